This design comes from an exercise in tuning for small area and a short achievable clock period on the open sky130 flow, not from production work. In this exercise RTL edits were held to simulation tests only and were not proved equivalent to the original. Order is by start time. A run may have started before the one above it ended, and the first run may already hold edits. Not every run is shown, and edits may drop behaviour that the tests do not exercise. No activity file was given, so power comes from the tool's default toggle rates.

## flow/design.v

```verilog
package psram_pkg;
    typedef enum logic [1:0] {
        ST_IDLE  = 2'd0,
        ST_LAT   = 2'd1,
        ST_WRITE = 2'd2,
        ST_READ  = 2'd3
    } psram_state_e;
    localparam int PSRAM_ADR_W = 23;
    localparam int PSRAM_DAT_W = 16;
    localparam int PSRAM_LATENCY_MIN = 2;
    localparam int PSRAM_LATENCY_MAX = 7;
endpackage
module psram_resp_mem
#(
    parameter int ADR_W = 8
) (
    input  logic                   clk_i,
    input  logic                   i_we,
    input  logic [ADR_W-1:0]       i_adr,
    input  logic [psram_pkg::PSRAM_DAT_W-1:0] i_wdat,
    output logic [psram_pkg::PSRAM_DAT_W-1:0] o_rdat
);
    logic [psram_pkg::PSRAM_DAT_W-1:0] r_mem [2**ADR_W];
    always_ff @(posedge clk_i) begin
        if (i_we) begin
            r_mem[i_adr] <= i_wdat;
        end
    end
    assign o_rdat = r_mem[i_adr];
endmodule
module psram_burst_responder
#(
    parameter int ADR_W   = 8,
    parameter int LATENCY = 3
) (
    input  logic                   clk_i,
    input  logic                   rst_i,
    input  logic [psram_pkg::PSRAM_ADR_W-1:0] psram_adr,
    input  logic [psram_pkg::PSRAM_DAT_W-1:0] psram_dat_i,
    output logic [psram_pkg::PSRAM_DAT_W-1:0] psram_dat_o,
    output logic                   psram_dat_oe,
    output logic                   psram_wait,
    input  logic                   psram_ce_n,
    input  logic                   psram_adv_n,
    input  logic                   psram_we_n,
    input  logic                   psram_oe_n
);
    localparam logic [2:0]       CNT_LOAD = 3'(LATENCY - 2);
    localparam logic [ADR_W-1:0] PTR_ONE  = ADR_W'(1);
    psram_pkg::psram_state_e           r_state;
    logic [ADR_W-1:0]       r_ptr;
    logic [2:0]             r_cnt;
    logic                   r_wr;
    logic [psram_pkg::PSRAM_DAT_W-1:0] r_dat_o;
    logic                   r_dat_oe;
    logic                   r_wait;
    logic                   w_data_edge;
    logic                   w_mem_we;
    logic [psram_pkg::PSRAM_DAT_W-1:0] w_rdat;
    logic                   w_adr_unused;
    assign w_adr_unused = ^psram_adr[psram_pkg::PSRAM_ADR_W-1:ADR_W];
    assign w_data_edge = ~psram_ce_n & psram_adv_n;
    assign w_mem_we    = ~rst_i & w_data_edge & (r_state == psram_pkg::ST_WRITE);
    psram_resp_mem #(
        .ADR_W (ADR_W)
    ) u_mem (
        .clk_i  (clk_i),
        .i_we   (w_mem_we),
        .i_adr  (r_ptr),
        .i_wdat (psram_dat_i),
        .o_rdat (w_rdat)
    );
    always_ff @(posedge clk_i) begin
        if (rst_i) begin
            r_state  <= psram_pkg::ST_IDLE;
            r_ptr    <= '0;
            r_cnt    <= '0;
            r_wr     <= 1'b0;
            r_dat_o  <= '0;
            r_dat_oe <= 1'b0;
            r_wait   <= 1'b0;
        end else if (psram_ce_n) begin
            r_state  <= psram_pkg::ST_IDLE;
            r_wait   <= 1'b0;
            r_dat_oe <= 1'b0;
        end else if (!psram_adv_n) begin
            r_state  <= psram_pkg::ST_LAT;
            r_ptr    <= psram_adr[ADR_W-1:0];
            r_wr     <= ~psram_we_n;
            r_cnt    <= CNT_LOAD;
            r_wait   <= 1'b1;
            r_dat_oe <= 1'b0;
        end else begin
            unique case (r_state)
                psram_pkg::ST_IDLE: begin
                end
                psram_pkg::ST_LAT: begin
                    if (r_cnt != 3'd0) begin
                        r_cnt <= r_cnt - 3'd1;
                    end else if (r_wr) begin
                        r_state <= psram_pkg::ST_WRITE;
                        r_wait  <= 1'b0;
                    end else begin
                        r_state  <= psram_pkg::ST_READ;
                        r_wait   <= 1'b0;
                        r_dat_o  <= w_rdat;
                        r_ptr    <= r_ptr + PTR_ONE;
                        r_dat_oe <= ~psram_oe_n;
                    end
                end
                psram_pkg::ST_WRITE: begin
                    r_ptr <= r_ptr + PTR_ONE;
                end
                psram_pkg::ST_READ: begin
                    r_dat_o  <= w_rdat;
                    r_ptr    <= r_ptr + PTR_ONE;
                    r_dat_oe <= ~psram_oe_n;
                end
                default: begin
                    r_state <= psram_pkg::ST_IDLE;
                end
            endcase
        end
    end
    assign psram_dat_o  = r_dat_o;
    assign psram_dat_oe = r_dat_oe;
    assign psram_wait   = r_wait;
endmodule
```

## flow/run.sh

```bash
#!/bin/bash
# synth_recipe.tcl (not shown) runs the flow's synth.tcl, then flattens the netlist and writes it again
# the make line also repeats each setting of config.mk as NAME=value (left out here)
make -C /OpenROAD-flow-scripts/flow DESIGN_CONFIG=/design/flow/config.mk WORK_HOME=/design/flow/orfs CLKGATE_MAP_FILE= SYNTH_SCRIPT=/design/flow/synth_recipe.tcl finish
```

## flow/config.mk

```make
export PLATFORM = sky130hd
export DESIGN_NAME = psram_burst_responder
export DESIGN_NICKNAME = psram_burst_responder
export VERILOG_FILES = /design/flow/design.v
export SDC_FILE = /design/flow/constraint.sdc
export NUM_CORES = 4
export LEC_CHECK = 0
export CAP_MARGIN = 20
export CORE_MARGIN = 2
export CORE_UTILIZATION = 50
export SLEW_MARGIN = 20
export SYNTH_MEMORY_MAX_BITS = 8192
```

## flow/constraint.sdc

```tcl
create_clock -name core_clock -period 5.0 [get_ports {clk_i}]
set_input_delay 1.0000 -clock core_clock [delete_from_list [all_inputs] [get_ports {clk_i}]]
set_output_delay 1.0000 -clock core_clock [all_outputs]
set_load 0.01 [all_outputs]
```

==> results of run 1 <==
-- cell families (layout without fill, tap and decap cells) --
family          count (synthesis)  in the layout
other cells                     0              7
simple gates                  793            793
compound gates                847            847
flops                        4136           4136
fa+ha+maj                       6              6
mux                          1366           1366
buf+inv                       472           1452
-- power groups by stage --
stage	Combinational [mW]	Sequential (mW)	Clock, mW
floorplan	2.31	38.8	0
global route	4.42	38.1	32.8
global placement	4.18	38.9	0
CTS	4.25	38.2	31.5
detailed placement	4.24	38.9	0
finish	4.23	38.2	31.2
-- flip-flops by register name (all words and copies together), names as in the netlist, named ones only --
name and cells:
r_dat_o 16, r_wr 1, r_state 2, r_wait 1, r_ptr 8, r_cnt 3
r_dat_oe 1, u_mem.r_mem 4096
-- final cells by class --
cell class | count | area [µm²]
clock buffers | 508 | 11200
fillers | 23300 | 136000
multi-input cells | 3012 | 32900
well taps | 4180 | 5230
flip-flops and latches | 4136 | 124000
diodes | 7 | 17.5
clock inverters | 263 | 2450
repair buffers | 670 | 6220
inverters | 11 | 48.8
-- placed cells by master, fill, tap and decap left out, types with 88 or more instances in the layout --
cell                        netlist  final
sky130_fd_sc_hd__edfxtp_1      4096   4096
sky130_fd_sc_hd__mux4_2         752    752
sky130_fd_sc_hd__mux2i_1        598    598
sky130_fd_sc_hd__buf_4           67    543
sky130_fd_sc_hd__clkbuf_16        0    430
sky130_fd_sc_hd__nor2_1         317    269
sky130_fd_sc_hd__nand2_1        247    246
sky130_fd_sc_hd__o22ai_1        187    187
sky130_fd_sc_hd__a22oi_1        121    121
sky130_fd_sc_hd__o221ai_1       107    107
sky130_fd_sc_hd__clkinv_1         1    100
sky130_fd_sc_hd__a21oi_1         97     97
sky130_fd_sc_hd__clkinv_2         0     88
-- critical path, delay by kind of cell (launching register included) --
kind | cells | cell delay (ps)
flops | 1 | 960
compound gates | 3 | 900
buf+inv | 2 | 1460
simple gates | 1 | 830
mux | 1 | 500
-- metal layers --
metal | vias up | GRT usage, %
li1 | 33200 | -
met1 | 43600 | 39.8
met2 | 4250 | 43.0
met3 | 705 | 5.15
met4 | 12 | 10.1
met5 | - | 0
-- stage by stage --
step	cell area (µm²)	instances
floorplan	159000	7620
global placement	168000	12000
detailed placement	168000	12000
CTS	182000	12800
global route	182000	12800
finish	182000	12800
-- how the worst min path moves through the flow --
stage	to	depth (start not counted)
5_1_grt	u_mem.r_mem[62][13]	1
2_1_floorplan	r_cnt[0]	1
6_report	u_mem.r_mem[166][15]	1
3_5_place_dp	r_cnt[0]	1
4_1_cts	u_mem.r_mem[162][2]	1
3_3_place_gp	r_cnt[0]	1
==> parameters.txt, run 1 <==
Parameter                              Value

Layout
  Layout Area Growth over Synthesis ... 14.1%
  NumNets Final ... 8300
  Post-route core utilization ... a little under three fifths
  Fraction of layout cells with a size suffix above 1 ... 24.5%

Worst setup path
  Path type of the worst setup path ... reg2reg
  Endpoint kind of the worst setup timing path ... register
  Critical path capture point ... r_dat_o[5]
  Standard cell with the maximum stage delay on the critical path ... sky130_fd_sc_hd__clkinv_1
  Data arrival time of the critical path ... 5730 ps
  Critical path peak fanout ... 22
  CP peak stage delay ... 1170 ps
  Critical path cell sequence ... clkinv_1 > mux2_2 > a21oi_1 > a2111oi_1 > buf_4 > nor4bb_1 > a211o_1
  Req. time, crit path ... 5950 ps
  Critical Path Source Type ... register
  Endpoint of the worst-slack reg-to-reg timing path ... r_dat_o[5]
  Worst reg2reg path depth ... 7
  Reg2reg setup slack ... 220 ps

Logic synthesis
  Cell types with the highest counts after synthesis ... 4096 x sky130_fd_sc_hd__edfxtp_1, 752 x sky130_fd_sc_hd__mux4_2, 598 x sky130_fd_sc_hd__mux2i_1
  Total of flip-flops plus latches after synthesis ... 4136
  Compound-Gate Fraction of Synth Area ... 3.78%
  Main combinational cell family by area after synthesis ... multiplexers
  Sequential element share of the synthesized area ... 77.7%
  Adder-Cell Fraction of Synth Area ... less than 1%
  Post-synthesis instance total ... 7620
  Fraction of synthesized area in multiplexers ... between 10% and 20%
  Proportion of netlist area held by the largest area contributor ... 77.2%
  Basic-gate share of the synthesized area counting and, or, nand and nor cells ... ~2.2%
  Share of synthesized flip-flops with an asynchronous set or reset ... 0%
  Dominant cell by count in the synthesized netlist ... sky130_fd_sc_hd__edfxtp_1
  Synthesized netlist net count ... 7671
  Leading cell types by total area after synthesis ... sky130_fd_sc_hd__edfxtp_1 77%, sky130_fd_sc_hd__mux4_2 11%, sky130_fd_sc_hd__mux2i_1 3.8%, sky130_fd_sc_hd__nor2_1 0.75%, sky130_fd_sc_hd__o22ai_1 0.73%
  Synth warnings ... 2
  Post-synthesis cell type count ... 75
  Number of synthesized flops with an enable pin ... 4096
  Netlist area before placement ... roughly 160000 µm²
  Avg Cell Area, Syn ... around 21 µm²
  Library cell occupying the most area in the post-synthesis netlist ... sky130_fd_sc_hd__edfxtp_1
  Xor/xnor cell area share of the yosys netlist ... 0%
  Primary flip-flop cell chosen by synthesis mapping ... sky130_fd_sc_hd__edfxtp_1

CTS
  Latest clock arrival within the worst-skew pair ... 1010 ps
  CTS tree ... done
  Clock Sinks ... 4136
  Inserted Clock Buffers ... 418
  Clock transition time at the flip-flop clock pins of the worst setup and hold paths ... 60 ps
  CTS H-Tree Depth ... 5
  Cts repair resizes ... 0
  CTS Buffer Depth ... 4
  Post-CTS Setup Inserts ... 0
  Hold buffers post-CTS ... 0
  CTS root buffer ... sky130_fd_sc_hd__clkbuf_16

Global routing
  Aggregate global routing overflow ... 0
  Overall fraction of global-route tracks in use ... between 20% and 30%
  First-pass GRT wire length ... 627 mm
  Antenna violations before repair ... 21
  Via count of the first global-routing pass ... 79400
  Maximum number of pins on one net before global-route repair ... 129

Die
  Number of placed I/O pins ... 63
  Die Y ... 569 µm
  Floorplan core area ... 318000 µm²
  Starting density of the core ... 50.2%
  Standard-cell rows ... 207
  Horizontal die dimension ... roughly 570 µm
  Die area ... 323000 µm²

Routing
  Wire length per cell ... 35.4 µm
  Top layer reached by signal wires ... met5
  Post-Route WL ... around 450 mm
  Metal-1 WL ... 181 mm
  Met3 routed WL ... 41.7 mm
  Met2 wire length ... about 210 mm
  Detailed Routing Iterations Pass 1 ... 5
  Avg Vias per Cell ... 6.40
  Antenna-violating nets left ... 0
  Via count ... 81800
  First DRT Iteration DRCs ... 11200
  Remaining routing DRC violations ... 0

Timing
  Final period utilization ... 95.6%
  Measured slew at the worst slew-check pin ... 1150 ps
  Number of hold violations in the final report ... 0
  Normalized max-slew margin ... 23.4%
  Final setup vio count ... 0
  Crit path time final ... 4780 ps
  RSZ-0062 raised after global routing ... no
  Total negative setup slack ... 0 ps
  Smallest setup slack after layout ... 221 ps
  Final-layout worst hold slack ... 447 ps
  Count of final max-slew check failures ... 0
  Highest clock rate ... 209 MHz
  Fin Clk Skew ... 57.4 ps

Pwr
  Combinational share of power ... 5.8%
  Portion of total power attributed to sequential cells ... between 50% and 60%
  Leakage power figure ... 56.3 nW
  Clock share of power ... 42.4%
  Largest voltage drop on the vdd net ... between 0.2 and 0.3 mV
  Power spent charging and discharging nets ... 15.9 mW
  Total internal power ... 57.6 mW
  Switching power share of the total ... 21.7%
  Final Total Pwr ... 73.6 mW
  Power density over the cells ... approximately 400 nW/µm²

Placed design
  Placement-stage worst setup slack ... 377 ps
  Gpl congestion ... 0.876
  Post-detailed-placement half-perimeter wirelength ... 281 mm
  Number of buffer cells added on primary ports ... 47

Min path
  Class of the most critical hold timing path ... in2reg
  Launch point of the worst hold path ... psram_dat_i[15]

Status
  Outcome ... finished clean

Run
  Count of max-cap constraint violations ... 0
==> run 2: changes to the inputs <==
--- a/flow/design.v
+++ b/flow/design.v
@@ -16,16 +16,42 @@
 ) (
     input  logic                   clk_i,
+    input  logic                   i_par,
     input  logic                   i_we,
-    input  logic [ADR_W-1:0]       i_adr,
+    input  logic                   i_we_n,
+    input  logic [(1<<(ADR_W-ADR_W/2))-1:0] i_hi,
+    input  logic [(1<<(ADR_W-ADR_W/2))-1:0] i_hi_n,
+    input  logic [(1<<(ADR_W/2))-1:0]       i_lo,
+    input  logic [(1<<(ADR_W/2))-1:0]       i_lo_n,
     input  logic [psram_pkg::PSRAM_DAT_W-1:0] i_wdat,
     output logic [psram_pkg::PSRAM_DAT_W-1:0] o_rdat
 );
-    logic [psram_pkg::PSRAM_DAT_W-1:0] r_mem [2**ADR_W];
-    always_ff @(posedge clk_i) begin
-        if (i_we) begin
-            r_mem[i_adr] <= i_wdat;
-        end
-    end
-    assign o_rdat = r_mem[i_adr];
+    localparam int LO_N  = 1 << (ADR_W / 2);
+    localparam int HI_N  = 1 << (ADR_W - ADR_W / 2);
+    localparam int WORDS = 1 << ADR_W;
+    localparam int DW    = psram_pkg::PSRAM_DAT_W;
+    logic [WORDS-1:0][DW-1:0] r_mem;
+    logic [WORDS-1:0]         w_sel;
+    logic [WORDS-1:0]         w_we;
+    logic [WORDS-1:0]         w_we_n;
+    logic [DW-1:0]            w_x;
+    logic [WORDS-1:0][DW-1:0] w_hit;
+    logic [DW-1:0]            w_or;
+    assign w_x = i_wdat ^ {DW{i_par}};
+    for (genvar w = 0; w < WORDS; w++) begin : g_word
+        assign w_sel[w]  = i_hi[w / LO_N] & i_lo[w % LO_N];
+        assign w_we[w]   = i_we & w_sel[w];
+        assign w_we_n[w] = i_we_n | i_hi_n[w / LO_N] | i_lo_n[w % LO_N];
+        assign w_hit[w]  = r_mem[w] & {DW{w_sel[w]}};
+        always_ff @(posedge clk_i) begin
+            r_mem[w] <= ~(({DW{w_we[w]}} | r_mem[w]) & ({DW{w_we_n[w]}} | w_x));
+        end
+    end
+    always_comb begin
+        w_or = '0;
+        for (int w = 0; w < WORDS; w++) begin
+            w_or = w_or | w_hit[w];
+        end
+    end
+    assign o_rdat = w_or ^ {DW{i_par}};
 endmodule
 module psram_burst_responder
@@ -46,36 +72,89 @@
     input  logic                   psram_oe_n
 );
-    localparam logic [2:0]       CNT_LOAD = 3'(LATENCY - 2);
-    localparam logic [ADR_W-1:0] PTR_ONE  = ADR_W'(1);
+    localparam int LO_W = ADR_W / 2;
+    localparam int HI_W = ADR_W - LO_W;
+    localparam int LO_N = 1 << LO_W;
+    localparam int HI_N = 1 << HI_W;
+    localparam logic [2:0] CNT_LOAD = 3'(LATENCY - 2);
     psram_pkg::psram_state_e           r_state;
-    logic [ADR_W-1:0]       r_ptr;
     logic [2:0]             r_cnt;
     logic                   r_wr;
+    logic [HI_N-1:0]        r_hi, r_hi_n;
+    logic [LO_N-1:0]        r_lo, r_lo_n;
+    logic                   r_par;
     logic [psram_pkg::PSRAM_DAT_W-1:0] r_dat_o;
     logic                   r_dat_oe;
     logic                   r_wait;
     logic                   w_data_edge;
+    logic                   w_load;
+    logic                   w_inc;
+    logic                   w_to_read;
     logic                   w_mem_we;
+    logic [HI_N-1:0]        w_hi_nx;
+    logic [LO_N-1:0]        w_lo_nx;
+    logic [HI_N-1:0]        w_adr_hi;
+    logic [LO_N-1:0]        w_adr_lo;
     logic [psram_pkg::PSRAM_DAT_W-1:0] w_rdat;
     logic                   w_adr_unused;
     assign w_adr_unused = ^psram_adr[psram_pkg::PSRAM_ADR_W-1:ADR_W];
     assign w_data_edge = ~psram_ce_n & psram_adv_n;
+    assign w_load      = ~psram_ce_n & ~psram_adv_n;
     assign w_mem_we    = ~rst_i & w_data_edge & (r_state == psram_pkg::ST_WRITE);
+    assign w_to_read   = w_data_edge &
+                         ((r_state == psram_pkg::ST_READ) |
+                          ((r_state == psram_pkg::ST_LAT) & (r_cnt == 3'd0) & ~r_wr));
+    assign w_inc       = w_data_edge &
+                         ((r_state == psram_pkg::ST_READ) | (r_state == psram_pkg::ST_WRITE) |
+                          ((r_state == psram_pkg::ST_LAT) & (r_cnt == 3'd0) & ~r_wr));
+    for (genvar i = 0; i < HI_N; i++) begin : g_adr_hi
+        assign w_adr_hi[i] = (psram_adr[ADR_W-1:LO_W] == HI_W'(i));
+    end
+    for (genvar i = 0; i < LO_N; i++) begin : g_adr_lo
+        assign w_adr_lo[i] = (psram_adr[LO_W-1:0] == LO_W'(i));
+    end
+    always_comb begin
+        if (rst_i) begin
+            w_hi_nx = HI_N'(1);
+            w_lo_nx = LO_N'(1);
+        end else if (w_load) begin
+            w_hi_nx = w_adr_hi;
+            w_lo_nx = w_adr_lo;
+        end else if (w_inc) begin
+            w_lo_nx = {r_lo[LO_N-2:0], r_lo[LO_N-1]};
+            w_hi_nx = r_lo[LO_N-1] ? {r_hi[HI_N-2:0], r_hi[HI_N-1]} : r_hi;
+        end else begin
+            w_hi_nx = r_hi;
+            w_lo_nx = r_lo;
+        end
+    end
     psram_resp_mem #(
         .ADR_W (ADR_W)
     ) u_mem (
         .clk_i  (clk_i),
+        .i_par  (r_par),
         .i_we   (w_mem_we),
-        .i_adr  (r_ptr),
+        .i_we_n (~w_mem_we),
+        .i_hi   (r_hi),
+        .i_hi_n (r_hi_n),
+        .i_lo   (r_lo),
+        .i_lo_n (r_lo_n),
         .i_wdat (psram_dat_i),
         .o_rdat (w_rdat)
     );
     always_ff @(posedge clk_i) begin
+        r_par <= ~r_par;
+    end
+    always_ff @(posedge clk_i) begin
+        r_hi   <= w_hi_nx;
+        r_lo   <= w_lo_nx;
+        r_hi_n <= ~w_hi_nx;
+        r_lo_n <= ~w_lo_nx;
+        r_dat_o <= w_rdat;
+    end
+    always_ff @(posedge clk_i) begin
         if (rst_i) begin
             r_state  <= psram_pkg::ST_IDLE;
-            r_ptr    <= '0;
             r_cnt    <= '0;
             r_wr     <= 1'b0;
-            r_dat_o  <= '0;
             r_dat_oe <= 1'b0;
             r_wait   <= 1'b0;
@@ -86,5 +165,4 @@
         end else if (!psram_adv_n) begin
             r_state  <= psram_pkg::ST_LAT;
-            r_ptr    <= psram_adr[ADR_W-1:0];
             r_wr     <= ~psram_we_n;
             r_cnt    <= CNT_LOAD;
@@ -104,15 +182,10 @@
                         r_state  <= psram_pkg::ST_READ;
                         r_wait   <= 1'b0;
-                        r_dat_o  <= w_rdat;
-                        r_ptr    <= r_ptr + PTR_ONE;
                         r_dat_oe <= ~psram_oe_n;
                     end
                 end
                 psram_pkg::ST_WRITE: begin
-                    r_ptr <= r_ptr + PTR_ONE;
                 end
                 psram_pkg::ST_READ: begin
-                    r_dat_o  <= w_rdat;
-                    r_ptr    <= r_ptr + PTR_ONE;
                     r_dat_oe <= ~psram_oe_n;
                 end
==> run 2 against run 1 <==
Against the previous run:
- still clean
- flip-flop and latch count up 49
- critical path depth up 3
- total power down 4.6%
- via count up 69%
- critical endpoint is now r_dat_o[0]
==> parameters.txt, run 2 <==
Parameter                              Value

Timing
  Count of final max-slew check failures ... 0 (unchanged)
  Total negative setup slack ... 0 ps (unchanged)
  Smallest setup slack after layout ... 284 ps (+63.1 ps)
  Measured slew at the worst slew-check pin ... 1370 ps (+217 ps)
  Final setup vio count ... 0 (unchanged)
  Final period utilization ... 94.3% (-1.3 points)
  RSZ-0062 raised after global routing ... no
  Fin Clk Skew ... 54.6 ps (-2.81 ps)
  Highest clock rate ... 212 MHz (+1.3%)
  Number of hold violations in the final report ... 0 (unchanged)
  Normalized max-slew margin ... 8.80% (-15 points)
  Crit path time final ... 4720 ps (-63.1 ps)

Placed design
  Post-detailed-placement half-perimeter wirelength ... 419 mm (+49%)
  Area after DPL ... 149000 µm² (-11%)
  Number of buffer cells added on primary ports ... 47 (unchanged)
  Placement-stage worst setup slack ... 625 ps (+248 ps)
  Gpl congestion ... 1.03 (+17%)
  Placed instance count ... 17100 (+43%)

Logic synthesis
  Compound-Gate Fraction of Synth Area ... 27.4% (+24 points)
  Dominant cell by count in the synthesized netlist ... sky130_fd_sc_hd__dfxtp_1
  Post-synthesis instance total ... 15000 (+97%)
  Primary flip-flop cell chosen by synthesis mapping ... sky130_fd_sc_hd__dfxtp_1
  Share of synthesized flip-flops with an asynchronous set or reset ... 0% (unchanged)
  Library cell occupying the most area in the post-synthesis netlist ... sky130_fd_sc_hd__dfxtp_1
  Basic-gate share of the synthesized area counting and, or, nand and nor cells ... 9.35% (+7.2 points)
  Avg Cell Area, Syn ... 9.90 µm² (-53%)
  Xor/xnor cell area share of the yosys netlist ... 0.201% (+0.20 points)
  Proportion of netlist area held by the largest area contributor ... 56.4% (-21 points)
  Main combinational cell family by area after synthesis ... compound AO/OA/AOI/OAI gates
  Netlist area before placement ... 148000 µm² (-6.9%)
  Synthesized netlist net count ... 15000 (+96%)
  Cell types with the highest counts after synthesis ... 4185 x sky130_fd_sc_hd__dfxtp_1, 4165 x sky130_fd_sc_hd__o22ai_1, 1657 x sky130_fd_sc_hd__clkbuf_1
  Leading cell types by total area after synthesis ... sky130_fd_sc_hd__dfxtp_1 56%, sky130_fd_sc_hd__o22ai_1 18%, sky130_fd_sc_hd__clkbuf_1 4.2%, sky130_fd_sc_hd__nand3_1 3.4%, sky130_fd_sc_hd__a22oi_1 3.4%
  Post-synthesis cell type count ... 65 (-13%)
  Adder-Cell Fraction of Synth Area ... 0.0169% (-0.030 points)
  Number of synthesized flops with an enable pin ... 0 (-100%)
  Sequential element share of the synthesized area ... 56.4% (-21 points)
  Fraction of synthesized area in multiplexers ... 0.209% (-14 points)
  Synth warnings ... 2 (unchanged)
  Total of flip-flops plus latches after synthesis ... 4185 (+1.2%)

Worst setup path
  Crit path top cell by count ... sky130_fd_sc_hd__nand4_1
  Data arrival time of the critical path ... 5560 ps (-170 ps)
  CP peak stage delay ... 780 ps (-390 ps)
  Path type of the worst setup path ... reg2reg
  Endpoint of the worst-slack reg-to-reg timing path ... r_dat_o[0]
  Standard cell with the maximum stage delay on the critical path ... sky130_fd_sc_hd__nor4_1
  Critical Path Source Type ... register
  Launch instance of the worst register-to-register path ... r_hi[9]
  Req. time, crit path ... 5840 ps (-110 ps)
  Worst reg2reg path depth ... 10 (+3)
  Reg2reg setup slack ... 280 ps (+60 ps)
  Endpoint kind of the worst setup timing path ... register
  Critical path cell sequence ... buf_12 > nand3_1 > nand4_1 > nor4_1 > nand4_1 > buf_4 > nor4_1 > buf_4 > nand4_1 > xnor2_1
  Critical path peak fanout ... 110 (+400%)

CTS
  CTS Buffer Depth ... 4 (unchanged)
  Clock Sinks ... 4185 (+1.2%)
  CTS tree ... done
  CTS H-Tree Depth ... 5 (unchanged)
  Cts repair resizes ... 0 (unchanged)
  Clock transition time at the flip-flop clock pins of the worst setup and hold paths ... 60 ps (about the same)
  Post-CTS Setup Inserts ... 0 (unchanged)
  CTS root buffer ... sky130_fd_sc_hd__clkbuf_16
  Hold buffers post-CTS ... 0 (unchanged)
  Latest clock arrival within the worst-skew pair ... 1000 ps (about the same)
  Inserted Clock Buffers ... 421 (+0.72%)

Global routing
  First-pass GRT wire length ... 934 mm (+49%)
  Antenna violations before repair ... 77 (+270%)
  Maximum number of pins on one net before global-route repair ... 123 (-4.7%)
  Via count of the first global-routing pass ... 126000 (+59%)
  Overall fraction of global-route tracks in use ... 41.9% (+14 points)
  Aggregate global routing overflow ... 0 (unchanged)

Min path
  Class of the most critical hold timing path ... reg2reg
  WHS Endpoint ... u_mem.r_mem[2236]
  Launch point of the worst hold path ... u_mem.r_mem[2236]
  WHS Path Cells ... 1 (unchanged)

Die
  Horizontal die dimension ... 549 µm (-3.5%)
  Floorplan core area ... 296000 µm² (-6.8%)
  Standard-cell rows ... 200 (-3.4%)
  Die Y ... 549 µm (-3.5%)
  Starting density of the core ... 50.2% (about the same)
  Number of placed I/O pins ... 63 (unchanged)
  Die area ... 301000 µm² (-6.8%)

Pwr
  Switching power share of the total ... 23.8% (+2.1 points)
  Leakage power figure ... 59.6 nW (+5.9%)
  Total internal power ... 53.5 mW (-7.2%)
  Largest voltage drop on the vdd net ... 0.352 mV (+20%)
  Power spent charging and discharging nets ... 16.7 mW (+4.8%)
  Power density over the cells ... 428 nW/µm² (+5.7%)
  Clock share of power ... 47.6% (+5.2 points)
  Combinational share of power ... 4.0% (-1.8 points)
  Portion of total power attributed to sequential cells ... 48.4% (-3.5 points)

Layout
  Commonest non-fill, non-tap cell in the layout ... sky130_fd_sc_hd__o22ai_1
  Fill count ... 25400 (+8.9%)
  Final cell area excluding filler cells ... 164000 µm² (-9.8%)
  NumNets Final ... 13600 (+64%)
  Layout Area Growth over Synthesis ... 10.5%
  Largest register FFs ... 4096 (unchanged)
  Register name with the most flops ... u_mem.r_mem
  Fraction of layout cells with a size suffix above 1 ... 8.75% (-16 points)
  Most frequent cells in the layout ... 4165 x sky130_fd_sc_hd__o22ai_1, 4144 x sky130_fd_sc_hd__dfxtp_1, 1013 x sky130_fd_sc_hd__nand3_1, 664 x sky130_fd_sc_hd__a22oi_1, 439 x sky130_fd_sc_hd__nand4_1
  Cell Count, Final, Fillers Out ... 18000 (+41%)

Routing
  Remaining routing DRC violations ... 0 (unchanged)
  Antenna-violating nets left ... 0 (unchanged)
  Avg Vias per Cell ... 7.70 (+20%)
  Detailed Routing Iterations Pass 1 ... 10 (+5)
  Post-Route WL ... 665 mm (+47%)
  Wire length per cell ... 36.9 µm (+4.2%)
  First DRT Iteration DRCs ... 23800 (+110%)
  Via count ... 139000 (+69%)

Run
  Count of max-cap constraint violations ... 0 (unchanged)

Status
  Outcome ... finished clean
[run 2: cell count changes after synthesis, sizes merged, moves of 382 or more]
cell,delta
dfxtp,+4145
edfxtp,-4096
o22ai,+3978
clkbuf,+1471
nand3,+933
mux4,-752
mux2i,-567
a22oi,+543
nand4,+421
a22o,+382
[run 2: layout make-up]
| cell class | count | area (µm²) | share of cell area [%] |
|---|---|---|---|
| Sequential cell | 4185 | 83900 | 51.1 |
| Antenna cell | 134 | 335 | 0.204 |
| Clock buffer | 624 | 12500 | 7.64 |
| Tap cell | 3939 | 4930 | 3.00 |
| Inverter | 33 | 124 | 0.0755 |
| Clock inverter | 143 | 2080 | 1.26 |
| Multi-Input combinational cell | 8508 | 55600 | 33.9 |
| Timing Repair Buffer | 450 | 4570 | 2.79 |
[run 2: power groups by stage]
stage               clock [mW]  combinational (mW)  sequential, mW
floorplan                    0                1.36            34.3
detailed placement           0                2.59            34.7
CTS                       33.4                2.60            33.9
global route              34.8                2.73            33.9
finish                    33.4                2.79            34.0
global placement             0                2.56            34.6
[run 2: critical path, delay by kind of cell, from the launching register on]
kind / cells / cell delay, ps
flops: 1 / 400
buf+inv: 3 / 770
xor+xnor: 1 / 400
simple gates: 6 / 2730
[run 2: per-stage QoR]
stage               hold slack [ps]  power (mW)  utilization [%]
floorplan                       404        35.7                -
global route                    436        71.4             55.4
finish                          427        70.2             55.4
CTS                             427        69.9             55.3
global placement                412        37.2             50.4
detailed placement              419        37.2             50.4
[run 2: how the worst max path moves through the flow]
stage / depth (start not counted) / start / endpoint
6_report: 10 / r_hi[9] / r_dat_o[0]
3_3_place_gp: 10 / r_lo[11] / r_dat_o[0]
5_1_grt: 11 / r_hi[13] / r_dat_o[0]
3_5_place_dp: 10 / r_lo[11] / r_dat_o[0]
4_1_cts: 10 / r_lo[11] / r_dat_o[0]
2_1_floorplan: 9 / psram_ce_n / u_mem.r_mem[261]
[run 2: per-layer routing]
metal / up-vias / part of all wire [%] / global-route usage [%]
met5: - / 0.069 / 0
met3: 2153 / 15 / 17.0
met1: 69100 / 38 / 54.6
met2: 11100 / 41 / 58.1
li1: 56300 / - / -
met4: 46 / 6.5 / 24.2
[run 2: logic make-up (layout without fill, tap and decap cells)]
| family | after synthesis | after routing |
|---|---|---|
| AO/OA/AOI/OAI | 5975 | 5975 |
| flip-flops | 4185 | 4185 |
| AND/OR/NAND/NOR | 2466 | 2466 |
| buffers and inverters | 2302 | 1250 |
| XOR/XNOR | 34 | 34 |
| multiplexers | 31 | 31 |
| adder cells (fa/ha/maj) | 2 | 2 |
| other | 0 | 134 |
==> run 3: changes to the inputs <==
--- a/flow/design.v
+++ b/flow/design.v
@@ -13,14 +13,13 @@
 module psram_resp_mem
 #(
-    parameter int ADR_W = 8
+    parameter int ADR_W  = 8,
+    parameter int GROUPS = 8,
+    parameter int LINES  = 4
 ) (
     input  logic                   clk_i,
     input  logic                   i_par,
     input  logic                   i_we,
-    input  logic                   i_we_n,
-    input  logic [(1<<(ADR_W-ADR_W/2))-1:0] i_hi,
     input  logic [(1<<(ADR_W-ADR_W/2))-1:0] i_hi_n,
-    input  logic [(1<<(ADR_W/2))-1:0]       i_lo,
-    input  logic [(1<<(ADR_W/2))-1:0]       i_lo_n,
+    input  logic [LINES-1:0][(1<<(ADR_W/2))-1:0]  i_gl_n,
     input  logic [psram_pkg::PSRAM_DAT_W-1:0] i_wdat,
     output logic [psram_pkg::PSRAM_DAT_W-1:0] o_rdat
@@ -29,29 +28,44 @@
     localparam int HI_N  = 1 << (ADR_W - ADR_W / 2);
     localparam int WORDS = 1 << ADR_W;
+    localparam int GW    = WORDS / GROUPS;
+    localparam int LW    = WORDS / LINES;
     localparam int DW    = psram_pkg::PSRAM_DAT_W;
-    logic [WORDS-1:0][DW-1:0] r_mem;
-    logic [WORDS-1:0]         w_sel;
-    logic [WORDS-1:0]         w_we;
-    logic [WORDS-1:0]         w_we_n;
-    logic [DW-1:0]            w_x;
-    logic [WORDS-1:0][DW-1:0] w_hit;
-    logic [DW-1:0]            w_or;
-    assign w_x = i_wdat ^ {DW{i_par}};
+    logic [WORDS-1:0][DW-1:0]  r_mem;
+    logic [GROUPS-1:0][DW-1:0] r_grp;
+    logic [WORDS-1:0]          w_we;
+    logic [HI_N-1:0]           w_hi_we_n;
+    logic [WORDS-1:0]          w_sel_n;
+    logic [DW-1:0]             w_x;
+    logic [WORDS-1:0][DW-1:0]  w_hit;
+    logic [GROUPS-1:0][DW-1:0] w_grp;
+    logic [DW-1:0]             w_and;
+    assign w_x = ~{DW{i_we}} | (i_wdat ^ {DW{i_par}});
+    assign w_hi_we_n = i_hi_n | ~{HI_N{i_we}};
     for (genvar w = 0; w < WORDS; w++) begin : g_word
-        assign w_sel[w]  = i_hi[w / LO_N] & i_lo[w % LO_N];
-        assign w_we[w]   = i_we & w_sel[w];
-        assign w_we_n[w] = i_we_n | i_hi_n[w / LO_N] | i_lo_n[w % LO_N];
-        assign w_hit[w]  = r_mem[w] & {DW{w_sel[w]}};
+        assign w_we[w]    = ~(w_hi_we_n[w / LO_N] | i_gl_n[w / LW][w % LO_N]);
+        assign w_sel_n[w] = i_hi_n[w / LO_N] | i_gl_n[w / LW][w % LO_N];
+        assign w_hit[w]   = r_mem[w] | {DW{w_sel_n[w]}};
         always_ff @(posedge clk_i) begin
-            r_mem[w] <= ~(({DW{w_we[w]}} | r_mem[w]) & ({DW{w_we_n[w]}} | w_x));
+            r_mem[w] <= ~(({DW{w_we[w]}} | r_mem[w]) & ({DW{w_sel_n[w]}} | w_x));
         end
     end
     always_comb begin
-        w_or = '0;
-        for (int w = 0; w < WORDS; w++) begin
-            w_or = w_or | w_hit[w];
-        end
-    end
-    assign o_rdat = w_or ^ {DW{i_par}};
+        for (int g = 0; g < GROUPS; g++) begin
+            w_grp[g] = '1;
+            for (int w = g * GW; w < (g + 1) * GW; w++) begin
+                w_grp[g] = w_grp[g] & w_hit[w];
+            end
+        end
+    end
+    always_ff @(posedge clk_i) begin
+        r_grp <= w_grp;
+    end
+    always_comb begin
+        w_and = '1;
+        for (int g = 0; g < GROUPS; g++) begin
+            w_and = w_and & r_grp[g];
+        end
+    end
+    assign o_rdat = w_and ^ ~{DW{i_par}};
 endmodule
 module psram_burst_responder
@@ -76,10 +90,14 @@
     localparam int LO_N = 1 << LO_W;
     localparam int HI_N = 1 << HI_W;
+    localparam int GROUPS = 8;               
+    localparam int LINES  = 4;               
+    localparam int GROWS  = HI_N / LINES;
     localparam logic [2:0] CNT_LOAD = 3'(LATENCY - 2);
     psram_pkg::psram_state_e           r_state;
     logic [2:0]             r_cnt;
     logic                   r_wr;
-    logic [HI_N-1:0]        r_hi, r_hi_n;
-    logic [LO_N-1:0]        r_lo, r_lo_n;
+    logic [HI_N-1:0]        r_hi_n;
+    logic [LO_N-1:0]        r_lo_n;
+    logic [LINES-1:0][LO_N-1:0] r_gl_n;
     logic                   r_par;
     logic [psram_pkg::PSRAM_DAT_W-1:0] r_dat_o;
@@ -89,5 +107,4 @@
     logic                   w_load;
     logic                   w_inc;
-    logic                   w_to_read;
     logic                   w_mem_we;
     logic [HI_N-1:0]        w_hi_nx;
@@ -101,10 +118,7 @@
     assign w_load      = ~psram_ce_n & ~psram_adv_n;
     assign w_mem_we    = ~rst_i & w_data_edge & (r_state == psram_pkg::ST_WRITE);
-    assign w_to_read   = w_data_edge &
-                         ((r_state == psram_pkg::ST_READ) |
-                          ((r_state == psram_pkg::ST_LAT) & (r_cnt == 3'd0) & ~r_wr));
     assign w_inc       = w_data_edge &
                          ((r_state == psram_pkg::ST_READ) | (r_state == psram_pkg::ST_WRITE) |
-                          ((r_state == psram_pkg::ST_LAT) & (r_cnt == 3'd0) & ~r_wr));
+                          ((r_state == psram_pkg::ST_LAT) & (r_cnt <= 3'd1) & ~r_wr));
     for (genvar i = 0; i < HI_N; i++) begin : g_adr_hi
         assign w_adr_hi[i] = (psram_adr[ADR_W-1:LO_W] == HI_W'(i));
@@ -115,28 +129,27 @@
     always_comb begin
         if (rst_i) begin
-            w_hi_nx = HI_N'(1);
-            w_lo_nx = LO_N'(1);
+            w_hi_nx = ~HI_N'(1);
+            w_lo_nx = ~LO_N'(1);
         end else if (w_load) begin
-            w_hi_nx = w_adr_hi;
-            w_lo_nx = w_adr_lo;
+            w_hi_nx = ~w_adr_hi;
+            w_lo_nx = ~w_adr_lo;
         end else if (w_inc) begin
-            w_lo_nx = {r_lo[LO_N-2:0], r_lo[LO_N-1]};
-            w_hi_nx = r_lo[LO_N-1] ? {r_hi[HI_N-2:0], r_hi[HI_N-1]} : r_hi;
+            w_lo_nx = {r_lo_n[LO_N-2:0], r_lo_n[LO_N-1]};
+            w_hi_nx = r_lo_n[LO_N-1] ? r_hi_n : {r_hi_n[HI_N-2:0], r_hi_n[HI_N-1]};
         end else begin
-            w_hi_nx = r_hi;
-            w_lo_nx = r_lo;
+            w_hi_nx = r_hi_n;
+            w_lo_nx = r_lo_n;
         end
     end
     psram_resp_mem #(
-        .ADR_W (ADR_W)
+        .ADR_W  (ADR_W),
+        .GROUPS (GROUPS),
+        .LINES  (LINES)
     ) u_mem (
         .clk_i  (clk_i),
         .i_par  (r_par),
         .i_we   (w_mem_we),
-        .i_we_n (~w_mem_we),
-        .i_hi   (r_hi),
         .i_hi_n (r_hi_n),
-        .i_lo   (r_lo),
-        .i_lo_n (r_lo_n),
+        .i_gl_n (r_gl_n),
         .i_wdat (psram_dat_i),
         .o_rdat (w_rdat)
@@ -146,8 +159,9 @@
     end
     always_ff @(posedge clk_i) begin
-        r_hi   <= w_hi_nx;
-        r_lo   <= w_lo_nx;
-        r_hi_n <= ~w_hi_nx;
-        r_lo_n <= ~w_lo_nx;
+        r_hi_n <= w_hi_nx;
+        r_lo_n <= w_lo_nx;
+        for (int g = 0; g < LINES; g++) begin
+            r_gl_n[g] <= w_lo_nx | {LO_N{&w_hi_nx[g*GROWS +: GROWS]}};
+        end
         r_dat_o <= w_rdat;
     end
--- a/flow/config.mk
+++ b/flow/config.mk
@@ -6,7 +6,10 @@
 export NUM_CORES = 4
 export LEC_CHECK = 0
-export CAP_MARGIN = 20
+export CAP_MARGIN = 30
 export CORE_MARGIN = 2
 export CORE_UTILIZATION = 50
-export SLEW_MARGIN = 20
+export CTS_CLUSTER_DIAMETER = 60
+export CTS_CLUSTER_SIZE = 20
+export SETUP_SLACK_MARGIN = 2.2
+export SLEW_MARGIN = 30
 export SYNTH_MEMORY_MAX_BITS = 8192
==> run 3 against run 2 <==
Against the previous run:
- clock power is 25% lower
- critical path depth is 3 lower
- setup slack better by 1700 ps
- maximum frequency is 55% higher
- clock-buffer cell count is 281 lower
- global-route usage is 2.4 points lower
- sequential share of layout area is 2.0 points higher
- utilization is 1.0 points higher
- highest routed layer unchanged
- still clean on timing, DRC and antenna
- clock skew is 17 ps lower
- final cell count is 0.43% lower
==> parameters.txt, run 3 <==
Parameter                              Value

Status
  Outcome ... finished clean

Timing
  Number of hold violations in the final report ... 0 (unchanged)
  Fin Clk Skew ... 37.5 ps (-17.2 ps)
  Normalized max-slew margin ... 22.1% (+13 points)
  Count of final max-slew check failures ... 0 (unchanged)
  Final setup vio count ... 0 (unchanged)
  Crit path time final ... 3050 ps (-1670 ps)
  Measured slew at the worst slew-check pin ... 1170 ps (-198 ps)
  Final period utilization ... 61.0% (-33 points)
  Highest clock rate ... 328 MHz (+55%)
  RSZ-0062 raised after global routing ... yes
  Smallest setup slack after layout ... 1950 ps (+1670 ps)
  Total negative setup slack ... 0 ps (unchanged)

Worst setup path
  Top cell family by delay on the critical path ... simple AND/OR/NAND/NOR gates
  CP peak stage delay ... 690 ps (-90 ps)
  Req. time, crit path ... 5890 ps (+50 ps)
  Crit path top cell by count ... sky130_fd_sc_hd__buf_4
  Endpoint kind of the worst setup timing path ... register
  Total buffers and inverters traversed by the critical path ... 2 (-1)
  Critical Path Source Type ... register
  Standard cell with the maximum stage delay on the critical path ... sky130_fd_sc_hd__or4_1
  Path type of the worst setup path ... reg2reg
  Reg2reg setup slack ... 1950 ps (+1670 ps)
  Critical path peak fanout ... 16 (-85%)
  Critical path cell sequence ... or2_4 > buf_4 > o22a_1 > o21ai_0 > or4_1 > nor3_4 > buf_4
  Data arrival time of the critical path ... 3940 ps (-1620 ps)

Run
  Count of max-cap constraint violations ... 0 (unchanged)

Routing
  Detailed Routing Iterations Pass 1 ... 9 (-1)
  Wire length per cell ... 34.3 µm (-7.2%)
  Avg Vias per Cell ... 7.40 (-3.9%)
  First DRT Iteration DRCs ... 21200 (-11%)
  Antenna-violating nets left ... 0 (unchanged)
  Post-Route WL ... 615 mm (-7.6%)
  Via count ... 133000 (-4.3%)
  Remaining routing DRC violations ... 0 (unchanged)

Logic synthesis
  Total of flip-flops plus latches after synthesis ... 4345 (+3.8%)
  Avg Cell Area, Syn ... 10.2 µm² (+2.6%)
  Share of synthesized flip-flops with an asynchronous set or reset ... 0% (unchanged)
  Post-synthesis instance total ... 14400 (-4.2%)
  Primary flip-flop cell chosen by synthesis mapping ... sky130_fd_sc_hd__dfxtp_1
  Number of synthesized flops with an enable pin ... 0 (unchanged)
  Synthesized netlist net count ... 14400 (-4.1%)
  Library cell occupying the most area in the post-synthesis netlist ... sky130_fd_sc_hd__dfxtp_1
  Synth warnings ... 2 (unchanged)
  Post-synthesis cell type count ... 69 (+6.2%)
  Leading cell types by total area after synthesis ... sky130_fd_sc_hd__dfxtp_1 60%, sky130_fd_sc_hd__o22ai_1 25%, sky130_fd_sc_hd__clkbuf_1 3.1%, sky130_fd_sc_hd__nor2_4 1.8%, sky130_fd_sc_hd__nor2_1 1.7%
  Netlist area before placement ... 146000 µm² (-1.6%)
  Dominant cell by count in the synthesized netlist ... sky130_fd_sc_hd__o22ai_1
  Proportion of netlist area held by the largest area contributor ... 59.6% (+3.1 points)
  Sequential element share of the synthesized area ... 59.6% (+3.1 points)
  Cell types with the highest counts after synthesis ... 5928 x sky130_fd_sc_hd__o22ai_1, 4345 x sky130_fd_sc_hd__dfxtp_1, 1188 x sky130_fd_sc_hd__clkbuf_1

Placed design
  Post-detailed-placement half-perimeter wirelength ... 371 mm (-11%)
  Number of buffer cells added on primary ports ... 47 (unchanged)
  Gpl congestion ... 0.928 (-9.7%)
  Placement-stage worst setup slack ... 760 ps (+135 ps)
  Area after DPL ... 149000 µm² (about the same)

Layout
  Register name with the most flops ... u_mem.r_mem
  Fraction of layout cells with a size suffix above 1 ... 14.5% (+5.8 points)
  Final cell area excluding filler cells ... 164000 µm² (about the same)
  Registers with the most flip-flops ... u_mem.r_mem x4096, u_mem.r_grp x128, r_gl_n x64
  Commonest non-fill, non-tap cell in the layout ... sky130_fd_sc_hd__o22ai_1
  NumNets Final ... 13900 (+1.8%)
  Largest register FFs ... 4096 (unchanged)
  Footprint of the multi-input gates ... 52600 µm² (-5.6%)
  Most frequent cells in the layout ... 5928 x sky130_fd_sc_hd__o22ai_1, 4268 x sky130_fd_sc_hd__dfxtp_1, 628 x sky130_fd_sc_hd__nor2_1, 624 x sky130_fd_sc_hd__buf_4, 301 x sky130_fd_sc_hd__clkbuf_16
  Fill count ... 24600 (-2.9%)
  Sequential cell area ... 87200 µm² (+3.9%)
  Layout Area Growth over Synthesis ... 12.5%

Die
  Number of placed I/O pins ... 63 (unchanged)
  Die Y ... 544 µm (-0.81%)
  Die area ... 296000 µm² (-1.6%)
  Standard-cell rows ... 198 (-1.0%)
  Horizontal die dimension ... 544 µm (-0.81%)
  Floorplan core area ... 291000 µm² (-1.8%)
  Starting density of the core ... 50.2% (+0.061 points)

Global routing
  Via count of the first global-routing pass ... 124000 (-2.1%)
  Antenna violations before repair ... 42 (-45%)
  Maximum number of pins on one net before global-route repair ... 150 (+22%)
  Overall fraction of global-route tracks in use ... 39.5% (-2.4 points)
  Aggregate global routing overflow ... 0 (unchanged)
  First-pass GRT wire length ... 872 mm (-6.6%)

CTS
  CTS root buffer ... sky130_fd_sc_hd__clkbuf_16
  Latest clock arrival within the worst-skew pair ... 950 ps (-50 ps)
  Clock Sinks ... 4345 (+3.8%)
  CTS H-Tree Depth ... 5 (unchanged)
  CTS tree ... done
  Inserted Clock Buffers ... 292 (-31%)
  Clock transition time at the flip-flop clock pins of the worst setup and hold paths ... 80 ps (+20 ps)
  CTS Buffer Depth ... 4 (unchanged)

Pwr
  Largest voltage drop on the vdd net ... 0.363 mV (+3.1%)
  Leakage power figure ... 58.5 nW (-1.8%)
  Power density over the cells ... 445 nW/µm² (+4.2%)

Min path
  Class of the most critical hold timing path ... reg2reg
## run 3: cell type report
| type | instances | area share (%) |
|---|---|---|
| Antenna cell | 30 | 0.0457 |
| Clock buffer | 343 | 4.82 |
| Clock inverter | 112 | 0.814 |
| Inverter | 36 | 0.0868 |
| Multi-Input combinational cell | 8241 | 32.0 |
| Sequential cell | 4345 | 53.1 |
| Tap cell | 3900 | 2.97 |
| Timing Repair Buffer | 932 | 6.15 |
## run 3: worst paths after layout
kind         cells past startpoint              start           endpoint
max                              7         r_hi_n[14]   u_mem.r_grp[118]
min                              1  u_mem.r_mem[3387]  u_mem.r_mem[3387]
max reg2reg                      7         r_hi_n[14]   u_mem.r_grp[118]
min reg2reg                      1  u_mem.r_mem[3387]  u_mem.r_mem[3387]
## run 3: per-stage QoR
step | hold slack (ps) | power [mW] | util, % | cells
after CTS | 433 | 72.5 | 55.9 | 17800
after detailed placement | 422 | 48.1 | 51.3 | 17100
after floorplan | 406 | 44.7 | - | 14400
final | 433 | 73.1 | 56.5 | 17900
after global placement | 414 | 47.8 | 51.2 | 17100
after global routing | 444 | 74.9 | 56.5 | 17900
## run 3: logic make-up (layout without fill, tap and decap cells)
| logic type | after synthesis | count (layout) | synth area share [%] |
|---|---|---|---|
| compound gates | 6402 | 6402 | 27.8 |
| xor+xnor | 34 | 34 | 0.204 |
| fa+ha+maj | 3 | 3 | 0.0257 |
| buf+inv | 1789 | 1423 | 5.28 |
| flops | 4345 | 4345 | 59.6 |
| mux | 18 | 18 | 0.123 |
| other cells | 0 | 30 | 0 |
| simple gates | 1779 | 1784 | 7.04 |
## run 3: repair_timing
item / 4_1_cts / 5_1_grt
setup endpoints to repair: 3039 / 892
gates resized for setup: 245 / 91
pin swaps: 118 / 48
setup buffers: 236 / 81
hold buffers: 0 / 0
gates cloned: 3 / 2
## run 3: metal layers
layer	up-vias	GRT usage, %	share of wire, %
met5	-	0	0.026
met4	26	23.3	6.7
met3	2130	9.54	13
met2	10500	58.3	42
met1	65100	52.4	38
li1	55000	-	-
## run 3: where the power goes
group / internal (mW) / leakage (nW) / switching, mW / total, mW
clock: 12.2 / 4.55 / 12.9 / 25.1
sequential: 37.8 / 38.5 / 2.15 / 39.9
combinational: 2.66 / 15.5 / 5.49 / 8.15
total: 52.6 / 58.5 / 20.5 / 73.1
==> run 4: changes to the inputs <==
--- a/flow/config.mk
+++ b/flow/config.mk
@@ -11,5 +11,5 @@
 export CTS_CLUSTER_DIAMETER = 60
 export CTS_CLUSTER_SIZE = 20
-export SETUP_SLACK_MARGIN = 2.2
+export SETUP_SLACK_MARGIN = 1.2
 export SLEW_MARGIN = 30
 export SYNTH_MEMORY_MAX_BITS = 8192
==> run 4 against run 3 <==
Against the previous run:
- flip-flop and latch count did not move
- wire length fell by 1.4%
- synthesized area unchanged
- critical path depth rose by 1
- setup slack worse by 940 ps
- final cell count fell by 1.8%
- register-to-register slack worse by 940 ps
- clock power hardly changed
- critical endpoint is now u_mem.r_grp[104]
- largest cell class unchanged
==> parameters.txt, run 4 <==
Parameter                              Value

Status
  Outcome ... finished clean

Die
  Die Y ... 544 µm (unchanged)
  Number of placed I/O pins ... 63 (unchanged)
  Standard-cell rows ... 198 (unchanged)
  Starting density of the core ... 50.2% (unchanged)
  Horizontal die dimension ... 544 µm (unchanged)
  Floorplan core area ... 291000 µm² (unchanged)
  Die area ... 296000 µm² (unchanged)

Timing
  Final setup vio count ... 0 (unchanged)
  RSZ-0062 raised after global routing ... no
  Number of hold violations in the final report ... 0 (unchanged)
  Crit path time final ... 3990 ps (+942 ps)
  Highest clock rate ... 250 MHz (-24%)
  Normalized max-slew margin ... 18.3% (-3.8 points)
  Final period utilization ... 79.9% (+19 points)
  Fin Clk Skew ... 35.9 ps (-1.57 ps)
  Count of final max-slew check failures ... 0 (unchanged)
  Total negative setup slack ... 0 ps (unchanged)
  Measured slew at the worst slew-check pin ... 1210 ps (+46.3 ps)

Logic synthesis
  Library cell occupying the most area in the post-synthesis netlist ... sky130_fd_sc_hd__dfxtp_1
  Synthesized netlist net count ... 14400 (unchanged)
  Sequential element share of the synthesized area ... 59.6% (unchanged)
  Cell types with the highest counts after synthesis ... 5928 x sky130_fd_sc_hd__o22ai_1, 4345 x sky130_fd_sc_hd__dfxtp_1, 1188 x sky130_fd_sc_hd__clkbuf_1
  Number of synthesized flops with an enable pin ... 0 (unchanged)
  Dominant cell by count in the synthesized netlist ... sky130_fd_sc_hd__o22ai_1
  Netlist area before placement ... 146000 µm² (unchanged)
  Post-synthesis instance total ... 14400 (unchanged)
  Synth warnings ... 2 (unchanged)
  Share of synthesized flip-flops with an asynchronous set or reset ... 0% (unchanged)
  Total of flip-flops plus latches after synthesis ... 4345 (unchanged)
  Proportion of netlist area held by the largest area contributor ... 59.6% (unchanged)
  Primary flip-flop cell chosen by synthesis mapping ... sky130_fd_sc_hd__dfxtp_1
  Post-synthesis cell type count ... 69 (unchanged)
  Avg Cell Area, Syn ... 10.2 µm² (unchanged)
  Leading cell types by total area after synthesis ... sky130_fd_sc_hd__dfxtp_1 60%, sky130_fd_sc_hd__o22ai_1 25%, sky130_fd_sc_hd__clkbuf_1 3.1%, sky130_fd_sc_hd__nor2_4 1.8%, sky130_fd_sc_hd__nor2_1 1.7%

Min path
  Launch point of the worst hold path ... u_mem.r_mem[1003]
  WHS Endpoint ... u_mem.r_mem[1003]
  Class of the most critical hold timing path ... reg2reg
  WHS Path Cells ... 1 (unchanged)

Worst setup path
  Critical path peak fanout ... 18 (+2)
  Launch instance of the worst register-to-register path ... r_gl_n[50]
  CP peak stage delay ... 1000 ps (+310 ps)
  Critical Path Source Type ... register
  Worst reg2reg path depth ... 8 (+1)
  Endpoint kind of the worst setup timing path ... register
  Endpoint of the worst-slack reg-to-reg timing path ... u_mem.r_grp[104]
  Reg2reg setup slack ... 1010 ps (-940 ps)
  Path type of the worst setup path ... reg2reg
  Standard cell with the maximum stage delay on the critical path ... sky130_fd_sc_hd__nor4_1
  Crit path top cell by count ... sky130_fd_sc_hd__buf_4
  Req. time, crit path ... 5890 ps (about the same)
  Critical Path Start ... r_gl_n[50]
  Critical path cell sequence ... buf_4 > buf_4 > or2_2 > o22ai_1 > nor3_1 > o221ai_1 > nor4_1 > buf_4
  Data arrival time of the critical path ... 4880 ps (+940 ps)

Layout
  Registers with the most flip-flops ... u_mem.r_mem x4096, u_mem.r_grp x128, r_gl_n x64
  NumNets Final ... 13600 (-2.3%)
  Fill count ... 25300 (+2.5%)
  Sequential cell area ... 87100 µm² (-0.18%)
  Most frequent cells in the layout ... 5928 x sky130_fd_sc_hd__o22ai_1, 4274 x sky130_fd_sc_hd__dfxtp_1, 642 x sky130_fd_sc_hd__nor2_1, 513 x sky130_fd_sc_hd__buf_4, 301 x sky130_fd_sc_hd__clkbuf_16
  Footprint of the multi-input gates ... 51600 µm² (-1.8%)
  Layout Area Growth over Synthesis ... 8.49%
  Commonest non-fill, non-tap cell in the layout ... sky130_fd_sc_hd__o22ai_1
  Fraction of layout cells with a size suffix above 1 ... 11.8% (-2.7 points)
  Register name with the most flops ... u_mem.r_mem
  Largest register FFs ... 4096 (unchanged)
  Post-route core utilization ... 54.5% (-2.0 points)

Run
  Count of max-cap constraint violations ... 0 (unchanged)

Global routing
  Aggregate global routing overflow ... 0 (unchanged)
  First-pass GRT wire length ... 863 mm (-1.1%)
  Via count of the first global-routing pass ... 122000 (-0.98%)
  Overall fraction of global-route tracks in use ... 39.0% (-0.44 points)
  Maximum number of pins on one net before global-route repair ... 150 (unchanged)
  Antenna violations before repair ... 45 (+7.1%)

CTS
  CTS Buffer Depth ... 4 (unchanged)
  Hold buffers post-CTS ... 0 (unchanged)
  CTS H-Tree Depth ... 5 (unchanged)
  Post-CTS Setup Inserts ... 0 (-100%)
  Inserted Clock Buffers ... 292 (unchanged)
  Latest clock arrival within the worst-skew pair ... 970 ps (+20 ps)
  CTS tree ... done
  Clock Sinks ... 4345 (unchanged)
  Cts repair resizes ... 1 (-99.6%)
  Clock transition time at the flip-flop clock pins of the worst setup and hold paths ... 80 ps (about the same)
  CTS root buffer ... sky130_fd_sc_hd__clkbuf_16

Routing
  First DRT Iteration DRCs ... 20500 (-3.1%)
  Post-Route WL ... 606 mm (-1.4%)
  Antenna-violating nets left ... 0 (unchanged)
  Avg Vias per Cell ... 7.43 (+0.46%)
  Wire length per cell ... 34.4 µm (+0.43%)
  Remaining routing DRC violations ... 0 (unchanged)
  Detailed Routing Iterations Pass 1 ... 8 (-1)
  Via count ... 131000 (-1.4%)

Pwr
  Power spent charging and discharging nets ... 20.3 mW (-0.94%)
  Combinational share of power ... 10.8% (-0.3 points)
  Largest voltage drop on the vdd net ... 0.351 mV (-3.4%)
  Leakage power figure ... 56.3 nW (-3.8%)
  Power density over the cells ... 460 nW/µm² (+3.2%)
  Portion of total power attributed to sequential cells ... 54.9% (+0.3 points)
  Final Total Pwr ... 72.8 mW (-0.42%)
  Switching power share of the total ... 27.9% (-0.15 points)
  Clock share of power ... 34.3% (about the same)
  Total internal power ... 52.5 mW (-0.22%)

Placed design
  Gpl congestion ... 0.928 (unchanged)
  Post-detailed-placement half-perimeter wirelength ... 371 mm (unchanged)
  Number of buffer cells added on primary ports ... 47 (unchanged)
==> run 4: worst max-delay path: cells and delay by family, from the launching register on <==
kind	cells	cell delay (ps)
flip-flops	1	650
AO/OA/AOI/OAI	2	460
buffers and inverters	3	1040
AND/OR/NAND/NOR	3	1760
==> run 4: metrics by stage <==
step                setup slack [ps]  instance area, µm²  instances  hold WS [ps]
floorplan                       2390              146000      14400           406
global placement                 824              149000      17100           414
detailed placement               760              149000      17100           422
CTS                             1300              158000      17600           433
global route                    1240              158000      17600           444
finish                          1010              158000      17600           431
==> run 4: kinds of logic (layout without fill, tap and decap cells) <==
kind of cell	after synthesis	count (layout)	share of synthesized area [%]
flops	4345	4345	59.6
simple gates	1779	1779	7.04
compound gates	6402	6402	27.8
buf+inv	1789	1106	5.28
other cells	0	24	0
fa+ha+maj	3	3	0.0257
xor+xnor	34	34	0.204
mux	18	18	0.123
==> run 4: power by group through the flow <==
stage	Combinational, mW	Sequential [mW]	Clock [mW]
after global routing	8.15	40.2	26.3
final	7.85	40.0	25.0
after floorplan	4.96	39.7	0
after global placement	7.31	40.5	0
after CTS	7.53	39.8	25.0
after detailed placement	7.52	40.6	0
==> run 4: worst max path at each step <==
stage                             end  slack (ps)  cells after the start
CTS                  u_mem.r_grp[104]        1300                      8
detailed placement  u_mem.r_mem[3518]         760                      8
global placement    u_mem.r_mem[3512]         820                      8
finish               u_mem.r_grp[104]        1010                      8
global route           u_mem.r_grp[4]        1240                      8
floorplan                  r_gl_n[39]        2390                      8
==> run 4: layout make-up <==
| cell class | instances | share of cell area (%) |
|---|---|---|
| inverters | 36 | 0.0853 |
| flip-flops and latches | 4345 | 55.0 |
| clock inverters | 112 | 0.844 |
| repair buffers | 615 | 3.42 |
| multi-input cells | 8236 | 32.6 |
| diodes | 24 | 0.0379 |
| clock buffers | 343 | 5.00 |
| well taps | 3900 | 3.08 |
==> run 4: metal layers <==
layer,vias up,GRT usage (%),share of wire (%)
met5,-,0,0.030
met1,64400,51.9,38
met3,2012,9.47,12
li1,54400,-,-
met4,26,23.1,6.7
met2,10100,57.5,42
==> run 5: changes to the inputs <==
--- a/flow/design.v
+++ b/flow/design.v
@@ -14,5 +14,5 @@
 #(
     parameter int ADR_W  = 8,
-    parameter int GROUPS = 8,
+    parameter int GROUPS = 16,
     parameter int LINES  = 4
 ) (
@@ -90,5 +90,5 @@
     localparam int LO_N = 1 << LO_W;
     localparam int HI_N = 1 << HI_W;
-    localparam int GROUPS = 8;               
+    localparam int GROUPS = 16;              
     localparam int LINES  = 4;               
     localparam int GROWS  = HI_N / LINES;
--- a/flow/config.mk
+++ b/flow/config.mk
@@ -11,5 +11,5 @@
 export CTS_CLUSTER_DIAMETER = 60
 export CTS_CLUSTER_SIZE = 20
-export SETUP_SLACK_MARGIN = 1.2
+export SETUP_SLACK_MARGIN = 2.5
 export SLEW_MARGIN = 30
 export SYNTH_MEMORY_MAX_BITS = 8192
==> run 5 against run 4 <==
Against the previous run:
- clock skew barely moved
- critical endpoint is now u_mem.r_mem[1477]
- synthesized area rose by 0.78%
- via count fell by 2.0%
- flip-flop and latch count rose by 128
- first-iteration DRC count fell by 10%
- register-to-register slack improved by 1400 ps
- still clean
- setup slack improved by 1300 ps
- sequential power barely moved
- die area rose by 0.78%
- clock-buffer cell count rose by 7
- worst hold slack improved by 4.2 ps
- global-route usage fell by 3.9 points
==> parameters.txt, run 5 <==
Parameter                              Value

Placed design
  Number of buffer cells added on primary ports ... 47 (unchanged)
  Post-detailed-placement half-perimeter wirelength ... 347 mm (-6.5%)
  Gpl congestion ... 0.922 (-0.61%)

Routing
  First DRT Iteration DRCs ... 18400 (-10%)
  Antenna-violating nets left ... 0 (unchanged)
  Wire length per cell ... 32.4 µm (-5.9%)
  Detailed Routing Iterations Pass 1 ... 8 (unchanged)
  Via count ... 128000 (-2.0%)
  Avg Vias per Cell ... 7.24 (-2.7%)
  Remaining routing DRC violations ... 0 (unchanged)
  Post-Route WL ... 574 mm (-5.3%)

Global routing
  Aggregate global routing overflow ... 0 (unchanged)
  Met3 Usage GRT ... 7.17% (-2.3 points)
  Busiest grt layer ... met2
  Maximum number of pins on one net before global-route repair ... 157 (+4.7%)
  Met1 Track Usage GR ... 47.7% (-4.2 points)
  Via count of the first global-routing pass ... 118000 (-3.6%)
  Overall fraction of global-route tracks in use ... 35.2% (-3.9 points)
  Antenna violations before repair ... 34 (-24%)
  First-pass GRT wire length ... 802 mm (-7.0%)
  Met2 global-route usage ... 52.5% (-5.1 points)

Timing
  RSZ-0062 raised after global routing ... yes
  Number of hold violations in the final report ... 0 (unchanged)
  Fin Clk Skew ... 35.9 ps (+0.0328 ps)
  Count of final max-slew check failures ... 0 (unchanged)
  Normalized max-slew margin ... 20.9% (+2.7 points)
  Measured slew at the worst slew-check pin ... 1170 ps (-39.8 ps)
  Total negative setup slack ... 0 ps (unchanged)
  Final period utilization ... 53.5% (-26 points)
  Crit path time final ... 2680 ps (-1320 ps)
  Final setup vio count ... 0 (unchanged)
  Final-layout worst hold slack ... 435 ps (+4.24 ps)
  Highest clock rate ... 374 MHz (+49%)

Layout
  Footprint of the multi-input gates ... 53000 µm² (+2.6%)
  Fill count ... 25100 (-0.52%)
  Fraction of layout cells with a size suffix above 1 ... 13.4% (+1.6 points)
  Layout Area Growth over Synthesis ... 11.7%
  Registers with the most flip-flops ... u_mem.r_mem x4096, u_mem.r_grp x256, r_gl_n x64
  Sequential cell area ... 89700 µm² (+3.0%)
  NumNets Final ... 13700 (+0.76%)
  Most frequent cells in the layout ... 5694 x sky130_fd_sc_hd__o22ai_1, 4404 x sky130_fd_sc_hd__dfxtp_1, 627 x sky130_fd_sc_hd__nor2_1, 519 x sky130_fd_sc_hd__buf_4, 322 x sky130_fd_sc_hd__clkbuf_16
  Largest register FFs ... 4096 (unchanged)
  Commonest non-fill, non-tap cell in the layout ... sky130_fd_sc_hd__o22ai_1
  Register name with the most flops ... u_mem.r_mem

Worst setup path
  Worst reg2reg path depth ... 5 (-3)
  Endpoint kind of the worst setup timing path ... register
  Critical Path Source Type ... input pin
  Reg2reg setup slack ... 2390 ps (+1380 ps)
  Launch instance of the worst register-to-register path ... r_gl_n[6]
  Critical path peak fanout ... 82 (+64)
  Endpoint of the worst-slack reg-to-reg timing path ... u_mem.r_grp[34]
  Data arrival time of the critical path ... 3520 ps (-1360 ps)
  Req. time, crit path ... 5850 ps (-40 ps)
  Path type of the worst setup path ... in2reg

Logic synthesis
  Total of flip-flops plus latches after synthesis ... 4473 (+2.9%)
  Proportion of netlist area held by the largest area contributor ... 60.8% (+1.3 points)
  Avg Cell Area, Syn ... 10.3 µm² (+0.97%)
  Cell types with the highest counts after synthesis ... 5702 x sky130_fd_sc_hd__o22ai_1, 4473 x sky130_fd_sc_hd__dfxtp_1, 914 x sky130_fd_sc_hd__clkbuf_1
  Sequential element share of the synthesized area ... 60.8% (+1.3 points)
  Post-synthesis cell type count ... 64 (-7.2%)
  Synthesized netlist net count ... 14400 (-0.19%)
  Primary flip-flop cell chosen by synthesis mapping ... sky130_fd_sc_hd__dfxtp_1
  Number of synthesized flops with an enable pin ... 0 (unchanged)
  Library cell occupying the most area in the post-synthesis netlist ... sky130_fd_sc_hd__dfxtp_1
  Netlist area before placement ... 147000 µm² (+0.78%)
  Synth warnings ... 2 (unchanged)
  Dominant cell by count in the synthesized netlist ... sky130_fd_sc_hd__o22ai_1
  Leading cell types by total area after synthesis ... sky130_fd_sc_hd__dfxtp_1 61%, sky130_fd_sc_hd__o22ai_1 24%, sky130_fd_sc_hd__buf_2 2.4%, sky130_fd_sc_hd__clkbuf_1 2.3%, sky130_fd_sc_hd__nor2_1 2.0%
  Post-synthesis instance total ... 14300 (-0.19%)
  Share of synthesized flip-flops with an asynchronous set or reset ... 0% (unchanged)

Status
  Outcome ... finished clean

CTS
  Inserted Clock Buffers ... 295 (+1.0%)
  Clock Sinks ... 4473 (+2.9%)
  CTS tree ... done
  Hold buffers post-CTS ... 0 (unchanged)
  CTS H-Tree Depth ... 5 (unchanged)
  CTS Buffer Depth ... 4 (unchanged)
  CTS root buffer ... sky130_fd_sc_hd__clkbuf_16
  Latest clock arrival within the worst-skew pair ... 950 ps (-20 ps)
  Clock transition time at the flip-flop clock pins of the worst setup and hold paths ... 80 ps (about the same)

Pwr
  Power density over the cells ... 449 nW/µm² (-2.3%)
  Largest voltage drop on the vdd net ... 0.366 mV (+4.2%)
  Leakage power figure ... 59.2 nW (+5.1%)

Die
  Starting density of the core ... 50.2% (about the same)
  Die area ... 299000 µm² (+0.78%)
  Die Y ... 547 µm (+0.39%)
  Floorplan core area ... 293000 µm² (+0.85%)
  Standard-cell rows ... 199 (+0.51%)
  Horizontal die dimension ... 547 µm (+0.39%)
  Number of placed I/O pins ... 63 (unchanged)

Min path
  Class of the most critical hold timing path ... reg2reg
  Launch point of the worst hold path ... u_mem.r_mem[3553]
  WHS Endpoint ... u_mem.r_mem[3553]
  WHS Path Cells ... 1 (unchanged)

Run
  Count of max-cap constraint violations ... 0 (unchanged)
run 5: critical path: stages:
cell and delay, ps:
sky130_fd_sc_hd__clkdlybuf4s50_1 510, sky130_fd_sc_hd__buf_12 180, sky130_fd_sc_hd__nand2_1 130, sky130_fd_sc_hd__nor3b_4 240
sky130_fd_sc_hd__buf_12 200, sky130_fd_sc_hd__buf_12 180, sky130_fd_sc_hd__nand2_8 240, sky130_fd_sc_hd__buf_12 330
sky130_fd_sc_hd__o22ai_1 300
run 5: cell families (layout without fill, tap and decap cells):
family / after synthesis / count (layout) / synth area share, %
mux: 15 / 15 / 0.102
buf+inv: 1795 / 1213 / 5.31
flops: 4473 / 4473 / 60.8
other cells: 0 / 20 / 0
fa+ha+maj: 3 / 3 / 0.0255
compound gates: 6518 / 6519 / 28.5
xor+xnor: 34 / 34 / 0.202
simple gates: 1505 / 1533 / 5.04
run 5: layer usage:
metal	share of wire, %	wire [µm]
met1	40	229000
met2	43	247000
met3	11	61900
met4	6.4	36700
met5	0.030	173
run 5: power breakdown:
group,switching (mW),leakage [nW],total (mW),internal [mW]
Sequential,1.88,40.4,40.1,38.2
Clock,13.0,4.60,25.5,12.5
Combinational,5.86,14.1,8.22,2.36
Total,20.8,59.2,73.8,53.1
run 5: cell type report:
| type | instances | area share (%) |
|---|---|---|
| diodes | 20 | 0.0305 |
| well taps | 3919 | 2.98 |
| repair buffers | 715 | 4.33 |
| clock buffers | 350 | 4.89 |
| multi-input cells | 8104 | 32.2 |
| clock inverters | 108 | 0.854 |
| flip-flops and latches | 4473 | 54.6 |
| inverters | 40 | 0.0914 |
run 5: worst max path at each step:
stage                        endpoint         from  slack [ps]
global route         u_mem.r_mem[742]  psram_adv_n        2370
detailed placement  u_mem.r_mem[2980]   psram_ce_n         880
finish              u_mem.r_mem[1477]  psram_adv_n        2320
global placement    u_mem.r_mem[3610]   psram_ce_n         760
CTS                  u_mem.r_grp[201]   r_hi_n[12]        2420
floorplan                  r_gl_n[21]   psram_ce_n        2480
run 5: stage by stage:
stage / cells / util [%] / setup slack, ps / area (µm²) / total power, mW
global placement: 17100 / 51.1 / 763 / 150000 / 47.9
detailed placement: 17100 / 51.2 / 880 / 150000 / 48.1
global route: 17700 / 56.0 / 2370 / 164000 / 75.7
floorplan: 14300 / - / 2480 / 147000 / 44.6
finish: 17700 / 56.0 / 2320 / 164000 / 73.8
CTS: 17600 / 55.4 / 2420 / 162000 / 73.2
run 5: repair_timing:
action	in CTS	in global routing
endpoints found under the setup margin	4212	1841
gates resized for setup	625	250
gates cloned	18	42
setup buffers	37	23
pin swaps	14	24
==> run 6: changes to the inputs <==
--- a/flow/design.v
+++ b/flow/design.v
@@ -14,5 +14,5 @@
 #(
     parameter int ADR_W  = 8,
-    parameter int GROUPS = 16,
+    parameter int GROUPS = 8,
     parameter int LINES  = 4
 ) (
@@ -90,5 +90,5 @@
     localparam int LO_N = 1 << LO_W;
     localparam int HI_N = 1 << HI_W;
-    localparam int GROUPS = 16;              
+    localparam int GROUPS = 8;               
     localparam int LINES  = 4;               
     localparam int GROWS  = HI_N / LINES;
--- a/flow/config.mk
+++ b/flow/config.mk
@@ -11,5 +11,5 @@
 export CTS_CLUSTER_DIAMETER = 60
 export CTS_CLUSTER_SIZE = 20
-export SETUP_SLACK_MARGIN = 2.5
+export SETUP_SLACK_MARGIN = 2.6
 export SLEW_MARGIN = 30
 export SYNTH_MEMORY_MAX_BITS = 8192
==> run 6 against run 5 <==
Against the previous run:
- sequential share of layout area shrank 4.1 points
- synthesized cell count up 0.19%
- worst hold slack got worse by 0.71 ps
- critical path depth down 4
- critical path type is now reg2reg
- largest cell class unchanged
==> parameters.txt, run 6 <==
Parameter                              Value

Status
  Outcome ... finished clean

Timing
  Crit path time final ... 2660 ps (-13.7 ps)
  Final period utilization ... 53.2% (-0.27 points)
  Final setup vio count ... 0 (unchanged)
  Highest clock rate ... 376 MHz (+0.51%)
  Number of hold violations in the final report ... 0 (unchanged)
  Measured slew at the worst slew-check pin ... 1120 ps (-58.0 ps)
  Total negative setup slack ... 0 ps (unchanged)
  Fin Clk Skew ... 39.0 ps (+3.09 ps)
  RSZ-0062 raised after global routing ... yes
  Normalized max-slew margin ... 25.5% (+4.6 points)
  Count of final max-slew check failures ... 0 (unchanged)

Layout
  Sequential cell area ... 87300 µm² (-2.7%)
  NumNets Final ... 14500 (+5.8%)
  Most frequent cells in the layout ... 5903 x sky130_fd_sc_hd__o22ai_1, 4251 x sky130_fd_sc_hd__dfxtp_1, 880 x sky130_fd_sc_hd__buf_4, 601 x sky130_fd_sc_hd__nor2_1, 393 x sky130_fd_sc_hd__buf_12
  Fraction of layout cells with a size suffix above 1 ... 19.1% (+5.7 points)
  Registers with the most flip-flops ... u_mem.r_mem x4096, u_mem.r_grp x128, r_gl_n x64
  Largest register FFs ... 4096 (unchanged)
  Commonest non-fill, non-tap cell in the layout ... sky130_fd_sc_hd__o22ai_1
  Layout Area Growth over Synthesis ... 18.4%
  Final cell area excluding filler cells ... 173000 µm² (+5.2%)
  Fill count ... 23900 (-5.1%)
  Footprint of the multi-input gates ... 54300 µm² (+2.6%)
  Register name with the most flops ... u_mem.r_mem

Logic synthesis
  Post-synthesis cell type count ... 69 (+7.8%)
  Number of synthesized flops with an enable pin ... 0 (unchanged)
  Primary flip-flop cell chosen by synthesis mapping ... sky130_fd_sc_hd__dfxtp_1
  Main combinational cell family by area after synthesis ... compound AO/OA/AOI/OAI gates
  Post-synthesis instance total ... 14400 (+0.19%)
  Synth warnings ... 2 (unchanged)
  Cell types with the highest counts after synthesis ... 5928 x sky130_fd_sc_hd__o22ai_1, 4345 x sky130_fd_sc_hd__dfxtp_1, 1188 x sky130_fd_sc_hd__clkbuf_1
  Fraction of synthesized area in multiplexers ... 0.123% (+0.021 points)
  Leading cell types by total area after synthesis ... sky130_fd_sc_hd__dfxtp_1 60%, sky130_fd_sc_hd__o22ai_1 25%, sky130_fd_sc_hd__clkbuf_1 3.1%, sky130_fd_sc_hd__nor2_4 1.8%, sky130_fd_sc_hd__nor2_1 1.7%
  Compound-Gate Fraction of Synth Area ... 27.8% (-0.71 points)
  Xor/xnor cell area share of the yosys netlist ... 0.204% (+0.0016 points)
  Library cell occupying the most area in the post-synthesis netlist ... sky130_fd_sc_hd__dfxtp_1
  Basic-gate share of the synthesized area counting and, or, nand and nor cells ... 7.04% (+2.0 points)
  Proportion of netlist area held by the largest area contributor ... 59.6% (-1.3 points)
  Synthesized netlist net count ... 14400 (+0.19%)
  Netlist area before placement ... 146000 µm² (-0.78%)
  Avg Cell Area, Syn ... 10.2 µm² (-0.97%)
  Dominant cell by count in the synthesized netlist ... sky130_fd_sc_hd__o22ai_1
  Adder-Cell Fraction of Synth Area ... 0.0257% (+0.00020 points)
  Sequential element share of the synthesized area ... 59.6% (-1.3 points)
  Total of flip-flops plus latches after synthesis ... 4345 (-2.9%)
  Share of synthesized flip-flops with an asynchronous set or reset ... 0% (unchanged)

Pwr
  Largest voltage drop on the vdd net ... 0.386 mV (+5.6%)
  Clock share of power ... 32.9% (-1.7 points)
  Total internal power ... 52.6 mW (-0.89%)
  Leakage power figure ... 62.6 nW (+5.8%)
  Switching power share of the total ... 28.5% (+0.43 points)
  Power density over the cells ... 426 nW/µm² (-5.2%)
  Portion of total power attributed to sequential cells ... 54.0% (-0.3 points)
  Power spent charging and discharging nets ... 21.0 mW (+1.2%)
  Combinational share of power ... 13.0% (+1.9 points)

Worst setup path
  Req. time, crit path ... 5860 ps (about the same)
  Path type of the worst setup path ... reg2reg
  Critical path capture point ... u_mem.r_grp[110]
  Critical Path Source Type ... register
  Data arrival time of the critical path ... 3520 ps (about the same)
  Top cell family by delay on the critical path ... compound AO/OA/AOI/OAI gates
  Critical Path Start ... r_gl_n[50]
  Critical path peak fanout ... 26 (-68%)
  Critical path depth ... 5 (-4)
  Worst reg2reg path depth ... 5 (unchanged)
  Endpoint of the worst-slack reg-to-reg timing path ... u_mem.r_grp[110]
  Reg2reg setup slack ... 2340 ps (-50 ps)
  CP peak stage delay ... 800 ps (+290 ps)
  Total buffers and inverters traversed by the critical path ... 1 (-4)
  Standard cell with the maximum stage delay on the critical path ... sky130_fd_sc_hd__o41ai_1
  Launch instance of the worst register-to-register path ... r_gl_n[50]
  Critical path cell sequence ... buf_12 > o22ai_1 > o41ai_1 > nand3_2 > nor2_1
  Endpoint kind of the worst setup timing path ... register

CTS
  Clock transition time at the flip-flop clock pins of the worst setup and hold paths ... 80 ps (about the same)
  Latest clock arrival within the worst-skew pair ... 960 ps (about the same)
  Inserted Clock Buffers ... 282 (-4.4%)
  CTS Buffer Depth ... 4 (unchanged)
  CTS root buffer ... sky130_fd_sc_hd__clkbuf_16
  CTS H-Tree Depth ... 5 (unchanged)
  Clock Sinks ... 4345 (-2.9%)
  Hold buffers post-CTS ... 0 (unchanged)
  CTS tree ... done

Placed design
  Number of buffer cells added on primary ports ... 47 (unchanged)
  Area after DPL ... 149000 µm² (-0.73%)
  Gpl congestion ... 0.945 (+2.5%)
  Post-detailed-placement half-perimeter wirelength ... 373 mm (+7.6%)

Routing
  Avg Vias per Cell ... 7.47 (+3.2%)
  Antenna-violating nets left ... 0 (unchanged)
  Detailed Routing Iterations Pass 1 ... 10 (+2)
  Post-Route WL ... 665 mm (+16%)
  Remaining routing DRC violations ... 0 (unchanged)
  Via count ... 138000 (+7.6%)
  Wire length per cell ... 36.0 µm (+11%)
  First DRT Iteration DRCs ... 24600 (+33%)

Run
  Count of max-cap constraint violations ... 0 (unchanged)

Die
  Die area ... 296000 µm² (-0.77%)
  Floorplan core area ... 291000 µm² (-0.84%)
  Number of placed I/O pins ... 63 (unchanged)
  Die Y ... 544 µm (-0.39%)
  Horizontal die dimension ... 544 µm (-0.39%)
  Starting density of the core ... 50.2% (about the same)
  Standard-cell rows ... 198 (-0.50%)

Global routing
  Overall fraction of global-route tracks in use ... 42.0% (+6.8 points)
  Maximum number of pins on one net before global-route repair ... 129 (-18%)
  Via count of the first global-routing pass ... 127000 (+7.5%)
  First-pass GRT wire length ... 918 mm (+14%)
  Antenna violations before repair ... 66 (+94%)
  Aggregate global routing overflow ... 0 (unchanged)

Min path
  Class of the most critical hold timing path ... reg2reg
run 6: cell count changes after synthesis, moves of 180 or more:
cell / before / now
sky130_fd_sc_hd__buf_2: 698 / 175
sky130_fd_sc_hd__clkbuf_1: 914 / 1188
sky130_fd_sc_hd__nor2_4: 1 / 237
sky130_fd_sc_hd__o22ai_1: 5702 / 5928
sky130_fd_sc_hd__nor3_1: 5 / 190
sky130_fd_sc_hd__o21ai_0: 229 / 49
run 6: cell families (layout without fill, tap and decap cells):
logic type,after synthesis,in the layout
adder cells (fa/ha/maj),3,3
AO/OA/AOI/OAI,6402,6402
other,0,31
flip-flops,4345,4345
AND/OR/NAND/NOR,1779,1828
buffers and inverters,1789,1930
XOR/XNOR,34,34
multiplexers,18,18
run 6: worst min path at each step:
| stage | from | end | slack [ps] | cells after the start |
|---|---|---|---|---|
| 2_1_floorplan | u_mem.r_mem[1254] | u_mem.r_mem[1254] | 410 | 1 |
| 3_3_place_gp | u_mem.r_mem[3242] | u_mem.r_mem[3242] | 410 | 1 |
| 3_5_place_dp | u_mem.r_mem[659] | u_mem.r_mem[659] | 420 | 1 |
| 4_1_cts | u_mem.r_mem[3242] | u_mem.r_mem[3242] | 430 | 1 |
| 5_1_grt | u_mem.r_mem[1784] | u_mem.r_mem[1784] | 440 | 1 |
| 6_report | u_mem.r_mem[3494] | u_mem.r_mem[3494] | 430 | 1 |
run 6: area by class of cell:
| cell class | count | area share [%] |
|---|---|---|
| flip-flops and latches | 4345 | 50.5 |
| multi-input cells | 8285 | 31.4 |
| repair buffers | 1474 | 10.1 |
| clock buffers | 331 | 4.43 |
| well taps | 3900 | 2.82 |
| clock inverters | 89 | 0.588 |
| inverters | 36 | 0.0825 |
| diodes | 31 | 0.0449 |
run 6: routing by layer:
| layer | vias up | track usage (%) | share of wire (%) |
|---|---|---|---|
| met3 | 2707 | 12.1 | 14 |
| li1 | 56200 | - | - |
| met2 | 12000 | 60.8 | 42 |
| met1 | 67200 | 54.0 | 36 |
| met4 | 56 | 28.9 | 8.0 |
| met5 | - | 0 | 0.060 |
run 6: metrics by stage:
| stage | util (%) | worst slack (ps) | instances | power, mW | hold WS (ps) |
|---|---|---|---|---|---|
| floorplan | - | 2500 | 14400 | 44.7 | 406 |
| global placement | 51.2 | 1000 | 17100 | 47.8 | 415 |
| detailed placement | 51.2 | 923 | 17100 | 48.1 | 421 |
| CTS | 58.1 | 2400 | 18200 | 72.4 | 434 |
| global route | 59.4 | 2410 | 18500 | 75.2 | 444 |
| finish | 59.4 | 2340 | 18500 | 73.6 | 434 |
run 6: worst reg2reg max path, cell delays in order, from the launching register on:
cell and delay [ps]:
sky130_fd_sc_hd__dfxtp_4 540, sky130_fd_sc_hd__buf_12 300, sky130_fd_sc_hd__o22ai_1 140, sky130_fd_sc_hd__o41ai_1 800, sky130_fd_sc_hd__nand3_2 420, sky130_fd_sc_hd__nor2_1 360
run 6: what timing repair did:
item                                   in CTS  in global routing
pin swaps                                 241                130
gates resized for setup                   643                227
endpoints found under the hold margin       0                  0
setup endpoints to repair                4320               2294
cloned                                     51                 26
setup buffers                             660                207
run 6: power groups by stage:
| stage | combinational (mW) | sequential (mW) | clock [mW] |
|---|---|---|---|
| finish | 9.61 | 39.8 | 24.2 |
| global route | 9.78 | 40.0 | 25.4 |
| CTS | 8.72 | 39.6 | 24.1 |
| detailed placement | 7.48 | 40.6 | 0 |
| global placement | 7.28 | 40.5 | 0 |
| floorplan | 4.97 | 39.7 | 0 |
==> run 7: changes to the inputs <==
--- a/flow/design.v
+++ b/flow/design.v
@@ -14,5 +14,5 @@
 #(
     parameter int ADR_W  = 8,
-    parameter int GROUPS = 8,
+    parameter int GROUPS = 16,
     parameter int LINES  = 4
 ) (
@@ -22,5 +22,5 @@
     input  logic [(1<<(ADR_W-ADR_W/2))-1:0] i_hi_n,
     input  logic [LINES-1:0][(1<<(ADR_W/2))-1:0]  i_gl_n,
-    input  logic [psram_pkg::PSRAM_DAT_W-1:0] i_wdat,
+    input  logic [psram_pkg::PSRAM_DAT_W-1:0] i_wx,
     output logic [psram_pkg::PSRAM_DAT_W-1:0] o_rdat
 );
@@ -36,9 +36,7 @@
     logic [HI_N-1:0]           w_hi_we_n;
     logic [WORDS-1:0]          w_sel_n;
-    logic [DW-1:0]             w_x;
     logic [WORDS-1:0][DW-1:0]  w_hit;
     logic [GROUPS-1:0][DW-1:0] w_grp;
     logic [DW-1:0]             w_and;
-    assign w_x = ~{DW{i_we}} | (i_wdat ^ {DW{i_par}});
     assign w_hi_we_n = i_hi_n | ~{HI_N{i_we}};
     for (genvar w = 0; w < WORDS; w++) begin : g_word
@@ -47,5 +45,5 @@
         assign w_hit[w]   = r_mem[w] | {DW{w_sel_n[w]}};
         always_ff @(posedge clk_i) begin
-            r_mem[w] <= ~(({DW{w_we[w]}} | r_mem[w]) & ({DW{w_sel_n[w]}} | w_x));
+            r_mem[w] <= ~(({DW{w_we[w]}} | r_mem[w]) & ({DW{w_sel_n[w]}} | i_wx));
         end
     end
@@ -90,5 +88,5 @@
     localparam int LO_N = 1 << LO_W;
     localparam int HI_N = 1 << HI_W;
-    localparam int GROUPS = 8;               
+    localparam int GROUPS = 16;              
     localparam int LINES  = 4;               
     localparam int GROWS  = HI_N / LINES;
@@ -101,4 +99,6 @@
     logic [LINES-1:0][LO_N-1:0] r_gl_n;
     logic                   r_par;
+    logic                   r_wen;
+    logic [psram_pkg::PSRAM_DAT_W-1:0] r_wx;
     logic [psram_pkg::PSRAM_DAT_W-1:0] r_dat_o;
     logic                   r_dat_oe;
@@ -118,7 +118,8 @@
     assign w_load      = ~psram_ce_n & ~psram_adv_n;
     assign w_mem_we    = ~rst_i & w_data_edge & (r_state == psram_pkg::ST_WRITE);
-    assign w_inc       = w_data_edge &
-                         ((r_state == psram_pkg::ST_READ) | (r_state == psram_pkg::ST_WRITE) |
-                          ((r_state == psram_pkg::ST_LAT) & (r_cnt <= 3'd1) & ~r_wr));
+    assign w_inc       = r_wen |
+                         (w_data_edge &
+                          ((r_state == psram_pkg::ST_READ) |
+                           ((r_state == psram_pkg::ST_LAT) & (r_cnt <= 3'd1) & ~r_wr)));
     for (genvar i = 0; i < HI_N; i++) begin : g_adr_hi
         assign w_adr_hi[i] = (psram_adr[ADR_W-1:LO_W] == HI_W'(i));
@@ -149,12 +150,17 @@
         .clk_i  (clk_i),
         .i_par  (r_par),
-        .i_we   (w_mem_we),
+        .i_we   (r_wen),
         .i_hi_n (r_hi_n),
         .i_gl_n (r_gl_n),
-        .i_wdat (psram_dat_i),
+        .i_wx   (r_wx),
         .o_rdat (w_rdat)
     );
     always_ff @(posedge clk_i) begin
         r_par <= ~r_par;
+    end
+    always_ff @(posedge clk_i) begin
+        r_wen <= w_mem_we;
+        r_wx  <= w_mem_we ? (psram_dat_i ^ ~{psram_pkg::PSRAM_DAT_W{r_par}})
+                          : '1;
     end
     always_ff @(posedge clk_i) begin
==> run 7 against run 6 <==
Against the previous run:
- still clean
- wire length shrank 13%
- synthesized cell count shrank 0.65%
- first-iteration DRC count shrank 24%
- synthesized area is essentially flat
- worst hold slack lost 0.96 ps
- clock-buffer cell count grew 12
- sequential power shrank 2%
- setup slack gained 85 ps
- clock power grew 6%
- clock skew grew 20 ps
- critical path depth is the same
==> parameters.txt, run 7 <==
Parameter                              Value

Status
  Outcome ... finished clean

Placed design
  Placed instance count ... 16900 (-1.3%)
  Gpl congestion ... 0.927 (-1.9%)
  Post-detailed-placement half-perimeter wirelength ... 335 mm (-10%)
  Number of buffer cells added on primary ports ... 47 (unchanged)
  Placement-stage worst setup slack ... 1090 ps (+164 ps)

Layout
  Most frequent cells in the layout ... 5743 x sky130_fd_sc_hd__o22ai_1, 4396 x sky130_fd_sc_hd__dfxtp_1, 551 x sky130_fd_sc_hd__nor2_1, 380 x sky130_fd_sc_hd__buf_4, 303 x sky130_fd_sc_hd__clkbuf_16
  Largest register FFs ... 4096 (unchanged)
  Cell Count, Final, Fillers Out ... 17500 (-5.3%)
  Register name with the most flops ... u_mem.r_mem
  NumNets Final ... 13500 (-6.7%)
  Registers with the most flip-flops ... u_mem.r_mem x4096, u_mem.r_grp x256, r_gl_n x64
  Fraction of layout cells with a size suffix above 1 ... 12.2% (-6.9 points)
  Layout Area Growth over Synthesis ... 10.8%
  Commonest non-fill, non-tap cell in the layout ... sky130_fd_sc_hd__o22ai_1

Logic synthesis
  Library cell occupying the most area in the post-synthesis netlist ... sky130_fd_sc_hd__dfxtp_1
  Avg Cell Area, Syn ... 10.2 µm² (+0.56%)
  Share of synthesized flip-flops with an asynchronous set or reset ... 0% (unchanged)
  Primary flip-flop cell chosen by synthesis mapping ... sky130_fd_sc_hd__dfxtp_1
  Total of flip-flops plus latches after synthesis ... 4490 (+3.3%)
  Synth warnings ... 2 (unchanged)
  Post-synthesis instance total ... 14300 (-0.65%)
  Number of synthesized flops with an enable pin ... 0 (unchanged)
  Proportion of netlist area held by the largest area contributor ... 61.6% (+2.0 points)
  Netlist area before placement ... 146000 µm² (about the same)
  Cell types with the highest counts after synthesis ... 5743 x sky130_fd_sc_hd__o22ai_1, 4490 x sky130_fd_sc_hd__dfxtp_1, 1593 x sky130_fd_sc_hd__clkbuf_1
  Leading cell types by total area after synthesis ... sky130_fd_sc_hd__dfxtp_1 62%, sky130_fd_sc_hd__o22ai_1 25%, sky130_fd_sc_hd__clkbuf_1 4.1%, sky130_fd_sc_hd__nor2_1 1.9%, sky130_fd_sc_hd__o221ai_1 1.2%
  Synthesized netlist net count ... 14300 (-0.65%)
  Post-synthesis cell type count ... 61 (-12%)
  Dominant cell by count in the synthesized netlist ... sky130_fd_sc_hd__o22ai_1
  Sequential element share of the synthesized area ... 61.6% (+2.0 points)

Timing
  Final setup vio count ... 0 (unchanged)
  Number of hold violations in the final report ... 0 (unchanged)
  RSZ-0062 raised after global routing ... yes
  Fin Clk Skew ... 59.2 ps (+20.2 ps)
  Normalized max-slew margin ... 23.2% (-2.4 points)
  Count of final max-slew check failures ... 0 (unchanged)
  Crit path time final ... 2580 ps (-84.7 ps)
  Smallest setup slack after layout ... 2420 ps (+84.7 ps)
  Total negative setup slack ... 0 ps (unchanged)
  Measured slew at the worst slew-check pin ... 1140 ps (+25.0 ps)
  Highest clock rate ... 388 MHz (+3.3%)
  Final period utilization ... 51.5% (-1.7 points)

Die
  Starting density of the core ... 50.2% (about the same)
  Number of placed I/O pins ... 63 (unchanged)
  Horizontal die dimension ... 544 µm (about the same)
  Die Y ... 544 µm (about the same)
  Floorplan core area ... 291000 µm² (about the same)
  Die area ... 296000 µm² (about the same)
  Standard-cell rows ... 198 (unchanged)

Routing
  Avg Vias per Cell ... 7.33 (-1.8%)
  Detailed Routing Iterations Pass 1 ... 8 (-2)
  Remaining routing DRC violations ... 0 (unchanged)
  First DRT Iteration DRCs ... 18700 (-24%)
  Via count ... 128000 (-7.0%)
  Antenna-violating nets left ... 0 (unchanged)
  Wire length per cell ... 32.9 µm (-8.6%)
  Post-Route WL ... 576 mm (-13%)

Worst setup path
  Path type of the worst setup path ... reg2reg
  Total buffers and inverters traversed by the critical path ... 2 (+1)
  Critical path cell sequence ... buf_4 > inv_1 > o21ai_0 > nand2_1 > nor4_1
  Critical path peak fanout ... 25 (-3.8%)
  Req. time, crit path ... 5740 ps (-120 ps)
  Critical Path Source Type ... register
  Standard cell with the maximum stage delay on the critical path ... sky130_fd_sc_hd__dfxtp_4
  Data arrival time of the critical path ... 3320 ps (-200 ps)
  CP peak stage delay ... 570 ps (-230 ps)
  Endpoint kind of the worst setup timing path ... register
  Top cell family by delay on the critical path ... simple AND/OR/NAND/NOR gates

Run
  Count of max-cap constraint violations ... 0 (unchanged)

CTS
  Hold buffers post-CTS ... 0 (unchanged)
  CTS root buffer ... sky130_fd_sc_hd__clkbuf_16
  Clock Sinks ... 4490 (+3.3%)
  Inserted Clock Buffers ... 298 (+5.7%)
  CTS tree ... done
  CTS H-Tree Depth ... 5 (unchanged)
  Clock transition time at the flip-flop clock pins of the worst setup and hold paths ... 80 ps (about the same)
  CTS Buffer Depth ... 4 (unchanged)
  Latest clock arrival within the worst-skew pair ... 940 ps (-20 ps)

Global routing
  Via count of the first global-routing pass ... 119000 (-6.0%)
  Antenna violations before repair ... 33 (-50%)
  Overall fraction of global-route tracks in use ... 36.1% (-5.9 points)
  First-pass GRT wire length ... 808 mm (-12%)
  Aggregate global routing overflow ... 0 (unchanged)
  Maximum number of pins on one net before global-route repair ... 129 (unchanged)

Pwr
  Largest voltage drop on the vdd net ... 0.310 mV (-20%)
  Leakage power figure ... 62.4 nW (-0.36%)
  Final Total Pwr ... 73.3 mW (-0.51%)
  Power density over the cells ... 453 nW/µm² (+6.4%)

Min path
  Class of the most critical hold timing path ... reg2reg
-- run 7: changes by cell type after synthesis, sizes merged, moves of 137 or more --
cell    previous run  this run
o21ai             50       208
o221ai            65       202
clkbuf          1196      1600
dfxtp           4345      4490
buf              557       139
nor2             883       743
o22ai           5928      5743
nor3             192         8
-- run 7: path summary, 6_finish.rpt --
path	start	slack [ps]	end	cells past startpoint
worst max-delay path	r_hi_n[0]	2420	u_mem.r_grp[2]	5
worst min-delay path	u_mem.r_mem[3454]	430	u_mem.r_mem[3454]	1
worst max register to register	r_hi_n[0]	2420	u_mem.r_grp[2]	5
worst min register to register	u_mem.r_mem[3454]	430	u_mem.r_mem[3454]	1
-- run 7: worst register-to-register path: cells and delay by family (launching register included) --
family | cells | cell delay [ps]
AND/OR/NAND/NOR | 2 | 690
flip-flops | 1 | 570
AO/OA/AOI/OAI | 1 | 420
buffers and inverters | 2 | 690
-- run 7: what timing repair did --
| item | in CTS | in global routing |
|---|---|---|
| pin swaps | 23 | 49 |
| setup buffers | 30 | 51 |
| gates resized for setup | 508 | 154 |
| setup endpoints to repair | 2728 | 596 |
| cloned | 39 | 46 |
-- run 7: through the flow --
step / cell area [µm²] / util, % / hold slack, ps
global placement: 148000 / 51.1 / 417
global route: 162000 / 55.6 / 445
finish: 162000 / 55.6 / 433
floorplan: 146000 / - / 412
CTS: 160000 / 55.1 / 437
detailed placement: 149000 / 51.2 / 427
-- run 7: cell type report --
type / instances / area, µm²
clock buffers: 343 / 7930
flip-flops and latches: 4490 / 90200
multi-input cells: 8105 / 52000
clock inverters: 115 / 1500
inverters: 25 / 120
fillers: 24800 / 129000
repair buffers: 531 / 5040
well taps: 3900 / 4880
diodes: 7 / 17.5
-- run 7: routing by layer --
| metal | global-route usage, % | vias to the layer above | routed length (µm) |
|---|---|---|---|
| met5 | 0 | - | 246 |
| met4 | 21.5 | 34 | 37700 |
| met3 | 7.63 | 1708 | 64100 |
| met2 | 53.8 | 8835 | 248000 |
| met1 | 48.1 | 63600 | 225000 |
| li1 | - | 54300 | - |
-- run 7: power breakdown --
part / switching [mW] / internal, mW
Combinational: 5.97 / 2.69
Sequential: 1.30 / 37.7
Clock: 13.1 / 12.5
-- run 7: cell families (layout without fill, tap and decap cells) --
family	Yosys count	in the layout	share of synthesized area (%)
compound gates	6419	6420	28.1
flops	4490	4490	61.6
buf+inv	1764	1014	4.66
simple gates	1548	1630	5.23
xor+xnor	35	35	0.210
mux	17	17	0.117
fa+ha+maj	3	3	0.0257
other cells	0	7	0
==> run 8: changes to the inputs <==
--- a/flow/design.v
+++ b/flow/design.v
@@ -14,6 +14,5 @@
 #(
     parameter int ADR_W  = 8,
-    parameter int GROUPS = 16,
-    parameter int LINES  = 4
+    parameter int GROUPS = 16
 ) (
     input  logic                   clk_i,
@@ -21,5 +20,7 @@
     input  logic                   i_we,
     input  logic [(1<<(ADR_W-ADR_W/2))-1:0] i_hi_n,
-    input  logic [LINES-1:0][(1<<(ADR_W/2))-1:0]  i_gl_n,
+    input  logic [(1<<(ADR_W/2))-1:0]       i_lo_n,
+    input  logic [(1<<(ADR_W-ADR_W/2))-1:0] i_hi_nx_n,
+    input  logic [(1<<(ADR_W/2))-1:0]       i_lo_nx_n,
     input  logic [psram_pkg::PSRAM_DAT_W-1:0] i_wx,
     output logic [psram_pkg::PSRAM_DAT_W-1:0] o_rdat
@@ -29,5 +30,4 @@
     localparam int WORDS = 1 << ADR_W;
     localparam int GW    = WORDS / GROUPS;
-    localparam int LW    = WORDS / LINES;
     localparam int DW    = psram_pkg::PSRAM_DAT_W;
     logic [WORDS-1:0][DW-1:0]  r_mem;
@@ -35,5 +35,5 @@
     logic [WORDS-1:0]          w_we;
     logic [HI_N-1:0]           w_hi_we_n;
-    logic [WORDS-1:0]          w_sel_n;
+    logic [WORDS-1:0]          r_sel_n;
     logic [WORDS-1:0][DW-1:0]  w_hit;
     logic [GROUPS-1:0][DW-1:0] w_grp;
@@ -41,9 +41,11 @@
     assign w_hi_we_n = i_hi_n | ~{HI_N{i_we}};
     for (genvar w = 0; w < WORDS; w++) begin : g_word
-        assign w_we[w]    = ~(w_hi_we_n[w / LO_N] | i_gl_n[w / LW][w % LO_N]);
-        assign w_sel_n[w] = i_hi_n[w / LO_N] | i_gl_n[w / LW][w % LO_N];
-        assign w_hit[w]   = r_mem[w] | {DW{w_sel_n[w]}};
+        assign w_we[w]    = ~(w_hi_we_n[w / LO_N] | i_lo_n[w % LO_N]);
+        assign w_hit[w]   = r_mem[w] | {DW{r_sel_n[w]}};
         always_ff @(posedge clk_i) begin
-            r_mem[w] <= ~(({DW{w_we[w]}} | r_mem[w]) & ({DW{w_sel_n[w]}} | i_wx));
+            r_sel_n[w] <= i_hi_nx_n[w / LO_N] | i_lo_nx_n[w % LO_N];
+        end
+        always_ff @(posedge clk_i) begin
+            r_mem[w] <= ~(({DW{w_we[w]}} | r_mem[w]) & ({DW{r_sel_n[w]}} | i_wx));
         end
     end
@@ -89,6 +91,4 @@
     localparam int HI_N = 1 << HI_W;
     localparam int GROUPS = 16;              
-    localparam int LINES  = 4;               
-    localparam int GROWS  = HI_N / LINES;
     localparam logic [2:0] CNT_LOAD = 3'(LATENCY - 2);
     psram_pkg::psram_state_e           r_state;
@@ -97,5 +97,4 @@
     logic [HI_N-1:0]        r_hi_n;
     logic [LO_N-1:0]        r_lo_n;
-    logic [LINES-1:0][LO_N-1:0] r_gl_n;
     logic                   r_par;
     logic                   r_wen;
@@ -145,6 +144,5 @@
     psram_resp_mem #(
         .ADR_W  (ADR_W),
-        .GROUPS (GROUPS),
-        .LINES  (LINES)
+        .GROUPS (GROUPS)
     ) u_mem (
         .clk_i  (clk_i),
@@ -152,5 +150,7 @@
         .i_we   (r_wen),
         .i_hi_n (r_hi_n),
-        .i_gl_n (r_gl_n),
+        .i_lo_n (r_lo_n),
+        .i_hi_nx_n (w_hi_nx),
+        .i_lo_nx_n (w_lo_nx),
         .i_wx   (r_wx),
         .o_rdat (w_rdat)
@@ -167,7 +167,4 @@
         r_hi_n <= w_hi_nx;
         r_lo_n <= w_lo_nx;
-        for (int g = 0; g < LINES; g++) begin
-            r_gl_n[g] <= w_lo_nx | {LO_N{&w_hi_nx[g*GROWS +: GROWS]}};
-        end
         r_dat_o <= w_rdat;
     end
==> run 8 against run 7 <==
Against the previous run:
- still clean
- total power grew 1.3%
- setup slack better by 39 ps
- utilization rose by 0.18 points
- clock power barely moved
- sequential share of layout area grew 1.3 points
- largest power group unchanged
- highest routed layer unchanged
==> parameters.txt, run 8 <==
Parameter                              Value

Worst setup path
  Data arrival time of the critical path ... 3300 ps (-20 ps)
  Critical path peak fanout ... 14 (-44%)
  Path type of the worst setup path ... reg2reg
  Critical Path Source Type ... register
  Endpoint kind of the worst setup timing path ... register
  Req. time, crit path ... 5760 ps (+20 ps)

Layout
  Final cell area excluding filler cells ... 164000 µm² (+1.7%)
  Cell Count, Final, Fillers Out ... 17700 (+0.82%)
  Commonest non-fill, non-tap cell in the layout ... sky130_fd_sc_hd__o22ai_1
  Post-route core utilization ... 55.8% (+0.18 points)
  Fraction of layout cells with a size suffix above 1 ... 10.2% (-2.1 points)
  Largest register FFs ... 4096 (unchanged)
  Most frequent cells in the layout ... 5632 x sky130_fd_sc_hd__o22ai_1, 4601 x sky130_fd_sc_hd__dfxtp_1, 546 x sky130_fd_sc_hd__nor2_1, 539 x sky130_fd_sc_hd__buf_4, 466 x sky130_fd_sc_hd__nand2_1
  NumNets Final ... 13600 (+1.1%)
  Fill count ... 24900 (+0.50%)
  Register name with the most flops ... u_mem.r_mem
  Layout Area Growth over Synthesis ... 10.9% (about the same)
  Registers with the most flip-flops ... u_mem.r_mem x4096, u_mem.r_grp x256, u_mem.r_sel_n x256

Logic synthesis
  Main combinational cell family by area after synthesis ... compound AO/OA/AOI/OAI gates
  Total of flip-flops plus latches after synthesis ... 4682 (+4.3%)
  Compound-Gate Fraction of Synth Area ... 27.4% (-0.75 points)
  Cell types with the highest counts after synthesis ... 5632 x sky130_fd_sc_hd__o22ai_1, 4682 x sky130_fd_sc_hd__dfxtp_1, 1521 x sky130_fd_sc_hd__clkbuf_1
  Sequential element share of the synthesized area ... 63.2% (+1.6 points)
  Library cell occupying the most area in the post-synthesis netlist ... sky130_fd_sc_hd__dfxtp_1
  Avg Cell Area, Syn ... 10.4 µm² (+2.2%)
  Synth warnings ... 2 (unchanged)
  Proportion of netlist area held by the largest area contributor ... 63.2% (+1.6 points)
  Fraction of synthesized area in multiplexers ... 0.0945% (-0.022 points)
  Basic-gate share of the synthesized area counting and, or, nand and nor cells ... 4.84% (-0.39 points)
  Synthesized netlist net count ... 14200 (-0.53%)
  Dominant cell by count in the synthesized netlist ... sky130_fd_sc_hd__o22ai_1
  Netlist area before placement ... 148000 µm² (+1.6%)
  Primary flip-flop cell chosen by synthesis mapping ... sky130_fd_sc_hd__dfxtp_1
  Adder-Cell Fraction of Synth Area ... 0.0253% (-0.00041 points)
  Number of synthesized flops with an enable pin ... 0 (unchanged)
  Xor/xnor cell area share of the yosys netlist ... 0.201% (-0.0093 points)
  Share of synthesized flip-flops with an asynchronous set or reset ... 0% (unchanged)
  Post-synthesis instance total ... 14200 (-0.53%)
  Post-synthesis cell type count ... 52 (-15%)
  Leading cell types by total area after synthesis ... sky130_fd_sc_hd__dfxtp_1 63%, sky130_fd_sc_hd__o22ai_1 24%, sky130_fd_sc_hd__clkbuf_1 3.9%, sky130_fd_sc_hd__nor2_1 1.7%, sky130_fd_sc_hd__o221ai_1 1.6%

Die
  Starting density of the core ... 50.3% (+0.14 points)
  Die area ... 301000 µm² (+1.6%)
  Standard-cell rows ... 199 (+0.51%)
  Horizontal die dimension ... 549 µm (+0.81%)
  Die Y ... 549 µm (+0.81%)
  Number of placed I/O pins ... 63 (unchanged)
  Floorplan core area ... 295000 µm² (+1.4%)

Global routing
  Aggregate global routing overflow ... 0 (unchanged)
  Antenna violations before repair ... 25 (-24%)
  Maximum number of pins on one net before global-route repair ... 177 (+37%)
  Overall fraction of global-route tracks in use ... 34.6% (-1.5 points)
  Via count of the first global-routing pass ... 116000 (-2.4%)
  First-pass GRT wire length ... 787 mm (-2.6%)

CTS
  Clock Sinks ... 4682 (+4.3%)
  CTS H-Tree Depth ... 5 (unchanged)
  CTS Buffer Depth ... 4 (unchanged)
  Clock transition time at the flip-flop clock pins of the worst setup and hold paths ... 80 ps (about the same)
  CTS tree ... done
  Latest clock arrival within the worst-skew pair ... 950 ps (about the same)
  Inserted Clock Buffers ... 301 (+1.0%)
  Hold buffers post-CTS ... 0 (unchanged)
  CTS root buffer ... sky130_fd_sc_hd__clkbuf_16

Timing
  Total negative setup slack ... 0 ps (unchanged)
  Number of hold violations in the final report ... 0 (unchanged)
  Highest clock rate ... 394 MHz (+1.5%)
  Final setup vio count ... 0 (unchanged)
  Count of final max-slew check failures ... 0 (unchanged)
  Final-layout worst hold slack ... 435 ps (+1.83 ps)
  Crit path time final ... 2540 ps (-38.6 ps)
  Final period utilization ... 50.8% (-0.77 points)
  Smallest setup slack after layout ... 2460 ps (+38.6 ps)
  Fin Clk Skew ... 44.5 ps (-14.6 ps)
  Measured slew at the worst slew-check pin ... 1210 ps (+64.2 ps)
  Normalized max-slew margin ... 19.6% (-3.6 points)
  RSZ-0062 raised after global routing ... yes

Min path
  Class of the most critical hold timing path ... reg2reg

Placed design
  Post-detailed-placement half-perimeter wirelength ... 334 mm (-0.20%)
  Placed instance count ... 17100 (+1.5%)
  Area after DPL ... 153000 µm² (+3.1%)
  Gpl congestion ... 0.893 (-3.6%)
  Number of buffer cells added on primary ports ... 47 (unchanged)
  Placement-stage worst setup slack ... 1050 ps (-35.6 ps)

Pwr
  Clock share of power ... 34.0% (-1.0 points)
  Power spent charging and discharging nets ... 20.1 mW (-1.2%)
  Leakage power figure ... 64.2 nW (+2.9%)
  Portion of total power attributed to sequential cells ... 55.7% (+2.5 points)
  Final Total Pwr ... 74.2 mW (+1.3%)
  Power density over the cells ... 451 nW/µm² (-0.39%)
  Switching power share of the total ... 27.1% (-0.68 points)
  Total internal power ... 54.1 mW (+2.3%)
  Largest voltage drop on the vdd net ... 0.282 mV (-9.0%)
  Combinational share of power ... 10.3% (-1.5 points)

Routing
  First DRT Iteration DRCs ... 16000 (-14%)
  Via count ... 125000 (-2.7%)
  Remaining routing DRC violations ... 0 (unchanged)
  Wire length per cell ... 31.0 µm (-5.8%)
  Antenna-violating nets left ... 0 (unchanged)
  Detailed Routing Iterations Pass 1 ... 8 (unchanged)
  Avg Vias per Cell ... 7.08 (-3.5%)
  Post-Route WL ... 547 mm (-5.0%)

Run
  Count of max-cap constraint violations ... 0 (unchanged)

Status
  Outcome ... finished clean
## run 8: cell types whose count changed after synthesis, sizes merged, moves of 55 or more
cell    previous run  this run
nand2            122       469
or2              257         1
o21ai            208         5
dfxtp           4490      4682
o22ai           5743      5632
o221ai           202       285
clkbuf          1600      1521
buf              139        72
nor2             743       679
o22a             201       256
## run 8: final timing paths
check | start | to | slack [ps] | cells past startpoint
worst max-delay path | u_mem.r_sel_n[101] | u_mem.r_grp[103] | 2460 | 3
worst max register to register | u_mem.r_sel_n[101] | u_mem.r_grp[103] | 2460 | 3
worst min register to register | u_mem.r_mem[2008] | u_mem.r_mem[2008] | 440 | 1
worst min-delay path | u_mem.r_mem[2008] | u_mem.r_mem[2008] | 440 | 1
## run 8: layout make-up
cell class | count | area (µm²) | area share (%)
inverter | 42 | 158 | 0.0959
clock inverter | 94 | 1130 | 0.686
antenna | 12 | 30.0 | 0.0183
clock buffer | 344 | 7960 | 4.84
sequential | 4682 | 93900 | 57.1
timing repair buffer | 684 | 6360 | 3.87
multi-input combinational | 7883 | 50000 | 30.4
tap | 3919 | 4900 | 2.98
## run 8: worst max-delay path, stage by stage, from the launching register on
cell and delay [ps]:
sky130_fd_sc_hd__dfxtp_1 900, sky130_fd_sc_hd__o22ai_1 220, sky130_fd_sc_hd__or4_1 630, sky130_fd_sc_hd__nor4_1 610
## run 8: cell families after synthesis
logic type,after synthesis
AOI/OAI and AO/OA,6243
xor gates and xnor gates,34
adders and majority gates,3
buffers and inverters,1635
DFF,4682
muxes,14
and+or+nand+nor,1589
## run 8: per-layer routing
layer	vias up	routed length [µm]	global-route usage (%)
met5	-	82	0
met4	12	30300	18.0
met3	1390	55900	6.90
met2	7226	239000	52.4
met1	62100	221000	46.8
li1	54300	-	-
## run 8: power by group through the flow
stage / Combinational [mW] / Clock, mW / Sequential, mW
floorplan: 4.61 / 0 / 41.2
global placement: 7.02 / 0 / 41.9
detailed placement: 7.22 / 0 / 42.0
CTS: 7.36 / 25.4 / 41.2
global route: 8.03 / 26.8 / 41.5
finish: 7.64 / 25.3 / 41.3
## run 8: timing repair
item | CTS | global route
gates resized for setup | 238 | 52
setup buffers | 67 | 4
setup endpoints to repair | 3183 | 479
pin swaps | 48 | 4
==> run 9: changes to the inputs <==
==> flow/design.v: back to that of run 7 <==
--- a/flow/config.mk
+++ b/flow/config.mk
@@ -8,5 +8,5 @@
 export CAP_MARGIN = 30
 export CORE_MARGIN = 2
-export CORE_UTILIZATION = 50
+export CORE_UTILIZATION = 60
 export CTS_CLUSTER_DIAMETER = 60
 export CTS_CLUSTER_SIZE = 20
==> run 9 against run 8 <==
Against the previous run:
- final area shrank 3.5%
- clock power shrank 8%
- worst hold slack lost 6.7 ps
- final cell count shrank 5.5%
- total power shrank 4.5%
- clock-buffer cell count shrank 18
- first-iteration DRC count grew 21%
- critical endpoint is now u_mem.r_mem[812]
- largest cell class unchanged
==> parameters.txt, run 9 <==
Parameter                              Value

Status
  Outcome ... finished clean

Worst setup path
  Standard cell with the maximum stage delay on the critical path ... sky130_fd_sc_hd__nor2_1
  Req. time, crit path ... 5780 ps (+20 ps)
  Critical Path Source Type ... register
  Path type of the worst setup path ... reg2reg
  CP peak stage delay ... 710 ps (-190 ps)
  Critical path peak fanout ... 51 (+37)
  Data arrival time of the critical path ... 3280 ps (-20 ps)
  Endpoint kind of the worst setup timing path ... register
  Critical path cell sequence ... inv_8 > buf_16 > nor2_1 > buf_4 > o22ai_1

Routing
  Wire length per cell ... 33.1 µm (+6.8%)
  Detailed Routing Iterations Pass 1 ... 8 (unchanged)
  Met3 routed WL ... 62.8 mm (+12%)
  Post-Route WL ... 552 mm (+1.0%)
  Top layer reached by signal wires ... met5
  Remaining routing DRC violations ... 0 (unchanged)
  Avg Vias per Cell ... 7.64 (+7.9%)
  Met2 wire length ... 236 mm (-1.2%)
  Metal-1 WL ... 218 mm (-1.6%)
  First DRT Iteration DRCs ... 19400 (+21%)
  Antenna-violating nets left ... 0 (unchanged)
  Via count ... 128000 (+2.1%)

CTS
  Inserted Clock Buffers ... 284 (-5.6%)
  CTS H-Tree Depth ... 5 (unchanged)
  Hold buffers post-CTS ... 0 (unchanged)
  Clock transition time at the flip-flop clock pins of the worst setup and hold paths ... 80 ps (about the same)
  Clock Sinks ... 4490 (-4.1%)
  Latest clock arrival within the worst-skew pair ... 980 ps (+30 ps)
  CTS tree ... done
  CTS Buffer Depth ... 4 (unchanged)
  CTS root buffer ... sky130_fd_sc_hd__clkbuf_16

Timing
  Number of hold violations in the final report ... 0 (unchanged)
  Normalized max-slew margin ... 8.02% (-12 points)
  Final-layout worst hold slack ... 428 ps (-6.73 ps)
  Total negative setup slack ... 0 ps (unchanged)
  Smallest setup slack after layout ... 2500 ps (+40.8 ps)
  Final period utilization ... 50.0% (-0.82 points)
  RSZ-0062 raised after global routing ... yes
  Measured slew at the worst slew-check pin ... 1380 ps (+174 ps)
  Fin Clk Skew ... 58.6 ps (+14.1 ps)
  Crit path time final ... 2500 ps (-40.8 ps)
  Count of final max-slew check failures ... 0 (unchanged)
  Highest clock rate ... 400 MHz (+1.6%)
  Final setup vio count ... 0 (unchanged)

Logic synthesis
  Synth warnings ... 2 (unchanged)
  Share of synthesized flip-flops with an asynchronous set or reset ... 0% (unchanged)
  Synthesized netlist net count ... 14300 (+0.53%)
  Leading cell types by total area after synthesis ... sky130_fd_sc_hd__dfxtp_1 62%, sky130_fd_sc_hd__o22ai_1 25%, sky130_fd_sc_hd__clkbuf_1 4.1%, sky130_fd_sc_hd__nor2_1 1.9%, sky130_fd_sc_hd__o221ai_1 1.2%
  Cell types with the highest counts after synthesis ... 5743 x sky130_fd_sc_hd__o22ai_1, 4490 x sky130_fd_sc_hd__dfxtp_1, 1593 x sky130_fd_sc_hd__clkbuf_1
  Post-synthesis instance total ... 14300 (+0.54%)
  Netlist area before placement ... 146000 µm² (-1.6%)
  Total of flip-flops plus latches after synthesis ... 4490 (-4.1%)
  Avg Cell Area, Syn ... 10.2 µm² (-2.1%)
  Sequential element share of the synthesized area ... 61.6% (-1.6 points)
  Library cell occupying the most area in the post-synthesis netlist ... sky130_fd_sc_hd__dfxtp_1
  Dominant cell by count in the synthesized netlist ... sky130_fd_sc_hd__o22ai_1
  Primary flip-flop cell chosen by synthesis mapping ... sky130_fd_sc_hd__dfxtp_1
  Number of synthesized flops with an enable pin ... 0 (unchanged)
  Post-synthesis cell type count ... 61 (+17%)
  Proportion of netlist area held by the largest area contributor ... 61.6% (-1.6 points)

Die
  Starting density of the core ... 60.2% (+9.8 points)
  Die Y ... 497 µm (-9.4%)
  Floorplan core area ... 243000 µm² (-18%)
  Number of placed I/O pins ... 63 (unchanged)
  Standard-cell rows ... 181 (-9.0%)
  Horizontal die dimension ... 497 µm (-9.4%)
  Die area ... 247000 µm² (-18%)

Global routing
  Maximum number of pins on one net before global-route repair ... 167 (-5.6%)
  Via count of the first global-routing pass ... 118000 (+1.5%)
  First-pass GRT wire length ... 786 mm (about the same)
  Antenna violations before repair ... 38 (+52%)
  Overall fraction of global-route tracks in use ... 41.6% (+7.0 points)
  Aggregate global routing overflow ... 0 (unchanged)

Min path
  Class of the most critical hold timing path ... in2reg

Layout
  Register name with the most flops ... u_mem.r_mem
  NumNets Final ... 13400 (-1.5%)
  Most frequent cells in the layout ... 5743 x sky130_fd_sc_hd__o22ai_1, 4405 x sky130_fd_sc_hd__dfxtp_1, 593 x sky130_fd_sc_hd__nor2_1, 363 x sky130_fd_sc_hd__buf_4, 293 x sky130_fd_sc_hd__clkbuf_16
  Largest register FFs ... 4096 (unchanged)
  Commonest non-fill, non-tap cell in the layout ... sky130_fd_sc_hd__o22ai_1
  Registers with the most flip-flops ... u_mem.r_mem x4096, u_mem.r_grp x256, r_gl_n x64
  Layout Area Growth over Synthesis ... 8.80%
  Final cell area excluding filler cells ... 159000 µm² (-3.5%)
  Fraction of layout cells with a size suffix above 1 ... 11.0% (+0.80 points)

Pwr
  Final Total Pwr ... 70.9 mW (-4.5%)
  Total internal power ... 51.6 mW (-4.6%)
  Largest voltage drop on the vdd net ... 0.384 mV (+36%)
  Power spent charging and discharging nets ... 19.3 mW (-4.3%)
  Combinational share of power ... 12.0% (+1.7 points)
  Power density over the cells ... 446 nW/µm² (-1.1%)
  Clock share of power ... 33.0% (-1.0 points)
  Leakage power figure ... 61.5 nW (-4.1%)
  Switching power share of the total ... 27.2% (+0.053 points)
  Portion of total power attributed to sequential cells ... 55.0% (-0.7 points)

Run
  Count of max-cap constraint violations ... 0 (unchanged)

Placed design
  Area after DPL ... 148000 µm² (-3.6%)
  Gpl congestion ... 0.920 (+3.0%)
  Placement-stage worst setup slack ... 1290 ps (+238 ps)
  Number of buffer cells added on primary ports ... 47 (unchanged)
  Post-detailed-placement half-perimeter wirelength ... 324 mm (-3.1%)
[run 9: cell count changes in the layout (fill, tap and decap cells not counted), sizes merged, moves of 83 or more]
| cell | previous run | this run |
|---|---|---|
| dfxtp | 4682 | 4490 |
| nand2 | 469 | 122 |
| or2 | 1 | 318 |
| o22ai | 5632 | 5743 |
| o21ai | 5 | 208 |
| o221ai | 285 | 202 |
| buf | 656 | 478 |
[run 9: stage by stage]
| stage | util [%] | std cells |
|---|---|---|
| 3_3_place_gp | 60.8 | 16200 |
| 5_1_grt | 65.4 | 16700 |
| 2_1_floorplan | - | 14300 |
| 6_report | 65.4 | 16700 |
| 4_1_cts | 64.9 | 16600 |
| 3_5_place_dp | 60.9 | 16200 |
[run 9: power groups by stage]
stage	Clock, mW	Combinational [mW]	Sequential, mW
6_report	23.4	8.52	39.0
5_1_grt	24.6	8.81	39.1
4_1_cts	23.4	7.90	38.9
3_5_place_dp	0	7.48	39.7
3_3_place_gp	0	7.32	39.6
2_1_floorplan	0	4.86	39.2
[run 9: path summary, 6_finish.rpt]
path	startpoint	slack (ps)	endpoint	cells after the start
worst max register to register	r_wen	2500	u_mem.r_mem[812]	5
worst min-delay path	rst_i	430	r_dat_oe	2
worst max-delay path	r_wen	2500	u_mem.r_mem[812]	5
worst min register to register	u_mem.r_mem[3628]	440	u_mem.r_mem[3628]	1
[run 9: metal layers]
metal | vias up | track usage (%)
met5 | - | 0
met3 | 1683 | 8.76
met2 | 8816 | 61.2
met1 | 63000 | 56.8
li1 | 54000 | -
met4 | 24 | 23.8
[run 9: cell type report]
class	instances	area (µm²)
multi-input cells	8084	51500
repair buffers	507	4800
clock buffers	326	7590
well taps	3202	4010
clock inverters	37	523
flip-flops and latches	4490	90100
diodes	26	65.1
inverters	25	101
fillers	19000	83800
[run 9: cell families after synthesis]
kind of cell / count (synthesis) / share of synthesized area [%]
buffers and inverters: 1764 / 4.66
muxes: 17 / 0.117
DFF: 4490 / 61.6
AOI/OAI and AO/OA: 6419 / 28.1
adders and majority gates: 3 / 0.0257
xor gates and xnor gates: 35 / 0.210
and+or+nand+nor: 1548 / 5.23
[run 9: worst max-delay path, delay by kind of cell (launching register included)]
family,cells,cell delay (ps)
simple gates,1,710
buf+inv,3,870
compound gates,1,100
flops,1,440
[run 9: what timing repair did]
| item | in CTS | in global routing |
|---|---|---|
| cloned | 32 | 33 |
| pin swaps | 24 | 35 |
| gates resized for setup | 443 | 141 |
| setup buffers | 14 | 34 |
| endpoints found under the setup margin | 2402 | 611 |
==> run 10: changes to the inputs <==
==> flow/design.v: back to that of run 8 <==
--- a/flow/config.mk
+++ b/flow/config.mk
@@ -8,5 +8,5 @@
 export CAP_MARGIN = 30
 export CORE_MARGIN = 2
-export CORE_UTILIZATION = 60
+export CORE_UTILIZATION = 65
 export CTS_CLUSTER_DIAMETER = 60
 export CTS_CLUSTER_SIZE = 20
==> run 10 against run 9 <==
Against the previous run:
- critical endpoint is now u_mem.r_grp[9]
- non-clock buffer count rose by 231
- flip-flop and latch count is 192 higher
- critical path type unchanged
- clock power fell by 2%
- synthesized area is 1.6% higher
- still clean on timing, DRC and antenna
- synthesized cell count down 0.53%
- wire length is 4.5% lower
==> parameters.txt, run 10 <==
Parameter                              Value

Routing
  Avg Vias per Cell ... 7.58 (-0.77%)
  First DRT Iteration DRCs ... 19000 (-2.2%)
  Detailed Routing Iterations Pass 1 ... 9 (+1)
  Via count ... 127000 (-0.72%)
  Wire length per cell ... 31.6 µm (-4.6%)
  Remaining routing DRC violations ... 0 (unchanged)
  Post-Route WL ... 527 mm (-4.5%)
  Antenna-violating nets left ... 0 (unchanged)

Worst setup path
  Worst reg2reg path depth ... 5 (unchanged)
  Critical path capture point ... u_mem.r_grp[9]
  Data arrival time of the critical path ... 3380 ps (+100 ps)
  Critical Path Start ... u_mem.r_sel_n[5]
  Reg2reg setup slack ... 2410 ps (-90 ps)
  Path type of the worst setup path ... reg2reg
  Critical Path Source Type ... register
  Endpoint of the worst-slack reg-to-reg timing path ... u_mem.r_grp[9]
  Endpoint kind of the worst setup timing path ... register
  Req. time, crit path ... 5790 ps (about the same)
  Critical path peak fanout ... 19 (-63%)
  Launch instance of the worst register-to-register path ... u_mem.r_sel_n[5]

Layout
  Register name with the most flops ... u_mem.r_mem
  Footprint of the multi-input gates ... 49900 µm² (-3.1%)
  NumNets Final ... 13700 (+1.8%)
  Registers with the most flip-flops ... u_mem.r_mem x4096, u_mem.r_grp x256, u_mem.r_sel_n x256
  Commonest non-fill, non-tap cell in the layout ... sky130_fd_sc_hd__o22ai_1
  Most frequent cells in the layout ... 5632 x sky130_fd_sc_hd__o22ai_1, 4595 x sky130_fd_sc_hd__dfxtp_1, 546 x sky130_fd_sc_hd__nor2_1, 534 x sky130_fd_sc_hd__buf_4, 466 x sky130_fd_sc_hd__nand2_1
  Fraction of layout cells with a size suffix above 1 ... 9.89% (-1.1 points)
  Sequential cell area ... 93900 µm² (+4.2%)
  Layout Area Growth over Synthesis ... 10.0%
  Fill count ... 16200 (-15%)
  Largest register FFs ... 4096 (unchanged)

Timing
  Final setup vio count ... 0 (unchanged)
  Highest clock rate ... 386 MHz (-3.6%)
  Smallest setup slack after layout ... 2410 ps (-93.0 ps)
  RSZ-0062 raised after global routing ... yes
  Crit path time final ... 2590 ps (+93.0 ps)
  Total negative setup slack ... 0 ps (unchanged)
  Final period utilization ... 51.8% (+1.9 points)
  Measured slew at the worst slew-check pin ... 1220 ps (-163 ps)
  Fin Clk Skew ... 31.5 ps (-27.2 ps)
  Count of final max-slew check failures ... 0 (unchanged)
  Normalized max-slew margin ... 18.9% (+11 points)
  Number of hold violations in the final report ... 0 (unchanged)

Logic synthesis
  Basic-gate share of the synthesized area counting and, or, nand and nor cells ... 4.84% (-0.39 points)
  Post-synthesis cell type count ... 52 (-15%)
  Total of flip-flops plus latches after synthesis ... 4682 (+4.3%)
  Synth warnings ... 2 (unchanged)
  Proportion of netlist area held by the largest area contributor ... 63.2% (+1.6 points)
  Adder-Cell Fraction of Synth Area ... 0.0253% (-0.00041 points)
  Main combinational cell family by area after synthesis ... compound AO/OA/AOI/OAI gates
  Compound-Gate Fraction of Synth Area ... 27.4% (-0.75 points)
  Library cell occupying the most area in the post-synthesis netlist ... sky130_fd_sc_hd__dfxtp_1
  Avg Cell Area, Syn ... 10.4 µm² (+2.2%)
  Dominant cell by count in the synthesized netlist ... sky130_fd_sc_hd__o22ai_1
  Sequential element share of the synthesized area ... 63.2% (+1.6 points)
  Synthesized netlist net count ... 14200 (-0.53%)
  Fraction of synthesized area in multiplexers ... 0.0945% (-0.022 points)
  Primary flip-flop cell chosen by synthesis mapping ... sky130_fd_sc_hd__dfxtp_1
  Leading cell types by total area after synthesis ... sky130_fd_sc_hd__dfxtp_1 63%, sky130_fd_sc_hd__o22ai_1 24%, sky130_fd_sc_hd__clkbuf_1 3.9%, sky130_fd_sc_hd__nor2_1 1.7%, sky130_fd_sc_hd__o221ai_1 1.6%
  Cell types with the highest counts after synthesis ... 5632 x sky130_fd_sc_hd__o22ai_1, 4682 x sky130_fd_sc_hd__dfxtp_1, 1521 x sky130_fd_sc_hd__clkbuf_1
  Post-synthesis instance total ... 14200 (-0.53%)
  Netlist area before placement ... 148000 µm² (+1.6%)
  Share of synthesized flip-flops with an asynchronous set or reset ... 0% (unchanged)
  Xor/xnor cell area share of the yosys netlist ... 0.201% (-0.0093 points)
  Number of synthesized flops with an enable pin ... 0 (unchanged)

CTS
  CTS Buffer Depth ... 4 (unchanged)
  Hold buffers post-CTS ... 0 (unchanged)
  Latest clock arrival within the worst-skew pair ... 990 ps (about the same)
  Clock transition time at the flip-flop clock pins of the worst setup and hold paths ... 90 ps (about the same)
  CTS H-Tree Depth ... 5 (unchanged)
  CTS tree ... done
  Inserted Clock Buffers ... 288 (+1.4%)
  Clock Sinks ... 4682 (+4.3%)
  CTS root buffer ... sky130_fd_sc_hd__clkbuf_16

Die
  Standard-cell rows ... 175 (-3.3%)
  Horizontal die dimension ... 482 µm (-3.1%)
  Starting density of the core ... 65.3% (+5.2 points)
  Number of placed I/O pins ... 63 (unchanged)
  Die area ... 232000 µm² (-6.1%)
  Die Y ... 482 µm (-3.1%)
  Floorplan core area ... 227000 µm² (-6.4%)

Min path
  Class of the most critical hold timing path ... reg2reg
  WHS Path Cells ... 1 (-1)

Placed design
  Placement-stage worst setup slack ... 899 ps (-390 ps)
  Post-detailed-placement half-perimeter wirelength ... 318 mm (-1.7%)
  Gpl congestion ... 0.939 (+2.1%)
  Number of buffer cells added on primary ports ... 47 (unchanged)

Global routing
  Aggregate global routing overflow ... 0 (unchanged)
  First-pass GRT wire length ... 761 mm (-3.2%)
  Via count of the first global-routing pass ... 116000 (-1.4%)
  Antenna violations before repair ... 29 (-24%)
  Overall fraction of global-route tracks in use ... 43.4% (+1.8 points)
  Maximum number of pins on one net before global-route repair ... 169 (+1.2%)

Run
  Count of max-cap constraint violations ... 0 (unchanged)

Pwr
  Power density over the cells ... 442 nW/µm² (-0.94%)
  Leakage power figure ... 64.0 nW (+4.0%)
  Largest voltage drop on the vdd net ... 0.376 mV (-2.2%)

Status
  Outcome ... finished clean
-- run 10: cell count changes after synthesis, moves of 18 or more --
cell / delta
sky130_fd_sc_hd__clkbuf_1: -72
sky130_fd_sc_hd__nor2_1: -64
sky130_fd_sc_hd__buf_1: -56
sky130_fd_sc_hd__buf_2: -18
sky130_fd_sc_hd__or2_2: -241
sky130_fd_sc_hd__nand2_1: +346
sky130_fd_sc_hd__dfxtp_1: +192
sky130_fd_sc_hd__o21ai_0: -204
sky130_fd_sc_hd__o22ai_1: -111
sky130_fd_sc_hd__o22a_1: +55
sky130_fd_sc_hd__o221ai_1: +69
-- run 10: cell type report --
class,count,area share (%)
Timing Repair Buffer,738,4.63
Antenna cell,16,0.0245
Tap cell,3009,2.31
Sequential cell,4682,57.6
Multi-Input combinational cell,7884,30.6
Clock inverter,18,0.147
Clock buffer,316,4.62
Inverter,42,0.0966
-- run 10: through the flow --
step,cell area (µm²),hold slack [ps],instances,util (%),power (mW)
finish,163000,435,16700,71.8,72.1
global route,163000,443,16700,71.8,73.9
CTS,161000,438,16600,71.0,71.6
detailed placement,152000,427,16200,67.0,49.3
global placement,151000,417,16200,66.6,48.9
floorplan,148000,412,14200,-,45.8
-- run 10: repair_timing --
| item | CTS | global route |
|---|---|---|
| endpoints found under the setup margin | 1956 | 1881 |
| gates resized for setup | 236 | 62 |
| setup buffers | 58 | 95 |
| cloned | 0 | 1 |
| pin swaps | 39 | 68 |
-- run 10: logic make-up after synthesis --
logic type      count (synthesis)
fa+ha+maj                       3
compound gates               6243
buf+inv                      1635
flops                        4682
simple gates                 1589
xor+xnor                       34
mux                            14
-- run 10: worst max-delay path: stages, from the launching register on --
cell and delay, ps:
sky130_fd_sc_hd__dfxtp_1 950, sky130_fd_sc_hd__buf_4 360, sky130_fd_sc_hd__o22ai_1 120, sky130_fd_sc_hd__nor2_1 120, sky130_fd_sc_hd__nand2_1 70, sky130_fd_sc_hd__nor4_1 780
-- run 10: worst min path at each step --
stage / startpoint / to
after floorplan: u_mem.r_mem[103] / u_mem.r_mem[103]
after global placement: u_mem.r_mem[2097] / u_mem.r_mem[2097]
after detailed placement: u_mem.r_mem[1171] / u_mem.r_mem[1171]
after CTS: u_mem.r_mem[2209] / u_mem.r_mem[2209]
after global routing: u_mem.r_mem[1185] / u_mem.r_mem[1185]
final: u_mem.r_mem[3728] / u_mem.r_mem[3728]
-- run 10: power by group --
part           total, mW  leakage (nW)  switching (mW)  internal (mW)
Clock               23.0          3.81            12.1           10.9
Combinational       7.80          20.7            5.21           2.60
Sequential          41.3          39.4            1.84           39.5
-- run 10: per-layer routing --
layer | vias to the layer above | global-route usage (%) | share of wire [%]
met5 | - | 0 | 0.059
met4 | 36 | 26.2 | 6.6
met3 | 1691 | 11.5 | 12
met2 | 8692 | 63.9 | 43
met1 | 61900 | 57.2 | 38
li1 | 54300 | - | -
==> run 11: changes to the inputs <==
==> flow/design.v: back to that of run 7 <==
--- a/flow/config.mk
+++ b/flow/config.mk
@@ -8,5 +8,5 @@
 export CAP_MARGIN = 30
 export CORE_MARGIN = 2
-export CORE_UTILIZATION = 65
+export CORE_UTILIZATION = 70
 export CTS_CLUSTER_DIAMETER = 60
 export CTS_CLUSTER_SIZE = 20
==> run 11 against run 10 <==
Against the previous run:
- total power fell by 3.6%
- die area decreased by 8.6%
- critical path depth grew 1
- clock power shrank 3%
- synthesized area down 1.6%
- first-iteration DRC count grew 22%
- sequential share of layout area decreased by 0.32 points
- synthesized cell count increased by 0.54%
- worst hold slack better by 1.2 ps
==> parameters.txt, run 11 <==
Parameter                              Value

Status
  Outcome ... finished clean

Timing
  RSZ-0062 raised after global routing ... yes
  Highest clock rate ... 388 MHz (+0.59%)
  Total negative setup slack ... 0 ps (unchanged)
  Final-layout worst hold slack ... 436 ps (+1.22 ps)
  Final period utilization ... 51.5% (-0.30 points)
  Count of final max-slew check failures ... 0 (unchanged)
  Number of hold violations in the final report ... 0 (unchanged)
  Fin Clk Skew ... 35.6 ps (+4.11 ps)
  Normalized max-slew margin ... 19.7% (+0.85 points)
  Measured slew at the worst slew-check pin ... 1200 ps (-12.7 ps)
  Crit path time final ... 2580 ps (-15.1 ps)
  Final setup vio count ... 0 (unchanged)

Worst setup path
  Critical Path Source Type ... register
  Endpoint of the worst-slack reg-to-reg timing path ... u_mem.r_grp[58]
  Critical path peak fanout ... 30 (+11)
  Reg2reg setup slack ... 2420 ps (+20 ps)
  Launch instance of the worst register-to-register path ... r_gl_n[4]
  Path type of the worst setup path ... reg2reg
  Worst reg2reg path depth ... 6 (+1)
  Endpoint kind of the worst setup timing path ... register
  Req. time, crit path ... 5800 ps (about the same)
  Data arrival time of the critical path ... 3380 ps (about the same)

Pwr
  Power density over the cells ... 442 nW/µm² (-0.11%)
  Final Total Pwr ... 69.5 mW (-3.6%)
  Leakage power figure ... 61.3 nW (-4.2%)
  Largest voltage drop on the vdd net ... 0.454 mV (+21%)

CTS
  Clock Sinks ... 4490 (-4.1%)
  Clock transition time at the flip-flop clock pins of the worst setup and hold paths ... 80 ps (about the same)
  CTS Buffer Depth ... 4 (unchanged)
  CTS root buffer ... sky130_fd_sc_hd__clkbuf_16
  Latest clock arrival within the worst-skew pair ... 970 ps (-20 ps)
  CTS tree ... done
  Inserted Clock Buffers ... 277 (-3.8%)
  CTS H-Tree Depth ... 5 (unchanged)

Routing
  First DRT Iteration DRCs ... 23200 (+22%)
  Via count ... 132000 (+3.9%)
  Detailed Routing Iterations Pass 1 ... 9 (unchanged)
  Wire length per cell ... 33.3 µm (+5.6%)
  Antenna-violating nets left ... 0 (unchanged)
  Remaining routing DRC violations ... 0 (unchanged)
  Post-Route WL ... 543 mm (+3.0%)
  Avg Vias per Cell ... 8.08 (+6.6%)

Placed design
  Placed instance count ... 15800 (-2.6%)
  Post-detailed-placement half-perimeter wirelength ... 315 mm (-0.97%)
  Number of buffer cells added on primary ports ... 47 (unchanged)
  Gpl congestion ... 0.949 (+1.0%)
  Area after DPL ... 147000 µm² (-3.3%)

Die
  Standard-cell rows ... 167 (-4.6%)
  Number of placed I/O pins ... 63 (unchanged)
  Die area ... 212000 µm² (-8.6%)
  Horizontal die dimension ... 461 µm (-4.4%)
  Floorplan core area ... 207000 µm² (-8.8%)
  Die Y ... 461 µm (-4.4%)
  Starting density of the core ... 70.5% (+5.2 points)

Layout
  Registers with the most flip-flops ... u_mem.r_mem x4096, u_mem.r_grp x256, r_gl_n x64
  Commonest non-fill, non-tap cell in the layout ... sky130_fd_sc_hd__o22ai_1
  NumNets Final ... 13500 (-1.5%)
  Largest register FFs ... 4096 (unchanged)
  Cell Count, Final, Fillers Out ... 16300 (-2.5%)
  Layout Area Growth over Synthesis ... 7.91%
  Register name with the most flops ... u_mem.r_mem
  Fraction of layout cells with a size suffix above 1 ... 10.8% (+0.86 points)
  Final cell area excluding filler cells ... 157000 µm² (-3.5%)
  Most frequent cells in the layout ... 5743 x sky130_fd_sc_hd__o22ai_1, 4402 x sky130_fd_sc_hd__dfxtp_1, 591 x sky130_fd_sc_hd__nor2_1, 421 x sky130_fd_sc_hd__buf_4, 283 x sky130_fd_sc_hd__clkbuf_16
  Fill count ... 14200 (-12%)

Logic synthesis
  Synth warnings ... 2 (unchanged)
  Synthesized netlist net count ... 14300 (+0.53%)
  Cell types with the highest counts after synthesis ... 5743 x sky130_fd_sc_hd__o22ai_1, 4490 x sky130_fd_sc_hd__dfxtp_1, 1593 x sky130_fd_sc_hd__clkbuf_1
  Share of synthesized flip-flops with an asynchronous set or reset ... 0% (unchanged)
  Netlist area before placement ... 146000 µm² (-1.6%)
  Sequential element share of the synthesized area ... 61.6% (-1.6 points)
  Post-synthesis cell type count ... 61 (+17%)
  Dominant cell by count in the synthesized netlist ... sky130_fd_sc_hd__o22ai_1
  Number of synthesized flops with an enable pin ... 0 (unchanged)
  Leading cell types by total area after synthesis ... sky130_fd_sc_hd__dfxtp_1 62%, sky130_fd_sc_hd__o22ai_1 25%, sky130_fd_sc_hd__clkbuf_1 4.1%, sky130_fd_sc_hd__nor2_1 1.9%, sky130_fd_sc_hd__o221ai_1 1.2%
  Proportion of netlist area held by the largest area contributor ... 61.6% (-1.6 points)
  Library cell occupying the most area in the post-synthesis netlist ... sky130_fd_sc_hd__dfxtp_1
  Post-synthesis instance total ... 14300 (+0.54%)
  Primary flip-flop cell chosen by synthesis mapping ... sky130_fd_sc_hd__dfxtp_1
  Total of flip-flops plus latches after synthesis ... 4490 (-4.1%)
  Avg Cell Area, Syn ... 10.2 µm² (-2.1%)

Global routing
  Met3 Usage GRT ... 13.6% (+2.1 points)
  Via count of the first global-routing pass ... 121000 (+3.9%)
  Antenna violations before repair ... 43 (+48%)
  Maximum number of pins on one net before global-route repair ... 151 (-11%)
  Met1 Track Usage GR ... 61.3% (+4.1 points)
  First-pass GRT wire length ... 768 mm (+0.97%)
  Busiest grt layer ... met2
  Met2 global-route usage ... 68.3% (+4.5 points)
  Overall fraction of global-route tracks in use ... 47.4% (+4.1 points)
  Aggregate global routing overflow ... 0 (unchanged)

Min path
  WHS Path Cells ... 1 (unchanged)
  Class of the most critical hold timing path ... reg2reg
  WHS Endpoint ... u_mem.r_mem[1964]
  Launch point of the worst hold path ... u_mem.r_mem[1964]

Run
  Count of max-cap constraint violations ... 0 (unchanged)
[run 11: area by class of cell]
| cell class | count | area [µm²] | share of cell area, % |
|---|---|---|---|
| sequential | 4490 | 90100 | 57.3 |
| multi-input combinational | 8094 | 51400 | 32.6 |
| clock buffer | 308 | 7250 | 4.60 |
| timing repair buffer | 539 | 4830 | 3.07 |
| tap | 2788 | 3490 | 2.22 |
| clock inverter | 12 | 164 | 0.104 |
| inverter | 25 | 110 | 0.0699 |
| antenna | 29 | 72.6 | 0.0461 |
[run 11: how the worst max path moves through the flow]
stage | start | to | depth (start not counted)
after floorplan | psram_ce_n | r_gl_n[33] | 6
after global placement | psram_ce_n | r_gl_n[58] | 7
after detailed placement | psram_adv_n | r_gl_n[18] | 7
after CTS | r_hi_n[12] | u_mem.r_grp[195] | 5
after global routing | r_gl_n[2] | u_mem.r_grp[13] | 6
final | r_gl_n[4] | u_mem.r_grp[58] | 6
[run 11: through the flow]
step	setup WS (ps)	util, %
final	2420	76.0
after global routing	2510	76.0
after CTS	2480	75.2
after detailed placement	1280	71.0
after global placement	1320	70.9
after floorplan	2600	-
[run 11: metal layers]
metal | vias up | share of wire, %
li1 | 54000 | -
met1 | 63100 | 36
met2 | 11800 | 42
met3 | 2623 | 14
met4 | 34 | 8.3
met5 | - | 0.072
[run 11: what timing repair did]
item                                     CTS  global route
endpoints found under the hold margin      0             0
gates cloned                              25            48
resized for setup                        452           161
pin swaps                                 17            40
setup buffers                             14            72
hold buffers                               0             0
endpoints found under the setup margin  2524           925
[run 11: where the power goes]
group	switching, mW	internal (mW)	leakage, nW	total, mW
Sequential	1.37	37.7	37.8	39.0
Clock	11.7	10.4	3.64	22.2
Combinational	5.74	2.58	19.8	8.32
Total	18.8	50.7	61.3	69.5
[run 11: cells by family after synthesis]
group,after synthesis,synth area share [%]
simple gates,1548,5.23
fa+ha+maj,3,0.0257
xor+xnor,35,0.210
buf+inv,1764,4.66
mux,17,0.117
flops,4490,61.6
compound gates,6419,28.1
[run 11: worst max-delay path: stages (launching register included)]
cell                      delay [ps]
sky130_fd_sc_hd__dfxtp_1         350
sky130_fd_sc_hd__buf_4           360
sky130_fd_sc_hd__or2_4           490
sky130_fd_sc_hd__o22ai_1         150
sky130_fd_sc_hd__nor2_1          340
sky130_fd_sc_hd__o21ai_0         200
sky130_fd_sc_hd__nor4_1          540
==> run 12: changes to the inputs <==
--- a/flow/config.mk
+++ b/flow/config.mk
@@ -8,7 +8,7 @@
 export CAP_MARGIN = 30
 export CORE_MARGIN = 2
-export CORE_UTILIZATION = 70
-export CTS_CLUSTER_DIAMETER = 60
-export CTS_CLUSTER_SIZE = 20
+export CORE_UTILIZATION = 60
+export CTS_CLUSTER_DIAMETER = 70
+export CTS_CLUSTER_SIZE = 25
 export SETUP_SLACK_MARGIN = 2.6
 export SLEW_MARGIN = 30
==> run 12 against run 11 <==
Against the previous run:
- total power decreased by 3.4%
- non-clock buffer count shrank 7
- register-to-register slack improved by 20 ps
- clock-buffer cell count decreased by 61
- flip-flop and latch count unchanged
- utilization fell by 11 points
- combinational power grew 3.0%
- critical path type unchanged
- highest routed layer unchanged
==> parameters.txt, run 12 <==
Parameter                              Value

Status
  Outcome ... finished clean

Routing
  Avg Vias per Cell ... 7.64 (-5.4%)
  Antenna-violating nets left ... 0 (unchanged)
  Post-Route WL ... 549 mm (+1.1%)
  Wire length per cell ... 33.0 µm (-1.0%)
  Detailed Routing Iterations Pass 1 ... 8 (-1)
  First DRT Iteration DRCs ... 18400 (-21%)
  Via count ... 127000 (-3.3%)
  Remaining routing DRC violations ... 0 (unchanged)

Die
  Die Y ... 497 µm (+7.9%)
  Horizontal die dimension ... 497 µm (+7.9%)
  Die area ... 247000 µm² (+17%)
  Number of placed I/O pins ... 63 (unchanged)
  Standard-cell rows ... 181 (+8.4%)
  Starting density of the core ... 60.2% (-10 points)
  Floorplan core area ... 243000 µm² (+17%)

Layout
  Sequential cell area ... 90100 µm² (about the same)
  Registers with the most flip-flops ... u_mem.r_mem x4096, u_mem.r_grp x256, r_gl_n x64
  Fill count ... 19200 (+35%)
  NumNets Final ... 13400 (-0.62%)
  Fraction of layout cells with a size suffix above 1 ... 10.6% (-0.14 points)
  Register name with the most flops ... u_mem.r_mem
  Commonest non-fill, non-tap cell in the layout ... sky130_fd_sc_hd__o22ai_1
  Layout Area Growth over Synthesis ... 7.43%
  Most frequent cells in the layout ... 5743 x sky130_fd_sc_hd__o22ai_1, 4407 x sky130_fd_sc_hd__dfxtp_1, 599 x sky130_fd_sc_hd__nor2_1, 388 x sky130_fd_sc_hd__buf_4, 212 x sky130_fd_sc_hd__clkbuf_16
  Largest register FFs ... 4096 (unchanged)
  Footprint of the multi-input gates ... 51500 µm² (+0.20%)
  Final cell area excluding filler cells ... 157000 µm² (-0.44%)

CTS
  Latest clock arrival within the worst-skew pair ... 910 ps (-60 ps)
  CTS H-Tree Depth ... 4 (-1)
  Inserted Clock Buffers ... 207 (-25%)
  CTS root buffer ... sky130_fd_sc_hd__clkbuf_16
  Clock transition time at the flip-flop clock pins of the worst setup and hold paths ... 90 ps (about the same)
  Clock Sinks ... 4490 (unchanged)
  CTS Buffer Depth ... 3 (-1)
  Hold buffers post-CTS ... 0 (unchanged)
  CTS tree ... done

Placed design
  Post-detailed-placement half-perimeter wirelength ... 324 mm (+2.8%)
  Gpl congestion ... 0.920 (-3.1%)
  Area after DPL ... 148000 µm² (+0.53%)
  Number of buffer cells added on primary ports ... 47 (unchanged)

Pwr
  Power density over the cells ... 428 nW/µm² (-3.0%)
  Portion of total power attributed to sequential cells ... 58.1% (+1.9 points)
  Leakage power figure ... 60.6 nW (-1.1%)
  Switching power share of the total ... 27.8% (+0.68 points)
  Power spent charging and discharging nets ... 18.6 mW (-1.0%)
  Final Total Pwr ... 67.1 mW (-3.4%)
  Total internal power ... 48.5 mW (-4.3%)
  Largest voltage drop on the vdd net ... 0.384 mV (-15%)
  Combinational share of power ... 12.8% (+0.8 points)
  Clock share of power ... 29.2% (-2.7 points)

Logic synthesis
  Library cell occupying the most area in the post-synthesis netlist ... sky130_fd_sc_hd__dfxtp_1
  Cell types with the highest counts after synthesis ... 5743 x sky130_fd_sc_hd__o22ai_1, 4490 x sky130_fd_sc_hd__dfxtp_1, 1593 x sky130_fd_sc_hd__clkbuf_1
  Netlist area before placement ... 146000 µm² (unchanged)
  Share of synthesized flip-flops with an asynchronous set or reset ... 0% (unchanged)
  Leading cell types by total area after synthesis ... sky130_fd_sc_hd__dfxtp_1 62%, sky130_fd_sc_hd__o22ai_1 25%, sky130_fd_sc_hd__clkbuf_1 4.1%, sky130_fd_sc_hd__nor2_1 1.9%, sky130_fd_sc_hd__o221ai_1 1.2%
  Post-synthesis cell type count ... 61 (unchanged)
  Total of flip-flops plus latches after synthesis ... 4490 (unchanged)
  Sequential element share of the synthesized area ... 61.6% (unchanged)
  Synthesized netlist net count ... 14300 (unchanged)
  Proportion of netlist area held by the largest area contributor ... 61.6% (unchanged)
  Synth warnings ... 2 (unchanged)
  Number of synthesized flops with an enable pin ... 0 (unchanged)
  Avg Cell Area, Syn ... 10.2 µm² (unchanged)
  Dominant cell by count in the synthesized netlist ... sky130_fd_sc_hd__o22ai_1
  Post-synthesis instance total ... 14300 (unchanged)
  Primary flip-flop cell chosen by synthesis mapping ... sky130_fd_sc_hd__dfxtp_1

Run
  Count of max-cap constraint violations ... 0 (unchanged)

Timing
  Final setup vio count ... 0 (unchanged)
  Crit path time final ... 2560 ps (-15.3 ps)
  Total negative setup slack ... 0 ps (unchanged)
  Final period utilization ... 51.2% (-0.31 points)
  Fin Clk Skew ... 46.9 ps (+11.3 ps)
  Count of final max-slew check failures ... 0 (unchanged)
  Highest clock rate ... 391 MHz (+0.60%)
  Measured slew at the worst slew-check pin ... 1400 ps (+196 ps)
  Number of hold violations in the final report ... 0 (unchanged)
  RSZ-0062 raised after global routing ... yes
  Normalized max-slew margin ... 6.65% (-13 points)

Worst setup path
  Critical path peak fanout ... 2 (-93%)
  Critical Path Source Type ... register
  Critical path cell sequence ... nand4_1 > nor4_1 > xnor2_1
  Path type of the worst setup path ... reg2reg
  Endpoint kind of the worst setup timing path ... register
  Data arrival time of the critical path ... 3320 ps (-60 ps)
  CP peak stage delay ... 960 ps (+420 ps)
  Standard cell with the maximum stage delay on the critical path ... sky130_fd_sc_hd__nand4_1
  Top cell family by delay on the critical path ... simple AND/OR/NAND/NOR gates
  Req. time, crit path ... 5760 ps (-40 ps)
  Total buffers and inverters traversed by the critical path ... 0 (-1)

Global routing
  Aggregate global routing overflow ... 0 (unchanged)
  Antenna violations before repair ... 35 (-19%)
  Maximum number of pins on one net before global-route repair ... 167 (+11%)
  Overall fraction of global-route tracks in use ... 41.3% (-6.1 points)
  Via count of the first global-routing pass ... 117000 (-3.2%)
  First-pass GRT wire length ... 781 mm (+1.6%)

Min path
  Class of the most critical hold timing path ... reg2reg
run 12: cell families (layout without fill, tap and decap cells):
family | after synthesis | in the layout | share of synthesized area (%)
other cells | 0 | 16 | 0
flops | 4490 | 4490 | 61.6
simple gates | 1548 | 1613 | 5.23
mux | 17 | 17 | 0.117
buf+inv | 1764 | 844 | 4.66
xor+xnor | 35 | 35 | 0.210
fa+ha+maj | 3 | 3 | 0.0257
compound gates | 6419 | 6420 | 28.1
run 12: worst reg2reg max path: cells and delay by family, from the launching register on:
kind	cells	cell delay [ps]
DFF	1	500
and+or+nand+nor	2	1620
xor gates and xnor gates	1	300
run 12: path summary, 6_finish.rpt:
path / end / startpoint / slack, ps / cells after the start
setup / recovery: r_dat_o[3] / u_mem.r_grp[243] / 2440 / 3
hold / removal: u_mem.r_mem[1289] / u_mem.r_mem[1289] / 440 / 1
setup reg to reg: r_dat_o[3] / u_mem.r_grp[243] / 2440 / 3
hold reg to reg: u_mem.r_mem[1289] / u_mem.r_mem[1289] / 440 / 1
run 12: repair_timing:
item | in CTS | in global routing
setup buffers | 16 | 57
endpoints found under the setup margin | 2362 | 474
resized for setup | 427 | 136
gates cloned | 34 | 34
endpoints found under the hold margin | 0 | 0
pin swaps | 23 | 38
run 12: final cells by class:
class	count	area share [%]
clock buffer	247	3.59
clock inverter	40	0.245
tap	3202	2.56
antenna	16	0.0255
sequential	4490	57.5
timing repair buffer	532	3.16
multi-input combinational	8088	32.9
inverter	25	0.0647
run 12: layer usage:
metal  part of all wire (%)  track usage [%]  vias up
li1                       -                -    53900
met1                     39             56.7    63000
met2                     43             61.2     8771
met3                     11             8.54     1522
met4                    6.0             22.4       18
met5                  0.021                0        -
run 12: power by group through the flow:
stage	sequential (mW)	combinational (mW)	clock [mW]
2_1_floorplan	39.2	4.86	0
3_3_place_gp	39.6	7.32	0
3_5_place_dp	39.7	7.48	0
4_1_cts	38.9	7.89	19.6
5_1_grt	39.1	8.86	20.8
6_report	39.0	8.57	19.6
run 12: through the flow:
stage	setup WS, ps	utilization, %	std cells	hold slack (ps)
2_1_floorplan	2600	-	14300	412
3_3_place_gp	1320	60.8	16200	417
3_5_place_dp	1290	60.9	16200	427
4_1_cts	2460	64.0	16500	440
5_1_grt	2430	64.6	16600	446
6_report	2440	64.6	16600	439
==> run 13: changes to the inputs <==
==> flow/design.v: back to that of run 8 <==
==> run 13 against run 12 <==
Against the previous run:
- die area is 1.6% higher
- combinational power fell by 14%
- maximum frequency down 1.8%
- clock-buffer cell count fell by 9
- critical path type unchanged
- highest routed layer unchanged
==> parameters.txt, run 13 <==
Parameter                              Value

Status
  Outcome ... finished clean

CTS
  CTS H-Tree Depth ... 4 (unchanged)
  Inserted Clock Buffers ... 212 (+2.4%)
  CTS root buffer ... sky130_fd_sc_hd__clkbuf_16
  CTS Buffer Depth ... 3 (unchanged)
  Latest clock arrival within the worst-skew pair ... 930 ps (+20 ps)
  Clock transition time at the flip-flop clock pins of the worst setup and hold paths ... 90 ps (about the same)
  Clock Sinks ... 4682 (+4.3%)
  Hold buffers post-CTS ... 0 (unchanged)
  CTS tree ... done

Pwr
  Total internal power ... 50.4 mW (+3.8%)
  Switching power share of the total ... 27.0% (-0.77 points)
  Power density over the cells ... 428 nW/µm² (about the same)
  Clock share of power ... 29.3% (about the same)
  Portion of total power attributed to sequential cells ... 60.1% (+2.0 points)
  Combinational share of power ... 10.7% (-2.1 points)
  Power spent charging and discharging nets ... 18.6 mW (-0.13%)
  Leakage power figure ... 62.8 nW (+3.6%)
  Largest voltage drop on the vdd net ... 0.374 mV (-2.7%)

Die
  Die Y ... 501 µm (+0.81%)
  Floorplan core area ... 246000 µm² (+1.4%)
  Starting density of the core ... 60.3% (+0.14 points)
  Die area ... 251000 µm² (+1.6%)
  Horizontal die dimension ... 501 µm (+0.81%)
  Number of placed I/O pins ... 63 (unchanged)
  Standard-cell rows ... 182 (+0.55%)

Logic synthesis
  Avg Cell Area, Syn ... 10.4 µm² (+2.2%)
  Synth warnings ... 2 (unchanged)
  Share of synthesized flip-flops with an asynchronous set or reset ... 0% (unchanged)
  Post-synthesis cell type count ... 52 (-15%)
  Primary flip-flop cell chosen by synthesis mapping ... sky130_fd_sc_hd__dfxtp_1
  Synthesized netlist net count ... 14200 (-0.53%)
  Cell types with the highest counts after synthesis ... 5632 x sky130_fd_sc_hd__o22ai_1, 4682 x sky130_fd_sc_hd__dfxtp_1, 1521 x sky130_fd_sc_hd__clkbuf_1
  Total of flip-flops plus latches after synthesis ... 4682 (+4.3%)
  Library cell occupying the most area in the post-synthesis netlist ... sky130_fd_sc_hd__dfxtp_1
  Sequential element share of the synthesized area ... 63.2% (+1.6 points)
  Post-synthesis instance total ... 14200 (-0.53%)
  Dominant cell by count in the synthesized netlist ... sky130_fd_sc_hd__o22ai_1
  Netlist area before placement ... 148000 µm² (+1.6%)
  Number of synthesized flops with an enable pin ... 0 (unchanged)
  Leading cell types by total area after synthesis ... sky130_fd_sc_hd__dfxtp_1 63%, sky130_fd_sc_hd__o22ai_1 24%, sky130_fd_sc_hd__clkbuf_1 3.9%, sky130_fd_sc_hd__nor2_1 1.7%, sky130_fd_sc_hd__o221ai_1 1.6%
  Proportion of netlist area held by the largest area contributor ... 63.2% (+1.6 points)

Placed design
  Post-detailed-placement half-perimeter wirelength ... 322 mm (-0.40%)
  Gpl congestion ... 0.924 (+0.42%)
  Number of buffer cells added on primary ports ... 47 (unchanged)
  Area after DPL ... 152000 µm² (+2.8%)

Routing
  Via count ... 125000 (-2.1%)
  Antenna-violating nets left ... 0 (unchanged)
  Detailed Routing Iterations Pass 1 ... 9 (+1)
  Post-Route WL ... 536 mm (-2.3%)
  First DRT Iteration DRCs ... 16900 (-8.2%)
  Remaining routing DRC violations ... 0 (unchanged)
  Wire length per cell ... 31.9 µm (-3.4%)
  Avg Vias per Cell ... 7.40 (-3.1%)

Global routing
  Met3 Usage GRT ... 10.1% (+1.6 points)
  First-pass GRT wire length ... 767 mm (-1.8%)
  Maximum number of pins on one net before global-route repair ... 161 (-3.6%)
  Aggregate global routing overflow ... 0 (unchanged)
  Busiest grt layer ... met2
  Overall fraction of global-route tracks in use ... 40.6% (-0.69 points)
  Met2 global-route usage ... 60.1% (-1.2 points)
  Antenna violations before repair ... 42 (+20%)
  Met1 Track Usage GR ... 55.2% (-1.5 points)
  Via count of the first global-routing pass ... 114000 (-2.8%)

Worst setup path
  Critical path cell sequence ... nand4_1 > nor4_1 > xnor2_1
  Endpoint kind of the worst setup timing path ... register
  Worst reg2reg path depth ... 3 (unchanged)
  Req. time, crit path ... 5850 ps (+90 ps)
  Reg2reg setup slack ... 2390 ps (-50 ps)
  Critical Path Source Type ... register
  CP peak stage delay ... 1140 ps (+180 ps)
  Data arrival time of the critical path ... 3460 ps (+140 ps)
  Total buffers and inverters traversed by the critical path ... 0 (unchanged)
  Endpoint of the worst-slack reg-to-reg timing path ... r_dat_o[7]
  Top cell family by delay on the critical path ... simple AND/OR/NAND/NOR gates
  Launch instance of the worst register-to-register path ... u_mem.r_grp[231]
  Path type of the worst setup path ... reg2reg
  Critical path peak fanout ... 1 (-1)
  Standard cell with the maximum stage delay on the critical path ... sky130_fd_sc_hd__nor4_1

Timing
  Final setup vio count ... 0 (unchanged)
  Total negative setup slack ... 0 ps (unchanged)
  Final period utilization ... 52.2% (+0.95 points)
  Count of final max-slew check failures ... 0 (unchanged)
  Normalized max-slew margin ... 17.5% (+11 points)
  Measured slew at the worst slew-check pin ... 1240 ps (-163 ps)
  Final-layout worst hold slack ... 437 ps (-1.92 ps)
  RSZ-0062 raised after global routing ... yes
  Fin Clk Skew ... 35.6 ps (-11.2 ps)
  Number of hold violations in the final report ... 0 (unchanged)
  Highest clock rate ... 383 MHz (-1.8%)
  Crit path time final ... 2610 ps (+47.6 ps)

Layout
  Register name with the most flops ... u_mem.r_mem
  Registers with the most flip-flops ... u_mem.r_mem x4096, u_mem.r_grp x256, u_mem.r_sel_n x256
  Post-route core utilization ... 65.5% (+0.90 points)
  Final cell area excluding filler cells ... 161000 µm² (+2.8%)
  Footprint of the multi-input gates ... 49900 µm² (-3.1%)
  NumNets Final ... 13600 (+1.3%)
  Fill count ... 19200 (+0.15%)
  Largest register FFs ... 4096 (unchanged)
  Fraction of layout cells with a size suffix above 1 ... 9.30% (-1.3 points)
  Commonest non-fill, non-tap cell in the layout ... sky130_fd_sc_hd__o22ai_1
  Most frequent cells in the layout ... 5632 x sky130_fd_sc_hd__o22ai_1, 4599 x sky130_fd_sc_hd__dfxtp_1, 537 x sky130_fd_sc_hd__nor2_1, 508 x sky130_fd_sc_hd__buf_4, 466 x sky130_fd_sc_hd__nand2_1
  Layout Area Growth over Synthesis ... 8.67%
  Sequential cell area ... 93900 µm² (+4.2%)

Run
  Count of max-cap constraint violations ... 0 (unchanged)

Min path
  Launch point of the worst hold path ... u_mem.r_mem[1266]
  Class of the most critical hold timing path ... reg2reg
  WHS Path Cells ... 1 (unchanged)
  WHS Endpoint ... u_mem.r_mem[1266]
run 13: changes by cell type in the layout (fill, tap and decap cells not counted), moves of 111 or more:
cell / delta
sky130_fd_sc_hd__buf_4: +120
sky130_fd_sc_hd__dfxtp_1: +192
sky130_fd_sc_hd__nand2_1: +344
sky130_fd_sc_hd__o21ai_0: -203
sky130_fd_sc_hd__o22ai_1: -111
sky130_fd_sc_hd__or2_2: -116
sky130_fd_sc_hd__or2_4: -200
run 13: per-stage QoR:
stage                     total power, mW  std cells  setup slack [ps]
after global placement               48.8      16400               936
after detailed placement             49.1      16400               914
final                                69.0      16800              2390
after floorplan                      45.8      14200              2420
after CTS                            68.5      16700              2370
after global routing                 70.8      16800              2410
run 13: kinds of logic (layout without fill, tap and decap cells):
group	count (synthesis)	in the layout	share of synthesized area, %
compound gates	6243	6243	27.4
xor+xnor	34	34	0.201
fa+ha+maj	3	3	0.0253
buf+inv	1635	1023	4.23
flops	4682	4682	63.2
mux	14	14	0.0945
other cells	0	14	0
simple gates	1589	1589	4.84
run 13: layer usage:
metal,vias up,wire (µm),part of all wire (%)
met1,61700,215000,40
met5,-,224,0.042
met4,42,29700,5.5
li1,54000,-,-
met2,7428,232000,43
met3,1360,59100,11
run 13: how the worst max path moves through the flow:
stage | slack (ps) | from | end | cells after the start
global route | 2410 | r_wen | u_mem.r_mem[1730] | 5
global placement | 940 | psram_ce_n | u_mem.r_sel_n[208] | 7
CTS | 2370 | r_wen | u_mem.r_mem[3985] | 4
floorplan | 2420 | psram_ce_n | u_mem.r_sel_n[129] | 9
finish | 2390 | u_mem.r_grp[231] | r_dat_o[7] | 3
detailed placement | 910 | psram_adv_n | u_mem.r_sel_n[112] | 7
run 13: power groups by stage:
stage	Clock, mW	Combinational [mW]	Sequential, mW
finish	20.2	7.37	41.4
global route	21.5	7.71	41.6
CTS	20.2	7.06	41.3
detailed placement	0	6.94	42.1
global placement	0	6.78	42.0
floorplan	0	4.61	41.2
run 13: cell type report:
type,instances,area share (%)
repair buffers,702,4.37
flip-flops and latches,4682,58.3
well taps,3220,2.50
diodes,14,0.0217
clock buffers,238,3.48
inverters,42,0.100
multi-input cells,7883,31.0
clock inverters,41,0.302
run 13: timing repair:
item | CTS | global route
endpoints found under the setup margin | 1860 | 1773
pin swaps | 30 | 75
gates cloned | 0 | 0
setup buffers | 50 | 98
resized for setup | 211 | 60
==> run 14: changes to the inputs <==
==> flow/design.v: back to that of run 7 <==
--- a/flow/config.mk
+++ b/flow/config.mk
@@ -8,5 +8,5 @@
 export CAP_MARGIN = 30
 export CORE_MARGIN = 2
-export CORE_UTILIZATION = 60
+export CORE_UTILIZATION = 70
 export CTS_CLUSTER_DIAMETER = 70
 export CTS_CLUSTER_SIZE = 25
==> run 14 against run 13 <==
Against the previous run:
- global-route usage rose by 6.3 points
- wire length barely moved
- combinational power grew 12%
- utilization is 9.6 points higher
- critical path type unchanged
==> parameters.txt, run 14 <==
Parameter                              Value

Layout
  Fraction of layout cells with a size suffix above 1 ... 10.2% (+0.91 points)
  Final cell area excluding filler cells ... 155000 µm² (-3.5%)
  Largest register FFs ... 4096 (unchanged)
  Post-route core utilization ... 75.1% (+9.6 points)
  Cell Count, Final, Fillers Out ... 16200 (-3.7%)
  Registers with the most flip-flops ... u_mem.r_mem x4096, u_mem.r_grp x256, r_gl_n x64
  Most frequent cells in the layout ... 5743 x sky130_fd_sc_hd__o22ai_1, 4404 x sky130_fd_sc_hd__dfxtp_1, 597 x sky130_fd_sc_hd__nor2_1, 418 x sky130_fd_sc_hd__buf_4, 248 x sky130_fd_sc_hd__nor4_1
  Commonest non-fill, non-tap cell in the layout ... sky130_fd_sc_hd__o22ai_1
  Register name with the most flops ... u_mem.r_mem
  Fill count ... 14400 (-25%)
  Layout Area Growth over Synthesis ... 6.55%
  NumNets Final ... 13400 (-1.3%)

Global routing
  First-pass GRT wire length ... 759 mm (-1.0%)
  Aggregate global routing overflow ... 0 (unchanged)
  Via count of the first global-routing pass ... 120000 (+5.1%)
  Maximum number of pins on one net before global-route repair ... 151 (-6.2%)
  Antenna violations before repair ... 38 (-9.5%)
  Overall fraction of global-route tracks in use ... 46.9% (+6.3 points)

Logic synthesis
  Proportion of netlist area held by the largest area contributor ... 61.6% (-1.6 points)
  Number of synthesized flops with an enable pin ... 0 (unchanged)
  Total of flip-flops plus latches after synthesis ... 4490 (-4.1%)
  Cell types with the highest counts after synthesis ... 5743 x sky130_fd_sc_hd__o22ai_1, 4490 x sky130_fd_sc_hd__dfxtp_1, 1593 x sky130_fd_sc_hd__clkbuf_1
  Netlist area before placement ... 146000 µm² (-1.6%)
  Dominant cell by count in the synthesized netlist ... sky130_fd_sc_hd__o22ai_1
  Post-synthesis instance total ... 14300 (+0.54%)
  Avg Cell Area, Syn ... 10.2 µm² (-2.1%)
  Library cell occupying the most area in the post-synthesis netlist ... sky130_fd_sc_hd__dfxtp_1
  Synthesized netlist net count ... 14300 (+0.53%)
  Leading cell types by total area after synthesis ... sky130_fd_sc_hd__dfxtp_1 62%, sky130_fd_sc_hd__o22ai_1 25%, sky130_fd_sc_hd__clkbuf_1 4.1%, sky130_fd_sc_hd__nor2_1 1.9%, sky130_fd_sc_hd__o221ai_1 1.2%
  Synth warnings ... 2 (unchanged)
  Primary flip-flop cell chosen by synthesis mapping ... sky130_fd_sc_hd__dfxtp_1
  Sequential element share of the synthesized area ... 61.6% (-1.6 points)
  Share of synthesized flip-flops with an asynchronous set or reset ... 0% (unchanged)
  Post-synthesis cell type count ... 61 (+17%)

Worst setup path
  Critical path peak fanout ... 1 (unchanged)
  CP peak stage delay ... 1050 ps (-90 ps)
  Endpoint kind of the worst setup timing path ... register
  Data arrival time of the critical path ... 3360 ps (-100 ps)
  Critical path cell sequence ... nand4_1 > nor4_1 > xnor2_1
  Req. time, crit path ... 5840 ps (about the same)
  Path type of the worst setup path ... reg2reg
  Worst reg2reg path depth ... 3 (unchanged)
  Critical path depth ... 3 (unchanged)
  Top cell family by delay on the critical path ... simple AND/OR/NAND/NOR gates
  Standard cell with the maximum stage delay on the critical path ... sky130_fd_sc_hd__nor4_1
  Total buffers and inverters traversed by the critical path ... 0 (unchanged)
  Critical Path Source Type ... register

Die
  Standard-cell rows ... 167 (-8.2%)
  Die Y ... 461 µm (-8.1%)
  Starting density of the core ... 70.5% (+10 points)
  Die area ... 212000 µm² (-16%)
  Horizontal die dimension ... 461 µm (-8.1%)
  Floorplan core area ... 207000 µm² (-16%)
  Number of placed I/O pins ... 63 (unchanged)

Routing
  Avg Vias per Cell ... 8.07 (+9.0%)
  Antenna-violating nets left ... 0 (unchanged)
  First DRT Iteration DRCs ... 22800 (+35%)
  Remaining routing DRC violations ... 0 (unchanged)
  Wire length per cell ... 33.1 µm (+3.9%)
  Post-Route WL ... 537 mm (about the same)
  Detailed Routing Iterations Pass 1 ... 10 (+1)
  Via count ... 131000 (+5.0%)

Pwr
  Total internal power ... 48.0 mW (-4.6%)
  Portion of total power attributed to sequential cells ... 59.0% (-1.1 points)
  Clock share of power ... 28.6% (-0.7 points)
  Combinational share of power ... 12.5% (+1.8 points)
  Final Total Pwr ... 66.2 mW (-4.0%)
  Switching power share of the total ... 27.4% (+0.44 points)
  Leakage power figure ... 60.4 nW (-3.9%)
  Power density over the cells ... 426 nW/µm² (-0.52%)
  Largest voltage drop on the vdd net ... 0.481 mV (+29%)
  Power spent charging and discharging nets ... 18.2 mW (-2.5%)

Timing
  Normalized max-slew margin ... 25.8% (+8.3 points)
  Final period utilization ... 50.4% (-1.8 points)
  Crit path time final ... 2520 ps (-89.5 ps)
  Measured slew at the worst slew-check pin ... 1110 ps (-126 ps)
  Final setup vio count ... 0 (unchanged)
  Smallest setup slack after layout ... 2480 ps (+89.5 ps)
  Total negative setup slack ... 0 ps (unchanged)
  Final-layout worst hold slack ... 437 ps (+0.599 ps)
  Number of hold violations in the final report ... 0 (unchanged)
  Count of final max-slew check failures ... 0 (unchanged)
  RSZ-0062 raised after global routing ... yes
  Highest clock rate ... 397 MHz (+3.6%)
  Fin Clk Skew ... 26.0 ps (-9.61 ps)

CTS
  Inserted Clock Buffers ... 201 (-5.2%)
  Clock Sinks ... 4490 (-4.1%)
  Latest clock arrival within the worst-skew pair ... 920 ps (about the same)
  Clock transition time at the flip-flop clock pins of the worst setup and hold paths ... 100 ps (about the same)
  CTS root buffer ... sky130_fd_sc_hd__clkbuf_16
  CTS tree ... done
  CTS H-Tree Depth ... 4 (unchanged)
  Hold buffers post-CTS ... 0 (unchanged)
  CTS Buffer Depth ... 3 (unchanged)

Placed design
  Post-detailed-placement half-perimeter wirelength ... 315 mm (-2.3%)
  Gpl congestion ... 0.949 (+2.8%)
  Number of buffer cells added on primary ports ... 47 (unchanged)
  Area after DPL ... 147000 µm² (-3.2%)
  Placed instance count ... 15800 (-3.7%)
  Placement-stage worst setup slack ... 1280 ps (+369 ps)

Run
  Count of max-cap constraint violations ... 0 (unchanged)

Min path
  WHS Path Cells ... 1 (unchanged)
  Class of the most critical hold timing path ... reg2reg

Status
  Outcome ... finished clean
-- run 14: worst reg2reg max path, cell delays in order, from the launching register on --
cell	delay, ps
sky130_fd_sc_hd__dfxtp_1	460
sky130_fd_sc_hd__nand4_1	740
sky130_fd_sc_hd__nor4_1	1050
sky130_fd_sc_hd__xnor2_1	190
-- run 14: cell type report --
cell class	instances	area, µm²	area share (%)
clock inverters	16	160	0.103
well taps	2788	3490	2.24
repair buffers	541	4860	3.13
multi-input cells	8089	51200	33.0
flip-flops and latches	4490	90100	58.0
clock buffers	236	5410	3.48
inverters	25	110	0.0708
diodes	21	52.6	0.0338
-- run 14: cell families (layout without fill, tap and decap cells) --
logic type | Yosys count | in the layout | synth area share, %
AOI/OAI and AO/OA | 6419 | 6419 | 28.1
xor gates and xnor gates | 35 | 35 | 0.210
adders and majority gates | 3 | 3 | 0.0257
buffers and inverters | 1764 | 818 | 4.66
DFF | 4490 | 4490 | 61.6
muxes | 17 | 17 | 0.117
other | 0 | 21 | 0
and+or+nand+nor | 1548 | 1615 | 5.23
-- run 14: final timing paths --
path                startpoint                 to  slack (ps)
max reg2reg   u_mem.r_grp[127]        r_dat_o[15]        2480
max           u_mem.r_grp[127]        r_dat_o[15]        2480
min          u_mem.r_mem[1211]  u_mem.r_mem[1211]         440
min reg2reg  u_mem.r_mem[1211]  u_mem.r_mem[1211]         440
-- run 14: repair_timing --
action,4_1_cts,5_1_grt
gates cloned,19,50
setup buffers,7,78
pin swaps,13,44
gates resized for setup,436,150
endpoints found under the setup margin,2351,1082
-- run 14: metal layers --
layer  share of wire (%)  up-vias  track usage, %
li1                    -    53900               -
met1                  36    63000            60.8
met2                  41    11300            67.6
met3                  14     2600            13.2
met4                 8.4       30            32.9
met5               0.034        -               0
-- run 14: power groups by stage --
stage	Clock (mW)	Sequential [mW]	Combinational [mW]
floorplan	0	39.2	4.86
global route	19.9	39.2	8.47
CTS	18.7	38.9	7.40
global placement	0	39.6	6.92
detailed placement	0	39.7	7.14
finish	18.9	39.0	8.24
==> run 15: changes to the inputs <==
--- a/flow/config.mk
+++ b/flow/config.mk
@@ -6,10 +6,10 @@
 export NUM_CORES = 4
 export LEC_CHECK = 0
-export CAP_MARGIN = 30
+export CAP_MARGIN = 20
 export CORE_MARGIN = 2
-export CORE_UTILIZATION = 70
+export CORE_UTILIZATION = 60
 export CTS_CLUSTER_DIAMETER = 70
 export CTS_CLUSTER_SIZE = 25
 export SETUP_SLACK_MARGIN = 2.6
-export SLEW_MARGIN = 30
+export SLEW_MARGIN = 20
 export SYNTH_MEMORY_MAX_BITS = 8192
==> run 15 against run 14 <==
Against the previous run:
- final area rose by 0.75%
- non-clock buffer count fell by 28
- combinational power rose by 3.5%
- largest power group unchanged
- register-to-register slack got worse by 40 ps
- critical endpoint is now u_mem.r_grp[192]
- die area rose by 17%
- flip-flop and latch count did not move
- largest cell class unchanged
- critical path depth rose by 3
- maximum frequency fell by 1.6%
- worst hold slack barely moved
- global-route usage fell by 5.6 points
- via count fell by 2.7%
==> parameters.txt, run 15 <==
Parameter                              Value

Worst setup path
  Worst reg2reg path depth ... 6 (+3)
  Data arrival time of the critical path ... 3300 ps (-60 ps)
  Endpoint of the worst-slack reg-to-reg timing path ... u_mem.r_grp[192]
  Critical path cell sequence ... buf_6 > or2_4 > o22ai_1 > nor2_1 > o21ai_0 > nor4_1
  Req. time, crit path ... 5740 ps (-100 ps)
  Path type of the worst setup path ... reg2reg
  Reg2reg setup slack ... 2440 ps (-40 ps)
  Standard cell with the maximum stage delay on the critical path ... sky130_fd_sc_hd__nor4_1
  Launch instance of the worst register-to-register path ... r_hi_n[12]
  Critical Path Source Type ... register
  Critical path peak fanout ... 45 (+44)
  CP peak stage delay ... 530 ps (-520 ps)
  Endpoint kind of the worst setup timing path ... register

Routing
  Wire length per cell ... 33.1 µm (-0.19%)
  Post-Route WL ... 550 mm (+2.4%)
  First DRT Iteration DRCs ... 18700 (-18%)
  Via count ... 127000 (-2.7%)
  Avg Vias per Cell ... 7.65 (-5.2%)
  Remaining routing DRC violations ... 0 (unchanged)
  Antenna-violating nets left ... 0 (unchanged)
  Detailed Routing Iterations Pass 1 ... 8 (-2)

Global routing
  Antenna violations before repair ... 44 (+16%)
  Maximum number of pins on one net before global-route repair ... 167 (+11%)
  Overall fraction of global-route tracks in use ... 41.3% (-5.6 points)
  First-pass GRT wire length ... 780 mm (+2.7%)
  Via count of the first global-routing pass ... 117000 (-2.2%)
  Aggregate global routing overflow ... 0 (unchanged)

Min path
  Launch point of the worst hold path ... u_mem.r_mem[3831]
  WHS Path Cells ... 1 (unchanged)
  WHS Endpoint ... u_mem.r_mem[3831]
  Class of the most critical hold timing path ... reg2reg

Logic synthesis
  Share of synthesized flip-flops with an asynchronous set or reset ... 0% (unchanged)
  Total of flip-flops plus latches after synthesis ... 4490 (unchanged)
  Cell types with the highest counts after synthesis ... 5743 x sky130_fd_sc_hd__o22ai_1, 4490 x sky130_fd_sc_hd__dfxtp_1, 1593 x sky130_fd_sc_hd__clkbuf_1
  Adder-Cell Fraction of Synth Area ... 0.0257% (unchanged)
  Basic-gate share of the synthesized area counting and, or, nand and nor cells ... 5.23% (unchanged)
  Post-synthesis instance total ... 14300 (unchanged)
  Number of synthesized flops with an enable pin ... 0 (unchanged)
  Primary flip-flop cell chosen by synthesis mapping ... sky130_fd_sc_hd__dfxtp_1
  Post-synthesis cell type count ... 61 (unchanged)
  Compound-Gate Fraction of Synth Area ... 28.1% (unchanged)
  Leading cell types by total area after synthesis ... sky130_fd_sc_hd__dfxtp_1 62%, sky130_fd_sc_hd__o22ai_1 25%, sky130_fd_sc_hd__clkbuf_1 4.1%, sky130_fd_sc_hd__nor2_1 1.9%, sky130_fd_sc_hd__o221ai_1 1.2%
  Sequential element share of the synthesized area ... 61.6% (unchanged)
  Proportion of netlist area held by the largest area contributor ... 61.6% (unchanged)
  Main combinational cell family by area after synthesis ... compound AO/OA/AOI/OAI gates
  Avg Cell Area, Syn ... 10.2 µm² (unchanged)
  Dominant cell by count in the synthesized netlist ... sky130_fd_sc_hd__o22ai_1
  Xor/xnor cell area share of the yosys netlist ... 0.210% (unchanged)
  Synthesized netlist net count ... 14300 (unchanged)
  Fraction of synthesized area in multiplexers ... 0.117% (unchanged)
  Synth warnings ... 2 (unchanged)
  Netlist area before placement ... 146000 µm² (unchanged)
  Library cell occupying the most area in the post-synthesis netlist ... sky130_fd_sc_hd__dfxtp_1

Layout
  Commonest non-fill, non-tap cell in the layout ... sky130_fd_sc_hd__o22ai_1
  Registers with the most flip-flops ... u_mem.r_mem x4096, u_mem.r_grp x256, r_gl_n x64
  Most frequent cells in the layout ... 5743 x sky130_fd_sc_hd__o22ai_1, 4409 x sky130_fd_sc_hd__dfxtp_1, 593 x sky130_fd_sc_hd__nor2_1, 390 x sky130_fd_sc_hd__buf_4, 214 x sky130_fd_sc_hd__nor4_1
  Fraction of layout cells with a size suffix above 1 ... 10.5% (+0.31 points)
  Register name with the most flops ... u_mem.r_mem
  Largest register FFs ... 4096 (unchanged)
  NumNets Final ... 13400 (-0.22%)
  Final cell area excluding filler cells ... 157000 µm² (+0.75%)
  Cell Count, Final, Fillers Out ... 16600 (+2.6%)
  Layout Area Growth over Synthesis ... 7.35%
  Post-route core utilization ... 64.6% (-10 points)

CTS
  Clock transition time at the flip-flop clock pins of the worst setup and hold paths ... 100 ps (about the same)
  Latest clock arrival within the worst-skew pair ... 940 ps (+20 ps)
  CTS Buffer Depth ... 3 (unchanged)
  Hold buffers post-CTS ... 0 (unchanged)
  CTS root buffer ... sky130_fd_sc_hd__clkbuf_16
  CTS H-Tree Depth ... 4 (unchanged)
  Inserted Clock Buffers ... 207 (+3.0%)
  CTS tree ... done
  Clock Sinks ... 4490 (unchanged)

Pwr
  Final Total Pwr ... 67.5 mW (+1.9%)
  Power density over the cells ... 431 nW/µm² (+1.2%)
  Leakage power figure ... 60.6 nW (+0.27%)
  Largest voltage drop on the vdd net ... 0.377 mV (-22%)

Die
  Horizontal die dimension ... 497 µm (+7.9%)
  Standard-cell rows ... 181 (+8.4%)
  Die area ... 247000 µm² (+17%)
  Die Y ... 497 µm (+7.9%)
  Number of placed I/O pins ... 63 (unchanged)
  Starting density of the core ... 60.2% (-10 points)
  Floorplan core area ... 243000 µm² (+17%)

Timing
  Final period utilization ... 51.2% (+0.81 points)
  Measured slew at the worst slew-check pin ... 1260 ps (+151 ps)
  Normalized max-slew margin ... 15.0% (-11 points)
  Highest clock rate ... 391 MHz (-1.6%)
  Number of hold violations in the final report ... 0 (unchanged)
  Final setup vio count ... 0 (unchanged)
  Count of final max-slew check failures ... 0 (unchanged)
  Fin Clk Skew ... 53.0 ps (+27.0 ps)
  Crit path time final ... 2560 ps (+40.7 ps)
  Final-layout worst hold slack ... 437 ps (-0.339 ps)
  Total negative setup slack ... 0 ps (unchanged)
  Smallest setup slack after layout ... 2440 ps (-40.7 ps)
  RSZ-0062 raised after global routing ... yes

Placed design
  Gpl congestion ... 0.920 (-3.1%)
  Number of buffer cells added on primary ports ... 47 (unchanged)
  Area after DPL ... 147000 µm² (+0.30%)
  Placed instance count ... 16200 (+2.6%)
  Post-detailed-placement half-perimeter wirelength ... 323 mm (+2.5%)
  Placement-stage worst setup slack ... 1280 ps (-4.95 ps)

Run
  Count of max-cap constraint violations ... 0 (unchanged)

Status
  Outcome ... finished clean
run 15: repair_timing:
action,4_1_cts,5_1_grt
setup buffers,13,55
setup endpoints to repair,2946,886
resized for setup,458,170
pin swaps,21,42
endpoints found under the hold margin,0,0
gates cloned,27,36
run 15: final cells by class:
type | count | area [µm²]
antenna | 28 | 70.1
timing repair buffer | 513 | 4650
clock buffer | 239 | 5520
tap | 3202 | 4010
sequential | 4490 | 90100
fill | 19400 | 85900
multi-input combinational | 8082 | 51500
inverter | 25 | 101
clock inverter | 53 | 644
run 15: where the power goes:
part	switching (mW)	internal, mW	total [mW]
registers	1.29	37.7	39.0
logic	5.90	2.63	8.53
clock network	11.6	8.38	20.0
total	18.8	48.7	67.5
run 15: cell families after synthesis:
kind of cell,count (synthesis)
flops,4490
simple gates,1548
compound gates,6419
fa+ha+maj,3
xor+xnor,35
mux,17
buf+inv,1764
run 15: worst max-delay path: cells and delay by family, from the launching register on:
kind,cells,cell delay (ps)
and+or+nand+nor,3,1320
AOI/OAI and AO/OA,2,350
DFF,1,340
buffers and inverters,1,330
run 15: worst max path at each step:
stage           startpoint               end  slack, ps  cells after the start
6_report        r_hi_n[12]  u_mem.r_grp[192]       2440                      6
5_1_grt         r_gl_n[36]  u_mem.r_grp[148]       2420                      5
4_1_cts          r_hi_n[2]   u_mem.r_grp[37]       2380                      7
3_5_place_dp   psram_adv_n        r_gl_n[42]       1280                      7
3_3_place_gp   psram_adv_n        r_gl_n[27]       1320                      7
2_1_floorplan   psram_ce_n        r_gl_n[33]       2600                      6
run 15: layer usage:
| layer | vias to the layer above | global-route usage, % | share of wire (%) |
|---|---|---|---|
| li1 | 53900 | - | - |
| met1 | 62800 | 56.4 | 39 |
| met2 | 8916 | 61.1 | 43 |
| met3 | 1626 | 8.89 | 12 |
| met4 | 24 | 22.5 | 6.0 |
| met5 | - | 0 | 0.030 |
==> run 16: changes to the inputs <==
--- a/flow/config.mk
+++ b/flow/config.mk
@@ -8,5 +8,5 @@
 export CAP_MARGIN = 20
 export CORE_MARGIN = 2
-export CORE_UTILIZATION = 60
+export CORE_UTILIZATION = 70
 export CTS_CLUSTER_DIAMETER = 70
 export CTS_CLUSTER_SIZE = 25
==> run 16 against run 15 <==
Against the previous run:
- via count up 2.0%
- sequential power about the same
- combinational power down 4.0%
- critical path depth is 1 lower
- die area is 14% lower
- setup slack got worse by 91 ps
- utilization increased by 10 points
- sequential share of layout area up 0.60 points
- synthesized area unchanged
- synthesized cell count did not move
- flip-flop and latch count did not move
- final area down 1.0%
- critical path type unchanged
==> parameters.txt, run 16 <==
Parameter                              Value

Status
  Outcome ... finished clean

Routing
  Via count ... 130000 (+2.0%)
  Wire length per cell ... 33.1 µm (+0.27%)
  Detailed Routing Iterations Pass 1 ... 10 (+2)
  Avg Vias per Cell ... 8.03 (+4.9%)
  Antenna-violating nets left ... 0 (unchanged)
  First DRT Iteration DRCs ... 22200 (+19%)
  Remaining routing DRC violations ... 0 (unchanged)
  Post-Route WL ... 536 mm (-2.5%)

Layout
  Final cell area excluding filler cells ... 155000 µm² (-1.0%)
  Registers with the most flip-flops ... u_mem.r_mem x4096, u_mem.r_grp x256, r_gl_n x64
  Largest register FFs ... 4096 (unchanged)
  Commonest non-fill, non-tap cell in the layout ... sky130_fd_sc_hd__o22ai_1
  Most frequent cells in the layout ... 5743 x sky130_fd_sc_hd__o22ai_1, 4403 x sky130_fd_sc_hd__dfxtp_1, 595 x sky130_fd_sc_hd__nor2_1, 399 x sky130_fd_sc_hd__buf_4, 252 x sky130_fd_sc_hd__nor4_1
  Fraction of layout cells with a size suffix above 1 ... 10.0% (-0.52 points)
  Layout Area Growth over Synthesis ... 6.24%
  Register name with the most flops ... u_mem.r_mem
  NumNets Final ... 13400 (-0.0075%)

Global routing
  Antenna violations before repair ... 35 (-20%)
  Via count of the first global-routing pass ... 120000 (+2.3%)
  Overall fraction of global-route tracks in use ... 47.1% (+5.8 points)
  Maximum number of pins on one net before global-route repair ... 151 (-9.6%)
  Aggregate global routing overflow ... 0 (unchanged)
  First-pass GRT wire length ... 762 mm (-2.2%)

Min path
  Launch point of the worst hold path ... u_mem.r_mem[1808]
  Class of the most critical hold timing path ... reg2reg

Die
  Standard-cell rows ... 167 (-7.7%)
  Starting density of the core ... 70.5% (+10 points)
  Die Y ... 461 µm (-7.4%)
  Die area ... 212000 µm² (-14%)
  Horizontal die dimension ... 461 µm (-7.4%)
  Floorplan core area ... 207000 µm² (-15%)
  Number of placed I/O pins ... 63 (unchanged)

Logic synthesis
  Post-synthesis instance total ... 14300 (unchanged)
  Cell types with the highest counts after synthesis ... 5743 x sky130_fd_sc_hd__o22ai_1, 4490 x sky130_fd_sc_hd__dfxtp_1, 1593 x sky130_fd_sc_hd__clkbuf_1
  Avg Cell Area, Syn ... 10.2 µm² (unchanged)
  Library cell occupying the most area in the post-synthesis netlist ... sky130_fd_sc_hd__dfxtp_1
  Post-synthesis cell type count ... 61 (unchanged)
  Netlist area before placement ... 146000 µm² (unchanged)
  Number of synthesized flops with an enable pin ... 0 (unchanged)
  Primary flip-flop cell chosen by synthesis mapping ... sky130_fd_sc_hd__dfxtp_1
  Synth warnings ... 2 (unchanged)
  Synthesized netlist net count ... 14300 (unchanged)
  Proportion of netlist area held by the largest area contributor ... 61.6% (unchanged)
  Sequential element share of the synthesized area ... 61.6% (unchanged)
  Leading cell types by total area after synthesis ... sky130_fd_sc_hd__dfxtp_1 62%, sky130_fd_sc_hd__o22ai_1 25%, sky130_fd_sc_hd__clkbuf_1 4.1%, sky130_fd_sc_hd__nor2_1 1.9%, sky130_fd_sc_hd__o221ai_1 1.2%
  Dominant cell by count in the synthesized netlist ... sky130_fd_sc_hd__o22ai_1
  Share of synthesized flip-flops with an asynchronous set or reset ... 0% (unchanged)
  Total of flip-flops plus latches after synthesis ... 4490 (unchanged)

CTS
  Clock Sinks ... 4490 (unchanged)
  CTS H-Tree Depth ... 4 (unchanged)
  Clock transition time at the flip-flop clock pins of the worst setup and hold paths ... 100 ps (about the same)
  Inserted Clock Buffers ... 202 (-2.4%)
  CTS Buffer Depth ... 3 (unchanged)
  CTS root buffer ... sky130_fd_sc_hd__clkbuf_16
  Latest clock arrival within the worst-skew pair ... 900 ps (-40 ps)
  Hold buffers post-CTS ... 0 (unchanged)
  CTS tree ... done

Pwr
  Largest voltage drop on the vdd net ... 0.453 mV (+20%)
  Power density over the cells ... 426 nW/µm² (-1.1%)
  Leakage power figure ... 60.2 nW (-0.63%)

Timing
  RSZ-0062 raised after global routing ... yes
  Measured slew at the worst slew-check pin ... 1270 ps (+4.67 ps)
  Crit path time final ... 2650 ps (+91.3 ps)
  Highest clock rate ... 377 MHz (-3.4%)
  Normalized max-slew margin ... 15.5% (+0.47 points)
  Number of hold violations in the final report ... 0 (unchanged)
  Total negative setup slack ... 0 ps (unchanged)
  Final period utilization ... 53.0% (+1.8 points)
  Count of final max-slew check failures ... 0 (unchanged)
  Fin Clk Skew ... 40.1 ps (-12.9 ps)
  Final setup vio count ... 0 (unchanged)

Worst setup path
  Req. time, crit path ... 5710 ps (-30 ps)
  Path type of the worst setup path ... reg2reg
  Endpoint of the worst-slack reg-to-reg timing path ... u_mem.r_grp[225]
  Critical path peak fanout ... 40 (-11%)
  Critical path capture point ... u_mem.r_grp[225]
  Worst reg2reg path depth ... 5 (-1)
  Critical Path Source Type ... register
  Endpoint kind of the worst setup timing path ... register
  Critical Path Start ... r_hi_n[14]
  Data arrival time of the critical path ... 3360 ps (+60 ps)
  Reg2reg setup slack ... 2350 ps (-90 ps)
  Launch instance of the worst register-to-register path ... r_hi_n[14]

Placed design
  Gpl congestion ... 0.949 (+3.2%)
  Area after DPL ... 147000 µm² (-0.41%)
  Number of buffer cells added on primary ports ... 47 (unchanged)
  Post-detailed-placement half-perimeter wirelength ... 315 mm (-2.5%)

Run
  Count of max-cap constraint violations ... 0 (unchanged)
[run 16: cell counts after synthesis]
No cell type changed its count.
[run 16: kinds of logic after synthesis]
kind of cell    after synthesis  share of synthesized area (%)
simple gates               1548                           5.23
buf+inv                    1764                           4.66
compound gates             6419                           28.1
fa+ha+maj                     3                         0.0257
flops                      4490                           61.6
xor+xnor                     35                          0.210
mux                          17                          0.117
[run 16: final cells by class]
cell class | count | area (µm²)
clock buffers | 225 | 5320
multi-input cells | 8089 | 51100
repair buffers | 510 | 4550
fillers | 14300 | 52100
inverters | 25 | 106
well taps | 2788 | 3490
diodes | 20 | 50.0
flip-flops and latches | 4490 | 90100
clock inverters | 23 | 214
[run 16: per-stage QoR]
| stage | util (%) | std cells | hold slack (ps) | setup WS, ps | total power [mW] |
|---|---|---|---|---|---|
| 2_1_floorplan | - | 14300 | 412 | 2600 | 44.1 |
| 3_3_place_gp | 70.9 | 15800 | 417 | 1320 | 46.5 |
| 3_5_place_dp | 70.9 | 15800 | 427 | 1300 | 46.8 |
| 4_1_cts | 74.2 | 16100 | 440 | 2490 | 64.9 |
| 5_1_grt | 74.8 | 16200 | 448 | 2400 | 67.4 |
| 6_report | 74.9 | 16200 | 439 | 2350 | 66.0 |
[run 16: worst min path at each step]
stage,endpoint,slack (ps),cells past startpoint
2_1_floorplan,u_mem.r_mem[1002],410,1
3_3_place_gp,u_mem.r_mem[2856],420,1
3_5_place_dp,u_mem.r_mem[3267],430,1
4_1_cts,u_mem.r_mem[2803],440,1
5_1_grt,u_mem.r_mem[3509],450,1
6_report,u_mem.r_mem[1808],440,1
[run 16: worst max-delay path, cell delays in order (launching register included)]
cell	delay [ps]
sky130_fd_sc_hd__dfxtp_1	470
sky130_fd_sc_hd__buf_12	240
sky130_fd_sc_hd__or2_2	560
sky130_fd_sc_hd__o22a_1	230
sky130_fd_sc_hd__o221ai_1	140
sky130_fd_sc_hd__nor4_2	750
[run 16: per-layer routing]
metal  wire length, µm  part of all wire, %  vias to the layer above  global-route usage [%]
li1                  -                    -                    53800                       -
met1            192000                   36                    62500                    61.1
met2            225000                   42                    11100                    68.2
met3             76400                   14                     2349                    13.4
met4             42100                  7.9                       30                    31.7
met5               193                0.036                        -                       0
[run 16: repair_timing]
action / 4_1_cts / 5_1_grt
endpoints found under the setup margin: 2750 / 1025
setup buffers: 2 / 59
pin swaps: 15 / 36
gates resized for setup: 450 / 161
hold endpoints to repair: 0 / 0
cloned: 28 / 40
[run 16: power breakdown]
part | internal (mW) | switching [mW] | leakage, nW
registers | 37.7 | 1.35 | 37.8
logic | 2.52 | 5.67 | 19.6
clock network | 7.70 | 11.1 | 2.72
==> run 17: changes to the inputs <==
--- a/flow/config.mk
+++ b/flow/config.mk
@@ -8,8 +8,8 @@
 export CAP_MARGIN = 20
 export CORE_MARGIN = 2
-export CORE_UTILIZATION = 70
+export CORE_UTILIZATION = 60
 export CTS_CLUSTER_DIAMETER = 70
 export CTS_CLUSTER_SIZE = 25
-export SETUP_SLACK_MARGIN = 2.6
+export SETUP_SLACK_MARGIN = 2.75
 export SLEW_MARGIN = 20
 export SYNTH_MEMORY_MAX_BITS = 8192
==> run 17 against run 16 <==
Against the previous run:
- still clean on timing, DRC and antenna
- combinational power increased by about 20%
- sequential power about the same
- total power increased by 4.2%
- clock skew increased by 17 ps
- clock power increased by 6%
- critical endpoint is now u_mem.r_mem[3160]
==> parameters.txt, run 17 <==
Parameter                              Value

Worst setup path
  Critical Path Source Type ... register
  Critical path peak fanout ... 50 (+25%)
  Endpoint kind of the worst setup timing path ... register
  Req. time, crit path ... 5700 ps (about the same)
  Path type of the worst setup path ... reg2reg
  Data arrival time of the critical path ... 3180 ps (-180 ps)

Timing
  Fin Clk Skew ... 57.3 ps (+17.2 ps)
  Smallest setup slack after layout ... 2520 ps (+171 ps)
  Highest clock rate ... 403 MHz (+6.9%)
  Crit path time final ... 2480 ps (-171 ps)
  RSZ-0062 raised after global routing ... yes
  Number of hold violations in the final report ... 0 (unchanged)
  Measured slew at the worst slew-check pin ... 1430 ps (+166 ps)
  Normalized max-slew margin ... 4.42% (-11 points)
  Final setup vio count ... 0 (unchanged)
  Total negative setup slack ... 0 ps (unchanged)
  Final period utilization ... 49.6% (-3.4 points)
  Count of final max-slew check failures ... 0 (unchanged)

Global routing
  Aggregate global routing overflow ... 0 (unchanged)
  First-pass GRT wire length ... 807 mm (+5.8%)
  Antenna violations before repair ... 32 (-8.6%)
  Overall fraction of global-route tracks in use ... 43.0% (-4.1 points)
  Maximum number of pins on one net before global-route repair ... 147 (-2.6%)
  Via count of the first global-routing pass ... 119000 (-0.81%)

Status
  Outcome ... finished clean

Logic synthesis
  Sequential element share of the synthesized area ... 61.6% (unchanged)
  Proportion of netlist area held by the largest area contributor ... 61.6% (unchanged)
  Total of flip-flops plus latches after synthesis ... 4490 (unchanged)
  Synthesized netlist net count ... 14300 (unchanged)
  Number of synthesized flops with an enable pin ... 0 (unchanged)
  Avg Cell Area, Syn ... 10.2 µm² (unchanged)
  Dominant cell by count in the synthesized netlist ... sky130_fd_sc_hd__o22ai_1
  Share of synthesized flip-flops with an asynchronous set or reset ... 0% (unchanged)
  Cell types with the highest counts after synthesis ... 5743 x sky130_fd_sc_hd__o22ai_1, 4490 x sky130_fd_sc_hd__dfxtp_1, 1593 x sky130_fd_sc_hd__clkbuf_1
  Leading cell types by total area after synthesis ... sky130_fd_sc_hd__dfxtp_1 62%, sky130_fd_sc_hd__o22ai_1 25%, sky130_fd_sc_hd__clkbuf_1 4.1%, sky130_fd_sc_hd__nor2_1 1.9%, sky130_fd_sc_hd__o221ai_1 1.2%
  Synth warnings ... 2 (unchanged)
  Post-synthesis instance total ... 14300 (unchanged)
  Post-synthesis cell type count ... 61 (unchanged)
  Primary flip-flop cell chosen by synthesis mapping ... sky130_fd_sc_hd__dfxtp_1
  Netlist area before placement ... 146000 µm² (unchanged)
  Library cell occupying the most area in the post-synthesis netlist ... sky130_fd_sc_hd__dfxtp_1

Layout
  NumNets Final ... 13600 (+2.1%)
  Register name with the most flops ... u_mem.r_mem
  Most frequent cells in the layout ... 5743 x sky130_fd_sc_hd__o22ai_1, 4387 x sky130_fd_sc_hd__dfxtp_1, 563 x sky130_fd_sc_hd__buf_4, 561 x sky130_fd_sc_hd__nor2_1, 216 x sky130_fd_sc_hd__clkbuf_16
  Commonest non-fill, non-tap cell in the layout ... sky130_fd_sc_hd__o22ai_1
  Layout Area Growth over Synthesis ... 10.0%
  Registers with the most flip-flops ... u_mem.r_mem x4096, u_mem.r_grp x256, r_gl_n x64
  Largest register FFs ... 4096 (unchanged)
  Post-route core utilization ... 66.2% (-8.7 points)
  Fraction of layout cells with a size suffix above 1 ... 13.5% (+3.5 points)

Pwr
  Largest voltage drop on the vdd net ... 0.355 mV (-22%)
  Power density over the cells ... 428 nW/µm² (+0.56%)
  Leakage power figure ... 62.4 nW (+3.7%)

Routing
  Post-Route WL ... 572 mm (+6.8%)
  Detailed Routing Iterations Pass 1 ... 9 (-1)
  Wire length per cell ... 33.8 µm (+2.1%)
  Via count ... 130000 (+0.23%)
  Antenna-violating nets left ... 0 (unchanged)
  Avg Vias per Cell ... 7.69 (-4.2%)
  Remaining routing DRC violations ... 0 (unchanged)
  First DRT Iteration DRCs ... 20800 (-6.2%)

CTS
  CTS tree ... done
  Latest clock arrival within the worst-skew pair ... 920 ps (+20 ps)
  CTS H-Tree Depth ... 4 (unchanged)
  Inserted Clock Buffers ... 207 (+2.5%)
  Hold buffers post-CTS ... 0 (unchanged)
  CTS root buffer ... sky130_fd_sc_hd__clkbuf_16
  Clock transition time at the flip-flop clock pins of the worst setup and hold paths ... 100 ps (about the same)
  CTS Buffer Depth ... 3 (unchanged)
  Clock Sinks ... 4490 (unchanged)

Die
  Standard-cell rows ... 181 (+8.4%)
  Die area ... 247000 µm² (+17%)
  Horizontal die dimension ... 497 µm (+7.9%)
  Starting density of the core ... 60.2% (-10 points)
  Number of placed I/O pins ... 63 (unchanged)
  Floorplan core area ... 243000 µm² (+17%)
  Die Y ... 497 µm (+7.9%)

Placed design
  Number of buffer cells added on primary ports ... 47 (unchanged)
  Gpl congestion ... 0.931 (-1.9%)
  Post-detailed-placement half-perimeter wirelength ... 328 mm (+4.3%)
  Placement-stage worst setup slack ... 1310 ps (+11.3 ps)

Min path
  Class of the most critical hold timing path ... reg2reg

Run
  Count of max-cap constraint violations ... 0 (unchanged)
-- run 17: cell counts after synthesis --
Identical to the previous run, type by type.
-- run 17: metrics by stage --
step           std cells  cell area [µm²]  power [mW]  hold WS, ps
3_3_place_gp       16200           148000        47.2          417
4_1_cts            16700           158000        67.6          440
2_1_floorplan      14300           146000        44.1          412
5_1_grt            16900           161000        70.3          447
6_report           16900           161000        68.8          439
3_5_place_dp       16200           148000        47.4          427
-- run 17: area by class of cell --
type / count / area, µm²
clock buffer: 246 / 5590
tap: 3202 / 4010
clock inverter: 50 / 601
fill: 18900 / 82000
antenna: 26 / 65.1
timing repair inverter: 1 / 8.76
sequential: 4490 / 90200
timing repair buffer: 750 / 7010
multi-input combinational: 8126 / 52900
inverter: 25 / 113
-- run 17: power by group --
group	leakage [nW]	switching, mW	total [mW]	internal (mW)
sequential	37.9	1.25	38.9	37.7
combinational	21.5	6.63	9.81	3.18
clock	3.06	11.5	20.0	8.52
total	62.4	19.4	68.8	49.4
-- run 17: routing by layer --
metal	track usage, %	wire, µm	vias up
met5	0	124	-
met4	26.1	39300	18
met3	10.3	71500	1904
met2	62.4	241000	9799
met1	58.2	221000	63900
li1	-	-	54400
-- run 17: critical path, stage by stage (launching register included) --
cell	delay, ps
sky130_fd_sc_hd__dfxtp_4	500
sky130_fd_sc_hd__inv_16	170
sky130_fd_sc_hd__buf_6	360
sky130_fd_sc_hd__nor2_2	950
sky130_fd_sc_hd__o22ai_1	220
-- run 17: worst paths after layout --
path / startpoint / to / slack [ps] / cells past startpoint
hold / removal: u_mem.r_mem[3147] / u_mem.r_mem[3147] / 440 / 1
hold reg to reg: u_mem.r_mem[3147] / u_mem.r_mem[3147] / 440 / 1
setup / recovery: r_wen / u_mem.r_mem[3160] / 2520 / 4
setup reg to reg: r_wen / u_mem.r_mem[3160] / 2520 / 4
-- run 17: kinds of logic (layout without fill, tap and decap cells) --
group	Yosys count	count (layout)	synth area share [%]
compound gates	6419	6421	28.1
xor+xnor	35	35	0.210
fa+ha+maj	3	3	0.0257
buf+inv	1764	1072	4.66
flops	4490	4490	61.6
mux	17	17	0.117
other cells	0	26	0
simple gates	1548	1650	5.23
-- run 17: timing repair --
action,CTS,global route
gates cloned,76,34
pin swaps,86,79
setup buffers,117,142
endpoints found under the setup margin,3844,1217
hold endpoints to repair,0,0
resized for setup,779,183

what the ideal ports hide:
In the flow no input, the clock included, has a driving cell. The finished layouts below were timed again as built, in two steps. Step 1, drivers: a clkbuf_16 drives clk_i and a buf_2 each remaining input, both assumed. Step 2, shift: input delay + t, output delay - t, t = (earliest + latest rising clock arrival at the registers) / 2. This alone moves slack from input paths to output paths. Three values: ideal ports, drivers, drivers and shift; two values: the first two.
| run | t (ns) | setup slack, ns | hold WS [ns] | worst setup path at the end | slew at the worst register clock pin (ns) |
|---|---|---|---|---|---|
| run 1 | 1.069 | 0.221 / 0.221 / 0.221 | 0.447 / 0.406 / 0.485 | register to register | 0.07 / 0.07 |
| run 2 | 1.085 | 0.284 / 0.284 / 0.284 | 0.427 / 0.427 / 0.427 | register to register | 0.07 / 0.07 |
| run 3 | 1.046 | 1.949 / 1.949 / 1.297 | 0.433 / 0.402 / 0.433 | input to register | 0.09 / 0.09 |
| run 4 | 1.038 | 1.007 / 1.007 / 0.692 | 0.431 / 0.431 / 0.431 | input to register | 0.09 / 0.09 |
| run 5 | 1.039 | 2.324 / 2.227 / 1.188 | 0.435 / 0.435 / 0.435 | input to register | 0.09 / 0.09 |
| run 6 | 1.049 | 2.338 / 2.338 / 1.293 | 0.434 / 0.434 / 0.434 | input to register | 0.09 / 0.09 |
| run 7 | 1.026 | 2.423 / 2.423 / 1.634 | 0.433 / 0.433 / 0.433 | input to register | 0.09 / 0.09 |
| run 8 | 1.028 | 2.461 / 2.418 / 1.409 | 0.435 / 0.435 / 0.435 | input to register | 0.09 / 0.09 |
| run 9 | 1.066 | 2.502 / 2.428 / 1.634 | 0.428 / 0.436 / 0.436 | input to register | 0.09 / 0.09 |
| run 10 | 1.056 | 2.409 / 2.409 / 1.533 | 0.435 / 0.435 / 0.435 | input to register | 0.09 / 0.09 |
| run 11 | 1.052 | 2.424 / 2.413 / 1.502 | 0.436 / 0.436 / 0.436 | input to register | 0.09 / 0.09 |
| run 12 | 1.003 | 2.440 / 2.440 / 1.660 | 0.439 / 0.439 / 0.439 | input to register | 0.10 / 0.10 |
| run 13 | 1.000 | 2.392 / 2.392 / 1.607 | 0.437 / 0.437 / 0.437 | input to register | 0.11 / 0.11 |
| run 14 | 1.010 | 2.481 / 2.462 / 1.554 | 0.437 / 0.437 / 0.437 | input to register | 0.11 / 0.11 |
| run 15 | 0.998 | 2.441 / 2.441 / 1.715 | 0.437 / 0.437 / 0.437 | input to register | 0.10 / 0.10 |
| run 16 | 0.973 | 2.349 / 2.349 / 1.611 | 0.439 / 0.439 / 0.439 | input to register | 0.10 / 0.10 |
| run 17 | 0.982 | 2.521 / 2.503 / 1.747 | 0.439 / 0.439 / 0.439 | input to register | 0.10 / 0.10 |
After both steps every run listed still meets setup and hold. The setup slack of run 5, which loses most, moves by -0.097 ns with the drivers and by -1.136 ns with both steps.
